This design comes from an exercise in tuning for small area, a short achievable clock period and few clock cycles per item on the open sky130 flow, not from production work. The RTL was checked by simulation tests, not by an equivalence proof against the original design. Runs are listed by start time; runs that overlapped did not see each other's results, and the first one shown may already differ from the original design. Some runs may be left out. An edit can pass the tests and still lose a function that they never use. Power and IR drop assume default switching activity.

`flow/run.sh`:
```
#!/bin/bash
# synth_recipe.tcl (not shown) runs the flow's synth.tcl, then flattens the netlist and writes it again
# the make line also repeats each setting of config.mk as NAME=value (left out here)
make -C /OpenROAD-flow-scripts/flow DESIGN_CONFIG=/design/flow/config.mk WORK_HOME=/design/flow/orfs CLKGATE_MAP_FILE= SYNTH_SCRIPT=/design/flow/synth_recipe.tcl finish
```
`flow/config.mk`:
```
export PLATFORM = sky130hd
export DESIGN_NAME = modsq_top
export DESIGN_NICKNAME = modsq_top
export VERILOG_FILES = /design/flow/design.v
export SDC_FILE = /design/flow/constraint.sdc
export NUM_CORES = 4
export LEC_CHECK = 0
export CAP_MARGIN = 20
export CORE_MARGIN = 2
export CORE_UTILIZATION = 40
export SLEW_MARGIN = 20
```
`flow/constraint.sdc`:
```
create_clock -name core_clock -period 16.0 [get_ports {clk}]
set_input_delay 3.2000 -clock core_clock [delete_from_list [all_inputs] [get_ports {clk}]]
set_output_delay 3.2000 -clock core_clock [all_outputs]
set_load 0.01 [all_outputs]
```
`flow/design.v`:
```
`default_nettype none
package modsq_pkg;
    localparam int LIMB_W    = 8;
    localparam int NUM_LIMBS = 5;
    localparam int NUM_COLS  = 2 * NUM_LIMBS - 1;
    localparam int COL_W     = 2 * LIMB_W + 3;
    localparam int VALUE_W   = NUM_LIMBS * LIMB_W;
    localparam int PROD_W    = 2 * VALUE_W;
    localparam int MOD_W = 32;
    localparam logic [MOD_W-1:0] MOD_P = 32'hFFFF_FFFB;
    localparam logic [2:0] FOLD_C = 3'd5;
    localparam int ITER_W = 16;
    localparam int ADDR_W = 8;
    localparam logic [ADDR_W-1:0] ADDR_CTRL   = 8'h00;
    localparam logic [ADDR_W-1:0] ADDR_ITER   = 8'h04;
    localparam logic [ADDR_W-1:0] ADDR_X_IN   = 8'h08;
    localparam logic [ADDR_W-1:0] ADDR_STATUS = 8'h0C;
    localparam logic [ADDR_W-1:0] ADDR_X_OUT  = 8'h10;
    typedef enum logic [2:0] {IDLE, LOAD, SQUARE, FOLD, NORMALIZE, DONE} loop_state_t;
    typedef logic [VALUE_W-1:0] value_t;
    typedef logic [PROD_W-1:0]  prod_t;
endpackage
`default_nettype wire
`default_nettype none
module modsq_apb_regs (
    input  wire  logic                          clk,
    input  wire  logic                          reset,
    input  wire  logic                          psel,
    input  wire  logic                          penable,
    input  wire  logic                          pwrite,
    input  wire  logic [modsq_pkg::ADDR_W-1:0]  paddr,
    input  wire  logic [31:0]                   pwdata,
    output logic [31:0]                         prdata,
    output logic                                pready,
    output logic                                pslverr,
    input  wire  logic                          busy,
    input  wire  logic                          result_valid,
    input  wire  logic [modsq_pkg::MOD_W-1:0]   result,
    output logic                                start,
    output logic [modsq_pkg::MOD_W-1:0]         x_in,
    output logic [modsq_pkg::ITER_W-1:0]        iter_count
);
    logic [modsq_pkg::ITER_W-1:0] iter_q;
    logic [modsq_pkg::MOD_W-1:0]  x_in_q;
    logic [modsq_pkg::MOD_W-1:0]  result_q;
    logic              done_q;
    logic              start_q;
    logic              engine_busy;
    logic              access;
    logic              addr_hit;
    logic              wr_allowed;
    logic              wr_en;
    logic              start_wr;
    assign engine_busy = busy | start_q;
    assign access      = psel & penable;
    always_comb begin
        addr_hit   = 1'b1;
        wr_allowed = 1'b0;
        case (paddr)
            modsq_pkg::ADDR_CTRL, modsq_pkg::ADDR_ITER, modsq_pkg::ADDR_X_IN: wr_allowed = !engine_busy;
            modsq_pkg::ADDR_STATUS, modsq_pkg::ADDR_X_OUT:         wr_allowed = 1'b0;
            default:                         addr_hit   = 1'b0;
        endcase
    end
    assign pready   = 1'b1;
    assign pslverr  = access & (!addr_hit | (pwrite & !wr_allowed));
    assign wr_en    = access & pwrite & !pslverr;
    assign start_wr = wr_en & (paddr == modsq_pkg::ADDR_CTRL) & pwdata[0];
    always_comb begin
        case (paddr)
            modsq_pkg::ADDR_ITER:   prdata = {{(32 - modsq_pkg::ITER_W){1'b0}}, iter_q};
            modsq_pkg::ADDR_X_IN:   prdata = x_in_q;
            modsq_pkg::ADDR_STATUS: prdata = {30'd0, done_q, engine_busy};
            modsq_pkg::ADDR_X_OUT:  prdata = result_q;
            default:     prdata = 32'd0;
        endcase
    end
    always_ff @(posedge clk) begin
        if (reset) begin
            iter_q   <= '0;
            x_in_q   <= '0;
            result_q <= '0;
            done_q   <= 1'b0;
            start_q  <= 1'b0;
        end else begin
            start_q <= start_wr;
            if (wr_en && paddr == modsq_pkg::ADDR_ITER) begin
                iter_q <= pwdata[modsq_pkg::ITER_W-1:0];
            end
            if (wr_en && paddr == modsq_pkg::ADDR_X_IN) begin
                x_in_q <= pwdata;
            end
            if (start_wr) begin
                done_q <= 1'b0;
            end else if (result_valid) begin
                done_q <= 1'b1;
            end
            if (result_valid) begin
                result_q <= result;
            end
        end
    end
    assign start      = start_q;
    assign x_in       = x_in_q;
    assign iter_count = iter_q;
endmodule
`default_nettype wire
`default_nettype none
module limb_square_array (
    input  wire  logic              clk,
    input  wire  modsq_pkg::value_t loop_value,
    output modsq_pkg::prod_t        product
);
    logic [modsq_pkg::LIMB_W-1:0] limb [modsq_pkg::NUM_LIMBS];
    logic [modsq_pkg::COL_W-1:0]  col_sum [modsq_pkg::NUM_COLS];
    modsq_pkg::prod_t             prod_next;
    always_comb begin
        for (int i = 0; i < modsq_pkg::NUM_LIMBS; i++) begin
            limb[i] = loop_value[i*modsq_pkg::LIMB_W +: modsq_pkg::LIMB_W];
        end
    end
    always_comb begin
        logic [2*modsq_pkg::LIMB_W-1:0] pp;
        pp = '0;
        for (int k = 0; k < modsq_pkg::NUM_COLS; k++) begin
            col_sum[k] = '0;
        end
        for (int i = 0; i < modsq_pkg::NUM_LIMBS; i++) begin
            for (int j = i; j < modsq_pkg::NUM_LIMBS; j++) begin
                pp = limb[i] * limb[j];
                if (i == j) begin
                    col_sum[i+j] = col_sum[i+j] + modsq_pkg::COL_W'(pp);
                end else begin
                    col_sum[i+j] = col_sum[i+j] + modsq_pkg::COL_W'({pp, 1'b0});
                end
            end
        end
    end
    always_comb begin
        prod_next = '0;
        for (int k = 0; k < modsq_pkg::NUM_COLS; k++) begin
            prod_next = prod_next + (modsq_pkg::prod_t'(col_sum[k]) << (modsq_pkg::LIMB_W * k));
        end
    end
    always_ff @(posedge clk) begin
        product <= prod_next;
    end
endmodule
`default_nettype wire
`default_nettype none
module fold_reduce (
    input  wire  logic              clk,
    input  wire  modsq_pkg::prod_t  product,
    output modsq_pkg::value_t       folded
);
    typedef logic [modsq_pkg::PROD_W-modsq_pkg::MOD_W+2:0] fold1_t;
    typedef logic [modsq_pkg::MOD_W:0]          fold2_t;
    fold1_t fold1;
    fold2_t fold2;
    always_comb begin
        fold1 = fold1_t'(product[modsq_pkg::MOD_W-1:0])
              + fold1_t'(product[modsq_pkg::PROD_W-1:modsq_pkg::MOD_W]) * fold1_t'(modsq_pkg::FOLD_C);
    end
    always_comb begin
        fold2 = fold2_t'(fold1[modsq_pkg::MOD_W-1:0])
              + fold2_t'(fold1[modsq_pkg::PROD_W-modsq_pkg::MOD_W+2:modsq_pkg::MOD_W]) * fold2_t'(modsq_pkg::FOLD_C);
    end
    always_ff @(posedge clk) begin
        folded <= modsq_pkg::value_t'(fold2);
    end
endmodule
`default_nettype wire
`default_nettype none
module square_loop_ctrl (
    input  wire  logic                        clk,
    input  wire  logic                        reset,
    input  wire  logic                        start,
    input  wire  logic [modsq_pkg::MOD_W-1:0] x_in,
    input  wire  logic [modsq_pkg::ITER_W-1:0] iter_count,
    input  wire  modsq_pkg::value_t           folded,
    output modsq_pkg::value_t                 loop_value,
    output modsq_pkg::value_t                 norm_in,
    output logic                              busy,
    output logic                              result_valid
);
    modsq_pkg::loop_state_t       state;
    modsq_pkg::loop_state_t       state_next;
    logic [modsq_pkg::ITER_W-1:0] iter_left;
    logic              fold_ready;
    modsq_pkg::value_t            value_q;
    always_comb begin
        state_next = state;
        case (state)
            modsq_pkg::IDLE: begin
                if (start) begin
                    state_next = modsq_pkg::LOAD;
                end
            end
            modsq_pkg::LOAD:      state_next = (iter_count == '0) ? modsq_pkg::NORMALIZE : modsq_pkg::SQUARE;
            modsq_pkg::SQUARE:    state_next = modsq_pkg::FOLD;
            modsq_pkg::FOLD:      state_next = (iter_left == modsq_pkg::ITER_W'(1)) ? modsq_pkg::NORMALIZE : modsq_pkg::SQUARE;
            modsq_pkg::NORMALIZE: state_next = modsq_pkg::DONE;
            modsq_pkg::DONE:      state_next = modsq_pkg::IDLE;
            default:   state_next = modsq_pkg::IDLE;
        endcase
    end
    always_ff @(posedge clk) begin
        if (reset) begin
            state      <= modsq_pkg::IDLE;
            iter_left  <= '0;
            fold_ready <= 1'b0;
        end else begin
            state      <= state_next;
            fold_ready <= (state == modsq_pkg::FOLD);
            if (state == modsq_pkg::LOAD) begin
                iter_left <= iter_count;
            end else if (state == modsq_pkg::FOLD) begin
                iter_left <= iter_left - 1'b1;
            end
        end
    end
    always_ff @(posedge clk) begin
        if (state == modsq_pkg::LOAD) begin
            value_q <= modsq_pkg::value_t'(x_in);
        end else if (fold_ready) begin
            value_q <= folded;
        end
    end
    assign loop_value   = fold_ready ? folded : value_q;
    assign norm_in      = loop_value;
    assign busy         = (state != modsq_pkg::IDLE);
    assign result_valid = (state == modsq_pkg::DONE);
endmodule
`default_nettype wire
`default_nettype none
module final_normalize (
    input  wire  logic                        clk,
    input  wire  modsq_pkg::value_t           norm_in,
    output logic [modsq_pkg::MOD_W-1:0]       result
);
    logic   at_least_p;
    modsq_pkg::value_t diff;
    assign at_least_p = (norm_in >= modsq_pkg::value_t'(modsq_pkg::MOD_P));
    assign diff       = norm_in - modsq_pkg::value_t'(modsq_pkg::MOD_P);
    always_ff @(posedge clk) begin
        if (at_least_p) begin
            result <= diff[modsq_pkg::MOD_W-1:0];
        end else begin
            result <= norm_in[modsq_pkg::MOD_W-1:0];
        end
    end
endmodule
`default_nettype wire
`default_nettype none
module modsq_top (
    input  wire  logic                          clk,
    input  wire  logic                          reset,
    input  wire  logic                          psel,
    input  wire  logic                          penable,
    input  wire  logic                          pwrite,
    input  wire  logic [modsq_pkg::ADDR_W-1:0]  paddr,
    input  wire  logic [31:0]                   pwdata,
    output logic [31:0]                         prdata,
    output logic                                pready,
    output logic                                pslverr
);
    logic              start;
    logic              busy;
    logic              result_valid;
    logic [modsq_pkg::MOD_W-1:0]  x_in;
    logic [modsq_pkg::MOD_W-1:0]  result;
    logic [modsq_pkg::ITER_W-1:0] iter_count;
    modsq_pkg::value_t            loop_value;
    modsq_pkg::value_t            folded;
    modsq_pkg::value_t            norm_in;
    modsq_pkg::prod_t             product;
    modsq_apb_regs modsq_apb_regs_i (
        .clk          (clk),
        .reset        (reset),
        .psel         (psel),
        .penable      (penable),
        .pwrite       (pwrite),
        .paddr        (paddr),
        .pwdata       (pwdata),
        .prdata       (prdata),
        .pready       (pready),
        .pslverr      (pslverr),
        .busy         (busy),
        .result_valid (result_valid),
        .result       (result),
        .start        (start),
        .x_in         (x_in),
        .iter_count   (iter_count)
    );
    square_loop_ctrl square_loop_ctrl_i (
        .clk          (clk),
        .reset        (reset),
        .start        (start),
        .x_in         (x_in),
        .iter_count   (iter_count),
        .folded       (folded),
        .loop_value   (loop_value),
        .norm_in      (norm_in),
        .busy         (busy),
        .result_valid (result_valid)
    );
    limb_square_array limb_square_array_i (
        .clk        (clk),
        .loop_value (loop_value),
        .product    (product)
    );
    fold_reduce fold_reduce_i (
        .clk     (clk),
        .product (product),
        .folded  (folded)
    );
    final_normalize final_normalize_i (
        .clk     (clk),
        .norm_in (norm_in),
        .result  (result)
    );
endmodule
`default_nettype wire
```
==> results.sh, run 1 <==
export IMPL_synth_ff_type="sky130_fd_sc_hd__dfxtp_1"
export IMPL_skew_ns=0.0289
export IMPL_cts_root_buffer_cell="sky130_fd_sc_hd__clkbuf_16"
export IMPL_worst_skew_late_latency_ns=0.57
export IMPL_async_flop_share_pct=0
export IMPL_class_of_the_most_critical_hold_timing_path="register to register"
export IMPL_critical_path_reg2reg_startpoint="square_loop_ctrl_i.fold_ready"
export IMPL_detail_route_drc_violations=0
export IMPL_ctsHtreeMaxLevel=2
export IMPL_mostFrequentLayoutCells="sky130_fd_sc_hd__inv_1, sky130_fd_sc_hd__ha_1, sky130_fd_sc_hd__nand2_1"
export IMPL_fin_setup_tns_ns=0
export IMPL_track_usage_pct=24.3
export IMPL_routabilityCongestion=0.965
export IMPL_finalSetupViolations=0
export IMPL_clock_sink_count=286
export IMPL_final_layout_size_suffix_gt1_share_pct=3.56
export IMPL_fmax_ghz=0.0765
export IMPL_postCtsSetupRepairBufs=0
export IMPL_grt_util_met2_pct=38.6
export IMPL_synth_edf_count=0
export IMPL_floorplan_core_area_um2=128000
export IMPL_fp_dieArea_um2=131000
export IMPL_detailed_router_s_first_iteration_violation_count=3204
export IMPL_post_synth_main_area_contributors="sky130_fd_sc_hd__fa_1, sky130_fd_sc_hd__ha_1, sky130_fd_sc_hd__dfxtp_1"
export IMPL_cts_root_to_sink_buffers=3
export IMPL_avgRoutedWirePerCell_um=20.4
export IMPL_leading_cell_type_in_the_layout_fill_and_taps_excluded="sky130_fd_sc_hd__inv_1"
export IMPL_finalMaxSlewViolations=0
export IMPL_place_ws_ns=3.14
export IMPL_antenna_found_initial=3
export IMPL_hold_path_endpoint="modsq_apb_regs_i.result_q[21]"
export IMPL_maximum_number_of_pins_on_one_net_before_global_route_repair=101
export IMPL_setup_worst_path_end_class="register"
export IMPL_crit_path_start_kind="register"
export IMPL_number_of_instances_in_the_synthesized_netlist=6254
export IMPL_drt_total_wl_mm=161
export IMPL_critPathMaxStageDelay_ns=0.83
export IMPL_cts_resized=0
export IMPL_hpwl_mm=131
export IMPL_vias_in_the_first_global_route=41790
export IMPL_worst_r2r_endpoint="limb_square_array_i.product[73]"
export IMPL_io_pin_count=79
export IMPL_yosys_register_bits=286
export IMPL_overall_die_height_um=363
export IMPL_cts_hold_buf=0
export IMPL_effective_utilization_at_floorplan_pct=40.3
export IMPL_synth_seq_area_share_pct=11.1
export IMPL_synth_cell_area_um2=51400
export IMPL_tightestPinTransition_ns=1.10
export IMPL_synth_top_cell_area_share_pct=22.4
export IMPL_worst_path_required_ns=16.45
export IMPL_setup_worst_path_class="register to register"
export IMPL_globalRouteOverflowTotal=0
export IMPL_timing_critical_path_mode_cell="sky130_fd_sc_hd__fa_1"
export IMPL_drt_first_pass_iters=6
export IMPL_critPathSlowestCell="sky130_fd_sc_hd__dfxtp_4"
export IMPL_drtAntennaViolNets=0
export IMPL_synth_top_cell_by_area="sky130_fd_sc_hd__fa_1"
export IMPL_clk_pin_slew_worst_paths_ns=0.06
export IMPL_routed_via_count=42633
export IMPL_worst_path_max_fanout=50
export IMPL_grt_use_met3_pct=2.78
export IMPL_max_cap_violations=0
export IMPL_min_period_over_period_pct=81.7
export IMPL_holdPathStages=2
export IMPL_fin_ws_ns=2.92
export IMPL_number_of_port_buffers=77
export IMPL_ys_types=92
export IMPL_outcome="no timing/DRC/antenna violations"
export IMPL_fin_nets=7684
export IMPL_grt_busiest_layer="met2"
export IMPL_syn_to_final_growth_pct=7.56
export IMPL_tritoncts_clock_tree="done"
export IMPL_grt_pass1_wl_mm=247
export IMPL_r2r_worst_path_cells=42
export IMPL_slew_headroom_pct=26.4
export IMPL_cts_inserted_buffers=36
export IMPL_use_met1_pct=33.7
export IMPL_chipWidth_um=363
export IMPL_timing_final_crit_period_ns=13.08
export IMPL_synth_warnings=7
export IMPL_floorplan_rows=131
export IMPL_arrival_time_worst_endpoint_ns=13.53
export IMPL_hold_viol_final=0
export IMPL_hold_start="final_normalize_i.result[21]"
export IMPL_ff2ff_setup_slack_ns=2.92
export IMPL_avgSynthCellArea_um2=8.22
export IMPL_grt_setup_unrepaired="no"
export IMPL_vias_per_cell=5.40
-- worst max-delay path, delay by kind of cell (launching register included) --
| family | cells | cell delay, ns |
|---|---|---|
| AOI/OAI and AO/OA | 16 | 4.21 |
| xor gates and xnor gates | 2 | 0.49 |
| adders and majority gates | 12 | 5.19 |
| buffers and inverters | 8 | 1.44 |
| DFF | 1 | 0.83 |
| muxes | 1 | 0.34 |
| and+or+nand+nor | 3 | 0.36 |
-- final cells by class --
| type | instances | area [um2] |
|---|---|---|
| Antenna cell | 2 | 5.00 |
| Clock buffer | 45 | 965 |
| Clock inverter | 16 | 186 |
| Fill cell | 12758 | 72200 |
| Inverter | 1093 | 4100 |
| Multi-Input combinational cell | 4639 | 40900 |
| Sequential cell | 286 | 5730 |
| Tap cell | 1662 | 2080 |
| Timing Repair Buffer | 157 | 1370 |
-- registers in the layout, summed over array words and instances (netlist names) --
signal,flops
square_loop_ctrl_i.state,3
modsq_apb_regs_i.iter_q,16
modsq_apb_regs_i.x_in_q,32
modsq_apb_regs_i.start_q,1
fold_reduce_i.folded,33
square_loop_ctrl_i.value_q,40
modsq_apb_regs_i.result_q,32
limb_square_array_i.product,79
square_loop_ctrl_i.fold_ready,1
final_normalize_i.result,32
modsq_apb_regs_i.done_q,1
square_loop_ctrl_i.iter_left,16
-- cells in the mapped netlist, types with 7 or more instances --
master / count
sky130_fd_sc_hd__dfxtp_1: 286
sky130_fd_sc_hd__nand3_1: 64
sky130_fd_sc_hd__o31ai_1: 11
sky130_fd_sc_hd__a21boi_0: 23
sky130_fd_sc_hd__a222oi_1: 14
sky130_fd_sc_hd__and3_1: 27
sky130_fd_sc_hd__a22o_1: 16
sky130_fd_sc_hd__a41oi_1: 7
sky130_fd_sc_hd__xor2_1: 92
sky130_fd_sc_hd__o211ai_1: 16
sky130_fd_sc_hd__clkbuf_1: 210
sky130_fd_sc_hd__o21a_1: 42
sky130_fd_sc_hd__a22oi_1: 15
sky130_fd_sc_hd__and2_1: 160
sky130_fd_sc_hd__a221oi_1: 9
sky130_fd_sc_hd__mux2i_1: 42
sky130_fd_sc_hd__nor2_1: 568
sky130_fd_sc_hd__nand2b_1: 26
sky130_fd_sc_hd__xnor2_1: 311
sky130_fd_sc_hd__nand3b_1: 10
sky130_fd_sc_hd__o21bai_1: 76
sky130_fd_sc_hd__or2_2: 18
sky130_fd_sc_hd__a211o_1: 8
sky130_fd_sc_hd__nand2_1: 613
sky130_fd_sc_hd__o41ai_1: 11
sky130_fd_sc_hd__clkinv_1: 8
sky130_fd_sc_hd__a21oi_1: 379
sky130_fd_sc_hd__fa_1: 575
sky130_fd_sc_hd__o31a_1: 10
sky130_fd_sc_hd__nor4_1: 23
sky130_fd_sc_hd__inv_1: 1080
sky130_fd_sc_hd__a211oi_1: 18
sky130_fd_sc_hd__or3_1: 18
sky130_fd_sc_hd__a2111oi_0: 11
sky130_fd_sc_hd__ha_1: 851
sky130_fd_sc_hd__or4_1: 13
sky130_fd_sc_hd__nor3_1: 81
sky130_fd_sc_hd__o21ai_0: 137
sky130_fd_sc_hd__nor2b_1: 74
sky130_fd_sc_hd__nand4_1: 30
sky130_fd_sc_hd__a31oi_1: 16
sky130_fd_sc_hd__buf_1: 15
sky130_fd_sc_hd__a21o_1: 121
-- kinds of logic (layout without fill, tap and decap cells) --
group / Yosys count / count (layout) / synth area share (%)
compound gates: 1006 / 1006 / 12.6
simple gates: 1753 / 1753 / 15.5
buf+inv: 1330 / 1311 / 9.78
fa+ha+maj: 1426 / 1426 / 43.1
xor+xnor: 403 / 403 / 6.87
mux: 48 / 48 / 0.956
other cells: 2 / 5 / 0.0146
flops: 286 / 286 / 11.1
-- routing by layer --
metal	vias to the layer above	routed length [um]
met2	1327	72100
li1	20103	-
met1	20948	71800
met3	255	10200
met5	-	0
met4	0	6840
-- worst max path at each step --
stage	start	to	slack [ns]
after global placement	square_loop_ctrl_i.fold_ready	limb_square_array_i.product[73]	3.34
after detailed placement	square_loop_ctrl_i.fold_ready	limb_square_array_i.product[73]	3.14
final	square_loop_ctrl_i.fold_ready	limb_square_array_i.product[73]	2.92
after floorplan	square_loop_ctrl_i.fold_ready	limb_square_array_i.product[73]	4.24
after global routing	square_loop_ctrl_i.fold_ready	limb_square_array_i.product[78]	2.21
after CTS	square_loop_ctrl_i.fold_ready	limb_square_array_i.product[73]	3.09
-- metrics by stage --
step | util (%) | hold slack, ns | cell area (um2) | std cells
after floorplan | - | 0.417 | 51400 | 6255
after global placement | 42.4 | 0.423 | 54100 | 7836
after detailed placement | 42.4 | 0.429 | 54100 | 7836
after CTS | 43.3 | 0.437 | 55300 | 7897
after global routing | 43.4 | 0.446 | 55300 | 7898
final | 43.4 | 0.433 | 55300 | 7900
Testbench counts, summed over its fixed seeds: cycles 145,622, items 128.
Power of run 1 is left out: the tool's default activity adds up to more than one toggle a clock period on the data nets, which glitch-free logic cannot reach.
==> run 2: too many edits to list; what changed since run 1 <==
flow/design.v: 323 -> 4004 lines; modules unchanged: 0
  limb_square_array: edited, 40 -> 3895 lines, shown in part
  modsq_top: edited, 68 -> 105 lines
  removed: modsq_apb_regs, fold_reduce, square_loop_ctrl, final_normalize
  code outside the modules changed too, not shown
==> module limb_square_array, changes in run 2, first 53 of 3933 lines <==
@@ -1,40 +1,3895 @@
 module limb_square_array (
-    input  wire  logic              clk,
-    input  wire  modsq_pkg::value_t loop_value,
-    output modsq_pkg::prod_t        product
+    input  wire logic [31:0] x_lo,
+    input  wire logic        b,
+    output logic      [31:0] r1,
+    output logic      [31:0] r2,
+    output logic             rc
 );
-    logic [modsq_pkg::LIMB_W-1:0] limb [modsq_pkg::NUM_LIMBS];
-    logic [modsq_pkg::COL_W-1:0]  col_sum [modsq_pkg::NUM_COLS];
-    modsq_pkg::prod_t             prod_next;
-    always_comb begin
-        for (int i = 0; i < modsq_pkg::NUM_LIMBS; i++) begin
-            limb[i] = loop_value[i*modsq_pkg::LIMB_W +: modsq_pkg::LIMB_W];
-        end
-    end
-    always_comb begin
-        logic [2*modsq_pkg::LIMB_W-1:0] pp;
-        pp = '0;
-        for (int k = 0; k < modsq_pkg::NUM_COLS; k++) begin
-            col_sum[k] = '0;
-        end
-        for (int i = 0; i < modsq_pkg::NUM_LIMBS; i++) begin
-            for (int j = i; j < modsq_pkg::NUM_LIMBS; j++) begin
-                pp = limb[i] * limb[j];
-                if (i == j) begin
-                    col_sum[i+j] = col_sum[i+j] + modsq_pkg::COL_W'(pp);
-                end else begin
-                    col_sum[i+j] = col_sum[i+j] + modsq_pkg::COL_W'({pp, 1'b0});
-                end
-            end
-        end
-    end
-    always_comb begin
-        prod_next = '0;
-        for (int k = 0; k < modsq_pkg::NUM_COLS; k++) begin
-            prod_next = prod_next + (modsq_pkg::prod_t'(col_sum[k]) << (modsq_pkg::LIMB_W * k));
-        end
-    end
-    always_ff @(posedge clk) begin
-        product <= prod_next;
-    end
+    wire pp0;
+    wire pp1;
+    wire pp2;
+    wire pp3;
+    wire pp4;
+    wire pp5;
+    wire pp6;
+    wire pp7;
==> module modsq_top as of run 2 <==
module modsq_top (
    input  wire  logic        clk,
    input  wire  logic        reset,
    input  wire  logic        psel,
    input  wire  logic        penable,
    input  wire  logic        pwrite,
    input  wire  logic [7:0]  paddr,
    input  wire  logic [31:0] pwdata,
    output logic [31:0]       prdata,
    output logic              pready,
    output logic              pslverr
);
    logic [15:0] iter_q;
    logic [31:0] xin_q;
    logic        busy;
    logic        done;
    logic s_ctrl, s_iter, s_xin, s_stat, s_xout;
    logic err_q, wbusy_q;
    logic [31:0] x_lo;
    logic        b;
    logic [15:0] cnt;
    logic        access;
    logic        wr_ok;
    logic        start_wr;
    assign access   = psel & penable;
    assign wr_ok    = access & pwrite & !busy;
    assign start_wr = wr_ok & s_ctrl & pwdata[0];
    always_ff @(posedge clk) begin
        s_ctrl  <= (paddr == 8'h00);
        s_iter  <= (paddr == 8'h04);
        s_xin   <= (paddr == 8'h08);
        s_stat  <= (paddr == 8'h0C);
        s_xout  <= (paddr == 8'h10);
        err_q   <= !(paddr == 8'h00 || paddr == 8'h04 || paddr == 8'h08 || paddr == 8'h0C || paddr == 8'h10)
                   || (pwrite && (paddr == 8'h0C || paddr == 8'h10));
        wbusy_q <= pwrite && (paddr == 8'h00 || paddr == 8'h04 || paddr == 8'h08);
    end
    assign pready  = 1'b1;
    assign pslverr = err_q | (wbusy_q & busy);
    logic [31:0] r1, r2;
    logic        rc;
    logic [32:0] sum;
    logic [1:0]  h;
    logic [4:0]  lo;
    logic [28:0] hi;
    limb_square_array sq_i (
        .x_lo (x_lo),
        .b    (b),
        .r1   (r1),
        .r2   (r2),
        .rc   (rc)
    );
    assign sum = {1'b0, r1} + {1'b0, r2};
    assign h   = {1'b0, sum[32]} + {1'b0, rc};
    assign lo  = {1'b0, sum[3:0]} + {1'b0, h, 2'b00} + {3'b000, h};
    assign hi  = {1'b0, sum[31:4]} + {28'd0, lo[4]};
    always_ff @(posedge clk) begin
        if (reset) begin
            iter_q <= '0;
            xin_q  <= '0;
            busy   <= 1'b0;
            done   <= 1'b0;
        end else begin
            if (wr_ok && s_iter) iter_q <= pwdata[15:0];
            if (wr_ok && s_xin)  xin_q  <= pwdata;
            if (start_wr) begin
                busy <= (iter_q != 16'd0);
                done <= (iter_q == 16'd0);
            end else if (busy && cnt == 16'd1) begin
                busy <= 1'b0;
                done <= 1'b1;
            end
        end
    end
    always_ff @(posedge clk) begin
        if (start_wr) begin
            x_lo <= xin_q;
            b    <= 1'b0;
            cnt  <= iter_q;
        end else if (busy) begin
            x_lo <= {hi[27:0], lo[3:0]};
            b    <= hi[28];
            cnt  <= cnt - 16'd1;
        end
    end
    logic        ge_p;
    logic [31:0] x_out;
    assign ge_p  = (&x_lo[31:3]) & (x_lo[2] | (x_lo[1] & x_lo[0]));
    always_comb begin
        if (b) begin
            x_out = {28'd0, x_lo[3:0] + 4'd5};
        end else if (ge_p) begin
            x_out = {29'd0, x_lo[2:0] + 3'd5};
        end else begin
            x_out = x_lo;
        end
    end
    always_comb begin
        prdata = 32'd0;
        if (s_iter) prdata = prdata | {16'd0, iter_q};
        if (s_xin)  prdata = prdata | xin_q;
        if (s_stat) prdata = prdata | {30'd0, done, busy};
        if (s_xout && done) prdata = prdata | x_out;
    end
endmodule
==> run 2 against run 1 <==
Still clean. Worst setup slack better by 1.7 ns. Clock skew is 0.019 ns lower. Flip-flop and latch count is 180 lower. Sequential share of layout area is 0.85 points lower. Core utilization hardly changed. Critical path depth is 4 lower. Clock-buffer cell count is 35 lower. Synthesized cell count is 55% lower. Fmax is 15% higher. Worst hold slack better by 0.043 ns. Die area is 50% lower.
==> results.sh, run 2 <==
export IMPL_clock_sink_count=106
export IMPL_setup_worst_path_class="register to register"
export IMPL_worst_r2r_endpoint="x_lo[30]"
export IMPL_critPathSlowestCell="sky130_fd_sc_hd__edfxtp_1"
export IMPL_cts_root_to_sink_buffers=2
export IMPL_sequentialPowerShare_pct=28.7
export IMPL_synth_ff_type="sky130_fd_sc_hd__dfxtp_1"
export IMPL_p_per_area_nw_per_um2=37.9
export IMPL_fin_setup_tns_ns=0
export IMPL_fmax_ghz=0.0876
export IMPL_synth_top_cell_area_share_pct=46.4
export IMPL_finalMaxSlewViolations=0
export IMPL_synth_warnings=1
export IMPL_worst_path_required_ns=16.09
export IMPL_detailed_router_s_first_iteration_violation_count=1883
export IMPL_hold_viol_final=0
export IMPL_maximum_number_of_pins_on_one_net_before_global_route_repair=74
export IMPL_io_pin_count=79
export IMPL_comb_power_share_pct=50.2
export IMPL_floorplan_core_area_um2=63100
export IMPL_detail_route_drc_violations=0
export IMPL_number_of_port_buffers=77
export IMPL_routabilityCongestion=0.987
export IMPL_vdd_ir_drop_max_mv=0.0575
export IMPL_yosys_register_bits=106
export IMPL_chipWidth_um=257
export IMPL_max_cap_violations=0
export IMPL_track_usage_pct=26.7
export IMPL_syn_to_final_growth_pct=7.22
export IMPL_final_layout_size_suffix_gt1_share_pct=2.94
export IMPL_setup_worst_path_end_class="register"
export IMPL_final_util_pct=43.4
export IMPL_hold_path_endpoint="xin_q[3]"
export IMPL_slew_headroom_pct=22.0
export IMPL_floorplan_rows=92
export IMPL_number_of_instances_in_the_synthesized_netlist=2839
export IMPL_clk_pin_slew_worst_paths_ns=0.07
export IMPL_hold_start="xin_q[3]"
export IMPL_holdPathStages=2
export IMPL_effective_utilization_at_floorplan_pct=40.5
export IMPL_outcome="no timing/DRC/antenna violations"
export IMPL_drt_total_wl_mm=85.8
export IMPL_globalRouteOverflowTotal=0
export IMPL_finalSetupViolations=0
export IMPL_ff2ff_setup_slack_ns=4.59
export IMPL_cts_root_buffer_cell="sky130_fd_sc_hd__clkbuf_16"
export IMPL_worst_skew_late_latency_ns=0.36
export IMPL_switching_share_pct=42.0
export IMPL_synth_cell_area_um2=25500
export IMPL_antenna_found_initial=0
export IMPL_timing_final_crit_period_ns=11.41
export IMPL_synth_most_common_cell="sky130_fd_sc_hd__inv_1"
export IMPL_routed_via_count=19630
export IMPL_min_period_over_period_pct=71.3
export IMPL_ys_types=73
export IMPL_postCtsSetupRepairBufs=0
export IMPL_class_of_the_most_critical_hold_timing_path="register to register"
export IMPL_grt_pass1_wl_mm=132
export IMPL_drt_first_pass_iters=8
export IMPL_vias_in_the_first_global_route=21597
export IMPL_r2r_worst_path_cells=38
export IMPL_critical_path_reg2reg_startpoint="x_lo[31]"
export IMPL_synth_commonest_cells="sky130_fd_sc_hd__inv_1, sky130_fd_sc_hd__fa_1, sky130_fd_sc_hd__nand2_1, sky130_fd_sc_hd__and2_1, sky130_fd_sc_hd__nor2_1"
export IMPL_hpwl_mm=64.8
export IMPL_synth_seq_area_share_pct=10.2
export IMPL_timing_critical_path_mode_cell="sky130_fd_sc_hd__fa_1"
export IMPL_leading_cell_type_in_the_layout_fill_and_taps_excluded="sky130_fd_sc_hd__inv_1"
export IMPL_arrival_time_worst_endpoint_ns=11.50
export IMPL_fp_dieArea_um2=65800
export IMPL_vias_per_cell=5.34
export IMPL_share_clk_of_total_power_pct=21.1
export IMPL_mostFrequentLayoutCells="sky130_fd_sc_hd__inv_1, sky130_fd_sc_hd__fa_1, sky130_fd_sc_hd__nand2_1"
export IMPL_diodes=0
export IMPL_grt_setup_unrepaired="no"
export IMPL_cts_inserted_buffers=9
export IMPL_skew_ns=0.00949
export IMPL_top_regs="x_lo (32), xin_q (32)"
export IMPL_overall_die_height_um=257
export IMPL_async_flop_share_pct=0
export IMPL_avgRoutedWirePerCell_um=23.4
export IMPL_avgSynthCellArea_um2=8.99
export IMPL_intPower_w=0.000601
export IMPL_ctsHtreeMaxLevel=3
export IMPL_drtAntennaViolNets=0
export IMPL_tightestPinTransition_ns=1.17
export IMPL_synth_edf_count=48
export IMPL_cts_hold_buf=0
export IMPL_cts_resized=0
export IMPL_synth_top_cell_by_area="sky130_fd_sc_hd__fa_1"
export IMPL_worst_path_max_fanout=19
export IMPL_post_synth_main_area_contributors="sky130_fd_sc_hd__fa_1, sky130_fd_sc_hd__inv_1, sky130_fd_sc_hd__ha_1"
export IMPL_power_switching_w=0.000435
export IMPL_fin_nets=3596
export IMPL_critPathMaxStageDelay_ns=1.13
export IMPL_tritoncts_clock_tree="done"
export IMPL_leakage_nw=13.0
export IMPL_crit_path_start_kind="register"
[run 2: cell count changes after synthesis, moves of 67 or more]
| cell | previous run | this run |
|---|---|---|
| sky130_fd_sc_hd__a21o_1 | 121 | 8 |
| sky130_fd_sc_hd__nor2_1 | 568 | 169 |
| sky130_fd_sc_hd__a21oi_1 | 379 | 97 |
| sky130_fd_sc_hd__nor2b_1 | 74 | 7 |
| sky130_fd_sc_hd__clkbuf_1 | 210 | 123 |
| sky130_fd_sc_hd__o21ai_0 | 137 | 52 |
| sky130_fd_sc_hd__inv_1 | 1080 | 667 |
| sky130_fd_sc_hd__nor3_1 | 81 | 12 |
| sky130_fd_sc_hd__nand2_1 | 613 | 409 |
| sky130_fd_sc_hd__xnor2_1 | 311 | 44 |
| sky130_fd_sc_hd__dfxtp_1 | 286 | 58 |
| sky130_fd_sc_hd__o21bai_1 | 76 | 2 |
| sky130_fd_sc_hd__ha_1 | 851 | 138 |
[run 2: worst max path at each step]
stage	startpoint	endpoint
finish	x_lo[31]	x_lo[30]
global route	x_lo[31]	x_lo[30]
CTS	x_lo[31]	x_lo[30]
detailed placement	x_lo[31]	x_lo[30]
global placement	x_lo[31]	x_lo[30]
floorplan	x_lo[12]	x_lo[28]
[run 2: cells by family (layout without fill, tap and decap cells)]
group	Yosys count	count (layout)	share of synthesized area, %
adder cells (fa/ha/maj)	729	729	53.1
multiplexers	1	1	0.0392
flip-flops	106	106	10.2
other	1	1	0.0147
XOR/XNOR	78	78	2.68
AND/OR/NAND/NOR	857	857	15.4
AO/OA/AOI/OAI	249	249	6.28
buffers and inverters	818	806	12.3
[run 2: final cells by class]
type                    instances  area [um2]
fillers                      6256       35700
multi-input cells            1915       19800
flip-flops and latches        106        2600
inverters                     671        2520
repair buffers                119        1100
well taps                     846        1060
clock buffers                  10         239
clock inverters                 6        46.3
[run 2: per-stage QoR]
stage	instances	cell area, um2	worst slack [ns]	power, W	hold WS (ns)
after floorplan	2839	25500	6.47	0.000670	0.449
after CTS	3671	27300	4.74	0.00103	0.476
after detailed placement	3655	27000	4.80	0.000808	0.465
final	3673	27400	4.59	0.00104	0.476
after global placement	3655	27000	4.94	0.000807	0.461
after global routing	3673	27400	4.08	0.00110	0.490
[run 2: power by group through the flow]
stage | Combinational [W] | Clock, W | Sequential (W)
floorplan | 0.000367 | 0 | 0.000303
global placement | 0.000503 | 0 | 0.000304
detailed placement | 0.000504 | 0 | 0.000304
CTS | 0.000510 | 0.000220 | 0.000298
global route | 0.000571 | 0.000229 | 0.000298
finish | 0.000520 | 0.000218 | 0.000298
[run 2: routing by layer]
layer  global-route usage (%)  vias to the layer above  part of all wire (%)
li1                         -                     8370                     -
met5                        0                        -                     0
met3                     5.01                      234                   8.6
met1                     35.1                    10019                    40
met4                     11.3                        0                   5.0
met2                     43.1                     1007                    46
[run 2: worst max-delay path, delay by kind of cell (launching register included)]
kind / cells / cell delay [ns]
buffers and inverters: 6 / 0.83
adders and majority gates: 14 / 5.47
xor gates and xnor gates: 1 / 0.17
AOI/OAI and AO/OA: 9 / 1.92
and+or+nand+nor: 8 / 1.60
DFF: 1 / 1.13
Testbench counts for the RTL of run 2, summed over its fixed seeds: cycles 73,136, items 128.
## Run 3: large edit since run 2, in outline
flow/design.v: 4004 -> 7443 lines; modules unchanged: 0
  limb_square_array: edited, 3895 -> 7232 lines, shown in part
  modsq_top: edited, 105 -> 207 lines
==> module limb_square_array, changes in run 3, first 108 of 9363 lines <==
@@ -1,11 +1,13 @@
 module limb_square_array (
-    input  wire logic [31:0] x_lo,
-    input  wire logic        b,
+    input  wire logic [31:0] a,
+    input  wire logic [31:0] bb,
+    input  wire logic        mn,
     output logic      [31:0] r1,
     output logic      [31:0] r2,
     output logic             rc
 );
-    wire pp0;
+    wire mp;
+    assign mp = ~mn;
     wire pp1;
     wire pp2;
     wire pp3;
@@ -538,1030 +540,498 @@
     wire pp530;
     wire pp531;
     wire pp532;
-    wire s1;
-    wire c2;
-    wire s3;
-    wire c4;
-    wire s5;
-    wire c6;
-    wire s7;
-    wire c8;
-    wire s9;
-    wire c10;
-    wire s11;
-    wire c12;
-    wire s13;
-    wire c14;
-    wire s15;
-    wire c16;
-    wire s17;
-    wire c18;
-    wire s19;
-    wire c20;
-    wire s21;
-    wire c22;
-    wire s23;
-    wire c24;
-    wire s25;
-    wire c26;
-    wire s27;
-    wire c28;
-    wire s29;
-    wire c30;
-    wire s31;
-    wire c32;
-    wire s33;
-    wire c34;
-    wire s35;
-    wire c36;
-    wire s37;
-    wire c38;
-    wire s39;
-    wire c40;
-    wire s41;
-    wire c42;
-    wire s43;
-    wire c44;
-    wire s45;
-    wire c46;
-    wire s47;
-    wire c48;
-    wire s49;
-    wire c50;
-    wire s51;
-    wire c52;
-    wire s53;
-    wire c54;
-    wire s55;
-    wire c56;
-    wire s57;
-    wire c58;
-    wire s59;
-    wire c60;
-    wire s61;
-    wire c62;
-    wire s63;
-    wire c64;
-    wire s65;
-    wire c66;
-    wire s67;
-    wire c68;
-    wire s69;
-    wire c70;
-    wire s71;
-    wire c72;
-    wire s73;
-    wire c74;
-    wire s75;
-    wire c76;
-    wire s77;
-    wire c78;
-    wire s79;
-    wire c80;
-    wire s81;
-    wire c82;
-    wire s83;
-    wire c84;
-    wire s85;
-    wire c86;
-    wire s87;
==> module modsq_top as of run 3 <==
module modsq_top (
    input  wire  logic        clk,
    input  wire  logic        reset,
    input  wire  logic        psel,
    input  wire  logic        penable,
    input  wire  logic        pwrite,
    input  wire  logic [7:0]  paddr,
    input  wire  logic [31:0] pwdata,
    output logic [31:0]       prdata,
    output logic              pready,
    output logic              pslverr
);
    logic [15:0] iter_q;
    logic [31:0] xin_q;
    logic        busy;
    logic        done;
    logic s_ctrl, s_iter, s_xin, s_stat, s_xout;
    logic err_q, wbusy_q;
    logic        access;
    logic        wr_ok;
    logic        start_wr;
    assign access   = psel & penable;
    assign wr_ok    = access & pwrite & !busy;
    assign start_wr = wr_ok & s_ctrl & pwdata[0];
    always_ff @(posedge clk) begin
        s_ctrl  <= (paddr == 8'h00);
        s_iter  <= (paddr == 8'h04);
        s_xin   <= (paddr == 8'h08);
        s_stat  <= (paddr == 8'h0C);
        s_xout  <= (paddr == 8'h10);
        err_q   <= !(paddr == 8'h00 || paddr == 8'h04 || paddr == 8'h08 || paddr == 8'h0C || paddr == 8'h10)
                   || (pwrite && (paddr == 8'h0C || paddr == 8'h10));
        wbusy_q <= pwrite && (paddr == 8'h00 || paddr == 8'h04 || paddr == 8'h08);
    end
    assign pready  = 1'b1;
    assign pslverr = err_q | (wbusy_q & busy);
    typedef enum logic [2:0] {ST_IDLE, ST_E_SQ, ST_E_DBL, ST_X_LZ, ST_X_SQ, ST_X_MUL} state_t;
    state_t      st;
    logic [31:0] r;       
    logic [31:0] es;      
    logic [5:0]  cnt;     
    logic [31:0] mb;
    logic        mn;
    always_comb begin
        case (st)
            ST_X_MUL: mb = xin_q;
            ST_E_DBL: mb = 32'd2;
            default:  mb = r;
        endcase
    end
    assign mn = (st == ST_E_SQ) || (st == ST_E_DBL);
    logic [31:0] r1, r2;
    logic        rc;
    limb_square_array mul_i (
        .a  (r),
        .bb (mb),
        .mn (mn),
        .r1 (r1),
        .r2 (r2),
        .rc (rc)
    );
    logic [32:0] sum;
    logic [1:0]  h;
    logic [3:0]  kh;
    logic [4:0]  lo;
    logic [28:0] hi;
    logic [4:0]  wrap;
    logic [31:0] y;
    assign sum  = {1'b0, r1} + {1'b0, r2};
    assign h    = {1'b0, sum[32]} + {1'b0, rc};
    assign kh   = {h, 2'b00} + (mn ? {1'b0, h, 1'b0} : {2'b00, h});
    assign lo   = {1'b0, sum[3:0]} + {1'b0, kh};
    assign hi   = {1'b0, sum[31:4]} + {28'd0, lo[4]};
    assign wrap = {1'b0, lo[3:0]} + (mn ? 5'd6 : 5'd5);
    assign y    = hi[28] ? {27'd0, wrap} : {hi[27:0], lo[3:0]};
    logic [4:0]  lz;
    logic [15:0] tn;
    logic [31:0] pow_lo;    
    logic [31:0] pow_top;   
    always_comb begin
        lz = 5'd16;
        for (int i = 0; i < 16; i++) begin
            if (iter_q[i]) lz = 5'(15 - i);
        end
    end
    assign tn      = iter_q << lz;
    assign pow_lo  = 32'd1 << iter_q[4:0];
    assign pow_top = 32'd1 << tn[15:11];
    logic last_bit;
    assign last_bit = (cnt == 6'd1);
    always_ff @(posedge clk) begin
        if (reset) begin
            iter_q <= '0;
            xin_q  <= '0;
            busy   <= 1'b0;
            done   <= 1'b0;
            st     <= ST_IDLE;
        end else begin
            if (wr_ok && s_iter) iter_q <= pwdata[15:0];
            if (wr_ok && s_xin)  xin_q  <= pwdata;
            if (start_wr) begin
                busy <= 1'b1;
                done <= 1'b0;
                st   <= (lz > 5'd10) ? ST_X_LZ : ST_E_SQ;
            end else begin
                case (st)
                    ST_E_SQ: begin
                        if (es[31])        st <= ST_E_DBL;
                        else if (last_bit) st <= ST_X_LZ;
                    end
                    ST_E_DBL: st <= last_bit ? ST_X_LZ : ST_E_SQ;
                    ST_X_LZ: begin
                        if (es[31]) begin
                            if (last_bit) begin
                                st <= ST_IDLE; busy <= 1'b0; done <= 1'b1;
                            end else begin
                                st <= ST_X_SQ;
                            end
                        end
                    end
                    ST_X_SQ: begin
                        if (es[31]) st <= ST_X_MUL;
                        else if (last_bit) begin
                            st <= ST_IDLE; busy <= 1'b0; done <= 1'b1;
                        end
                    end
                    ST_X_MUL: begin
                        if (last_bit) begin
                            st <= ST_IDLE; busy <= 1'b0; done <= 1'b1;
                        end else begin
                            st <= ST_X_SQ;
                        end
                    end
                    default: ;
                endcase
            end
        end
    end
    always_ff @(posedge clk) begin
        if (start_wr) begin
            if (lz > 5'd10) begin
                r   <= xin_q;
                es  <= pow_lo;
                cnt <= 6'd32;
            end else begin
                r   <= pow_top;
                es  <= {tn[10:0], 21'd0};
                cnt <= 6'(5'd11 - lz);
            end
        end else begin
            case (st)
                ST_E_SQ: begin
                    if (!es[31]) begin
                        es  <= es << 1;
                        cnt <= cnt - 6'd1;
                    end
                    if (!es[31] && last_bit) begin
                        es  <= y;
                        r   <= xin_q;
                        cnt <= 6'd32;
                    end else begin
                        r <= y;
                    end
                end
                ST_E_DBL: begin
                    es  <= es << 1;
                    cnt <= cnt - 6'd1;
                    if (last_bit) begin
                        es  <= y;
                        r   <= xin_q;
                        cnt <= 6'd32;
                    end else begin
                        r <= y;
                    end
                end
                ST_X_LZ: begin
                    es  <= es << 1;
                    cnt <= cnt - 6'd1;
                end
                ST_X_SQ: begin
                    r <= y;
                    if (!es[31]) begin
                        es  <= es << 1;
                        cnt <= cnt - 6'd1;
                    end
                end
                ST_X_MUL: begin
                    r   <= y;
                    es  <= es << 1;
                    cnt <= cnt - 6'd1;
                end
                default: ;
            endcase
        end
    end
    logic        ge_p;
    logic [31:0] x_out;
    assign ge_p  = (&r[31:3]) & (r[2] | (r[1] & r[0]));
    assign x_out = ge_p ? {29'd0, r[2:0] + 3'd5} : r;
    always_comb begin
        prdata = 32'd0;
        if (s_iter) prdata = prdata | {16'd0, iter_q};
        if (s_xin)  prdata = prdata | xin_q;
        if (s_stat) prdata = prdata | {30'd0, done, busy};
        if (s_xout && done) prdata = prdata | x_out;
    end
endmodule
==> run 3 against run 2 <==
Register-to-register slack lost 3.8 ns. Critical path type unchanged. First-iteration DRC count grew 120%. Sequential share of layout area shrank 2.8 points. Area after synthesis grew 80%. Clock skew grew 0.0029 ns. Flip-flop and latch count grew 24. Critical path depth grew 12. Final cell count grew 80%. Final area grew 80%.
==> results.sh, run 3 <==
export IMPL_cts_hold_buf=0
export IMPL_synth_top_cell_by_area="sky130_fd_sc_hd__fa_1"
export IMPL_maximum_number_of_pins_on_one_net_before_global_route_repair=57
export IMPL_detail_route_drc_violations=0
export IMPL_clk_pin_slew_worst_paths_ns=0.06
export IMPL_worst_path_required_ns=16.29
export IMPL_avgRoutedWirePerCell_um=25.8
export IMPL_finalMaxSlewViolations=0
export IMPL_setup_worst_path_end_class="register"
export IMPL_tightestPinTransition_ns=1.10
export IMPL_worst_path_max_fanout=51
export IMPL_timing_final_crit_period_ns=15.20
export IMPL_ys_types=87
export IMPL_seqCellArea_um2=3310
export IMPL_final_layout_size_suffix_gt1_share_pct=4.00
export IMPL_mostFrequentLayoutCells="sky130_fd_sc_hd__inv_1, sky130_fd_sc_hd__fa_1, sky130_fd_sc_hd__and2_1"
export IMPL_globalRouteOverflowTotal=0
export IMPL_track_usage_pct=29.3
export IMPL_grt_pass1_wl_mm=253
export IMPL_holdPathStages=2
export IMPL_synth_ff_type="sky130_fd_sc_hd__edfxtp_1"
export IMPL_critPathMaxStageDelay_ns=0.81
export IMPL_synth_edf_count=70
export IMPL_overall_die_height_um=343
export IMPL_floorplan_core_area_um2=114000
export IMPL_arrival_time_worst_endpoint_ns=15.49
export IMPL_yosys_register_bits=130
export IMPL_chipWidth_um=343
export IMPL_vias_per_cell=5.59
export IMPL_top_regs="es (32), r (32), xin_q (32)"
export IMPL_tritoncts_clock_tree="done"
export IMPL_slew_headroom_pct=26.2
export IMPL_worst_skew_late_latency_ns=0.43
export IMPL_num_fill_cells=11437
export IMPL_synth_seq_area_share_pct=7.19
export IMPL_effective_utilization_at_floorplan_pct=40.2
export IMPL_outcome="no timing/DRC/antenna violations"
export IMPL_synth_most_common_cell="sky130_fd_sc_hd__inv_1"
export IMPL_fin_nets=6372
export IMPL_ctsHtreeMaxLevel=4
export IMPL_synth_cell_area_um2=45900
export IMPL_grt_setup_unrepaired="no"
export IMPL_critPathSlowestCell="sky130_fd_sc_hd__or4_1"
export IMPL_avgSynthCellArea_um2=8.87
export IMPL_hold_viol_final=0
export IMPL_fp_dieArea_um2=118000
export IMPL_detailed_router_s_first_iteration_violation_count=4191
export IMPL_routed_via_count=36854
export IMPL_r2r_worst_path_cells=50
export IMPL_antenna_found_initial=13
export IMPL_leading_cell_type_in_the_layout_fill_and_taps_excluded="sky130_fd_sc_hd__inv_1"
export IMPL_synth_top_cell_area_share_pct=47.7
export IMPL_cts_root_to_sink_buffers=2
export IMPL_fmax_ghz=0.0658
export IMPL_number_of_instances_in_the_synthesized_netlist=5179
export IMPL_post_synth_main_area_contributors="sky130_fd_sc_hd__fa_1, sky130_fd_sc_hd__inv_1, sky130_fd_sc_hd__and2_1"
export IMPL_drt_first_pass_iters=7
export IMPL_timing_critical_path_mode_cell="sky130_fd_sc_hd__fa_1"
export IMPL_crit_path_start_kind="register"
export IMPL_drt_total_wl_mm=170
export IMPL_async_flop_share_pct=0
export IMPL_ff2ff_setup_slack_ns=0.80
export IMPL_hpwl_mm=127
export IMPL_skew_ns=0.0124
export IMPL_max_cap_violations=0
export IMPL_setup_worst_path_class="register to register"
export IMPL_clock_sink_count=130
export IMPL_class_of_the_most_critical_hold_timing_path="register to register"
export IMPL_finalSetupViolations=0
export IMPL_number_of_port_buffers=77
export IMPL_drtAntennaViolNets=0
export IMPL_io_pin_count=79
export IMPL_synth_warnings=1
export IMPL_vias_in_the_first_global_route=38460
export IMPL_min_period_over_period_pct=95.0
export IMPL_syn_to_final_growth_pct=6.99
export IMPL_multiInputGateArea_um2=37000
export IMPL_floorplan_rows=124
export IMPL_synth_commonest_cells="sky130_fd_sc_hd__inv_1, sky130_fd_sc_hd__fa_1, sky130_fd_sc_hd__and2_1, sky130_fd_sc_hd__nand2_1, sky130_fd_sc_hd__clkbuf_1"
export IMPL_cts_inserted_buffers=17
export IMPL_fin_setup_tns_ns=0
export IMPL_routabilityCongestion=0.973
export IMPL_cts_root_buffer_cell="sky130_fd_sc_hd__clkbuf_16"
==> run 3: repair_timing <==
| action | CTS | global route |
|---|---|---|
| setup buffers | 0 | 0 |
| endpoints found under the hold margin | 0 | 0 |
| gates resized for setup | 0 | 10 |
| setup endpoints to repair | 0 | 17 |
==> run 3: worst paths after layout <==
path / start / to
worst max register to register: st[1] / r[3]
worst min register to register: done / done
worst min-delay path: done / done
worst max-delay path: st[1] / r[3]
==> run 3: final cells by class <==
cell class	count	share of cell area, %
multi-input combinational	3523	75.2
inverter	1191	9.10
sequential	130	6.73
tap	1512	3.85
timing repair buffer	204	3.81
clock buffer	25	1.14
clock inverter	7	0.163
antenna	2	0.0102
==> run 3: logic make-up after synthesis <==
group           count (synthesis)  share of synthesized area, %
simple gates                 1626                          18.0
buf+inv                      1527                          12.5
fa+ha+maj                    1260                          52.2
compound gates                517                          7.59
flops                         130                          7.19
mux                            69                          1.51
xor+xnor                       49                         0.934
other cells                     1                       0.00816
==> run 3: critical path: cells and delay by family (launching register included) <==
kind | cells | cell delay, ns
mux | 1 | 0.11
compound gates | 10 | 2.46
fa+ha+maj | 16 | 6.78
simple gates | 15 | 4.17
flops | 1 | 0.30
buf+inv | 8 | 1.14
==> run 3: through the flow <==
step	utilization, %	worst slack, ns	instances	hold slack, ns	instance area (um2)
3_3_place_gp	42.5	1.22	6559	0.506	48500
3_5_place_dp	42.5	0.916	6559	0.505	48500
2_1_floorplan	-	2.44	5179	0.462	45900
5_1_grt	43.0	0.0302	6592	0.551	49100
6_report	43.0	0.802	6594	0.515	49100
4_1_cts	43.0	0.890	6591	0.516	49100
==> run 3: routing by layer <==
layer / vias up / global-route usage (%) / share of wire, %
met1: 18923 / 40.6 / 39
met5: - / 0 / 0.073
met3: 439 / 6.04 / 11
met2: 2244 / 44.4 / 44
li1: 15244 / - / -
met4: 4 / 12.6 / 5.4
Testbench counts for the RTL of run 3, summed over its fixed seeds: cycles 7,492, items 128.
Power of run 3 is not shown: default switching activity piles up to over one toggle a cycle in this logic, so the estimate is an artifact.
==> run 4: too many edits to list; what changed since run 3 <==
flow/design.v: 7443 -> 4915 lines; modules unchanged: 0
  limb_square_array: edited, 7232 -> 4620 lines, shown in part
  fold_reduce: new, 79 lines
  modsq_top: edited, 207 -> 210 lines
  code outside the modules changed too, not shown
==> module limb_square_array, changes in run 4, first 107 of 10085 lines <==
@@ -8,9 +8,9 @@
 );
     wire mp;
     assign mp = ~mn;
-    wire pp1;
-    wire pp2;
-    wire pp3;
+    wire bo1;
+    wire bt2;
+    wire bn3;
     wire pp4;
     wire pp5;
     wire pp6;
@@ -45,10 +45,10 @@
     wire pp35;
     wire pp36;
     wire pp37;
-    wire pp38;
-    wire pp39;
-    wire pp40;
-    wire pp41;
+    wire bnn38;
+    wire bo39;
+    wire bt40;
+    wire bn41;
     wire pp42;
     wire pp43;
     wire pp44;
@@ -83,10 +83,10 @@
     wire pp73;
     wire pp74;
     wire pp75;
-    wire pp76;
-    wire pp77;
-    wire pp78;
-    wire pp79;
+    wire bnn76;
+    wire bo77;
+    wire bt78;
+    wire bn79;
     wire pp80;
     wire pp81;
     wire pp82;
@@ -121,10 +121,10 @@
     wire pp111;
     wire pp112;
     wire pp113;
-    wire pp114;
-    wire pp115;
-    wire pp116;
-    wire pp117;
+    wire bnn114;
+    wire bo115;
+    wire bt116;
+    wire bn117;
     wire pp118;
     wire pp119;
     wire pp120;
@@ -159,10 +159,10 @@
     wire pp149;
     wire pp150;
     wire pp151;
-    wire pp152;
-    wire pp153;
-    wire pp154;
-    wire pp155;
+    wire bnn152;
+    wire bo153;
+    wire bt154;
+    wire bn155;
     wire pp156;
     wire pp157;
     wire pp158;
@@ -197,10 +197,10 @@
     wire pp187;
     wire pp188;
     wire pp189;
-    wire pp190;
-    wire pp191;
-    wire pp192;
-    wire pp193;
+    wire bnn190;
+    wire bo191;
+    wire bt192;
+    wire bn193;
     wire pp194;
     wire pp195;
     wire pp196;
@@ -235,10 +235,10 @@
     wire pp225;
     wire pp226;
     wire pp227;
-    wire pp228;
-    wire pp229;
-    wire pp230;
-    wire pp231;
+    wire bnn228;
+    wire bo229;
+    wire bt230;
+    wire bn231;
     wire pp232;
     wire pp233;
     wire pp234;
@@ -273,10 +273,10 @@
     wire pp263;
     wire pp264;
     wire pp265;
==> module fold_reduce as of run 4 <==
module fold_reduce (
    input  wire logic [31:0] r1,
    input  wire logic [31:0] r2,
    input  wire logic        rc,
    input  wire logic        mn,
    output logic      [31:0] y
);
    logic [31:0] p, g;
    logic [31:0] gg [6];
    logic [31:0] pp [6];
    logic [32:0] c;
    logic [31:0] s;
    assign p = r1 ^ r2;
    assign g = r1 & r2;
    always_comb begin
        gg[0] = g;
        pp[0] = p;
        for (int l = 0; l < 5; l++) begin
            for (int i = 0; i < 32; i++) begin
                if ((i >> l) & 1) begin
                    gg[l+1][i] = gg[l][i] | (pp[l][i] & gg[l][((i >> l) << l) - 1]);
                    pp[l+1][i] = pp[l][i] & pp[l][((i >> l) << l) - 1];
                end else begin
                    gg[l+1][i] = gg[l][i];
                    pp[l+1][i] = pp[l][i];
                end
            end
        end
    end
    assign c[0] = 1'b0;
    assign c[32:1] = gg[5];
    assign s = p ^ c[31:0];
    logic [31:0] u;
    logic [31:0] ff [6];
    logic [32:0] f;
    always_comb begin
        u = '1;
        u[4] = c[4] ^ p[4];
        for (int j = 5; j < 32; j++) begin
            u[j] = ~(p[j] ^ (p[j-1] | ~g[j-1]));
        end
        ff[0] = u;
        for (int l = 0; l < 5; l++) begin
            for (int i = 0; i < 32; i++) begin
                if (((i >> l) & 1) && (((i >> l) << l) - 1) >= 4) begin
                    ff[l+1][i] = ff[l][i] & ff[l][((i >> l) << l) - 1];
                end else begin
                    ff[l+1][i] = ff[l][i];
                end
            end
        end
        f[4:0] = 5'b11111;
        for (int i = 5; i <= 32; i++) begin
            f[i] = ff[5][i-1];
        end
    end
    logic [4:0] k1, k2, lo;
    logic       h0, h1, h2;
    always_comb begin
        k1 = {1'b0, s[3:0]} + (mn ? 5'd6 : 5'd5);
        k2 = {1'b0, s[3:0]} + (mn ? 5'd12 : 5'd10);
    end
    assign h0 = ~c[32] & ~rc;
    assign h2 =  c[32] &  rc;
    assign h1 = ~h0 & ~h2;
    assign lo = ({5{h0}} & {1'b0, s[3:0]}) | ({5{h1}} & k1) | ({5{h2}} & k2);
    logic m, ovf;
    logic [4:0] w;
    assign m   = lo[4];
    assign ovf = m & f[32];
    assign w   = {1'b0, lo[3:0]} + (mn ? 5'd6 : 5'd5);
    always_comb begin
        for (int i = 5; i < 32; i++) begin
            y[i] = s[i] ^ (m & f[i]);
        end
        y[4]   = ovf ? w[4] : (s[4] ^ m);
        y[3:0] = ovf ? w[3:0] : lo[3:0];
    end
endmodule
==> module modsq_top as of run 4 <==
module modsq_top (
    input  wire  logic        clk,
    input  wire  logic        reset,
    input  wire  logic        psel,
    input  wire  logic        penable,
    input  wire  logic        pwrite,
    input  wire  logic [7:0]  paddr,
    input  wire  logic [31:0] pwdata,
    output logic [31:0]       prdata,
    output logic              pready,
    output logic              pslverr
);
    logic [15:0] iter_q;
    logic [31:0] xin_q;
    logic        busy;
    logic        done;
    logic s_ctrl, s_iter, s_xin, s_stat, s_xout;
    logic err_q, wbusy_q;
    logic        access;
    logic        wr_ok;
    logic        start_wr;
    assign access   = psel & penable;
    assign wr_ok    = access & pwrite & !busy;
    assign start_wr = wr_ok & s_ctrl & pwdata[0];
    always_ff @(posedge clk) begin
        s_ctrl  <= (paddr == 8'h00);
        s_iter  <= (paddr == 8'h04);
        s_xin   <= (paddr == 8'h08);
        s_stat  <= (paddr == 8'h0C);
        s_xout  <= (paddr == 8'h10);
        err_q   <= !(paddr == 8'h00 || paddr == 8'h04 || paddr == 8'h08 || paddr == 8'h0C || paddr == 8'h10)
                   || (pwrite && (paddr == 8'h0C || paddr == 8'h10));
        wbusy_q <= pwrite && (paddr == 8'h00 || paddr == 8'h04 || paddr == 8'h08);
    end
    assign pready  = 1'b1;
    assign pslverr = err_q | (wbusy_q & busy);
    typedef enum logic [2:0] {ST_IDLE, ST_E_SQ, ST_E_DBL, ST_XFER, ST_X_LZ, ST_X_SQ, ST_X_MUL} state_t;
    state_t      st, st_nx;
    logic [31:0] r;       
    logic [31:0] es;      
    logic [5:0]  cnt;     
    logic        busy_nx, done_nx;
    logic        b_r, b_x, b_2, mn;
    logic        op;       
    logic [31:0] mb;
    assign mb = ({32{b_r}} & r) | ({32{b_x}} & xin_q) | {30'd0, b_2, 1'b0};
    logic [31:0] r1, r2;
    logic        rc;
    limb_square_array mul_i (
        .a  (r),
        .bb (mb),
        .mn (mn),
        .r1 (r1),
        .r2 (r2),
        .rc (rc)
    );
    logic [31:0] y;
    fold_reduce fold_i (
        .r1 (r1),
        .r2 (r2),
        .rc (rc),
        .mn (mn),
        .y  (y)
    );
    logic [4:0]  lz;
    logic [15:0] tn;
    logic [31:0] pow_lo;    
    logic [31:0] pow_top;   
    always_comb begin
        lz = 5'd16;
        for (int i = 0; i < 16; i++) begin
            if (iter_q[i]) lz = 5'(15 - i);
        end
    end
    assign tn      = iter_q << lz;
    assign pow_lo  = 32'd1 << iter_q[4:0];
    assign pow_top = 32'd1 << tn[15:11];
    logic last_bit;
    assign last_bit = (cnt == 6'd1);
    always_comb begin
        st_nx   = st;
        busy_nx = busy;
        done_nx = done;
        if (start_wr) begin
            busy_nx = 1'b1;
            done_nx = 1'b0;
            st_nx   = (lz > 5'd10) ? ST_X_LZ : ST_E_SQ;
        end else begin
            case (st)
                ST_E_SQ: begin
                    if (es[31])        st_nx = ST_E_DBL;
                    else if (last_bit) st_nx = ST_XFER;
                end
                ST_E_DBL: st_nx = last_bit ? ST_XFER : ST_E_SQ;
                ST_XFER:  st_nx = r[31] ? ST_X_SQ : ST_X_LZ;
                ST_X_LZ: begin
                    if (es[31]) begin
                        if (last_bit) begin
                            st_nx = ST_IDLE; busy_nx = 1'b0; done_nx = 1'b1;
                        end else begin
                            st_nx = ST_X_SQ;
                        end
                    end
                end
                ST_X_SQ: begin
                    if (es[31]) st_nx = ST_X_MUL;
                    else if (last_bit) begin
                        st_nx = ST_IDLE; busy_nx = 1'b0; done_nx = 1'b1;
                    end
                end
                ST_X_MUL: begin
                    if (last_bit) begin
                        st_nx = ST_IDLE; busy_nx = 1'b0; done_nx = 1'b1;
                    end else begin
                        st_nx = ST_X_SQ;
                    end
                end
                default: ;
            endcase
        end
    end
    always_ff @(posedge clk) begin
        if (reset) begin
            iter_q <= '0;
            xin_q  <= '0;
            busy   <= 1'b0;
            done   <= 1'b0;
            st     <= ST_IDLE;
            b_r    <= 1'b0;
            op     <= 1'b0;
            b_x    <= 1'b0;
            b_2    <= 1'b0;
            mn     <= 1'b0;
        end else begin
            if (wr_ok && s_iter) iter_q <= pwdata[15:0];
            if (wr_ok && s_xin)  xin_q  <= pwdata;
            busy <= busy_nx;
            done <= done_nx;
            st   <= st_nx;
            b_x  <= (st_nx == ST_X_MUL);
            op   <= (st_nx == ST_E_SQ) || (st_nx == ST_E_DBL) || (st_nx == ST_X_SQ) || (st_nx == ST_X_MUL);
            b_2  <= (st_nx == ST_E_DBL);
            b_r  <= (st_nx == ST_E_SQ) || (st_nx == ST_X_SQ);
            mn   <= (st_nx == ST_E_SQ) || (st_nx == ST_E_DBL);
        end
    end
    logic [31:0] r_alt;
    always_comb begin
        r_alt = r;
        if (start_wr)           r_alt = (lz > 5'd10) ? xin_q : pow_top;
        else if (st == ST_XFER) r_alt = xin_q;
    end
    always_ff @(posedge clk) begin
        r <= op ? y : r_alt;
    end
    always_ff @(posedge clk) begin
        if (start_wr) begin
            if (lz > 5'd10) begin
                es  <= pow_lo;
                cnt <= 6'd32;
            end else begin
                es  <= {tn[10:0], 21'd0};
                cnt <= 6'(5'd11 - lz);
            end
        end else begin
            case (st)
                ST_E_SQ: begin
                    if (!es[31]) begin
                        es  <= es << 1;
                        cnt <= cnt - 6'd1;
                    end
                end
                ST_E_DBL: begin
                    es  <= es << 1;
                    cnt <= cnt - 6'd1;
                end
                ST_XFER: begin
                    es  <= r << 1;
                    cnt <= 6'd31;
                end
                ST_X_LZ: begin
                    es  <= es << 1;
                    cnt <= cnt - 6'd1;
                end
                ST_X_SQ: begin
                    if (!es[31]) begin
                        es  <= es << 1;
                        cnt <= cnt - 6'd1;
                    end
                end
                ST_X_MUL: begin
                    es  <= es << 1;
                    cnt <= cnt - 6'd1;
                end
                default: ;
            endcase
        end
    end
    logic        ge_p;
    logic [31:0] x_out;
    assign ge_p  = (&r[31:3]) & (r[2] | (r[1] & r[0]));
    assign x_out = ge_p ? {29'd0, r[2:0] + 3'd5} : r;
    always_comb begin
        prdata = 32'd0;
        if (s_iter) prdata = prdata | {16'd0, iter_q};
        if (s_xin)  prdata = prdata | xin_q;
        if (s_stat) prdata = prdata | {30'd0, done, busy};
        if (s_xout && done) prdata = prdata | x_out;
    end
endmodule
==> run 4 against run 3 <==
Non-clock buffer count fell by 6. Final area shrank 16%. Worst hold slack barely moved. Synthesized cell count is 16% lower. Register-to-register slack gained 0.64 ns. Flip-flop and latch count up 5. Fmax up 4.4%. Core utilization shrank 0.17 points. Routed wire length down 8.1%. Via count decreased by 8.7%.
==> results.sh, run 4 <==
export IMPL_worst_skew_late_latency_ns=0.44
export IMPL_grt_pass1_wl_mm=229
export IMPL_worst_path_max_fanout=21
export IMPL_cp_startpoint="b_r"
export IMPL_cts_root_to_sink_buffers=2
export IMPL_floorplan_rows=114
export IMPL_leakage_nw=17.3
export IMPL_finalSetupViolations=0
export IMPL_ff2ff_setup_slack_ns=1.44
export IMPL_number_of_instances_in_the_synthesized_netlist=4341
export IMPL_vias_per_cell=6.14
export IMPL_mostFrequentLayoutCells="sky130_fd_sc_hd__inv_1, sky130_fd_sc_hd__fa_1, sky130_fd_sc_hd__a22oi_1"
export IMPL_critical_path_reg2reg_startpoint="b_r"
export IMPL_report_power_total_w=0.00115
export IMPL_detail_route_drc_violations=0
export IMPL_r2r_worst_path_cells=39
export IMPL_place_ws_ns=1.70
export IMPL_routed_via_count=33662
export IMPL_fp_dieArea_um2=99100
export IMPL_synth_seq_area_share_pct=8.81
export IMPL_share_clk_of_total_power_pct=35.6
export IMPL_cts_inserted_buffers=17
export IMPL_worst_r2r_endpoint="r[19]"
export IMPL_avgRoutedWirePerCell_um=28.5
export IMPL_switching_share_pct=34.4
export IMPL_max_cap_violations=0
export IMPL_floorplan_core_area_um2=96300
export IMPL_hold_viol_final=0
export IMPL_clock_sink_count=135
export IMPL_overall_die_height_um=315
export IMPL_globalRouteOverflowTotal=0
export IMPL_crit_path_start_kind="register"
export IMPL_drt_total_wl_mm=156
export IMPL_fin_nets=5088
export IMPL_cts_root_buffer_cell="sky130_fd_sc_hd__clkbuf_16"
export IMPL_worst_path_required_ns=16.15
export IMPL_slew_headroom_pct=22.3
export IMPL_routabilityCongestion=0.998
export IMPL_antenna_found_initial=4
export IMPL_drt_first_pass_iters=9
export IMPL_effective_utilization_at_floorplan_pct=40.1
export IMPL_synth_most_common_cell="sky130_fd_sc_hd__inv_1"
export IMPL_sequentialPowerShare_pct=31.3
export IMPL_final_util_pct=42.9
export IMPL_ys_types=85
export IMPL_post_synth_main_area_contributors="sky130_fd_sc_hd__fa_1, sky130_fd_sc_hd__xnor2_1, sky130_fd_sc_hd__a22oi_1"
export IMPL_final_layout_size_suffix_gt1_share_pct=5.64
export IMPL_comb_power_share_pct=33.2
export IMPL_outcome="no timing/DRC/antenna violations"
export IMPL_vias_in_the_first_global_route=33834
export IMPL_setup_worst_path_end="r[19]"
export IMPL_setup_worst_path_end_class="register"
export IMPL_fmax_ghz=0.0687
export IMPL_postCtsSetupRepairBufs=0
export IMPL_num_fill_cells=9522
export IMPL_tritoncts_clock_tree="done"
export IMPL_fin_setup_tns_ns=0
export IMPL_grt_setup_unrepaired="no"
export IMPL_min_period_over_period_pct=91.0
export IMPL_yosys_register_bits=135
export IMPL_ctsHtreeMaxLevel=4
export IMPL_async_flop_share_pct=0
export IMPL_setup_worst_path_class="register to register"
export IMPL_syn_to_final_growth_pct=6.80
export IMPL_avgSynthCellArea_um2=8.90
export IMPL_critPathSlowestCell="sky130_fd_sc_hd__ha_1"
export IMPL_leading_cell_type_in_the_layout_fill_and_taps_excluded="sky130_fd_sc_hd__inv_1"
export IMPL_hpwl_mm=112
export IMPL_top_regs="es (32), r (32), xin_q (32)"
export IMPL_cts_resized=0
export IMPL_synth_cell_area_um2=38700
export IMPL_cts_hold_buf=0
export IMPL_class_of_the_most_critical_hold_timing_path="register to register"
export IMPL_critPathMaxStageDelay_ns=1.00
export IMPL_synth_top_cell_by_area="sky130_fd_sc_hd__fa_1"
export IMPL_io_pin_count=79
export IMPL_number_of_port_buffers=77
export IMPL_timing_final_crit_period_ns=14.56
export IMPL_synth_ff_type="sky130_fd_sc_hd__edfxtp_1"
export IMPL_p_per_area_nw_per_um2=28.0
export IMPL_maximum_number_of_pins_on_one_net_before_global_route_repair=60
export IMPL_arrival_time_worst_endpoint_ns=14.71
export IMPL_multiInputGateArea_um2=30900
export IMPL_drtAntennaViolNets=0
export IMPL_synth_edf_count=70
export IMPL_vdd_ir_drop_max_mv=0.0717
export IMPL_chipWidth_um=315
export IMPL_timing_critical_path_mode_cell="sky130_fd_sc_hd__fa_1"
export IMPL_detailed_router_s_first_iteration_violation_count=4582
export IMPL_synth_commonest_cells="sky130_fd_sc_hd__inv_1, sky130_fd_sc_hd__fa_1, sky130_fd_sc_hd__a22oi_1, sky130_fd_sc_hd__xnor2_1, sky130_fd_sc_hd__clkbuf_1"
export IMPL_seqCellArea_um2=3410
export IMPL_skew_ns=0.0106
export IMPL_finalMaxSlewViolations=0
export IMPL_clk_pin_slew_worst_paths_ns=0.06
export IMPL_synth_warnings=5
export IMPL_intPower_w=0.000758
export IMPL_power_switching_w=0.000397
export IMPL_synth_top_cell_area_share_pct=34.2
export IMPL_tightestPinTransition_ns=1.16
export IMPL_track_usage_pct=31.5
export IMPL_fin_ws_ns=1.44
run 4: cells by family (layout without fill, tap and decap cells):
| logic type | Yosys count | in the layout | share of synthesized area (%) |
|---|---|---|---|
| simple gates | 556 | 556 | 6.66 |
| mux | 48 | 48 | 1.33 |
| buf+inv | 1199 | 1063 | 11.7 |
| xor+xnor | 574 | 574 | 13.0 |
| flops | 135 | 135 | 8.81 |
| fa+ha+maj | 851 | 851 | 40.4 |
| compound gates | 977 | 977 | 18.1 |
| other cells | 1 | 3 | 0.00970 |
run 4: layout make-up:
class | instances | share of cell area, %
clock inverters | 11 | 0.379
well taps | 1276 | 3.87
inverters | 834 | 7.58
multi-input cells | 3007 | 74.8
flip-flops and latches | 135 | 8.26
diodes | 2 | 0.0121
clock buffers | 20 | 1.06
repair buffers | 198 | 4.06
run 4: how the worst min path moves through the flow:
stage               startpoint        end  slack (ns)  cells after the start
floorplan                 done       done        0.45                      2
global placement     xin_q[16]  xin_q[16]        0.50                      2
detailed placement    xin_q[7]   xin_q[7]        0.50                      2
finish               xin_q[16]  xin_q[16]        0.52                      2
CTS                  xin_q[16]  xin_q[16]        0.51                      2
global route          xin_q[7]   xin_q[7]        0.55                      2
run 4: layer usage:
layer / wire length [um] / vias to the layer above / GRT usage [%] / part of all wire [%]
met5: 20 / - / 0 / 0.013
met4: 14100 / 4 / 23.1 / 9.1
met2: 64000 / 2477 / 44.8 / 41
met3: 18800 / 573 / 7.88 / 12
met1: 59300 / 16787 / 41.4 / 38
li1: - / 13821 / - / -
run 4: per-stage QoR:
stage                     hold slack (ns)  cells  instance area (um2)
after global placement              0.498   5450                40700
after global routing                0.549   5481                41300
final                               0.515   5483                41300
after floorplan                     0.447   4341                38700
after detailed placement            0.497   5450                40700
after CTS                           0.506   5481                41300
run 4: worst max-delay path: cells and delay by family (launching register included):
| family | cells | cell delay [ns] |
|---|---|---|
| flops | 1 | 0.53 |
| fa+ha+maj | 14 | 7.17 |
| buf+inv | 6 | 1.04 |
| mux | 1 | 0.14 |
| compound gates | 13 | 3.14 |
| simple gates | 3 | 1.61 |
| xor+xnor | 2 | 0.61 |
run 4: power groups by stage:
stage                     Combinational [W]  Clock (W)  Sequential [W]
after floorplan                    0.000234          0        0.000368
after global placement             0.000377          0        0.000368
after detailed placement           0.000377          0        0.000368
after CTS                          0.000381   0.000413        0.000361
after global routing               0.000410   0.000428        0.000361
final                              0.000383   0.000411        0.000361
Testbench counts for the RTL of run 4, summed over its fixed seeds: cycles 7,492, items 128.
==> run 5, diff against run 4 <==
--- a/flow/config.mk
+++ b/flow/config.mk
@@ -8,4 +8,5 @@
 export CAP_MARGIN = 20
 export CORE_MARGIN = 2
 export CORE_UTILIZATION = 40
+export SETUP_SLACK_MARGIN = 5
 export SLEW_MARGIN = 20
==> run 5 against run 4 <==
Still clean. Critical path depth increased by 9. Core utilization is 4.0 points higher. Register-to-register slack improved by 2.7 ns. Final cell count grew 3.9%. Via count is 5.3% higher. First-iteration DRC count rose by 13%. Clock power fell by 1%. Die area unchanged. Global-route usage rose by 2.9 points. Clock skew increased by 0.0019 ns. Critical endpoint unchanged.
==> results.sh, run 5 <==
export IMPL_ctsHtreeMaxLevel=4
export IMPL_synth_warnings=5
export IMPL_class_of_the_most_critical_hold_timing_path="register to register"
export IMPL_leakage_nw=18.9
export IMPL_critPathSlowestCell="sky130_fd_sc_hd__fa_1"
export IMPL_post_synth_mux_area_share_pct=1.33
export IMPL_track_usage_pct=34.4
export IMPL_synth_commonest_cells="sky130_fd_sc_hd__inv_1, sky130_fd_sc_hd__fa_1, sky130_fd_sc_hd__a22oi_1, sky130_fd_sc_hd__xnor2_1, sky130_fd_sc_hd__clkbuf_1"
export IMPL_p_per_area_nw_per_um2=26.6
export IMPL_critPathMaxStageDelay_ns=0.55
export IMPL_crit_path_start_kind="register"
export IMPL_routabilityCongestion=0.979
export IMPL_drt_total_wl_mm=171
export IMPL_effective_utilization_at_floorplan_pct=40.1
export IMPL_yosys_register_bits=135
export IMPL_fin_ws_ns=4.11
export IMPL_min_period_over_period_pct=74.3
export IMPL_chipWidth_um=315
export IMPL_tightestPinTransition_ns=1.00
export IMPL_cts_root_to_sink_buffers=2
export IMPL_vias_per_cell=6.22
export IMPL_worst_path_required_ns=16.16
export IMPL_worst_skew_late_latency_ns=0.45
export IMPL_hpwl_mm=113
export IMPL_synth_ff_type="sky130_fd_sc_hd__edfxtp_1"
export IMPL_hold_viol_final=0
export IMPL_vdd_ir_drop_max_mv=0.0757
export IMPL_path_buf_inv=13
export IMPL_outcome="no timing/DRC/antenna violations"
export IMPL_routed_via_count=35439
export IMPL_fp_dieArea_um2=99100
export IMPL_floorplan_core_area_um2=96300
export IMPL_cts_inserted_buffers=17
export IMPL_detailed_router_s_first_iteration_violation_count=5186
export IMPL_floorplan_rows=114
export IMPL_num_fill_cells=9016
export IMPL_synth_top_cell_by_area="sky130_fd_sc_hd__fa_1"
export IMPL_final_util_pct=46.9
export IMPL_ys_types=85
export IMPL_cts_root_buffer_cell="sky130_fd_sc_hd__clkbuf_16"
export IMPL_slew_headroom_pct=33.2
export IMPL_leading_cell_type_in_the_layout_fill_and_taps_excluded="sky130_fd_sc_hd__inv_1"
export IMPL_synth_cell_area_um2=38700
export IMPL_setup_worst_path_end_class="register"
export IMPL_top_regs="es (32), r (32), xin_q (32)"
export IMPL_fin_nets=5298
export IMPL_timing_final_crit_period_ns=11.89
export IMPL_drt_first_pass_iters=13
export IMPL_setup_worst_path_class="register to register"
export IMPL_overall_die_height_um=315
export IMPL_cpLargestDelayFamily="adder cells"
export IMPL_tritoncts_clock_tree="done"
export IMPL_number_of_instances_in_the_synthesized_netlist=4341
export IMPL_synth_seq_area_share_pct=8.81
export IMPL_main_combinational_cell_family_by_area_after_synthesis="adder cells"
export IMPL_avgSynthCellArea_um2=8.90
export IMPL_post_synth_and_or_nand_nor_area_fraction_pct=6.66
export IMPL_synth_edf_count=70
export IMPL_synth_top_cell_area_share_pct=34.2
export IMPL_async_flop_share_pct=0
export IMPL_globalRouteOverflowTotal=0
export IMPL_synthXorXnorAreaFrac_pct=13.0
export IMPL_grt_pass1_wl_mm=248
export IMPL_synth_most_common_cell="sky130_fd_sc_hd__inv_1"
export IMPL_fmax_ghz=0.0841
export IMPL_fin_setup_tns_ns=0
export IMPL_post_synth_main_area_contributors="sky130_fd_sc_hd__fa_1, sky130_fd_sc_hd__xnor2_1, sky130_fd_sc_hd__a22oi_1"
export IMPL_finalSetupViolations=0
export IMPL_max_cap_violations=0
export IMPL_avgRoutedWirePerCell_um=30.0
export IMPL_grt_setup_unrepaired="yes"
export IMPL_io_pin_count=79
export IMPL_skew_ns=0.0125
export IMPL_drtAntennaViolNets=0
export IMPL_finalMaxSlewViolations=0
export IMPL_mostFrequentLayoutCells="sky130_fd_sc_hd__inv_1, sky130_fd_sc_hd__fa_1, sky130_fd_sc_hd__a22oi_1"
export IMPL_maximum_number_of_pins_on_one_net_before_global_route_repair=62
export IMPL_report_power_total_w=0.00120
export IMPL_post_synthesis_compound_gate_area_fraction_pct=18.1
export IMPL_worst_path_max_fanout=3
export IMPL_place_ws_ns=2.09
export IMPL_arrival_time_worst_endpoint_ns=12.05
export IMPL_number_of_port_buffers=77
export IMPL_antenna_found_initial=3
export IMPL_detail_route_drc_violations=0
export IMPL_final_layout_size_suffix_gt1_share_pct=14.7
export IMPL_clk_pin_slew_worst_paths_ns=0.06
export IMPL_vias_in_the_first_global_route=36390
export IMPL_syn_to_final_growth_pct=16.8
export IMPL_fin_hold_ws_ns=0.558
export IMPL_clock_sink_count=135
export IMPL_post_synth_fa_ha_maj_area_fraction_pct=40.4
-- run 5: cell counts after synthesis --
Identical to the previous run, type by type.
-- run 5: worst reg2reg max path, delay by kind of cell, from the launching register on --
kind	cells	cell delay [ns]
adders and majority gates	13	5.50
AOI/OAI and AO/OA	14	3.10
buffers and inverters	13	1.26
and+or+nand+nor	5	0.83
DFF	1	0.45
xor gates and xnor gates	2	0.39
muxes	1	0.09
-- run 5: area by class of cell --
class | instances | area, um2 | share of cell area (%)
repair buffers | 408 | 4290 | 9.49
clock inverters | 13 | 125 | 0.277
well taps | 1276 | 1600 | 3.54
multi-input cells | 3007 | 32100 | 71.0
inverters | 834 | 3170 | 7.03
flip-flops and latches | 135 | 3420 | 7.56
clock buffers | 19 | 475 | 1.05
diodes | 5 | 12.5 | 0.0277
-- run 5: per-stage QoR --
stage | instance area (um2) | std cells
global placement | 41100 | 5459
finish | 45200 | 5697
global route | 45200 | 5693
detailed placement | 41200 | 5460
floorplan | 39400 | 4341
CTS | 44700 | 5667
-- run 5: worst paths after layout --
check,startpoint,endpoint,slack [ns],cells past startpoint
worst max-delay path,r[19],r[19],4.11,48
worst min-delay path,xin_q[3],xin_q[3],0.56,2
worst max register to register,r[19],r[19],4.11,48
worst min register to register,xin_q[3],xin_q[3],0.56,2
-- run 5: metal layers --
metal	vias up	GRT usage [%]	part of all wire (%)
li1	14264	-	-
met1	17526	42.6	36
met2	2880	48.9	40
met3	757	15.8	16
met4	12	19.9	7.6
met5	-	2.22	0.24
-- run 5: cell families after synthesis --
kind of cell	after synthesis
AOI/OAI and AO/OA	977
xor gates and xnor gates	574
adders and majority gates	851
buffers and inverters	1199
DFF	135
muxes	48
other	1
and+or+nand+nor	556
-- run 5: power breakdown --
group,switching [W],internal (W)
clock,0.000183,0.000224
sequential,0.000000315,0.000360
combinational,0.000228,0.000207
-- run 5: timing repair --
item,in CTS,in global routing
cloned,8,1
hold buffers,0,0
endpoints found under the setup margin,32,32
setup buffers,167,24
pin swaps,114,59
gates resized for setup,255,54
## Run 6: large edit since run 5, in outline
flow/design.v: 4915 -> 4933 lines; modules unchanged: 0
  limb_square_array: edited, 4620 -> 4642 lines, shown in part
  fold_reduce: edited, 79 -> 79 lines
  modsq_top: edited, 210 -> 206 lines
==> module limb_square_array as of run 6, first 112 of 4642 lines <==
module limb_square_array (
    input  wire logic [31:0] a,
    input  wire logic [32:0] bb,
    input  wire logic        mn,
    output logic      [31:0] r1,
    output logic      [31:0] r2,
    output logic             rc
);
    wire mp;
    assign mp = ~mn;
    wire bo1;
    wire bt2;
    wire bn3;
    wire pp4;
    wire pp5;
    wire pp6;
    wire pp7;
    wire pp8;
    wire pp9;
    wire pp10;
    wire pp11;
    wire pp12;
    wire pp13;
    wire pp14;
    wire pp15;
    wire pp16;
    wire pp17;
    wire pp18;
    wire pp19;
    wire pp20;
    wire pp21;
    wire pp22;
    wire pp23;
    wire pp24;
    wire pp25;
    wire pp26;
    wire pp27;
    wire pp28;
    wire pp29;
    wire pp30;
    wire pp31;
    wire pp32;
    wire pp33;
    wire pp34;
    wire pp35;
    wire pp36;
    wire pp37;
    wire bnn38;
    wire bo39;
    wire bt40;
    wire bn41;
    wire pp42;
    wire pp43;
    wire pp44;
    wire pp45;
    wire pp46;
    wire pp47;
    wire pp48;
    wire pp49;
    wire pp50;
    wire pp51;
    wire pp52;
    wire pp53;
    wire pp54;
    wire pp55;
    wire pp56;
    wire pp57;
    wire pp58;
    wire pp59;
    wire pp60;
    wire pp61;
    wire pp62;
    wire pp63;
    wire pp64;
    wire pp65;
    wire pp66;
    wire pp67;
    wire pp68;
    wire pp69;
    wire pp70;
    wire pp71;
    wire pp72;
    wire pp73;
    wire pp74;
    wire pp75;
    wire bnn76;
    wire bo77;
    wire bt78;
    wire bn79;
    wire pp80;
    wire pp81;
    wire pp82;
    wire pp83;
    wire pp84;
    wire pp85;
    wire pp86;
    wire pp87;
    wire pp88;
    wire pp89;
    wire pp90;
    wire pp91;
    wire pp92;
    wire pp93;
    wire pp94;
    wire pp95;
    wire pp96;
    wire pp97;
    wire pp98;
    wire pp99;
    wire pp100;
    wire pp101;
    wire pp102;
==> module fold_reduce as of run 6 <==
module fold_reduce (
    input  wire logic [31:0] r1,
    input  wire logic [31:0] r2,
    input  wire logic        rc,
    input  wire logic        mn,
    output logic      [31:0] y
);
    logic [31:0] p, g;
    logic [31:0] gg [6];
    logic [31:0] pp [6];
    logic [32:0] c;
    logic [31:0] s;
    assign p = r1 ^ r2;
    assign g = r1 & r2;
    always_comb begin
        gg[0] = g;
        pp[0] = p;
        for (int l = 0; l < 5; l++) begin
            for (int i = 0; i < 32; i++) begin
                if (i >= (1 << l)) begin
                    gg[l+1][i] = gg[l][i] | (pp[l][i] & gg[l][i - (1 << l)]);
                    pp[l+1][i] = pp[l][i] & pp[l][i - (1 << l)];
                end else begin
                    gg[l+1][i] = gg[l][i];
                    pp[l+1][i] = pp[l][i];
                end
            end
        end
    end
    assign c[0] = 1'b0;
    assign c[32:1] = gg[5];
    assign s = p ^ c[31:0];
    logic [31:0] u;
    logic [31:0] ff [6];
    logic [32:0] f;
    always_comb begin
        u = '1;
        u[4] = c[4] ^ p[4];
        for (int j = 5; j < 32; j++) begin
            u[j] = ~(p[j] ^ (p[j-1] | ~g[j-1]));
        end
        ff[0] = u;
        for (int l = 0; l < 5; l++) begin
            for (int i = 0; i < 32; i++) begin
                if (((i >> l) & 1) && (((i >> l) << l) - 1) >= 4) begin
                    ff[l+1][i] = ff[l][i] & ff[l][((i >> l) << l) - 1];
                end else begin
                    ff[l+1][i] = ff[l][i];
                end
            end
        end
        f[4:0] = 5'b11111;
        for (int i = 5; i <= 32; i++) begin
            f[i] = ff[5][i-1];
        end
    end
    logic [4:0] kk;
    assign kk = mn ? 5'd6 : 5'd5;
    logic [4:0] lo0, lo1, w0, w1;
    logic       ovf0, ovf1;
    logic [31:0] y0, y1;
    always_comb begin
        lo0  = {1'b0, s[3:0]} + (rc ? kk : 5'd0);
        lo1  = {1'b0, s[3:0]} + (rc ? {kk[3:0], 1'b0} : kk);
        ovf0 = lo0[4] & f[32];
        ovf1 = lo1[4] & f[32];
        w0   = {1'b0, lo0[3:0]} + kk;
        w1   = {1'b0, lo1[3:0]} + kk;
        for (int i = 5; i < 32; i++) begin
            y0[i] = s[i] ^ (lo0[4] & f[i]);
            y1[i] = s[i] ^ (lo1[4] & f[i]);
        end
        y0[4]   = ovf0 ? w0[4] : (s[4] ^ lo0[4]);
        y1[4]   = ovf1 ? w1[4] : (s[4] ^ lo1[4]);
        y0[3:0] = ovf0 ? w0[3:0] : lo0[3:0];
        y1[3:0] = ovf1 ? w1[3:0] : lo1[3:0];
    end
    assign y = c[32] ? y1 : y0;
endmodule
==> module modsq_top as of run 6 <==
module modsq_top (
    input  wire  logic        clk,
    input  wire  logic        reset,
    input  wire  logic        psel,
    input  wire  logic        penable,
    input  wire  logic        pwrite,
    input  wire  logic [7:0]  paddr,
    input  wire  logic [31:0] pwdata,
    output logic [31:0]       prdata,
    output logic              pready,
    output logic              pslverr
);
    logic [15:0] iter_q;
    logic [31:0] xin_q;
    logic        busy;
    logic        done;
    logic s_ctrl, s_iter, s_xin, s_stat, s_xout;
    logic err_q, wbusy_q;
    logic        access;
    logic        wr_ok;
    logic        start_wr;
    assign access   = psel & penable;
    assign wr_ok    = access & pwrite & !busy;
    assign start_wr = wr_ok & s_ctrl & pwdata[0];
    always_ff @(posedge clk) begin
        s_ctrl  <= (paddr == 8'h00);
        s_iter  <= (paddr == 8'h04);
        s_xin   <= (paddr == 8'h08);
        s_stat  <= (paddr == 8'h0C);
        s_xout  <= (paddr == 8'h10);
        err_q   <= !(paddr == 8'h00 || paddr == 8'h04 || paddr == 8'h08 || paddr == 8'h0C || paddr == 8'h10)
                   || (pwrite && (paddr == 8'h0C || paddr == 8'h10));
        wbusy_q <= pwrite && (paddr == 8'h00 || paddr == 8'h04 || paddr == 8'h08);
    end
    assign pready  = 1'b1;
    assign pslverr = err_q | (wbusy_q & busy);
    typedef enum logic [2:0] {ST_IDLE, ST_E_SQ, ST_E_RDY, ST_XFER, ST_X_LZ, ST_X_SQ, ST_X_MUL} state_t;
    state_t      st, st_nx;
    logic [31:0] r;       
    logic [31:0] es;      
    logic [5:0]  cnt;     
    logic [31:0] xo;      
    logic        busy_nx, done_nx, fin;
    logic        b_r, b_x, b_2, mn;    
    logic        op;       
    logic [32:0] mb;
    assign mb = ({33{b_r}} & {1'b0, r}) | ({33{b_2}} & {r, 1'b0}) | ({33{b_x}} & {1'b0, xin_q});
    logic [31:0] r1, r2;
    logic        rc;
    limb_square_array mul_i (
        .a  (r),
        .bb (mb),
        .mn (mn),
        .r1 (r1),
        .r2 (r2),
        .rc (rc)
    );
    logic [31:0] y;
    fold_reduce fold_i (
        .r1 (r1),
        .r2 (r2),
        .rc (rc),
        .mn (mn),
        .y  (y)
    );
    logic [4:0]  lz;
    logic [15:0] tn;
    logic [31:0] pow_lo;    
    logic [31:0] pow_top;   
    always_comb begin
        lz = 5'd16;
        for (int i = 0; i < 16; i++) begin
            if (iter_q[i]) lz = 5'(15 - i);
        end
    end
    assign tn      = iter_q << lz;
    assign pow_lo  = 32'd1 << iter_q[4:0];
    assign pow_top = 32'd1 << tn[15:11];
    logic last_bit, go, iter_wr;
    assign last_bit = (cnt == 6'd1);
    assign go       = busy | start_wr;
    assign iter_wr  = wr_ok & s_iter;
    always_comb begin
        st_nx   = st;
        busy_nx = busy;
        done_nx = done;
        fin     = 1'b0;
        if (start_wr) begin
            busy_nx = 1'b1;
            done_nx = 1'b0;
        end
        case (st)
            ST_IDLE:  st_nx = (lz > 5'd10) ? ST_E_RDY : ST_E_SQ;
            ST_E_SQ:  if (last_bit) st_nx = go ? ST_XFER : ST_E_RDY;
            ST_E_RDY: st_nx = go ? ST_XFER : ST_E_RDY;
            ST_XFER:  st_nx = r[31] ? ST_X_SQ : ST_X_LZ;
            ST_X_LZ: begin
                if (es[31]) begin
                    if (last_bit) fin = 1'b1;
                    else          st_nx = ST_X_SQ;
                end
            end
            ST_X_SQ: begin
                if (es[31])        st_nx = ST_X_MUL;
                else if (last_bit) fin = 1'b1;
            end
            ST_X_MUL: begin
                if (last_bit) fin = 1'b1;
                else          st_nx = ST_X_SQ;
            end
            default: st_nx = ST_IDLE;
        endcase
        if (fin) begin
            st_nx = ST_IDLE; busy_nx = 1'b0; done_nx = 1'b1;
        end
        if (iter_wr) st_nx = ST_IDLE;
    end
    always_ff @(posedge clk) begin
        if (reset) begin
            iter_q <= '0;
            xin_q  <= '0;
            busy   <= 1'b0;
            done   <= 1'b0;
            st     <= ST_IDLE;
            b_r    <= 1'b0;
            op     <= 1'b0;
            b_x    <= 1'b0;
            b_2    <= 1'b0;
            mn     <= 1'b0;
        end else begin
            if (iter_wr)        iter_q <= pwdata[15:0];
            if (wr_ok && s_xin) xin_q  <= pwdata;
            busy <= busy_nx;
            done <= done_nx;
            st   <= st_nx;
            b_x  <= (st_nx == ST_X_MUL);
            b_2  <= (st_nx == ST_E_SQ) && es_nx[31];
            b_r  <= ((st_nx == ST_E_SQ) && !es_nx[31]) || (st_nx == ST_X_SQ);
            op   <= (st_nx == ST_E_SQ) || (st_nx == ST_X_SQ) || (st_nx == ST_X_MUL);
            mn   <= (st_nx == ST_E_SQ);
        end
    end
    logic [31:0] r_alt;
    always_comb begin
        r_alt = r;
        if (st == ST_IDLE)      r_alt = (lz > 5'd10) ? pow_lo : pow_top;
        else if (st == ST_XFER) r_alt = xin_q;
    end
    always_ff @(posedge clk) begin
        r <= op ? y : r_alt;
    end
    always_ff @(posedge clk) begin
        if (fin) xo <= op ? y : r;
    end
    logic [31:0] es_nx;
    logic [5:0]  cnt_nx;
    always_comb begin
        es_nx  = es;
        cnt_nx = cnt;
        case (st)
            ST_IDLE: begin
                es_nx  = {tn[10:0], 21'd0};
                cnt_nx = 6'(5'd11 - lz);
            end
            ST_E_SQ, ST_X_MUL: begin
                es_nx  = es << 1;
                cnt_nx = cnt - 6'd1;
            end
            ST_XFER: begin
                es_nx  = r << 1;
                cnt_nx = 6'd31;
            end
            ST_X_LZ: begin
                if (es[31:28] == 4'd0) begin
                    es_nx  = es << 4;
                    cnt_nx = cnt - 6'd4;
                end else begin
                    es_nx  = es << 1;
                    cnt_nx = cnt - 6'd1;
                end
            end
            ST_X_SQ: begin
                if (!es[31]) begin
                    es_nx  = es << 1;
                    cnt_nx = cnt - 6'd1;
                end
            end
            default: ;
        endcase
    end
    always_ff @(posedge clk) begin
        es  <= es_nx;
        cnt <= cnt_nx;
    end
    logic        ge_p;
    logic [31:0] x_out;
    assign ge_p  = (&xo[31:3]) & (xo[2] | (xo[1] & xo[0]));
    assign x_out = ge_p ? {29'd0, xo[2:0] + 3'd5} : xo;
    always_comb begin
        prdata = 32'd0;
        if (s_iter) prdata = prdata | {16'd0, iter_q};
        if (s_xin)  prdata = prdata | xin_q;
        if (s_stat) prdata = prdata | {30'd0, done, busy};
        if (s_xout && done) prdata = prdata | x_out;
    end
endmodule
--- a/flow/config.mk
+++ b/flow/config.mk
@@ -8,5 +8,4 @@
 export CAP_MARGIN = 20
 export CORE_MARGIN = 2
 export CORE_UTILIZATION = 40
-export SETUP_SLACK_MARGIN = 5
 export SLEW_MARGIN = 20
==> run 6 against run 5 <==
Still clean. Flip-flop and latch count rose by 31. Core utilization down 3.8 points. Final area fell by 2.6%. First-iteration DRC count is 3.8% higher. Global-route usage down 3.2 points. Synthesized cell count is 6.9% higher. Worst hold slack worse by 0.020 ns. Sequential share of layout area rose by 2.3 points. Final cell count up 2.6%. Area after synthesis increased by 6.7%. Critical endpoint is now r[7]. Largest power group is now registers.
==> results.sh, run 6 <==
export IMPL_outcome="no timing/DRC/antenna violations"
export IMPL_detail_route_drc_violations=0
export IMPL_timing_critical_path_mode_cell="sky130_fd_sc_hd__fa_1"
export IMPL_antenna_found_initial=2
export IMPL_hpwl_mm=112
export IMPL_mostFrequentLayoutCells="sky130_fd_sc_hd__inv_1, sky130_fd_sc_hd__fa_1, sky130_fd_sc_hd__xnor2_1"
export IMPL_detailed_router_s_first_iteration_violation_count=5384
export IMPL_drt_first_pass_iters=12
export IMPL_cts_hold_buf=0
export IMPL_vdd_ir_drop_max_mv=0.0715
export IMPL_finalSetupViolations=0
export IMPL_effective_utilization_at_floorplan_pct=40.4
export IMPL_fmax_ghz=0.0804
export IMPL_clk_pin_slew_worst_paths_ns=0.08
export IMPL_synth_top_cell_area_share_pct=32.0
export IMPL_ctsHtreeMaxLevel=4
export IMPL_min_period_over_period_pct=77.7
export IMPL_avgRoutedWirePerCell_um=28.6
export IMPL_synth_warnings=5
export IMPL_slew_headroom_pct=17.3
export IMPL_number_of_instances_in_the_synthesized_netlist=4642
export IMPL_drt_total_wl_mm=167
export IMPL_critPathMaxStageDelay_ns=0.74
export IMPL_cpLargestDelayFamily="adder cells"
export IMPL_floorplan_rows=117
export IMPL_class_of_the_most_critical_hold_timing_path="register to register"
export IMPL_cts_root_to_sink_buffers=2
export IMPL_io_pin_count=79
export IMPL_path_buf_inv=6
export IMPL_cts_inserted_buffers=17
export IMPL_async_flop_share_pct=0
export IMPL_drtAntennaViolNets=0
export IMPL_timing_final_crit_period_ns=12.44
export IMPL_number_of_port_buffers=77
export IMPL_crit_path_start_kind="register"
export IMPL_leakage_nw=18.4
export IMPL_postCtsSetupRepairBufs=0
export IMPL_worst_skew_late_latency_ns=0.46
export IMPL_fin_nets=5367
export IMPL_setup_worst_path_class="register to register"
export IMPL_vias_per_cell=6.20
export IMPL_post_synth_main_area_contributors="sky130_fd_sc_hd__fa_1, sky130_fd_sc_hd__xnor2_1, sky130_fd_sc_hd__a22oi_1"
export IMPL_final_area_um2=44000
export IMPL_vias_in_the_first_global_route=36877
export IMPL_routabilityCongestion=0.958
export IMPL_skew_ns=0.0161
export IMPL_final_layout_size_suffix_gt1_share_pct=5.85
export IMPL_tritoncts_clock_tree="done"
export IMPL_leading_cell_type_in_the_layout_fill_and_taps_excluded="sky130_fd_sc_hd__inv_1"
export IMPL_synth_ff_type="sky130_fd_sc_hd__edfxtp_1"
export IMPL_synth_commonest_cells="sky130_fd_sc_hd__inv_1, sky130_fd_sc_hd__fa_1, sky130_fd_sc_hd__xnor2_1, sky130_fd_sc_hd__a22oi_1, sky130_fd_sc_hd__nand2_1"
export IMPL_chipWidth_um=325
export IMPL_synth_top_cell_by_area="sky130_fd_sc_hd__fa_1"
export IMPL_synth_edf_count=100
export IMPL_p_per_area_nw_per_um2=24.5
export IMPL_fin_setup_tns_ns=0
export IMPL_max_cap_violations=0
export IMPL_fin_hold_ws_ns=0.538
export IMPL_grt_setup_unrepaired="no"
export IMPL_floorplan_core_area_um2=102000
export IMPL_cts_resized=0
export IMPL_avgSynthCellArea_um2=8.88
export IMPL_arrival_time_worst_endpoint_ns=12.65
export IMPL_hold_viol_final=0
export IMPL_grt_pass1_wl_mm=246
export IMPL_finalMaxSlewViolations=0
export IMPL_overall_die_height_um=325
export IMPL_num_fill_cells=10176
export IMPL_synth_most_common_cell="sky130_fd_sc_hd__inv_1"
export IMPL_worst_path_max_fanout=33
export IMPL_ys_types=95
export IMPL_setup_worst_path_end_class="register"
export IMPL_placedInstanceArea_um2=43400
export IMPL_globalRouteOverflowTotal=0
export IMPL_critPathSlowestCell="sky130_fd_sc_hd__a21boi_2"
export IMPL_fp_dieArea_um2=106000
export IMPL_top_regs="r (32), xin_q (32), xo (32)"
export IMPL_maximum_number_of_pins_on_one_net_before_global_route_repair=54
export IMPL_syn_to_final_growth_pct=6.72
export IMPL_synth_cell_area_um2=41200
export IMPL_tightestPinTransition_ns=1.24
export IMPL_clock_sink_count=166
export IMPL_track_usage_pct=31.2
export IMPL_worst_path_required_ns=16.21
export IMPL_cts_root_buffer_cell="sky130_fd_sc_hd__clkbuf_16"
export IMPL_synth_seq_area_share_pct=10.5
export IMPL_routed_via_count=36235
export IMPL_yosys_register_bits=166
[run 6: worst paths after layout]
path              from         to  slack (ns)  depth (start not counted)
max reg2reg        b_r       r[7]        3.56                         32
min          xin_q[24]  xin_q[24]        0.54                          2
max                b_r       r[7]        3.56                         32
min reg2reg  xin_q[24]  xin_q[24]        0.54                          2
[run 6: per-layer routing]
| metal | GRT usage, % | share of wire (%) |
|---|---|---|
| met1 | 40.6 | 37 |
| met2 | 45.7 | 42 |
| met3 | 12.6 | 16 |
| met4 | 13.2 | 5.3 |
| met5 | 0.725 | 0.063 |
[run 6: cells by family (layout without fill, tap and decap cells)]
family / Yosys count / in the layout / share of synthesized area, %
muxes: 54 / 54 / 1.38
adders and majority gates: 859 / 859 / 38.1
other: 1 / 2 / 0.00910
and+or+nand+nor: 694 / 694 / 7.92
xor gates and xnor gates: 577 / 577 / 12.3
buffers and inverters: 1250 / 1084 / 11.5
DFF: 166 / 166 / 10.5
AOI/OAI and AO/OA: 1041 / 1041 / 18.3
[run 6: tightest hold or removal path, delay by kind of cell (launching register included)]
| family | cells | cell delay, ns |
|---|---|---|
| flip-flops | 1 | 0.36 |
| AND/OR/NAND/NOR | 1 | 0.08 |
| AO/OA/AOI/OAI | 1 | 0.06 |
[run 6: report_power, final]
part           internal (W)  switching, W  total (W)  leakage (nW)
Sequential         0.000461    0.00000704   0.000468          1.51
Clock              0.000211      0.000211   0.000422         0.294
Combinational     0.0000411      0.000147   0.000189          16.6
Total              0.000714      0.000365    0.00108          18.4
[run 6: final cells by class]
cell class | count | area, um2 | share of cell area, %
sequential | 166 | 4330 | 9.84
antenna | 1 | 2.50 | 0.00569
multi-input combinational | 3226 | 32500 | 73.9
clock buffer | 17 | 425 | 0.967
tap | 1368 | 1710 | 3.89
inverter | 860 | 3230 | 7.34
clock inverter | 15 | 176 | 0.401
timing repair buffer | 192 | 1630 | 3.70
[run 6: metrics by stage]
stage	total power (W)	cells	utilization [%]	setup WS, ns
6_report	0.00108	5845	43.1	3.56
5_1_grt	0.00110	5844	43.1	3.09
4_1_cts	0.00107	5843	43.1	3.70
3_5_place_dp	0.000651	5811	42.5	3.75
3_3_place_gp	0.000651	5811	42.5	3.80
2_1_floorplan	0.000567	4642	-	5.32
Testbench counts for the RTL of run 6, summed over its fixed seeds: cycles 6,640, items 128.
## Run 7: large edit since run 6, in outline
flow/design.v: 4933 -> 5207 lines; modules unchanged: 1
  limb_square_array: edited, 4642 -> 4916 lines, shown in part
  modsq_top: edited, 206 -> 206 lines
==> module limb_square_array, changes in run 7, first 98 of 8572 lines <==
@@ -1,6 +1,6 @@
 module limb_square_array (
-    input  wire logic [31:0] a,
-    input  wire logic [32:0] bb,
+    input  wire logic [32:0] a,
+    input  wire logic [31:0] bb,
     input  wire logic        mn,
     output logic      [31:0] r1,
     output logic      [31:0] r2,
@@ -45,11 +45,11 @@
     wire pp35;
     wire pp36;
     wire pp37;
-    wire bnn38;
-    wire bo39;
-    wire bt40;
-    wire bn41;
-    wire pp42;
+    wire pp38;
+    wire bnn39;
+    wire bo40;
+    wire bt41;
+    wire bn42;
     wire pp43;
     wire pp44;
     wire pp45;
@@ -83,12 +83,12 @@
     wire pp73;
     wire pp74;
     wire pp75;
-    wire bnn76;
-    wire bo77;
-    wire bt78;
-    wire bn79;
-    wire pp80;
-    wire pp81;
+    wire pp76;
+    wire pp77;
+    wire bnn78;
+    wire bo79;
+    wire bt80;
+    wire bn81;
     wire pp82;
     wire pp83;
     wire pp84;
@@ -121,13 +121,13 @@
     wire pp111;
     wire pp112;
     wire pp113;
-    wire bnn114;
-    wire bo115;
-    wire bt116;
-    wire bn117;
-    wire pp118;
-    wire pp119;
-    wire pp120;
+    wire pp114;
+    wire pp115;
+    wire pp116;
+    wire bnn117;
+    wire bo118;
+    wire bt119;
+    wire bn120;
     wire pp121;
     wire pp122;
     wire pp123;
@@ -159,14 +159,14 @@
     wire pp149;
     wire pp150;
     wire pp151;
-    wire bnn152;
-    wire bo153;
-    wire bt154;
-    wire bn155;
-    wire pp156;
-    wire pp157;
-    wire pp158;
-    wire pp159;
+    wire pp152;
+    wire pp153;
+    wire pp154;
+    wire pp155;
+    wire bnn156;
+    wire bo157;
+    wire bt158;
+    wire bn159;
     wire pp160;
     wire pp161;
     wire pp162;
@@ -197,15 +197,15 @@
     wire pp187;
     wire pp188;
     wire pp189;
-    wire bnn190;
-    wire bo191;
-    wire bt192;
-    wire bn193;
+    wire pp190;
==> module modsq_top, changes in run 7 <==
@@ -43,13 +43,13 @@
     logic        busy_nx, done_nx, fin;
     logic        b_r, b_x, b_2, mn;    
     logic        op;       
-    logic [32:0] mb;
-    assign mb = ({33{b_r}} & {1'b0, r}) | ({33{b_2}} & {r, 1'b0}) | ({33{b_x}} & {1'b0, xin_q});
+    logic [32:0] ma;
+    assign ma = ({33{b_r}} & {1'b0, r}) | ({33{b_2}} & {r, 1'b0}) | ({33{b_x}} & {1'b0, xin_q});
     logic [31:0] r1, r2;
     logic        rc;
     limb_square_array mul_i (
-        .a  (r),
-        .bb (mb),
+        .a  (ma),
+        .bb (r),
         .mn (mn),
         .r1 (r1),
         .r2 (r2),
--- a/flow/config.mk
+++ b/flow/config.mk
@@ -8,4 +8,5 @@
 export CAP_MARGIN = 20
 export CORE_MARGIN = 2
 export CORE_UTILIZATION = 40
+export SETUP_SLACK_MARGIN = 5
 export SLEW_MARGIN = 20
==> run 7 against run 6 <==
Clock-buffer cell count is 1 higher. Worst setup slack better by 1.7 ns. Global-route usage hardly changed. Largest cell class unchanged. Final cell count is 1.8% higher. Critical path depth is 1 higher. Flip-flop and latch count stayed put. Clock skew is 0.0044 ns lower.
==> results.sh, run 7 <==
export IMPL_synth_top_cell_by_area="sky130_fd_sc_hd__fa_1"
export IMPL_floorplan_core_area_um2=105000
export IMPL_synth_top_cell_area_share_pct=33.3
export IMPL_clock_sink_count=166
export IMPL_chipWidth_um=329
export IMPL_clk_pin_slew_worst_paths_ns=0.07
export IMPL_finalMaxSlewViolations=0
export IMPL_routed_via_count=36556
export IMPL_crit_path_start_kind="register"
export IMPL_floorplan_rows=119
export IMPL_slew_headroom_pct=24.9
export IMPL_detailed_router_s_first_iteration_violation_count=5350
export IMPL_vias_per_cell=6.14
export IMPL_leading_cell_type_in_the_layout_fill_and_taps_excluded="sky130_fd_sc_hd__inv_1"
export IMPL_cts_root_to_sink_buffers=2
export IMPL_ys_types=95
export IMPL_cts_root_buffer_cell="sky130_fd_sc_hd__clkbuf_16"
export IMPL_synth_most_common_cell="sky130_fd_sc_hd__inv_1"
export IMPL_class_of_the_most_critical_hold_timing_path="register to register"
export IMPL_num_fill_cells=10317
export IMPL_outcome="no timing/DRC/antenna violations"
export IMPL_timing_critical_path_mode_cell="sky130_fd_sc_hd__fa_1"
export IMPL_fin_nets=5489
export IMPL_avgSynthCellArea_um2=8.96
export IMPL_track_usage_pct=31.3
export IMPL_setup_worst_path_class="register to register"
export IMPL_drtAntennaViolNets=0
export IMPL_io_pin_count=79
export IMPL_globalRouteOverflowTotal=0
export IMPL_syn_to_final_growth_pct=7.16
export IMPL_tritoncts_clock_tree="done"
export IMPL_final_layout_size_suffix_gt1_share_pct=6.10
export IMPL_routed_wl_met3_mm=23.2
export IMPL_drt_first_pass_iters=8
export IMPL_vias_in_the_first_global_route=37277
export IMPL_fp_dieArea_um2=108000
export IMPL_drt_total_wl_mm=169
export IMPL_hold_viol_final=0
export IMPL_synth_ff_type="sky130_fd_sc_hd__edfxtp_1"
export IMPL_fin_setup_tns_ns=0
export IMPL_yosys_register_bits=166
export IMPL_path_buf_inv=6
export IMPL_critPathMaxStageDelay_ns=0.65
export IMPL_max_cap_violations=0
export IMPL_finalSetupViolations=0
export IMPL_post_synth_main_area_contributors="sky130_fd_sc_hd__fa_1, sky130_fd_sc_hd__xnor2_1, sky130_fd_sc_hd__a22oi_1"
export IMPL_worst_skew_late_latency_ns=0.45
export IMPL_antenna_found_initial=2
export IMPL_arrival_time_worst_endpoint_ns=10.90
export IMPL_routabilityCongestion=0.968
export IMPL_fmax_ghz=0.0934
export IMPL_synth_seq_area_share_pct=10.3
export IMPL_synth_commonest_cells="sky130_fd_sc_hd__inv_1, sky130_fd_sc_hd__fa_1, sky130_fd_sc_hd__a22oi_1, sky130_fd_sc_hd__xnor2_1, sky130_fd_sc_hd__nand2_1"
export IMPL_overall_die_height_um=329
export IMPL_detail_route_drc_violations=0
export IMPL_cts_hold_buf=0
export IMPL_synth_edf_count=100
export IMPL_cts_inserted_buffers=17
export IMPL_met2_length_mm=72.8
export IMPL_mostFrequentLayoutCells="sky130_fd_sc_hd__inv_1, sky130_fd_sc_hd__fa_1, sky130_fd_sc_hd__a22oi_1"
export IMPL_grt_setup_unrepaired="yes"
export IMPL_effective_utilization_at_floorplan_pct=40.2
export IMPL_skew_ns=0.0117
export IMPL_ctsHtreeMaxLevel=4
export IMPL_number_of_instances_in_the_synthesized_netlist=4706
export IMPL_worst_path_max_fanout=33
export IMPL_cpLargestDelayFamily="adder cells"
export IMPL_number_of_port_buffers=77
export IMPL_min_period_over_period_pct=66.9
export IMPL_multiInputGateArea_um2=33300
export IMPL_hpwl_mm=115
export IMPL_synth_cell_area_um2=42200
export IMPL_critPathSlowestCell="sky130_fd_sc_hd__edfxtp_1"
export IMPL_synth_warnings=5
export IMPL_worst_path_required_ns=16.20
export IMPL_async_flop_share_pct=0
export IMPL_setup_worst_path_end_class="register"
export IMPL_tightestPinTransition_ns=1.12
export IMPL_seqCellArea_um2=4330
export IMPL_avgRoutedWirePerCell_um=28.4
export IMPL_maximum_number_of_pins_on_one_net_before_global_route_repair=68
export IMPL_grt_pass1_wl_mm=249
export IMPL_dr_max_layer_used="met5"
export IMPL_timing_final_crit_period_ns=10.70
export IMPL_top_regs="r (32), xin_q (32), xo (32)"
export IMPL_wl_met1_mm=62.1
[run 7: layout make-up]
class,instances,area share [%]
well taps,1391,3.85
inverters,858,7.19
diodes,3,0.0166
flip-flops and latches,166,9.59
repair buffers,212,4.27
multi-input cells,3289,73.7
clock buffers,18,0.997
clock inverters,14,0.321
repair inverters,1,0.0111
[run 7: final timing paths]
check	from	endpoint	slack, ns	cells past startpoint
max	r[28]	r[26]	5.30	33
min	done	done	0.55	2
min reg2reg	done	done	0.55	2
max reg2reg	r[28]	r[26]	5.30	33
[run 7: worst min-delay path: stages, from the launching register on]
cell                      delay [ns]
sky130_fd_sc_hd__dfxtp_1        0.37
sky130_fd_sc_hd__a21oi_1        0.08
sky130_fd_sc_hd__nor2_1         0.07
[run 7: cell families (layout without fill, tap and decap cells)]
kind of cell	Yosys count	in the layout	synth area share (%)
compound gates	980	980	16.6
xor+xnor	586	586	12.3
fa+ha+maj	900	900	39.2
buf+inv	1251	1103	11.2
flops	166	166	10.3
mux	104	104	2.59
other cells	1	4	0.00889
simple gates	718	718	7.89
[run 7: stage by stage]
step / utilization [%] / instance area (um2) / hold WS, ns / setup slack, ns / cells
2_1_floorplan: - / 42200 / 0.462 / 5.91 / 4706
3_3_place_gp: 42.0 / 44100 / 0.509 / 4.66 / 5887
3_5_place_dp: 42.0 / 44100 / 0.526 / 4.56 / 5888
4_1_cts: 42.7 / 44800 / 0.546 / 5.00 / 5924
5_1_grt: 43.0 / 45200 / 0.580 / 4.95 / 5949
6_report: 43.1 / 45200 / 0.551 / 5.30 / 5952
[run 7: timing repair]
| action | CTS | global route |
|---|---|---|
| setup buffers | 3 | 25 |
| pin swaps | 0 | 5 |
| setup endpoints to repair | 61 | 62 |
| resized for setup | 12 | 61 |
| cloned | 1 | 0 |
[run 7: routing by layer]
layer | up-vias | GRT usage, %
met2 | 2799 | 47.1
li1 | 15027 | -
met1 | 18084 | 39.6
met5 | - | 0.532
met4 | 2 | 16.3
met3 | 644 | 10.6
Testbench counts for the RTL of run 7, summed over its fixed seeds: cycles 6,640, items 128.
Power of run 7 is not shown: default switching activity piles up to over one toggle a cycle in this logic, so the estimate is an artifact.
==> run 8, diff against run 7 <==
--- a/flow/design.v
+++ b/flow/design.v
@@ -5063,20 +5063,33 @@
         .mn (mn),
         .y  (y)
     );
+    logic iter_wr;
+    logic [15:0] tsrc;
     logic [4:0]  lz;
     logic [15:0] tn;
     logic [31:0] pow_lo;    
     logic [31:0] pow_top;   
+    logic [31:0] pow_e;
+    logic        init;
+    assign tsrc = iter_wr ? pwdata[15:0] : iter_q;
     always_comb begin
         lz = 5'd16;
         for (int i = 0; i < 16; i++) begin
-            if (iter_q[i]) lz = 5'(15 - i);
+            if (tsrc[i]) lz = 5'(15 - i);
         end
     end
-    assign tn      = iter_q << lz;
-    assign pow_lo  = 32'd1 << iter_q[4:0];
-    assign pow_top = 32'd1 << tn[15:11];
-    logic last_bit, go, iter_wr;
+    assign tn     = tsrc << lz;
+    assign pow_lo = 32'd1 << tsrc[4:0];
+    always_comb begin
+        case (tn[14:10])
+            5'd30:   pow_top = 32'h8000_0006;
+            5'd31:   pow_top = 32'd18;
+            default: pow_top = 32'd6 << tn[14:10];
+        endcase
+    end
+    assign pow_e = (lz > 5'd10) ? pow_lo : pow_top;
+    assign init  = iter_wr | (st == ST_IDLE);
+    logic last_bit, go;
     assign last_bit = (cnt == 6'd1);
     assign go       = busy | start_wr;
     assign iter_wr  = wr_ok & s_iter;
@@ -5090,7 +5103,7 @@
             done_nx = 1'b0;
         end
         case (st)
-            ST_IDLE:  st_nx = (lz > 5'd10) ? ST_E_RDY : ST_E_SQ;
+            ST_IDLE:  ;
             ST_E_SQ:  if (last_bit) st_nx = go ? ST_XFER : ST_E_RDY;
             ST_E_RDY: st_nx = go ? ST_XFER : ST_E_RDY;
             ST_XFER:  st_nx = r[31] ? ST_X_SQ : ST_X_LZ;
@@ -5113,7 +5126,7 @@
         if (fin) begin
             st_nx = ST_IDLE; busy_nx = 1'b0; done_nx = 1'b1;
         end
-        if (iter_wr) st_nx = ST_IDLE;
+        if (init) st_nx = (lz >= 5'd10) ? ST_E_RDY : ST_E_SQ;
     end
     always_ff @(posedge clk) begin
         if (reset) begin
@@ -5143,11 +5156,11 @@
     logic [31:0] r_alt;
     always_comb begin
         r_alt = r;
-        if (st == ST_IDLE)      r_alt = (lz > 5'd10) ? pow_lo : pow_top;
+        if (init)               r_alt = pow_e;
         else if (st == ST_XFER) r_alt = xin_q;
     end
     always_ff @(posedge clk) begin
-        r <= op ? y : r_alt;
+        r <= (op & ~iter_wr) ? y : r_alt;
     end
     always_ff @(posedge clk) begin
         if (fin) xo <= op ? y : r;
@@ -5158,10 +5171,6 @@
         es_nx  = es;
         cnt_nx = cnt;
         case (st)
-            ST_IDLE: begin
-                es_nx  = {tn[10:0], 21'd0};
-                cnt_nx = 6'(5'd11 - lz);
-            end
             ST_E_SQ, ST_X_MUL: begin
                 es_nx  = es << 1;
                 cnt_nx = cnt - 6'd1;
@@ -5187,6 +5196,10 @@
             end
             default: ;
         endcase
+        if (init) begin
+            es_nx  = {tn[9:0], 22'd0};
+            cnt_nx = 6'(5'd10 - lz);
+        end
     end
     always_ff @(posedge clk) begin
         es  <= es_nx;
==> flow/flow/run.sh (new file) <==
#!/bin/bash
set -euo pipefail
bash standard.sh SETUP_SLACK_MARGIN=8 finish > standard_flow.log 2>&1
==> flow/standard.sh (new file) <==
#!/bin/bash
# synth_recipe.tcl (not shown) runs the flow's synth.tcl, then flattens the netlist and writes it again
# the make line also repeats each setting of config.mk as NAME=value (left out here)
make -C /OpenROAD-flow-scripts/flow DESIGN_CONFIG=/design/flow/config.mk WORK_HOME=/design/flow/orfs CLKGATE_MAP_FILE= SYNTH_SCRIPT=/design/flow/synth_recipe.tcl "${@:-finish}"
--- a/flow/config.mk
+++ b/flow/config.mk
@@ -8,5 +8,4 @@
 export CAP_MARGIN = 20
 export CORE_MARGIN = 2
 export CORE_UTILIZATION = 40
-export SETUP_SLACK_MARGIN = 5
 export SLEW_MARGIN = 20
removed: flow/run.sh
==> run 8 against run 7 <==
Worst setup slack gained 0.69 ns. Final cell count is 7.5% higher. Final area increased by 16%. Critical path depth is 3 higher. Core utilization increased by 6.0 points. Critical endpoint is now r[20].
==> results.sh, run 8 <==
export IMPL_maximum_number_of_pins_on_one_net_before_global_route_repair=55
export IMPL_worst_path_required_ns=16.18
export IMPL_io_pin_count=79
export IMPL_fp_dieArea_um2=110000
export IMPL_max_cap_violations=0
export IMPL_class_of_the_most_critical_hold_timing_path="register to register"
export IMPL_critPathSlowestCell="sky130_fd_sc_hd__fa_2"
export IMPL_hold_viol_final=0
export IMPL_setup_worst_path_class="register to register"
export IMPL_effective_utilization_at_floorplan_pct=40.3
export IMPL_cpLargestDelayFamily="adder cells"
export IMPL_drt_first_pass_iters=17
export IMPL_fin_setup_tns_ns=0
export IMPL_worst_r2r_endpoint="r[20]"
export IMPL_post_synth_main_area_contributors="sky130_fd_sc_hd__fa_1, sky130_fd_sc_hd__xnor2_1, sky130_fd_sc_hd__a22oi_1"
export IMPL_hpwl_mm=119
export IMPL_yosys_register_bits=166
export IMPL_synth_commonest_cells="sky130_fd_sc_hd__inv_1, sky130_fd_sc_hd__fa_1, sky130_fd_sc_hd__a22oi_1, sky130_fd_sc_hd__xnor2_1, sky130_fd_sc_hd__nand2_1"
export IMPL_timing_final_crit_period_ns=10.02
export IMPL_critical_path_depth=36
export IMPL_finalSetupViolations=0
export IMPL_drt_total_wl_mm=195
export IMPL_floorplan_core_area_um2=107000
export IMPL_leading_cell_type_in_the_layout_fill_and_taps_excluded="sky130_fd_sc_hd__inv_1"
export IMPL_critPathMaxStageDelay_ns=0.58
export IMPL_arrival_time_worst_endpoint_ns=10.20
export IMPL_path_buf_inv=11
export IMPL_overall_die_height_um=332
export IMPL_worst_path_max_fanout=6
export IMPL_fmax_ghz=0.0998
export IMPL_detailed_router_s_first_iteration_violation_count=5986
export IMPL_routabilityCongestion=0.981
export IMPL_outcome="no timing/DRC/antenna violations"
export IMPL_synth_most_common_cell="sky130_fd_sc_hd__inv_1"
export IMPL_synth_top_cell_by_area="sky130_fd_sc_hd__fa_1"
export IMPL_cp_startpoint="xin_q[18]"
export IMPL_ctsHtreeMaxLevel=4
export IMPL_cts_inserted_buffers=17
export IMPL_async_flop_share_pct=0
export IMPL_track_usage_pct=34.1
export IMPL_setup_worst_path_end="r[20]"
export IMPL_fin_nets=5924
export IMPL_final_layout_size_suffix_gt1_share_pct=18.8
export IMPL_grt_setup_unrepaired="yes"
export IMPL_cts_hold_buf=0
export IMPL_number_of_instances_in_the_synthesized_netlist=4887
export IMPL_clk_pin_slew_worst_paths_ns=0.07
export IMPL_finalMaxSlewViolations=0
export IMPL_min_period_over_period_pct=62.6
export IMPL_worst_skew_late_latency_ns=0.46
export IMPL_synth_ff_type="sky130_fd_sc_hd__dfxtp_1"
export IMPL_skew_ns=0.00887
export IMPL_synth_warnings=5
export IMPL_mostFrequentLayoutCells="sky130_fd_sc_hd__inv_1, sky130_fd_sc_hd__fa_1, sky130_fd_sc_hd__a22oi_1"
export IMPL_detail_route_drc_violations=0
export IMPL_ys_types=93
export IMPL_chipWidth_um=332
export IMPL_tritoncts_clock_tree="done"
export IMPL_antenna_found_initial=10
export IMPL_synth_cell_area_um2=43100
export IMPL_synth_seq_area_share_pct=9.55
export IMPL_clock_sink_count=166
export IMPL_number_of_port_buffers=77
export IMPL_ff2ff_setup_slack_ns=5.98
export IMPL_avgSynthCellArea_um2=8.82
export IMPL_r2r_worst_path_cells=36
export IMPL_avgRoutedWirePerCell_um=30.4
export IMPL_grt_pass1_wl_mm=277
export IMPL_top_regs="r (32), xin_q (32), xo (32)"
export IMPL_routed_via_count=40802
export IMPL_synth_top_cell_area_share_pct=32.6
export IMPL_cts_root_to_sink_buffers=2
export IMPL_synth_edf_count=79
export IMPL_syn_to_final_growth_pct=21.6
export IMPL_vias_per_cell=6.38
export IMPL_floorplan_rows=120
export IMPL_cts_root_buffer_cell="sky130_fd_sc_hd__clkbuf_16"
export IMPL_crit_path_start_kind="register"
export IMPL_slew_headroom_pct=23.9
export IMPL_drtAntennaViolNets=0
export IMPL_vias_in_the_first_global_route=40835
export IMPL_critical_path_reg2reg_startpoint="xin_q[18]"
export IMPL_tightestPinTransition_ns=1.14
export IMPL_setup_worst_path_end_class="register"
export IMPL_globalRouteOverflowTotal=0
export IMPL_fin_hold_ws_ns=0.482
[run 8: per-stage QoR]
stage	instance area, um2	setup slack, ns	util, %	cells
3_3_place_gp	45600	4.37	42.6	6072
2_1_floorplan	44500	6.84	-	4887
5_1_grt	52400	5.75	49.0	6393
3_5_place_dp	45600	4.36	42.6	6072
4_1_cts	51000	6.14	47.7	6318
6_report	52400	5.98	49.0	6399
[run 8: worst register-to-register path, delay by kind of cell, from the launching register on]
| kind | cells | cell delay (ns) |
|---|---|---|
| flip-flops | 1 | 0.56 |
| AND/OR/NAND/NOR | 5 | 1.36 |
| AO/OA/AOI/OAI | 6 | 1.12 |
| buffers and inverters | 11 | 1.14 |
| XOR/XNOR | 3 | 0.61 |
| adder cells (fa/ha/maj) | 11 | 4.96 |
[run 8: worst min-delay path by stage]
stage | from | endpoint | slack [ns] | depth (start not counted)
after CTS | es[18] | es[19] | 0.48 | 2
after global routing | es[18] | es[19] | 0.49 | 2
after floorplan | es[18] | es[19] | 0.44 | 2
after global placement | es[15] | es[16] | 0.46 | 2
final | es[18] | es[19] | 0.48 | 2
after detailed placement | es[18] | es[19] | 0.46 | 2
[run 8: cell type report]
cell class,instances,area (um2)
well taps,1403,1760
flip-flops and latches,166,4120
clock inverters,14,130
diodes,6,15.0
repair buffers,478,5800
multi-input cells,3466,36800
fillers,9878,54500
inverters,848,3280
clock buffers,18,450
[run 8: cells by family after synthesis]
logic type	Yosys count	synth area share (%)
adder cells (fa/ha/maj)	903	38.4
AND/OR/NAND/NOR	766	8.04
multiplexers	128	3.16
other	1	0.00870
buffers and inverters	1259	11.1
flip-flops	166	9.55
AO/OA/AOI/OAI	1070	17.6
XOR/XNOR	594	12.1
[run 8: what timing repair did]
action / CTS / global route
gates resized for setup: 534 / 135
cloned: 25 / 6
pin swaps: 130 / 114
setup endpoints to repair: 64 / 64
setup buffers: 189 / 69
[run 8: per-layer routing]
metal	routed length, um	track usage (%)	up-vias	share of wire, %
met5	317	1.74	-	0.16
met4	17300	22.8	20	8.9
met3	29400	13.6	1026	15
met2	79100	48.8	3422	41
met1	68600	42.0	20099	35
li1	-	-	16235	-
Testbench counts for the RTL of run 8, summed over its fixed seeds: cycles 6,484, items 128.
Power of run 8 is left out for the same reason.
==> run 9, diff against run 8 <==
==> flow/run.sh (new file) <==
#!/bin/bash
# synth_recipe.tcl (not shown) runs the flow's synth.tcl, then flattens the netlist and writes it again
# the make line also repeats each setting of config.mk as NAME=value (left out here)
make -C /OpenROAD-flow-scripts/flow DESIGN_CONFIG=/design/flow/config.mk WORK_HOME=/design/flow/orfs CLKGATE_MAP_FILE= SYNTH_SCRIPT=/design/flow/synth_recipe.tcl finish
--- a/flow/config.mk
+++ b/flow/config.mk
@@ -8,4 +8,5 @@
 export CAP_MARGIN = 20
 export CORE_MARGIN = 2
 export CORE_UTILIZATION = 40
+export SETUP_SLACK_MARGIN = 5
 export SLEW_MARGIN = 20
removed: flow/flow/run.sh
removed: flow/standard.sh
==> run 9 against run 8 <==
Final area decreased by 12%. Still clean. First-iteration DRC count fell by 16%. Via count decreased by 7.4%. Die area unchanged. Fmax down 7.2%. Non-clock buffer count down 274. Worst setup slack got worse by 0.78 ns. Highest routed layer unchanged. Synthesized cell count did not move. Clock-buffer cell count up 2. Global-route usage fell by 3.6 points. Sequential share of layout area grew 1.1 points. Core utilization shrank 6.1 points.
==> results.sh, run 9 <==
export IMPL_ff2ff_setup_slack_ns=5.21
export IMPL_floorplan_core_area_um2=107000
export IMPL_skew_ns=0.0137
export IMPL_hold_start="es[7]"
export IMPL_drt_total_wl_mm=171
export IMPL_post_synth_main_area_contributors="sky130_fd_sc_hd__fa_1, sky130_fd_sc_hd__xnor2_1, sky130_fd_sc_hd__a22oi_1"
export IMPL_critPathMaxStageDelay_ns=0.73
export IMPL_cts_root_to_sink_buffers=2
export IMPL_min_period_over_period_pct=67.4
export IMPL_hpwl_mm=115
export IMPL_arrival_time_worst_endpoint_ns=10.95
export IMPL_fin_ws_ns=5.21
export IMPL_final_layout_size_suffix_gt1_share_pct=6.11
export IMPL_timing_critical_path_mode_cell="sky130_fd_sc_hd__fa_1"
export IMPL_ctsHtreeMaxLevel=4
export IMPL_r2r_worst_path_cells=29
export IMPL_io_pin_count=79
export IMPL_number_of_standard_cells_in_the_final_layout_excluding_fillers=6116
export IMPL_ys_types=93
export IMPL_antenna_found_initial=2
export IMPL_avgSynthCellArea_um2=8.82
export IMPL_syn_to_final_growth_pct=6.45
export IMPL_floorplan_rows=120
export IMPL_tritoncts_clock_tree="done"
export IMPL_synth_top_cell_area_share_pct=32.6
export IMPL_avgRoutedWirePerCell_um=27.9
export IMPL_synth_commonest_cells="sky130_fd_sc_hd__inv_1, sky130_fd_sc_hd__fa_1, sky130_fd_sc_hd__a22oi_1, sky130_fd_sc_hd__xnor2_1, sky130_fd_sc_hd__nand2_1"
export IMPL_finalMaxSlewViolations=0
export IMPL_placed_cells=6071
export IMPL_vias_in_the_first_global_route=38313
export IMPL_timing_final_crit_period_ns=10.79
export IMPL_worst_path_required_ns=16.16
export IMPL_fp_dieArea_um2=110000
export IMPL_hold_path_endpoint="es[8]"
export IMPL_top_regs="r (32), xin_q (32), xo (32)"
export IMPL_finalSetupViolations=0
export IMPL_async_flop_share_pct=0
export IMPL_crit_path_start_kind="register"
export IMPL_mostFrequentLayoutCells="sky130_fd_sc_hd__inv_1, sky130_fd_sc_hd__fa_1, sky130_fd_sc_hd__a22oi_1"
export IMPL_detail_route_drc_violations=0
export IMPL_worst_path_max_fanout=30
export IMPL_place_ws_ns=4.42
export IMPL_synth_seq_area_share_pct=9.55
export IMPL_hold_viol_final=0
export IMPL_critPathSlowestCell="sky130_fd_sc_hd__edfxtp_1"
export IMPL_track_usage_pct=30.4
export IMPL_globalRouteOverflowTotal=0
export IMPL_routed_via_count=37795
export IMPL_leading_cell_type_in_the_layout_fill_and_taps_excluded="sky130_fd_sc_hd__inv_1"
export IMPL_drt_first_pass_iters=8
export IMPL_cts_root_buffer_cell="sky130_fd_sc_hd__clkbuf_16"
export IMPL_synth_edf_count=79
export IMPL_holdPathStages=2
export IMPL_critical_path_reg2reg_startpoint="r[9]"
export IMPL_maximum_number_of_pins_on_one_net_before_global_route_repair=58
export IMPL_detailed_router_s_first_iteration_violation_count=4999
export IMPL_routabilityCongestion=0.983
export IMPL_grt_pass1_wl_mm=252
export IMPL_setup_worst_path_end_class="register"
export IMPL_yosys_register_bits=166
export IMPL_drtAntennaViolNets=0
export IMPL_synth_top_cell_by_area="sky130_fd_sc_hd__fa_1"
export IMPL_overall_die_height_um=332
export IMPL_tightestPinTransition_ns=1.11
export IMPL_max_cap_violations=0
export IMPL_worst_skew_late_latency_ns=0.44
export IMPL_synth_warnings=5
export IMPL_cts_inserted_buffers=17
export IMPL_fin_setup_tns_ns=0
export IMPL_synth_most_common_cell="sky130_fd_sc_hd__inv_1"
export IMPL_class_of_the_most_critical_hold_timing_path="register to register"
export IMPL_cts_hold_buf=0
export IMPL_grt_setup_unrepaired="yes"
export IMPL_num_fill_cells=10665
export IMPL_outcome="no timing/DRC/antenna violations"
export IMPL_number_of_instances_in_the_synthesized_netlist=4887
export IMPL_fmax_ghz=0.0927
export IMPL_number_of_port_buffers=77
export IMPL_effective_utilization_at_floorplan_pct=40.3
export IMPL_worst_r2r_endpoint="r[29]"
export IMPL_vias_per_cell=6.18
export IMPL_clk_pin_slew_worst_paths_ns=0.07
export IMPL_clock_sink_count=166
export IMPL_fin_nets=5646
export IMPL_slew_headroom_pct=25.6
export IMPL_synth_ff_type="sky130_fd_sc_hd__dfxtp_1"
export IMPL_chipWidth_um=332
export IMPL_setup_worst_path_class="register to register"
export IMPL_synth_cell_area_um2=43100
[run 9: cells by family (layout without fill, tap and decap cells)]
group / count (synthesis) / count (layout) / synth area share (%)
other: 1 / 2 / 0.00870
buffers and inverters: 1259 / 1084 / 11.1
AND/OR/NAND/NOR: 766 / 766 / 8.04
AO/OA/AOI/OAI: 1070 / 1070 / 17.6
flip-flops: 166 / 166 / 9.55
multiplexers: 128 / 128 / 3.16
adder cells (fa/ha/maj): 903 / 903 / 38.4
XOR/XNOR: 594 / 594 / 12.1
[run 9: layout make-up]
class | count | area, um2 | area share, %
flip-flops and latches | 166 | 4120 | 8.98
multi-input cells | 3462 | 34400 | 75.1
diodes | 1 | 2.50 | 0.00546
well taps | 1403 | 1760 | 3.83
repair buffers | 204 | 1780 | 3.89
clock inverters | 12 | 98.8 | 0.215
clock buffers | 20 | 478 | 1.04
inverters | 848 | 3190 | 6.96
[run 9: how the worst max path moves through the flow]
stage               startpoint     end  slack, ns
global route              r[9]    r[1]       4.99
floorplan                r[14]   r[23]       5.86
finish                    r[9]   r[29]       5.21
detailed placement       r[31]   r[31]       4.42
global placement         r[31]  xo[24]       4.59
CTS                      r[23]   r[23]       5.09
[run 9: repair_timing]
action	in CTS	in global routing
setup buffers	4	8
resized for setup	16	29
endpoints found under the setup margin	61	64
pin swaps	0	2
[run 9: routing by layer]
layer  share of wire, %  vias to the layer above  wire (um)  GRT usage, %
li1                   -                    15660          -             -
met3                 12                      663      21300          8.55
met5              0.047                        -         80         0.391
met2                 43                     2767      73000          45.7
met1                 38                    18702      65300          40.0
met4                6.4                        3      10800          15.5
[run 9: worst max-delay path, delay by kind of cell (launching register included)]
family / cells / cell delay, ns
adder cells (fa/ha/maj): 13 / 5.61
flip-flops: 1 / 0.73
XOR/XNOR: 2 / 0.61
buffers and inverters: 4 / 0.99
AND/OR/NAND/NOR: 6 / 1.64
AO/OA/AOI/OAI: 3 / 0.59
multiplexers: 1 / 0.29
[run 9: per-stage QoR]
step / util, % / instance area, um2 / hold slack [ns]
2_1_floorplan: - / 43100 / 0.444
3_3_place_gp: 42.1 / 45000 / 0.459
3_5_place_dp: 42.1 / 45000 / 0.460
4_1_cts: 42.7 / 45700 / 0.474
5_1_grt: 42.9 / 45900 / 0.499
6_report: 42.9 / 45900 / 0.475
Power of run 9 is left out for the same reason.
==> run 10, diff against run 9 <==
--- a/flow/config.mk
+++ b/flow/config.mk
@@ -7,6 +7,6 @@
 export LEC_CHECK = 0
 export CAP_MARGIN = 20
 export CORE_MARGIN = 2
-export CORE_UTILIZATION = 40
+export CORE_UTILIZATION = 55
 export SETUP_SLACK_MARGIN = 5
 export SLEW_MARGIN = 20
==> run 10 against run 9 <==
Clock-buffer cell count is 5 higher. First-iteration DRC count up 4.5%. Clock skew fell by 0.0017 ns. Die area down 27%. Sequential share of layout area hardly changed. Non-clock buffer count increased by 19. Critical path type unchanged. Largest cell class unchanged. Highest routed layer unchanged.
==> results.sh, run 10 <==
export IMPL_final_layout_size_suffix_gt1_share_pct=6.68
export IMPL_track_usage_pct=43.0
export IMPL_fin_nets=5666
export IMPL_setup_worst_path_end_class="register"
export IMPL_synth_cell_area_um2=43100
export IMPL_synth_warnings=5
export IMPL_drt_first_pass_iters=8
export IMPL_arrival_time_worst_endpoint_ns=11.03
export IMPL_tritoncts_clock_tree="done"
export IMPL_yosys_register_bits=166
export IMPL_crit_path_start_kind="register"
export IMPL_avgRoutedWirePerCell_um=30.2
export IMPL_tightestPinTransition_ns=1.26
export IMPL_placed_cells=5720
export IMPL_hold_viol_final=0
export IMPL_finalMaxSlewViolations=0
export IMPL_fin_setup_tns_ns=0
export IMPL_async_flop_share_pct=0
export IMPL_finalSetupViolations=0
export IMPL_critPathSlowestCell="sky130_fd_sc_hd__xnor2_1"
export IMPL_cts_inserted_buffers=17
export IMPL_ff2ff_setup_slack_ns=5.10
export IMPL_synth_top_cell_area_share_pct=32.6
export IMPL_fp_dieArea_um2=80600
export IMPL_timing_final_crit_period_ns=10.90
export IMPL_avgSynthCellArea_um2=8.82
export IMPL_detailed_router_s_first_iteration_violation_count=5223
export IMPL_globalRouteOverflowTotal=0
export IMPL_synth_ff_type="sky130_fd_sc_hd__dfxtp_1"
export IMPL_max_cap_violations=0
export IMPL_fmax_ghz=0.0918
export IMPL_maximum_number_of_pins_on_one_net_before_global_route_repair=59
export IMPL_overall_die_height_um=284
export IMPL_worst_r2r_endpoint="r[14]"
export IMPL_vias_in_the_first_global_route=38265
export IMPL_critical_path_reg2reg_startpoint="r[0]"
export IMPL_drt_total_wl_mm=174
export IMPL_mostFrequentLayoutCells="sky130_fd_sc_hd__inv_1, sky130_fd_sc_hd__fa_1, sky130_fd_sc_hd__a22oi_1"
export IMPL_synth_commonest_cells="sky130_fd_sc_hd__inv_1, sky130_fd_sc_hd__fa_1, sky130_fd_sc_hd__a22oi_1, sky130_fd_sc_hd__xnor2_1, sky130_fd_sc_hd__nand2_1"
export IMPL_drtAntennaViolNets=0
export IMPL_hpwl_mm=120
export IMPL_number_of_port_buffers=77
export IMPL_effective_utilization_at_floorplan_pct=55.6
export IMPL_grt_setup_unrepaired="no"
export IMPL_critPathMaxStageDelay_ns=0.64
export IMPL_num_fill_cells=7077
export IMPL_chipWidth_um=284
export IMPL_r2r_worst_path_cells=28
export IMPL_clock_sink_count=166
export IMPL_leading_cell_type_in_the_layout_fill_and_taps_excluded="sky130_fd_sc_hd__inv_1"
export IMPL_top_regs="r (32), xin_q (32), xo (32)"
export IMPL_vias_per_cell=6.60
export IMPL_slew_headroom_pct=15.6
export IMPL_clk_pin_slew_worst_paths_ns=0.07
export IMPL_synth_most_common_cell="sky130_fd_sc_hd__inv_1"
export IMPL_setup_worst_path_class="register to register"
export IMPL_floorplan_rows=102
export IMPL_outcome="no timing/DRC/antenna violations"
export IMPL_grt_pass1_wl_mm=256
export IMPL_io_pin_count=79
export IMPL_synth_seq_area_share_pct=9.55
export IMPL_number_of_standard_cells_in_the_final_layout_excluding_fillers=5773
export IMPL_ctsHtreeMaxLevel=4
export IMPL_worst_path_required_ns=16.14
export IMPL_min_period_over_period_pct=68.1
export IMPL_cts_root_buffer_cell="sky130_fd_sc_hd__clkbuf_16"
export IMPL_timing_critical_path_mode_cell="sky130_fd_sc_hd__fa_1"
export IMPL_class_of_the_most_critical_hold_timing_path="register to register"
export IMPL_routabilityCongestion=1.01
export IMPL_setup_worst_path_end="r[14]"
export IMPL_synth_edf_count=79
export IMPL_ys_types=93
export IMPL_synth_top_cell_by_area="sky130_fd_sc_hd__fa_1"
export IMPL_skew_ns=0.0120
export IMPL_routed_via_count=38092
export IMPL_worst_skew_late_latency_ns=0.44
export IMPL_floorplan_core_area_um2=77500
export IMPL_cp_startpoint="r[0]"
export IMPL_worst_path_max_fanout=24
export IMPL_post_synth_main_area_contributors="sky130_fd_sc_hd__fa_1, sky130_fd_sc_hd__xnor2_1, sky130_fd_sc_hd__a22oi_1"
export IMPL_number_of_instances_in_the_synthesized_netlist=4887
export IMPL_detail_route_drc_violations=0
export IMPL_syn_to_final_growth_pct=6.13
export IMPL_cts_root_to_sink_buffers=2
export IMPL_antenna_found_initial=1
[run 10: logic make-up after synthesis]
| family | Yosys count | synth area share (%) |
|---|---|---|
| AOI/OAI and AO/OA | 1070 | 17.6 |
| adders and majority gates | 903 | 38.4 |
| muxes | 128 | 3.16 |
| and+or+nand+nor | 766 | 8.04 |
| xor gates and xnor gates | 594 | 12.1 |
| DFF | 166 | 9.55 |
| other | 1 | 0.00870 |
| buffers and inverters | 1259 | 11.1 |
[run 10: what timing repair did]
item,4_1_cts,5_1_grt
endpoints found under the setup margin,64,64
setup buffers,6,12
gates cloned,1,0
gates resized for setup,21,68
hold buffers,0,0
pin swaps,0,1
[run 10: how the worst min path moves through the flow]
stage / slack [ns] / end / start / cells after the start
floorplan: 0.44 / es[19] / es[18] / 2
global placement: 0.46 / es[6] / es[5] / 2
detailed placement: 0.46 / es[15] / es[14] / 2
CTS: 0.47 / es[15] / es[14] / 2
global route: 0.50 / es[15] / es[14] / 2
finish: 0.48 / es[15] / es[14] / 2
[run 10: area by class of cell]
| type | instances | area, um2 | share of cell area [%] |
|---|---|---|---|
| multi-input combinational | 3463 | 34500 | 75.5 |
| inverter | 848 | 3200 | 7.00 |
| sequential | 166 | 4120 | 9.01 |
| tap | 1040 | 1300 | 2.85 |
| timing repair buffer | 223 | 2060 | 4.51 |
| clock inverter | 7 | 46.3 | 0.101 |
| clock buffer | 25 | 487 | 1.06 |
| antenna | 1 | 2.50 | 0.00547 |
[run 10: per-stage QoR]
step | worst slack (ns) | hold WS (ns) | util (%) | area [um2]
floorplan | 5.86 | 0.444 | - | 43100
global placement | 4.20 | 0.462 | 57.6 | 44700
detailed placement | 4.10 | 0.463 | 57.6 | 44700
CTS | 5.03 | 0.475 | 58.5 | 45300
global route | 4.99 | 0.496 | 59.0 | 45700
finish | 5.10 | 0.476 | 59.0 | 45700
[run 10: per-layer routing]
layer	share of wire (%)	vias to the layer above	GRT usage, %	wire (um)
met2	42	2984	62.3	73100
met5	0.16	-	2.26	286
met3	14	598	14.8	24100
li1	-	15699	-	-
met4	5.8	10	19.5	10100
met1	38	18801	57.6	66500
[run 10: worst max-delay path: cells and delay by family (launching register included)]
kind,cells,cell delay [ns]
buffers and inverters,4,1.26
AO/OA/AOI/OAI,7,1.84
XOR/XNOR,1,0.64
adder cells (fa/ha/maj),13,5.51
AND/OR/NAND/NOR,3,0.94
flip-flops,1,0.35
Power of run 10 is left out for the same reason.
==> run 11, diff against run 10 <==
==> flow/design.v: back to that of run 7 <==
--- a/flow/config.mk
+++ b/flow/config.mk
@@ -7,6 +7,7 @@
 export LEC_CHECK = 0
 export CAP_MARGIN = 20
 export CORE_MARGIN = 2
-export CORE_UTILIZATION = 55
+export CORE_UTILIZATION = 40
 export SETUP_SLACK_MARGIN = 5
 export SLEW_MARGIN = 20
+export TNS_END_PERCENT = 5
==> run 11 against run 10 <==
Global-route usage decreased by 12 points. Critical path depth grew 3. Fmax grew 1.3%. Synthesized cell count shrank 3.7%. Register-to-register slack better by 0.14 ns. Clock skew is 0.0036 ns higher.
==> results.sh, run 11 <==
export IMPL_outcome="no timing/DRC/antenna violations"
export IMPL_cts_inserted_buffers=17
export IMPL_ctsHtreeMaxLevel=4
export IMPL_cts_hold_buf=0
export IMPL_globalRouteOverflowTotal=0
export IMPL_vias_in_the_first_global_route=37250
export IMPL_tritoncts_clock_tree="done"
export IMPL_clk_pin_slew_worst_paths_ns=0.07
export IMPL_setup_worst_path_class="register to register"
export IMPL_synth_seq_area_share_pct=10.3
export IMPL_crit_path_start_kind="register"
export IMPL_avgSynthCellArea_um2=8.96
export IMPL_async_flop_share_pct=0
export IMPL_synth_top_cell_by_area="sky130_fd_sc_hd__fa_1"
export IMPL_antenna_found_initial=2
export IMPL_post_synthesis_compound_gate_area_fraction_pct=16.6
export IMPL_worst_path_required_ns=16.28
export IMPL_mostFrequentLayoutCells="sky130_fd_sc_hd__inv_1, sky130_fd_sc_hd__fa_1, sky130_fd_sc_hd__a22oi_1"
export IMPL_main_combinational_cell_family_by_area_after_synthesis="adder cells"
export IMPL_overall_die_height_um=329
export IMPL_yosys_register_bits=166
export IMPL_drtAntennaViolNets=0
export IMPL_critPathSlowestCell="sky130_fd_sc_hd__a21oi_1"
export IMPL_class_of_the_most_critical_hold_timing_path="register to register"
export IMPL_post_synth_and_or_nand_nor_area_fraction_pct=7.89
export IMPL_post_synth_fa_ha_maj_area_fraction_pct=39.2
export IMPL_r2r_worst_path_cells=31
export IMPL_fmax_ghz=0.0929
export IMPL_ff2ff_setup_slack_ns=5.24
export IMPL_setup_worst_path_end="xo[8]"
export IMPL_tightestPinTransition_ns=1.18
export IMPL_synthXorXnorAreaFrac_pct=12.3
export IMPL_synth_top_cell_area_share_pct=33.3
export IMPL_syn_to_final_growth_pct=7.16
export IMPL_synth_most_common_cell="sky130_fd_sc_hd__inv_1"
export IMPL_critPathMaxStageDelay_ns=0.70
export IMPL_routed_via_count=36656
export IMPL_io_pin_count=79
export IMPL_critical_path_reg2reg_startpoint="r[15]"
export IMPL_avgRoutedWirePerCell_um=28.4
export IMPL_fin_nets=5493
export IMPL_post_synth_main_area_contributors="sky130_fd_sc_hd__fa_1, sky130_fd_sc_hd__xnor2_1, sky130_fd_sc_hd__a22oi_1"
export IMPL_leading_cell_type_in_the_layout_fill_and_taps_excluded="sky130_fd_sc_hd__inv_1"
export IMPL_drt_total_wl_mm=169
export IMPL_maximum_number_of_pins_on_one_net_before_global_route_repair=68
export IMPL_top_regs="r (32), xin_q (32), xo (32)"
export IMPL_detailed_router_s_first_iteration_violation_count=5402
export IMPL_post_synth_mux_area_share_pct=2.59
export IMPL_timing_final_crit_period_ns=10.76
export IMPL_synth_ff_type="sky130_fd_sc_hd__edfxtp_1"
export IMPL_number_of_standard_cells_in_the_final_layout_excluding_fillers=5955
export IMPL_floorplan_rows=119
export IMPL_floorplan_core_area_um2=105000
export IMPL_number_of_port_buffers=77
export IMPL_worst_r2r_endpoint="xo[8]"
export IMPL_clock_sink_count=166
export IMPL_setup_worst_path_end_class="register"
export IMPL_number_of_instances_in_the_synthesized_netlist=4706
export IMPL_cp_startpoint="r[15]"
export IMPL_cts_root_buffer_cell="sky130_fd_sc_hd__clkbuf_16"
export IMPL_synth_cell_area_um2=42200
export IMPL_chipWidth_um=329
export IMPL_timing_critical_path_mode_cell="sky130_fd_sc_hd__fa_1"
export IMPL_track_usage_pct=31.3
export IMPL_fp_dieArea_um2=108000
export IMPL_effective_utilization_at_floorplan_pct=40.2
export IMPL_worst_path_max_fanout=33
export IMPL_synth_edf_count=100
export IMPL_arrival_time_worst_endpoint_ns=11.04
export IMPL_synth_warnings=5
export IMPL_synth_commonest_cells="sky130_fd_sc_hd__inv_1, sky130_fd_sc_hd__fa_1, sky130_fd_sc_hd__a22oi_1, sky130_fd_sc_hd__xnor2_1, sky130_fd_sc_hd__nand2_1"
export IMPL_routabilityCongestion=0.968
export IMPL_cts_root_to_sink_buffers=2
export IMPL_grt_setup_unrepaired="yes"
export IMPL_drt_first_pass_iters=13
export IMPL_hpwl_mm=115
export IMPL_worst_skew_late_latency_ns=0.45
export IMPL_min_period_over_period_pct=67.3
export IMPL_slew_headroom_pct=20.7
export IMPL_fin_setup_tns_ns=0
export IMPL_finalMaxSlewViolations=0
export IMPL_max_cap_violations=0
export IMPL_finalSetupViolations=0
export IMPL_skew_ns=0.0156
export IMPL_ys_types=95
export IMPL_hold_viol_final=0
export IMPL_final_layout_size_suffix_gt1_share_pct=6.16
export IMPL_vias_per_cell=6.16
export IMPL_detail_route_drc_violations=0
export IMPL_grt_pass1_wl_mm=249
export IMPL_placed_cells=5888
[run 11: cell count changes in the layout (fill, tap and decap cells not counted), moves of 18 or more]
cell                       change
sky130_fd_sc_hd__nor2_1       -69
sky130_fd_sc_hd__o21ai_0      -30
sky130_fd_sc_hd__a221oi_1     -26
sky130_fd_sc_hd__mux2i_1      -23
sky130_fd_sc_hd__dfxtp_1      -22
sky130_fd_sc_hd__edfxtp_1     +21
sky130_fd_sc_hd__xnor2_1      -19
sky130_fd_sc_hd__a21oi_1      -18
sky130_fd_sc_hd__and2_1       -18
[run 11: worst min path at each step]
stage	from	to	slack, ns	cells after the start
3_5_place_dp	done	done	0.53	2
4_1_cts	done	done	0.55	2
5_1_grt	done	done	0.58	2
2_1_floorplan	xin_q[12]	xin_q[12]	0.46	2
3_3_place_gp	done	done	0.51	2
6_report	done	done	0.55	2
[run 11: final cells by class]
type | instances | area (um2)
Timing Repair inverter | 1 | 5.00
Sequential cell | 166 | 4330
Multi-Input combinational cell | 3289 | 33300
Fill cell | 10316 | 59800
Inverter | 858 | 3250
Tap cell | 1391 | 1740
Antenna cell | 2 | 5.00
Clock buffer | 18 | 450
Clock inverter | 14 | 145
Timing Repair Buffer | 216 | 1950
[run 11: per-layer routing]
layer | track usage [%] | vias to the layer above | wire (um)
li1 | - | 15030 | -
met1 | 39.6 | 18080 | 61700
met2 | 47.1 | 2859 | 72200
met3 | 10.6 | 685 | 23500
met4 | 16.3 | 2 | 11600
met5 | 0.532 | - | 75
[run 11: metrics by stage]
step	util, %	area (um2)	hold slack [ns]	setup slack (ns)
4_1_cts	42.7	44800	0.546	4.96
2_1_floorplan	-	42200	0.462	5.91
6_report	43.1	45200	0.549	5.24
3_5_place_dp	42.0	44100	0.526	4.56
3_3_place_gp	42.0	44100	0.509	4.66
5_1_grt	43.1	45200	0.580	4.95
[run 11: kinds of logic (layout without fill, tap and decap cells)]
kind of cell,count (synthesis),count (layout)
simple gates,718,718
buf+inv,1251,1107
xor+xnor,586,586
mux,104,104
flops,166,166
compound gates,980,980
fa+ha+maj,900,900
other cells,1,3
[run 11: repair_timing]
action | CTS | global route
pin swaps | 0 | 4
gates resized for setup | 9 | 62
setup buffers | 3 | 29
gates cloned | 1 | 0
setup endpoints to repair | 61 | 62
[run 11: critical path, delay by kind of cell, from the launching register on]
kind | cells | cell delay [ns]
muxes | 1 | 0.26
adders and majority gates | 15 | 6.42
AOI/OAI and AO/OA | 3 | 1.06
and+or+nand+nor | 3 | 0.51
xor gates and xnor gates | 2 | 0.76
DFF | 1 | 0.61
buffers and inverters | 7 | 0.94
Testbench counts for the RTL of run 11, summed over its fixed seeds: cycles 6,640, items 128.
Power of run 11 is left out for the same reason.
==> run 12, diff against run 11 <==
--- a/flow/config.mk
+++ b/flow/config.mk
@@ -10,4 +10,4 @@
 export CORE_UTILIZATION = 40
 export SETUP_SLACK_MARGIN = 5
 export SLEW_MARGIN = 20
-export TNS_END_PERCENT = 5
+export TNS_END_PERCENT = 25
==> run 12 against run 11 <==
Still clean on timing, DRC and antenna. Final cell count is essentially flat. Worst setup slack better by 0.060 ns. Clock-buffer cell count unchanged. Flip-flop and latch count stayed put. Fmax grew 0.56%. Worst hold slack improved by 0.0014 ns. Via count decreased by 0.27%.
==> results.sh, run 12 <==
export IMPL_holdPathStages=2
export IMPL_main_combinational_cell_family_by_area_after_synthesis="adder cells"
export IMPL_floorplan_core_area_um2=105000
export IMPL_routabilityCongestion=0.968
export IMPL_hold_path_endpoint="done"
export IMPL_drt_first_pass_iters=8
export IMPL_detailed_router_s_first_iteration_violation_count=5350
export IMPL_skew_ns=0.0117
export IMPL_drtAntennaViolNets=0
export IMPL_fin_setup_tns_ns=0
export IMPL_ys_types=95
export IMPL_arrival_time_worst_endpoint_ns=10.90
export IMPL_globalRouteOverflowTotal=0
export IMPL_hpwl_mm=115
export IMPL_clk_pin_slew_worst_paths_ns=0.07
export IMPL_worst_path_max_fanout=33
export IMPL_synth_commonest_cells="sky130_fd_sc_hd__inv_1, sky130_fd_sc_hd__fa_1, sky130_fd_sc_hd__a22oi_1, sky130_fd_sc_hd__xnor2_1, sky130_fd_sc_hd__nand2_1"
export IMPL_synth_edf_count=100
export IMPL_cpLargestDelayFamily="adder cells"
export IMPL_top_regs="r (32), xin_q (32), xo (32)"
export IMPL_vias_per_cell=6.14
export IMPL_synthXorXnorAreaFrac_pct=12.3
export IMPL_dr_max_layer_used="met5"
export IMPL_drt_total_wl_mm=169
export IMPL_post_synthesis_compound_gate_area_fraction_pct=16.6
export IMPL_vias_in_the_first_global_route=37277
export IMPL_mostFrequentLayoutCells="sky130_fd_sc_hd__inv_1, sky130_fd_sc_hd__fa_1, sky130_fd_sc_hd__a22oi_1"
export IMPL_timing_critical_path_mode_cell="sky130_fd_sc_hd__fa_1"
export IMPL_ctsHtreeMaxLevel=4
export IMPL_r2r_worst_path_cells=33
export IMPL_track_usage_pct=31.3
export IMPL_critical_path_depth=33
export IMPL_slew_headroom_pct=24.9
export IMPL_worst_skew_late_latency_ns=0.45
export IMPL_effective_utilization_at_floorplan_pct=40.2
export IMPL_tightestPinTransition_ns=1.12
export IMPL_syn_to_final_growth_pct=7.16
export IMPL_routed_wl_met3_mm=23.2
export IMPL_leading_cell_type_in_the_layout_fill_and_taps_excluded="sky130_fd_sc_hd__inv_1"
export IMPL_clock_sink_count=166
export IMPL_synth_top_cell_by_area="sky130_fd_sc_hd__fa_1"
export IMPL_avgRoutedWirePerCell_um=28.4
export IMPL_finalMaxSlewViolations=0
export IMPL_io_pin_count=79
export IMPL_antenna_found_initial=2
export IMPL_maximum_number_of_pins_on_one_net_before_global_route_repair=68
export IMPL_critPathMaxStageDelay_ns=0.65
export IMPL_outcome="no timing/DRC/antenna violations"
export IMPL_yosys_register_bits=166
export IMPL_worst_r2r_endpoint="r[26]"
export IMPL_max_cap_violations=0
export IMPL_hold_viol_final=0
export IMPL_placedInstanceArea_um2=44100
export IMPL_setup_worst_path_class="register to register"
export IMPL_min_period_over_period_pct=66.9
export IMPL_fin_nets=5489
export IMPL_timing_final_crit_period_ns=10.70
export IMPL_cts_root_buffer_cell="sky130_fd_sc_hd__clkbuf_16"
export IMPL_floorplan_rows=119
export IMPL_class_of_the_most_critical_hold_timing_path="register to register"
export IMPL_final_util_pct=43.1
export IMPL_wl_met1_mm=62.1
export IMPL_grt_setup_unrepaired="yes"
export IMPL_synth_ff_type="sky130_fd_sc_hd__edfxtp_1"
export IMPL_async_flop_share_pct=0
export IMPL_synth_cell_area_um2=42200
export IMPL_hold_start="done"
export IMPL_ff2ff_setup_slack_ns=5.30
export IMPL_critical_path_reg2reg_startpoint="r[28]"
export IMPL_met2_length_mm=72.8
export IMPL_synth_seq_area_share_pct=10.3
export IMPL_post_synth_and_or_nand_nor_area_fraction_pct=7.89
export IMPL_finalSetupViolations=0
export IMPL_cts_inserted_buffers=17
export IMPL_routed_via_count=36556
export IMPL_avgSynthCellArea_um2=8.96
export IMPL_post_synth_main_area_contributors="sky130_fd_sc_hd__fa_1, sky130_fd_sc_hd__xnor2_1, sky130_fd_sc_hd__a22oi_1"
export IMPL_final_layout_size_suffix_gt1_share_pct=6.10
export IMPL_crit_path_start_kind="register"
export IMPL_detail_route_drc_violations=0
export IMPL_fmax_ghz=0.0934
export IMPL_synth_warnings=5
export IMPL_grt_pass1_wl_mm=249
export IMPL_post_synth_fa_ha_maj_area_fraction_pct=39.2
export IMPL_number_of_port_buffers=77
export IMPL_setup_worst_path_end_class="register"
export IMPL_overall_die_height_um=329
export IMPL_cts_hold_buf=0
export IMPL_cts_root_to_sink_buffers=2
export IMPL_synth_most_common_cell="sky130_fd_sc_hd__inv_1"
export IMPL_final_area_um2=45200
export IMPL_number_of_standard_cells_in_the_final_layout_excluding_fillers=5952
export IMPL_worst_path_required_ns=16.20
export IMPL_synth_top_cell_area_share_pct=33.3
export IMPL_critPathSlowestCell="sky130_fd_sc_hd__edfxtp_1"
export IMPL_fp_dieArea_um2=108000
export IMPL_post_synth_mux_area_share_pct=2.59
export IMPL_chipWidth_um=329
export IMPL_path_buf_inv=6
export IMPL_tritoncts_clock_tree="done"
export IMPL_placed_cells=5888
export IMPL_number_of_instances_in_the_synthesized_netlist=4706
==> run 12: kinds of logic after synthesis <==
kind of cell | count (synthesis)
muxes | 104
adders and majority gates | 900
and+or+nand+nor | 718
other | 1
xor gates and xnor gates | 586
buffers and inverters | 1251
AOI/OAI and AO/OA | 980
DFF | 166
==> run 12: how the worst max path moves through the flow <==
stage	startpoint	endpoint	slack, ns
2_1_floorplan	r[3]	r[26]	5.91
3_3_place_gp	r[31]	xo[18]	4.66
3_5_place_dp	r[31]	xo[11]	4.56
4_1_cts	r[13]	xo[18]	5.00
5_1_grt	r[18]	xo[18]	4.95
6_report	r[28]	r[26]	5.30
==> run 12: per-layer routing <==
| layer | vias up | GRT usage, % |
|---|---|---|
| met5 | - | 0.532 |
| met4 | 2 | 16.3 |
| met3 | 644 | 10.6 |
| met2 | 2799 | 47.1 |
| met1 | 18084 | 39.6 |
| li1 | 15027 | - |
==> run 12: timing repair <==
action / 4_1_cts / 5_1_grt
resized for setup: 12 / 61
endpoints found under the hold margin: 0 / 0
setup buffers: 3 / 25
endpoints found under the setup margin: 61 / 62
pin swaps: 0 / 5
cloned: 1 / 0
==> run 12: per-stage QoR <==
step / worst slack (ns) / hold slack, ns
2_1_floorplan: 5.91 / 0.462
3_3_place_gp: 4.66 / 0.509
3_5_place_dp: 4.56 / 0.526
4_1_cts: 5.00 / 0.546
5_1_grt: 4.95 / 0.580
6_report: 5.30 / 0.551
==> run 12: area by class of cell <==
class | instances | area (um2)
Timing Repair Buffer | 212 | 1930
Fill cell | 10317 | 59800
Sequential cell | 166 | 4330
Inverter | 858 | 3250
Multi-Input combinational cell | 3289 | 33300
Clock buffer | 18 | 450
Tap cell | 1391 | 1740
Timing Repair inverter | 1 | 5.00
Antenna cell | 3 | 7.51
Clock inverter | 14 | 145
==> run 12: worst reg2reg max path, delay by kind of cell, from the launching register on <==
kind | cells | cell delay (ns)
AOI/OAI and AO/OA | 2 | 0.59
muxes | 1 | 0.31
buffers and inverters | 6 | 0.78
adders and majority gates | 14 | 5.97
xor gates and xnor gates | 3 | 0.73
and+or+nand+nor | 7 | 1.45
DFF | 1 | 0.65
Power of run 12 is left out for the same reason.

port drivers added, routing unchanged:
No port has a modelled driver above. Below, the same layouts with a new extraction and two added sets of constraints.
Step 1 sets driving cells, clkbuf_16 on the clock port and buf_2 on the other inputs (assumed; they add their load-dependent delay and slew).
Step 2 moves the port delays by t, midway between the first and last clock arrival at a register: inputs arrive t later, outputs are due t later. That takes back most of the time a late clock gives input paths.
Three values: ideal, step 1, step 2; two values: the first two.
| run | shift t [ns] | setup WS [ns] | worst setup path at the end | worst data-port slew with drivers (ns) | pins driven straight from the clock port |
|---|---|---|---|---|---|
| run 1 | 0.629 | 2.921 / 2.921 / 2.921 | register to register | 0.09 | 1 |
| run 2 | 0.391 | 4.590 / 4.590 / 4.590 | register to register | 0.05 | 1 |
| run 3 | 0.470 | 0.802 / 0.802 / 0.802 | register to register | 0.05 | 1 |
| run 4 | 0.477 | 1.444 / 1.444 / 1.444 | register to register | 0.05 | 1 |
| run 5 | 0.491 | 4.113 / 4.113 / 4.113 | register to register | 0.09 | 1 |
| run 6 | 0.514 | 3.561 / 3.561 / 3.561 | register to register | 0.06 | 1 |
| run 7 | 0.496 | 5.299 / 5.299 / 5.299 | register to register | 0.05 | 1 |
| run 8 | 0.508 | 5.985 / 5.985 / 5.985 | register to register | 0.03 | 1 |
| run 9 | 0.481 | 5.210 / 5.210 / 5.210 | register to register | 0.05 | 1 |
| run 10 | 0.489 | 5.101 / 5.101 / 5.101 | register to register | 0.04 | 1 |
| run 11 | 0.493 | 5.239 / 5.239 / 5.239 | register to register | 0.05 | 1 |
| run 12 | 0.496 | 5.299 / 5.299 / 5.299 | register to register | 0.05 | 1 |
After both steps every run listed still meets setup and hold.
